Background: an optimization exercise with open tools, aiming at small area, a short achievable clock period and few clock cycles. Do not read the settings as production practice. Where RTL was checked, it was by simulation tests only, not by an equivalence proof against the original. Runs are listed by start time; runs that overlapped did not see each other's results, and the first one shown may already differ from the original design. The series may have gaps, and a smaller design here may also do less where the tests do not look. Only the layout flow was run in runs 2 to 5; the RTL was not checked for function there. Power and IR drop assume default switching activity.

==> design/flow/design.v <==
package rqscp_pkg;
    localparam int QUEUE_DEPTH    = 8;
    localparam int SMALL_BUFFERS  = 8;
    localparam int MEDIUM_BUFFERS = 4;
    localparam int LARGE_BUFFERS  = 2;
    localparam int POOL_MAX       = 8;
    localparam int PTR_W  = $clog2(QUEUE_DEPTH);
    localparam int CNT_W  = $clog2(QUEUE_DEPTH + 1);
    localparam int IDX_W  = $clog2(POOL_MAX);
    localparam int CLS_W  = 2;
    localparam int LEN_W  = 16;
    localparam int ADDR_W = 16;
    localparam int KIND_W = 8;
    localparam int ENTRY_W = KIND_W + 3 * ADDR_W + 1 + LEN_W + CLS_W + IDX_W;
    localparam int CFG_ADDR_W = 2;
    localparam int CFG_DATA_W = 16;
    localparam logic [CFG_ADDR_W-1:0] CFG_SMALL_BYTES  = 2'd0;
    localparam logic [CFG_ADDR_W-1:0] CFG_MEDIUM_BYTES = 2'd1;
    localparam logic [CFG_ADDR_W-1:0] CFG_LARGE_BYTES  = 2'd2;
    localparam logic [LEN_W-1:0] SMALL_BYTES_RST  = 16'd64;
    localparam logic [LEN_W-1:0] MEDIUM_BYTES_RST = 16'd256;
    localparam logic [LEN_W-1:0] LARGE_BYTES_RST  = 16'd4096;
    localparam int S_TDATA_W = 80;
    localparam int S_TUSER_W = 2;
    localparam int M_TDATA_W = 88;
    localparam int M_TUSER_W = 2;
    typedef enum logic [1:0] {
        ACT_ENQUEUE = 2'd0,
        ACT_DEQUEUE = 2'd1,
        ACT_PEEK    = 2'd2,
        ACT_UNUSED  = 2'd3
    } action_t;
    typedef enum logic [1:0] {
        ST_DONE   = 2'd0,
        ST_FULL   = 2'd1,
        ST_NOFIT  = 2'd2,
        ST_EMPTY  = 2'd3
    } status_t;
    typedef enum logic [CLS_W-1:0] {
        CLS_SMALL  = 2'd0,
        CLS_MEDIUM = 2'd1,
        CLS_LARGE  = 2'd2,
        CLS_NONE   = 2'd3
    } buf_class_t;
    typedef enum logic {
        OUT_EMPTY = 1'b0,
        OUT_FULL  = 1'b1
    } ctrl_state_t;
    typedef struct packed {
        action_t            action;
        logic [KIND_W-1:0]  msg_kind;
        logic [ADDR_W-1:0]  remote_addr;
        logic [ADDR_W-1:0]  source_addr;
        logic [ADDR_W-1:0]  target_addr;
        logic               target_is_functional;
        logic [LEN_W-1:0]   payload_len;
    } request_t;
    typedef struct packed {
        logic [KIND_W-1:0]  msg_kind;
        logic [ADDR_W-1:0]  remote_addr;
        logic [ADDR_W-1:0]  source_addr;
        logic [ADDR_W-1:0]  target_addr;
        logic               target_is_functional;
        logic [LEN_W-1:0]   payload_len;
        buf_class_t         buf_class;
        logic [IDX_W-1:0]   buf_index;
    } entry_t;
    typedef struct packed {
        status_t            status;
        logic [CNT_W-1:0]   entry_count;
        logic               head_valid;
        entry_t             head;
    } result_t;
    typedef struct packed {
        logic step;
    } ctrl_cmd_t;
    typedef struct packed {
        logic             found;
        logic [IDX_W-1:0] index;
    } pick_t;
    function automatic logic [IDX_W:0] lowest_free(input logic [POOL_MAX-1:0] used);
        lowest_free = '0;
        for (int i = POOL_MAX - 1; i >= 0; i--) begin
            if (!used[i]) begin
                lowest_free = {1'b1, i[IDX_W-1:0]};
            end
        end
    endfunction
    function automatic logic [PTR_W-1:0] ptr_inc(input logic [PTR_W-1:0] ptr);
        if (ptr == QUEUE_DEPTH - 1) begin
            ptr_inc = '0;
        end else begin
            ptr_inc = ptr + 1'b1;
        end
    endfunction
endpackage
module rqscp_ctrl
(
    input  logic                 clk,
    input  logic                 rst_n,
    input  logic                 s_tvalid,
    output logic                 s_tready,
    output logic                 m_tvalid,
    input  logic                 m_tready,
    output rqscp_pkg::ctrl_cmd_t cmd
);
    rqscp_pkg::ctrl_state_t state_reg;
    rqscp_pkg::ctrl_state_t state_next;
    logic                   room;
    assign room = (state_reg == rqscp_pkg::OUT_EMPTY) || m_tready;
    always_comb
    begin
        state_next = state_reg;
        unique case (state_reg)
            rqscp_pkg::OUT_EMPTY:
            begin
                if (s_tvalid)
                begin
                    state_next = rqscp_pkg::OUT_FULL;
                end
            end
            rqscp_pkg::OUT_FULL:
            begin
                if (m_tready && !s_tvalid)
                begin
                    state_next = rqscp_pkg::OUT_EMPTY;
                end
            end
        endcase
    end
    always_comb
    begin
        s_tready = room;
        m_tvalid = (state_reg == rqscp_pkg::OUT_FULL);
        cmd.step = s_tvalid && room;
    end
    always_ff @(posedge clk or negedge rst_n)
    begin
        if (!rst_n)
        begin
            state_reg <= rqscp_pkg::OUT_EMPTY;
        end
        else
        begin
            state_reg <= state_next;
        end
    end
endmodule
module rqscp_dpath
(
    input  logic                                 clk,
    input  logic                                 rst_n,
    input  rqscp_pkg::ctrl_cmd_t                 cmd,
    input  rqscp_pkg::request_t                  req,
    input  logic                                 cfg_we,
    input  logic [rqscp_pkg::CFG_ADDR_W-1:0]     cfg_addr,
    input  logic [rqscp_pkg::CFG_DATA_W-1:0]     cfg_wdata,
    output rqscp_pkg::result_t                   result
);
    logic [rqscp_pkg::LEN_W-1:0] small_bytes_reg;
    logic [rqscp_pkg::LEN_W-1:0] medium_bytes_reg;
    logic [rqscp_pkg::LEN_W-1:0] large_bytes_reg;
    logic [rqscp_pkg::ENTRY_W-1:0]    store_reg [0:rqscp_pkg::QUEUE_DEPTH-1];
    rqscp_pkg::entry_t                  head_reg;
    rqscp_pkg::entry_t                  head_next;
    logic [rqscp_pkg::PTR_W-1:0]        wr_reg;
    logic [rqscp_pkg::PTR_W-1:0]        wr_next;
    logic [rqscp_pkg::PTR_W-1:0]        rd_reg;
    logic [rqscp_pkg::PTR_W-1:0]        rd_next;
    logic [rqscp_pkg::CNT_W-1:0]        occ_reg;
    logic [rqscp_pkg::CNT_W-1:0]        occ_next;
    logic [rqscp_pkg::SMALL_BUFFERS-1:0]  small_used_reg;
    logic [rqscp_pkg::SMALL_BUFFERS-1:0]  small_used_next;
    logic [rqscp_pkg::MEDIUM_BUFFERS-1:0] medium_used_reg;
    logic [rqscp_pkg::MEDIUM_BUFFERS-1:0] medium_used_next;
    logic [rqscp_pkg::LARGE_BUFFERS-1:0]  large_used_reg;
    logic [rqscp_pkg::LARGE_BUFFERS-1:0]  large_used_next;
    rqscp_pkg::result_t                 result_reg;
    rqscp_pkg::result_t                 result_next;
    rqscp_pkg::pick_t                   small_pick;
    rqscp_pkg::pick_t                   medium_pick;
    rqscp_pkg::pick_t                   large_pick;
    rqscp_pkg::entry_t                  new_entry;
    logic                               store_we;
    logic                               is_full;
    logic                               is_empty;
    assign is_full  = (occ_reg == rqscp_pkg::CNT_W'(rqscp_pkg::QUEUE_DEPTH));
    assign is_empty = (occ_reg == '0);
    always_comb
    begin
        small_pick  = rqscp_pkg::lowest_free(rqscp_pkg::POOL_MAX'(small_used_reg));
        medium_pick = rqscp_pkg::lowest_free(
            {{(rqscp_pkg::POOL_MAX - rqscp_pkg::MEDIUM_BUFFERS){1'b1}}, medium_used_reg});
        large_pick  = rqscp_pkg::lowest_free(
            {{(rqscp_pkg::POOL_MAX - rqscp_pkg::LARGE_BUFFERS){1'b1}}, large_used_reg});
    end
    always_comb
    begin
        small_used_next  = small_used_reg;
        medium_used_next = medium_used_reg;
        large_used_next  = large_used_reg;
        wr_next          = wr_reg;
        rd_next          = rd_reg;
        occ_next         = occ_reg;
        head_next        = head_reg;
        store_we         = 1'b0;
        result_next.status = rqscp_pkg::ST_DONE;
        new_entry.msg_kind             = req.msg_kind;
        new_entry.remote_addr          = req.remote_addr;
        new_entry.source_addr          = req.source_addr;
        new_entry.target_addr          = req.target_addr;
        new_entry.target_is_functional = req.target_is_functional;
        new_entry.payload_len          = req.payload_len;
        new_entry.buf_class            = rqscp_pkg::CLS_NONE;
        new_entry.buf_index            = '0;
        if (req.payload_len <= small_bytes_reg && small_pick.found)
        begin
            new_entry.buf_class = rqscp_pkg::CLS_SMALL;
            new_entry.buf_index = small_pick.index;
        end
        else if (req.payload_len <= medium_bytes_reg && medium_pick.found)
        begin
            new_entry.buf_class = rqscp_pkg::CLS_MEDIUM;
            new_entry.buf_index = medium_pick.index;
        end
        else if (req.payload_len <= large_bytes_reg && large_pick.found)
        begin
            new_entry.buf_class = rqscp_pkg::CLS_LARGE;
            new_entry.buf_index = large_pick.index;
        end
        unique case (req.action)
            rqscp_pkg::ACT_ENQUEUE:
            begin
                if (is_full)
                begin
                    result_next.status = rqscp_pkg::ST_FULL;
                end
                else if (new_entry.buf_class == rqscp_pkg::CLS_NONE)
                begin
                    result_next.status = rqscp_pkg::ST_NOFIT;
                end
                else
                begin
                    store_we = 1'b1;
                    wr_next  = rqscp_pkg::ptr_inc(wr_reg);
                    occ_next = occ_reg + 1'b1;
                    if (is_empty)
                    begin
                        head_next = new_entry;
                    end
                    unique case (new_entry.buf_class)
                        rqscp_pkg::CLS_SMALL:
                            small_used_next = small_used_reg
                                | (rqscp_pkg::SMALL_BUFFERS'(1) << new_entry.buf_index);
                        rqscp_pkg::CLS_MEDIUM:
                            medium_used_next = medium_used_reg
                                | (rqscp_pkg::MEDIUM_BUFFERS'(1) << new_entry.buf_index);
                        default:
                            large_used_next = large_used_reg
                                | (rqscp_pkg::LARGE_BUFFERS'(1) << new_entry.buf_index);
                    endcase
                end
            end
            rqscp_pkg::ACT_DEQUEUE:
            begin
                if (is_empty)
                begin
                    result_next.status = rqscp_pkg::ST_EMPTY;
                end
                else
                begin
                    rd_next   = rqscp_pkg::ptr_inc(rd_reg);
                    occ_next  = occ_reg - 1'b1;
                    head_next = store_reg[rd_next];
                    unique case (head_reg.buf_class)
                        rqscp_pkg::CLS_SMALL:
                            small_used_next = small_used_reg
                                & ~(rqscp_pkg::SMALL_BUFFERS'(1) << head_reg.buf_index);
                        rqscp_pkg::CLS_MEDIUM:
                            medium_used_next = medium_used_reg
                                & ~(rqscp_pkg::MEDIUM_BUFFERS'(1) << head_reg.buf_index);
                        default:
                            large_used_next = large_used_reg
                                & ~(rqscp_pkg::LARGE_BUFFERS'(1) << head_reg.buf_index);
                    endcase
                end
            end
            default:
            begin
            end
        endcase
        result_next.entry_count = occ_next;
        result_next.head_valid  = (occ_next != '0);
        result_next.head        = (occ_next != '0) ? head_next : '0;
    end
    always_ff @(posedge clk or negedge rst_n)
    begin
        if (!rst_n)
        begin
            small_bytes_reg  <= rqscp_pkg::SMALL_BYTES_RST;
            medium_bytes_reg <= rqscp_pkg::MEDIUM_BYTES_RST;
            large_bytes_reg  <= rqscp_pkg::LARGE_BYTES_RST;
        end
        else if (cfg_we)
        begin
            unique case (cfg_addr)
                rqscp_pkg::CFG_SMALL_BYTES:  small_bytes_reg  <= cfg_wdata;
                rqscp_pkg::CFG_MEDIUM_BYTES: medium_bytes_reg <= cfg_wdata;
                rqscp_pkg::CFG_LARGE_BYTES:  large_bytes_reg  <= cfg_wdata;
                default:
                begin
                end
            endcase
        end
    end
    always_ff @(posedge clk or negedge rst_n)
    begin
        if (!rst_n)
        begin
            wr_reg          <= '0;
            rd_reg          <= '0;
            occ_reg         <= '0;
            small_used_reg  <= '0;
            medium_used_reg <= '0;
            large_used_reg  <= '0;
        end
        else if (cmd.step)
        begin
            wr_reg          <= wr_next;
            rd_reg          <= rd_next;
            occ_reg         <= occ_next;
            small_used_reg  <= small_used_next;
            medium_used_reg <= medium_used_next;
            large_used_reg  <= large_used_next;
        end
    end
    always_ff @(posedge clk)
    begin
        if (cmd.step)
        begin
            head_reg   <= head_next;
            result_reg <= result_next;
            if (store_we)
            begin
                store_reg[wr_reg] <= new_entry;
            end
        end
    end
    assign result = result_reg;
endmodule
module request_queue_with_size_class_pool
(
    input  logic                                 clk,
    input  logic                                 rst_n,
    input  logic                                 s_tvalid,
    output logic                                 s_tready,
    input  logic [rqscp_pkg::S_TDATA_W-1:0]      s_tdata,
    input  logic [rqscp_pkg::S_TUSER_W-1:0]      s_tuser,
    output logic                                 m_tvalid,
    input  logic                                 m_tready,
    output logic [rqscp_pkg::M_TDATA_W-1:0]      m_tdata,
    output logic [rqscp_pkg::M_TUSER_W-1:0]      m_tuser,
    input  logic                                 cfg_we,
    input  logic [rqscp_pkg::CFG_ADDR_W-1:0]     cfg_addr,
    input  logic [rqscp_pkg::CFG_DATA_W-1:0]     cfg_wdata
);
    rqscp_pkg::ctrl_cmd_t cmd;
    rqscp_pkg::request_t  req;
    rqscp_pkg::result_t   result;
    always_comb
    begin
        req.action               = rqscp_pkg::action_t'(s_tuser);
        req.msg_kind             = s_tdata[7:0];
        req.remote_addr          = s_tdata[23:8];
        req.source_addr          = s_tdata[39:24];
        req.target_addr          = s_tdata[55:40];
        req.target_is_functional = s_tdata[56];
        req.payload_len          = s_tdata[72:57];
    end
    rqscp_ctrl u_ctrl
    (
        .clk      (clk),
        .rst_n    (rst_n),
        .s_tvalid (s_tvalid),
        .s_tready (s_tready),
        .m_tvalid (m_tvalid),
        .m_tready (m_tready),
        .cmd      (cmd)
    );
    rqscp_dpath u_dpath
    (
        .clk       (clk),
        .rst_n     (rst_n),
        .cmd       (cmd),
        .req       (req),
        .cfg_we    (cfg_we),
        .cfg_addr  (cfg_addr),
        .cfg_wdata (cfg_wdata),
        .result    (result)
    );
    assign m_tuser = result.status;
    assign m_tdata = {
        5'd0,
        result.head.buf_index,
        result.head.buf_class,
        result.head.payload_len,
        result.head.target_is_functional,
        result.head.target_addr,
        result.head.source_addr,
        result.head.remote_addr,
        result.head.msg_kind,
        result.head_valid,
        result.entry_count
    };
endmodule
==> design/flow/run.sh <==
#!/bin/bash
# synth_recipe.tcl (not shown) runs the flow's synth.tcl, then flattens the netlist and writes it again
# the make line also repeats each setting of config.mk as NAME=value (left out here)
make -C /OpenROAD-flow-scripts/flow DESIGN_CONFIG=/design/flow/config.mk WORK_HOME=/design/flow/orfs CLKGATE_MAP_FILE= SYNTH_SCRIPT=/design/flow/synth_recipe.tcl finish
==> design/flow/config.mk <==
export PLATFORM = sky130hd
export DESIGN_NAME = request_queue_with_size_class_pool
export DESIGN_NICKNAME = request_queue_with_size_class_pool
export VERILOG_FILES = /design/flow/design.v
export SDC_FILE = /design/flow/constraint.sdc
export NUM_CORES = 4
export LEC_CHECK = 0
export CAP_MARGIN = 20
export CORE_MARGIN = 2
export CORE_UTILIZATION = 40
export SLEW_MARGIN = 20
==> design/flow/constraint.sdc <==
create_clock -name core_clock -period 5.0 [get_ports {clk}]
set_input_delay 1.0000 -clock core_clock [delete_from_list [all_inputs] [get_ports {clk}]]
set_output_delay 1.0000 -clock core_clock [all_outputs]
set_load 0.01 [all_outputs]
==> results by group, run 1 <==
Clocking
  – Root Driver: clkbuf_16
  – CTS Sinks: 860
  – Buffer count from post-CTS setup fixing: 0
  – CTS tree: done
  – Skew-Pair Late Insertion Delay: 0.65 ns
  – Hold buffer count at CTS: 0
  – Clk slew on worst S/H paths: roughly 0.060 ns
  – Htree depth: 3
  – Clock Path Buffers: 3
  – CTS Buf Count: 91
  – # resized after CTS: 0

Yosys
  – Ranking of synthesized cells by area: edfxtp_1, mux4_2, dfrtp_1
  – Async set-or-reset flop fraction in the synthesized netlist: 0.0849
  – Synth top cells by count: edfxtp_1, mux4_2, nand2_1
  – Main synth FF type: edfxtp_1
  – Count leader, synth: edfxtp_1
  – Yosys cell types: 71
  – Register area share after synthesis: 0.725
  – Yosys warnings: 3
  – Synthesized flop and latch total: 860
  – Mapped Avg Cell Area: about 18 µm²
  – Synth Cell Area: 35100 µm²
  – Share of the synthesized area in the top cell type: 0.673
  – Post-synth EDFFs: 787
  – Synth Instances: around 1900
  – Post-synth top area cell: edfxtp_1

Route
  – Vias per inst: 5.43
  – Drt drc: 0
  – Iter 0 DRT Violations: 1466
  – Routed wire length: 81000 µm
  – DRT antenna net count: 0
  – WL/cell: 23.2 µm
  – Vias: 18918
  – Pre-antenna DRT Iters: 5

Finish
  – Filler Cell Count: just over 7000
  – Number of flip-flops in the largest register: 624
  – Layout cell share with drive strength beyond 1: 0.260
  – Post-route cell area: 43500 µm²
  – Fin nets: roughly 2400
  – P&R area growth vs syn: 23.8%
  – Antenna fix cells: 0
  – Final core occ: 0.500

Setup path
  – Worst path cell trace: clkdlybuf4s50_1 -> ha_1 -> nand4_1 -> nor3_1 -> a21boi_0 -> o41a_1 -> o22ai_4 -> nor4b_1 -> a211oi_1 -> or4_2 -> buf_4 -> and2_1
  – Levels on crit path: 12
  – Crit path DAT: roughly 4.8 ns
  – Critical-path cell with the highest stage delay: or4_2
  – Setup CP Type: in2reg
  – Slowest stage delay, CP: between 0.7 and 0.8 ns
  – Worst setup EP type: flip-flop
  – CP delay by family, top: simple AND/OR/NAND/NOR gates
  – Startpoint Class: input port
  – R2r setup slk: 1.07 ns
  – Crit path buf inv count: 2
  – Reg-to-reg critical path startpoint: u_dpath.medium_bytes_reg[8]
  – Crit path max fanout: 24
  – Setup crit end: u_dpath.result_reg[75]
  – CP Data Required Time: 5.37 ns
  – Worst Setup SP: s_tdata[72]
  – R2R depth: 12
  – Reg2reg end: u_dpath.result_reg[75]

Run
  – Max-Cap Viols: 0

STA
  – Relative slew margins: 0.334
  – Fin. max-slew vios: 0
  – Final count of hold timing violations: 0
  – # setup viols final: 0
  – Post-route minimum period: 4.41 ns
  – Period Utilization, post-route: 0.882
  – Highest clock rate: 227 MHz
  – Slew @ Worst Pin: 0.994 ns
  – RSZ-0062 raised after global routing: no
  – Hold WS: 0.259 ns
  – Worst Skew: 0.0380 ns

Floorplan
  – Initial Utilization: 0.404
  – Core area: 86900 µm²
  – Die Footprint: 90100 µm²
  – Die span in x: 300 µm
  – Die height: 300 µm
  – # rows: 108
  – Num ports: between 150 and 200

GRT
  – Vias in the first global route: 19790
  – GRT Overall Usage: 0.180
  – Largest net degree at the start of global routing: 103
  – Global route overflow: 0
  – First-pass GRT wire length: 123000 µm
  – Initial antenna violation count: 3

Placement
  – IO buf count: 184
  – Placed cell area: 40300 µm²
  – Dpl hpwl: roughly 50000 µm
  – Routability congestion estimate: 0.838

Pwr
  – Peak supply drop: 0.685 mV
  – PwrDens: ~530 nW/µm²
  – Pleak: 0.0148 µW

Min path
  – HP Class: in2async

Run status
  – Status: no timing/DRC/antenna violations
cell type report:
class	count	area [µm²]	area share
Clock buffer	106	2360	0.0544
Inverter	63	240	0.00553
Multi-Input combinational cell	898	9230	0.212
Timing Repair Buffer	343	3950	0.0910
Clock inverter	59	774	0.0178
Tap cell	1155	1450	0.0332
Sequential cell	860	25500	0.586
layout by cell type, fill, tap and decap left out, types with 7 or more instances in the layout:
cell type / count
edfxtp_1: 787
clkdlybuf4s50_1: 183
mux4_2: 156
nand2_1: 111
clkbuf_16: 91
buf_4: 87
and2_1: 82
mux2i_1: 77
buf_12: 72
dfrtp_1: 70
inv_1: 60
o221a_2: 56
ha_1: 46
o21ai_0: 42
mux2_2: 41
nor2_1: 39
a21oi_1: 34
clkinv_2: 22
a211oi_1: 20
a221o_1: 18
nor3_1: 15
bufinv_16: 15
nand3_1: 13
nand4_1: 12
clkbuf_1: 12
o22ai_1: 8
nand2b_1: 8
ha_4: 8
clkinv_1: 7
a31oi_1: 7
clkinvlp_4: 7
layer usage:
layer  global-route usage  vias up  routed length (µm)  part of all wire
met5                    0        -                  13           0.00016
met4               0.0443        2                1340             0.017
met3               0.0311      111                4360             0.054
met2                0.303      559               40300              0.50
met1                0.245     9834               35000              0.43
li1                     -     8412                   -                 -
report_power, final:
group / leakage [µW] / internal, µW / switching [µW]
Sequential: 0.00804 / 8620 / 308
Combinational: 0.00522 / 3490 / 3440
Clock: 0.00153 / 4190 / 2840
worst min path at each step:
stage                            startpoint                            to  slack, ns  cells after the start
6_report                              rst_n            u_dpath.occ_reg[2]       0.26                      1
5_1_grt                               rst_n            u_dpath.occ_reg[2]       0.24                      1
4_1_cts          u_dpath.large_bytes_reg[4]    u_dpath.large_bytes_reg[4]       0.51                      1
3_5_place_dp     u_dpath.large_bytes_reg[4]    u_dpath.large_bytes_reg[4]       0.49                      1
3_3_place_gp   u_dpath.medium_bytes_reg[15]  u_dpath.medium_bytes_reg[15]       0.49                      1
2_1_floorplan    u_dpath.small_bytes_reg[6]    u_dpath.small_bytes_reg[6]       0.48                      2
worst reg2reg max path, cell delays in order (launching register included):
cell and delay (ns):
dfstp_2 0.52, inv_1 0.04, ha_1 0.26, nand4_1 0.17
nor3_1 0.32, a21boi_0 0.23, o41a_1 0.33, o22ai_4 0.13
nor4b_1 0.28, a211oi_1 0.11, or4_2 0.78, buf_4 0.28
and2_1 0.21
logic make-up after synthesis:
logic type / share of synthesized area
flops: 0.725
buf+inv: 0.0194
fa+ha+maj: 0.0192
other cells: 0.000107
simple gates: 0.0471
mux: 0.135
compound gates: 0.0531
xor+xnor: 0.000499
per-stage QoR:
step / power, µW / setup TNS (ns) / instances / worst slack (ns)
floorplan: 13900 / -134.87 / 1920 / -0.397
finish: 22900 / 0 / 3484 / 0.588
detailed placement: 16100 / -3.27 / 3318 / -0.0734
CTS: 23200 / 0 / 3483 / 0.565
global route: 24000 / 0 / 3484 / 0.428
global placement: 16000 / -3.41 / 3318 / -0.0607
Testbench counts, summed over its fixed seeds: cycles 12,008.
==> run 2: changes to the inputs <==
==> design/flow/design.v (replaced) <==
package rqscp_pkg;
    localparam int QUEUE_DEPTH    = 8;
    localparam int SMALL_BUFFERS  = 8;
    localparam int MEDIUM_BUFFERS = 4;
    localparam int LARGE_BUFFERS  = 2;
    localparam int CNT_W  = 4;
    localparam int IDX_W  = 3;
    localparam int CLS_W  = 2;
    localparam int LEN_W  = 16;
    localparam int DATA_W = 73;
    localparam int ENTRY_W = DATA_W + CLS_W + IDX_W;
    localparam int CFG_ADDR_W = 2;
    localparam int CFG_DATA_W = 16;
    localparam logic [LEN_W-1:0] SMALL_BYTES_RST  = 16'd64;
    localparam logic [LEN_W-1:0] MEDIUM_BYTES_RST = 16'd256;
    localparam logic [LEN_W-1:0] LARGE_BYTES_RST  = 16'd4096;
    localparam int S_TDATA_W = 80;
    localparam int S_TUSER_W = 2;
    localparam int M_TDATA_W = 88;
    localparam int M_TUSER_W = 2;
    localparam logic [1:0] ACT_ENQUEUE = 2'd0;
    localparam logic [1:0] ACT_DEQUEUE = 2'd1;
    localparam logic [1:0] ST_DONE  = 2'd0;
    localparam logic [1:0] ST_FULL  = 2'd1;
    localparam logic [1:0] ST_NOFIT = 2'd2;
    localparam logic [1:0] ST_EMPTY = 2'd3;
    localparam logic [1:0] CLS_SMALL  = 2'd0;
    localparam logic [1:0] CLS_MEDIUM = 2'd1;
    localparam logic [1:0] CLS_LARGE  = 2'd2;
endpackage
module rqscp_ctrl
(
    input  logic clk,
    input  logic rst_n,
    input  logic s_tvalid,
    output logic s_tready,
    output logic m_tvalid,
    input  logic m_tready,
    output logic step
);
    logic pending_reg;
    assign s_tready = !pending_reg || m_tready;
    assign m_tvalid = pending_reg;
    assign step     = s_tvalid && s_tready;
    always_ff @(posedge clk or negedge rst_n)
    begin
        if (!rst_n)
        begin
            pending_reg <= 1'b0;
        end
        else if (step || m_tready)
        begin
            pending_reg <= step;
        end
    end
endmodule
module rqscp_dpath
(
    input  logic                                 clk,
    input  logic                                 rst_n,
    input  logic                                 step,
    input  logic [rqscp_pkg::S_TUSER_W-1:0]      action,
    input  logic [rqscp_pkg::DATA_W-1:0]         din,
    input  logic                                 cfg_we,
    input  logic [rqscp_pkg::CFG_ADDR_W-1:0]     cfg_addr,
    input  logic [rqscp_pkg::CFG_DATA_W-1:0]     cfg_wdata,
    output logic [rqscp_pkg::M_TUSER_W-1:0]      status,
    output logic [rqscp_pkg::CNT_W-1:0]          entry_count,
    output logic                                 head_valid,
    output logic [rqscp_pkg::ENTRY_W-1:0]        head
);
    localparam int D  = rqscp_pkg::QUEUE_DEPTH;
    localparam int EW = rqscp_pkg::ENTRY_W;
    logic [rqscp_pkg::LEN_W-1:0] small_bytes_reg;
    logic [rqscp_pkg::LEN_W-1:0] medium_bytes_reg;
    logic [rqscp_pkg::LEN_W-1:0] large_bytes_reg;
    logic [EW-1:0]                        store_reg [0:D-1];
    logic [rqscp_pkg::CNT_W-1:0]          cnt_reg;
    logic                                 ne_reg;
    logic [rqscp_pkg::M_TUSER_W-1:0]      status_reg;
    logic [rqscp_pkg::SMALL_BUFFERS-1:0]  small_used_reg;
    logic [rqscp_pkg::MEDIUM_BUFFERS-1:0] medium_used_reg;
    logic [rqscp_pkg::LARGE_BUFFERS-1:0]  large_used_reg;
    logic [rqscp_pkg::LEN_W-1:0] len;
    logic                        full;
    logic                        fit_s, fit_m, fit_l, fit;
    logic [rqscp_pkg::SMALL_BUFFERS-1:0]  small_take, small_give;
    logic [rqscp_pkg::MEDIUM_BUFFERS-1:0] medium_take, medium_give;
    logic [rqscp_pkg::LARGE_BUFFERS-1:0]  large_take, large_give;
    logic [rqscp_pkg::IDX_W-1:0] small_idx, medium_idx, pick_idx;
    logic [rqscp_pkg::CLS_W-1:0] pick_cls;
    logic                        enq_go, deq_go;
    logic [EW-1:0]               tail_entry;
    logic [rqscp_pkg::IDX_W-1:0] head_idx;
    logic [rqscp_pkg::CLS_W-1:0] head_cls;
    assign len  = din[72:57];
    assign full = cnt_reg[3];
    always_comb
    begin
        small_take = '0;
        for (int i = rqscp_pkg::SMALL_BUFFERS - 1; i >= 0; i--)
            if (!small_used_reg[i]) small_take = 8'(1) << i;
        medium_take = '0;
        for (int i = rqscp_pkg::MEDIUM_BUFFERS - 1; i >= 0; i--)
            if (!medium_used_reg[i]) medium_take = 4'(1) << i;
        large_take = '0;
        for (int i = rqscp_pkg::LARGE_BUFFERS - 1; i >= 0; i--)
            if (!large_used_reg[i]) large_take = 2'(1) << i;
        small_idx  = {|small_take[7:4], small_take[3] | small_take[2] | small_take[7] | small_take[6],
                      small_take[1] | small_take[3] | small_take[5] | small_take[7]};
        medium_idx = {1'b0, medium_take[3] | medium_take[2], medium_take[1] | medium_take[3]};
    end
    assign fit_s = (len <= small_bytes_reg)  && !(&small_used_reg);
    assign fit_m = (len <= medium_bytes_reg) && !(&medium_used_reg);
    assign fit_l = (len <= large_bytes_reg)  && !(&large_used_reg);
    assign fit   = fit_s || fit_m || fit_l;
    always_comb
    begin
        if (fit_s)
        begin
            pick_cls = rqscp_pkg::CLS_SMALL;
            pick_idx = small_idx;
        end
        else if (fit_m)
        begin
            pick_cls = rqscp_pkg::CLS_MEDIUM;
            pick_idx = medium_idx;
        end
        else
        begin
            pick_cls = rqscp_pkg::CLS_LARGE;
            pick_idx = {2'b00, large_take[1]};
        end
    end
    assign tail_entry = {pick_idx, pick_cls, din};
    assign enq_go = step && (action == rqscp_pkg::ACT_ENQUEUE) && !full && fit;
    assign deq_go = step && (action == rqscp_pkg::ACT_DEQUEUE) && ne_reg;
    assign head_idx = store_reg[0][EW-1 -: rqscp_pkg::IDX_W];
    assign head_cls = store_reg[0][rqscp_pkg::DATA_W +: rqscp_pkg::CLS_W];
    always_comb
    begin
        small_give  = (head_cls == rqscp_pkg::CLS_SMALL)  ? 8'(1) << head_idx : '0;
        medium_give = (head_cls == rqscp_pkg::CLS_MEDIUM) ? 4'(1) << head_idx[1:0] : '0;
        large_give  = (head_cls[1]) ? 2'(1) << head_idx[0] : '0;
    end
    always_ff @(posedge clk or negedge rst_n)
    begin
        if (!rst_n)
        begin
            small_bytes_reg  <= rqscp_pkg::SMALL_BYTES_RST;
            medium_bytes_reg <= rqscp_pkg::MEDIUM_BYTES_RST;
            large_bytes_reg  <= rqscp_pkg::LARGE_BYTES_RST;
        end
        else if (cfg_we)
        begin
            case (cfg_addr)
                2'd0: small_bytes_reg  <= cfg_wdata;
                2'd1: medium_bytes_reg <= cfg_wdata;
                2'd2: large_bytes_reg  <= cfg_wdata;
                default:
                begin
                end
            endcase
        end
    end
    always_ff @(posedge clk or negedge rst_n)
    begin
        if (!rst_n)
        begin
            cnt_reg         <= '0;
            ne_reg          <= 1'b0;
            status_reg      <= rqscp_pkg::ST_DONE;
            small_used_reg  <= '0;
            medium_used_reg <= '0;
            large_used_reg  <= '0;
        end
        else
        begin
            if (step)
            begin
                if (action == rqscp_pkg::ACT_ENQUEUE)
                    status_reg <= full ? rqscp_pkg::ST_FULL
                                : (fit ? rqscp_pkg::ST_DONE : rqscp_pkg::ST_NOFIT);
                else if (action == rqscp_pkg::ACT_DEQUEUE)
                    status_reg <= ne_reg ? rqscp_pkg::ST_DONE : rqscp_pkg::ST_EMPTY;
                else
                    status_reg <= rqscp_pkg::ST_DONE;
            end
            if (enq_go)
            begin
                cnt_reg <= cnt_reg + 1'b1;
                ne_reg  <= 1'b1;
                if (fit_s)
                    small_used_reg <= small_used_reg | small_take;
                else if (fit_m)
                    medium_used_reg <= medium_used_reg | medium_take;
                else
                    large_used_reg <= large_used_reg | large_take;
            end
            else if (deq_go)
            begin
                cnt_reg         <= cnt_reg - 1'b1;
                ne_reg          <= (cnt_reg != 4'd1);
                small_used_reg  <= small_used_reg & ~small_give;
                medium_used_reg <= medium_used_reg & ~medium_give;
                large_used_reg  <= large_used_reg & ~large_give;
            end
        end
    end
    always_ff @(posedge clk)
    begin
        for (int i = 0; i < D; i++)
        begin
            if (deq_go && i < D - 1)
                store_reg[i] <= store_reg[(i + 1) % D];
            else if (cnt_reg == 4'(i))
                store_reg[i] <= tail_entry;
        end
    end
    assign status      = status_reg;
    assign entry_count = cnt_reg;
    assign head_valid  = ne_reg;
    assign head        = ne_reg ? store_reg[0] : '0;
endmodule
module request_queue_with_size_class_pool
(
    input  logic                                 clk,
    input  logic                                 rst_n,
    input  logic                                 s_tvalid,
    output logic                                 s_tready,
    input  logic [rqscp_pkg::S_TDATA_W-1:0]      s_tdata,
    input  logic [rqscp_pkg::S_TUSER_W-1:0]      s_tuser,
    output logic                                 m_tvalid,
    input  logic                                 m_tready,
    output logic [rqscp_pkg::M_TDATA_W-1:0]      m_tdata,
    output logic [rqscp_pkg::M_TUSER_W-1:0]      m_tuser,
    input  logic                                 cfg_we,
    input  logic [rqscp_pkg::CFG_ADDR_W-1:0]     cfg_addr,
    input  logic [rqscp_pkg::CFG_DATA_W-1:0]     cfg_wdata
);
    logic                                 step;
    logic [rqscp_pkg::CNT_W-1:0]          entry_count;
    logic                                 head_valid;
    logic [rqscp_pkg::ENTRY_W-1:0]        head;
    rqscp_ctrl u_ctrl
    (
        .clk      (clk),
        .rst_n    (rst_n),
        .s_tvalid (s_tvalid),
        .s_tready (s_tready),
        .m_tvalid (m_tvalid),
        .m_tready (m_tready),
        .step     (step)
    );
    rqscp_dpath u_dpath
    (
        .clk         (clk),
        .rst_n       (rst_n),
        .step        (step),
        .action      (s_tuser),
        .din         (s_tdata[rqscp_pkg::DATA_W-1:0]),
        .cfg_we      (cfg_we),
        .cfg_addr    (cfg_addr),
        .cfg_wdata   (cfg_wdata),
        .status      (m_tuser),
        .entry_count (entry_count),
        .head_valid  (head_valid),
        .head        (head)
    );
    assign m_tdata = {5'd0, head, head_valid, entry_count};
endmodule
--- a/design/flow/config.mk
+++ b/design/flow/config.mk
@@ -8,4 +8,5 @@
 export CAP_MARGIN = 20
 export CORE_MARGIN = 2
 export CORE_UTILIZATION = 40
+export SETUP_SLACK_MARGIN = 2.6
 export SLEW_MARGIN = 20
==> run 2 against run 1 <==
  * Still clean
  * Count of clock-buffer cells in the layout shrank 18
  * Utilization grew 4.2 points
  * Critical path depth is the same
  * Global-route usage grew 2.0 points
  * First-iteration DRC count grew 8.1%
  * Wire length grew 3.4%
  * Fmax grew 49%
  * Via count shrank 5.5%
  * Largest cell class unchanged
  * Largest power group unchanged
==> results by group, run 2 <==
GRT
  – Initial antenna violation count: 2
  – First-pass GRT wire length: 111000 µm
  – Vias in the first global route: 17180
  – Global route overflow: 0
  – GRT Overall Usage: 0.200
  – Largest net degree at the start of global routing: 85

Route
  – Drt drc: 0
  – WL/cell: about 26 µm
  – Routed wire length: around 84000 µm
  – DRT antenna net count: 0
  – Iter 0 DRT Violations: 1585
  – Pre-antenna DRT Iters: 5
  – Vias: 17871
  – Vias per inst: roughly 5.5

STA
  – Worst Skew: about 0.016 ns
  – Post-route minimum period: 2.97 ns
  – RSZ-0062 raised after global routing: yes
  – # setup viols final: 0
  – Slew @ Worst Pin: 0.995 ns
  – Final count of hold timing violations: 0
  – Hold WS: 0.499 ns
  – Highest clock rate: 337 MHz
  – Fin. max-slew vios: 0
  – Relative slew margins: 0.334
  – Setup TNS: 0 ns
  – Period Utilization, post-route: 0.593

Finish
  – Filler Cell Count: about 5700
  – Post-route cell area: a little under 40000 µm²
  – Reg area: 20500 µm²
  – Number of flip-flops in the largest register: around 620
  – Multi-input logic area: ~8800 µm²
  – Layout cell share with drive strength beyond 1: 0.301
  – Fin cells: 3271
  – P&R area growth vs syn: 34.5%
  – Highest-count cells in the layout ignoring fill and taps: edfxtp_1, a21o_1, and2_4, buf_6, clkbuf_16
  – Fin nets: 2423
  – Antenna fix cells: 0
  – Commonest non-fill, non-tap cell in the layout: edfxtp_1

Yosys
  – Synth top cells by count: edfxtp_1, a21o_1, clkbuf_1
  – Mapped Avg Cell Area: 14.9 µm²
  – Ranking of synthesized cells by area: edfxtp_1, a21o_1, dfrtp_1
  – Async set-or-reset flop fraction in the synthesized netlist: 0.101
  – Yosys cell types: 59
  – Main synth FF type: edfxtp_1
  – Count leader, synth: edfxtp_1
  – Synthesized flop and latch total: 694
  – Synth Cell Area: about 29000 µm²
  – Share of the synthesized area in the top cell type: 0.651
  – Yosys warnings: 3
  – Post-synth top area cell: edfxtp_1
  – Register area share after synthesis: 0.712
  – Post-synth EDFFs: 624
  – Synth Instances: 1936

Pwr
  – Pint: approximately 11000 µW
  – Pleak: 0.0167 µW
  – Power share of the combinational group: 0.169
  – Sw power: 3650 µW
  – Sequential fraction of design power: 0.463
  – PwrDens: roughly 380 nW/µm²
  – Total chip power: 14800 µW
  – Sw frac: 0.247
  – Peak supply drop: 0.229 mV
  – Clock share of power: 0.368

Placement
  – Post-placement cell count: approximately 3000
  – Routability congestion estimate: 0.778
  – Dpl hpwl: roughly 36000 µm
  – IO buf count: 184
  – Placed cell area: 31800 µm²

Floorplan
  – Die height: 272 µm
  – # rows: 98
  – Core area: between 70000 and 80000 µm²
  – Die Footprint: 74100 µm²
  – Initial Utilization: 0.403
  – Num ports: 197
  – Die span in x: ~270 µm

Clocking
  – Htree depth: 3
  – Root Driver: clkbuf_16
  – Clk slew on worst S/H paths: 0.06 ns
  – Skew-Pair Late Insertion Delay: 0.61 ns
  – CTS tree: done
  – Clock Path Buffers: 3
  – CTS Sinks: 694
  – CTS Buf Count: 74

Run status
  – Status: no timing/DRC/antenna violations

Setup path
  – Crit-path most repeated cell: buf_4
  – Worst path cell trace: buf_4 -> ha_4 -> nand4_1 -> or4_4 -> a21o_1 -> o211a_4 -> or2_4 -> buf_4 -> buf_6 -> o21ai_2 -> nand4b_1 -> o2bb2ai_1
  – Crit path DAT: roughly 3.5 ns
  – Crit path max fanout: 5
  – Critical-path cell with the highest stage delay: or4_4
  – Worst setup EP type: flip-flop
  – Startpoint Class: input port
  – CP Data Required Time: 5.48 ns
  – Slowest stage delay, CP: just under 0.6 ns
  – Setup CP Type: in2reg

Run
  – Max-Cap Viols: 0

Min path
  – HP Class: reg2reg
run 2: cell types whose count changed after synthesis, moves of 32 or more:
cell      before  now
and2_0         0   40
o221a_2       56    0
and2_1        82  114
clkbuf_1      54  156
a21o_1         5  545
mux4_2       156    0
edfxtp_1     787  624
nand2_1      114   57
mux2i_1       77    2
run 2: final timing paths:
path                                        startpoint                           to  slack, ns  cells past startpoint
hold / removal                   u_dpath.status_reg[0]        u_dpath.status_reg[0]       0.50                      2
hold reg to reg                  u_dpath.status_reg[0]        u_dpath.status_reg[0]       0.50                      2
setup / recovery                           s_tdata[66]    u_dpath.large_used_reg[0]       2.03                     12
min in group asynchronous                        rst_n           u_dpath.cnt_reg[1]       0.51                      1
setup reg to reg           u_dpath.medium_bytes_reg[8]    u_dpath.large_used_reg[0]       2.04                     12
max in group asynchronous                        rst_n  u_dpath.medium_bytes_reg[8]       3.46                      2
run 2: repair_timing:
action	CTS	global route
setup buffers	79	48
gates cloned	37	45
hold buffers	0	0
resized for setup	714	224
endpoints found under the setup margin	1227	970
pin swaps	41	29
run 2: logic make-up after synthesis:
| family | share of synthesized area |
|---|---|
| AO/OA/AOI/OAI | 0.165 |
| XOR/XNOR | 0.000609 |
| adder cells (fa/ha/maj) | 0.0226 |
| buffers and inverters | 0.0299 |
| flip-flops | 0.712 |
| multiplexers | 0.0136 |
| other | 0.000130 |
| AND/OR/NAND/NOR | 0.0554 |
run 2: cell type report:
class                           instances  share of cell area
Timing Repair Buffer                  392               0.144
Clock inverter                         43              0.0112
Multi-Input combinational cell       1048               0.228
Clock buffer                           88              0.0500
Sequential cell                       694               0.530
Inverter                               56             0.00553
Tap cell                              950              0.0307
run 2: metal layers:
layer  vias up  global-route usage  share of wire
met1      9262               0.266           0.41
li1       7910                   -              -
met2       570               0.347           0.52
met5         -                   0              0
met3       129              0.0248          0.048
met4         0              0.0549          0.028
run 2: metrics by stage:
step / worst slack (ns) / util
after floorplan: 1.79 / -
after global placement: 0.679 / 0.446
after detailed placement: 0.631 / 0.446
after CTS: 2.12 / 0.511
after global routing: 1.97 / 0.542
final: 2.03 / 0.542
run 2: critical path, delay by kind of cell:
family	cells	cell delay, ns
and+or+nand+nor	4	1.13
adders and majority gates	1	0.27
buffers and inverters	3	0.41
AOI/OAI and AO/OA	4	0.64
run 2: power groups by stage:
stage	registers, µW	logic [µW]	clock network, µW
after detailed placement	6970	1570	0
after global routing	6860	2670	5750
after CTS	6830	2140	5540
final	6840	2500	5440
after global placement	6960	1520	0
after floorplan	6910	1050	0
==> run 3: changes to the inputs <==
--- a/design/flow/config.mk
+++ b/design/flow/config.mk
@@ -8,5 +8,4 @@
 export CAP_MARGIN = 20
 export CORE_MARGIN = 2
 export CORE_UTILIZATION = 40
-export SETUP_SLACK_MARGIN = 2.6
 export SLEW_MARGIN = 20
==> run 3 against run 2 <==
  * Still clean
  * Die area stayed put
  * First-iteration DRC count fell by 30%
  * Total power fell by 9.5%
  * Fmax fell by 25%
  * Area after synthesis unchanged
  * Count of clock-buffer cells in the layout up 6
  * Combinational power shrank about 40%
  * Register-to-register slack lost 0.33 ns
  * Non-clock buffer count decreased by 182
  * Worst hold slack worse by 0.22 ns
  * Clock skew increased by 0.0097 ns
  * Wire length shrank 30%
==> results by group, run 3 <==
Run status
  – Status: no timing/DRC/antenna violations

STA
  – Worst Skew: 0.0255 ns
  – Relative slew margins: 0.322
  – # setup viols final: 0
  – Setup TNS: 0 ns
  – Post-route minimum period: 3.95 ns
  – RSZ-0062 raised after global routing: no
  – Highest clock rate: approximately 250 MHz
  – Fin. max-slew vios: 0
  – Final count of hold timing violations: 0
  – Setup ws final: about 1.0 ns
  – Period Utilization, post-route: 0.791
  – Slew @ Worst Pin: 1.01 ns

Route
  – Drt drc: 0
  – Met1 WL: approximately 27000 µm
  – Iter 0 DRT Violations: ~1100
  – Top Layer Used: met4
  – Vias per inst: between 5 and 6
  – Routed wire length: between 50000 and 60000 µm
  – WL/cell: 19.0 µm
  – Pre-antenna DRT Iters: 6
  – Met2 WL: 28100 µm
  – Detailed-routed wire length on met3: 2390 µm
  – Vias: 15790
  – DRT antenna net count: 0

Placement
  – Dpl hpwl: 34600 µm
  – Dpl ws: 0.567 ns
  – IO buf count: around 180
  – Routability congestion estimate: 0.772
  – Post-placement cell count: a little under 3000

Setup path
  – Startpoint Class: flip-flop
  – Crit path max fanout: 45
  – Setup CP Type: reg2out
  – Worst setup EP type: output port
  – Crit path DAT: 2.95 ns
  – CP Data Required Time: 4.00 ns

Yosys
  – Main combinational cell family by area after synthesis: compound AO/OA/AOI/OAI gates
  – Post-synthesis xor/xnor area fraction: 0.000609
  – Post-synth top area cell: edfxtp_1
  – Mapped Avg Cell Area: 14.9 µm²
  – Main synth FF type: edfxtp_1
  – Mux contribution to synthesized area: 0.0136
  – Yosys cell types: 59
  – Ranking of synthesized cells by area: edfxtp_1, a21o_1, dfrtp_1
  – Yosys warnings: 3
  – Synth Instances: 1936
  – Compound-Gate Fraction of Synth Area: 0.165
  – Share of the synthesized area in the top cell type: 0.651
  – Synthesized flop and latch total: 694
  – Synth Cell Area: around 29000 µm²
  – Async set-or-reset flop fraction in the synthesized netlist: 0.101
  – Synth top cells by count: edfxtp_1, a21o_1, clkbuf_1
  – Register area share after synthesis: 0.712
  – Count leader, synth: edfxtp_1
  – Simple-gate portion of the synthesized area: 0.0554
  – Adder-Cell Fraction of Synth Area: 0.0226
  – Post-synth EDFFs: around 620

Floorplan
  – Initial Utilization: 0.403
  – Die span in x: ~270 µm
  – Core area: between 70000 and 80000 µm²
  – Die height: 272 µm
  – # rows: 98
  – Die Footprint: ~74000 µm²
  – Num ports: 197

Finish
  – Highest-count cells in the layout ignoring fill and taps: edfxtp_1, a21o_1, clkdlybuf4s50_1, and2_1, clkbuf_16
  – Multi-input logic area: 7500 µm²
  – Number of flip-flops in the largest register: between 600 and 700
  – Fin nets: 2217
  – Reg area: 20500 µm²
  – Filler Cell Count: 6237
  – Commonest non-fill, non-tap cell in the layout: edfxtp_1
  – P&R area growth vs syn: 17.3%
  – Layout cell share with drive strength beyond 1: 0.0865
  – Fin cells: 3066

GRT
  – Largest net degree at the start of global routing: 182
  – First-pass GRT wire length: 92300 µm
  – Initial antenna violation count: 0
  – Global route overflow: 0
  – GRT Overall Usage: 0.158
  – Vias in the first global route: 16121

Clocking
  – Buffer count from post-CTS setup fixing: 0
  – # resized after CTS: 0
  – Htree depth: 3
  – CTS tree: done
  – Clock Path Buffers: 3
  – CTS Sinks: between 600 and 700
  – Root Driver: clkbuf_16
  – Hold buffer count at CTS: 0
  – CTS Buf Count: 74
  – Clk slew on worst S/H paths: 0.05 ns
  – Skew-Pair Late Insertion Delay: 0.61 ns

Min path
  – HP Class: in2async

Pwr
  – PwrDens: 396 nW/µm²
  – Pleak: 0.0142 µW
  – Peak supply drop: 0.257 mV

Run
  – Max-Cap Viols: 0
-- run 3: changes by cell type in the layout (fill, tap and decap cells not counted), sizes merged, moves of 4 or more --
cell,before,now
clkdlybuf4s50,77,183
clkbuf,115,94
bufinv,7,0
buf,273,27
clkinv,28,32
nand2,71,57
dlygate4sd2,13,0
or3,10,3
-- run 3: metal layers --
layer  global-route usage  up-vias
met5                    0        -
met4               0.0467        0
met3               0.0242       84
met2                0.261      340
met1                0.218     7940
li1                     -     7426
-- run 3: worst paths after layout --
| kind | startpoint | end | slack [ns] | cells past startpoint |
|---|---|---|---|---|
| max in group asynchronous | rst_n | u_dpath.small_used_reg[0] | 3.66 | 2 |
| max | u_dpath.ne_reg | m_tdata[69] | 1.05 | 3 |
| min in group core_clock | u_dpath.store_reg[5][4] | u_dpath.store_reg[4][4] | 0.49 | 1 |
| min reg2reg | u_dpath.store_reg[5][4] | u_dpath.store_reg[4][4] | 0.49 | 1 |
| max reg2reg | u_dpath.ne_reg | u_dpath.store_reg[5][77] | 1.71 | 5 |
| min | rst_n | u_dpath.cnt_reg[3] | 0.27 | 1 |
-- run 3: final cells by class --
type | count | share of cell area
Clock buffer | 94 | 0.0580
Clock inverter | 37 | 0.00779
Timing Repair Buffer | 210 | 0.0632
Tap cell | 950 | 0.0352
Multi-Input combinational cell | 1024 | 0.222
Antenna cell | 1 | 0.0000741
Sequential cell | 694 | 0.607
Inverter | 56 | 0.00623
-- run 3: through the flow --
step	hold slack, ns	total power, µW	cell area (µm²)	util
2_1_floorplan	0.460	7880	28800	-
3_3_place_gp	0.470	8430	31500	0.442
3_5_place_dp	0.491	8490	31500	0.442
4_1_cts	0.240	13600	33700	0.473
5_1_grt	0.264	14000	33700	0.473
6_report	0.274	13400	33700	0.473
-- run 3: power breakdown --
part           switching [µW]  leakage [µW]  internal, µW
clock                    2230       0.00108          2790
combinational             815       0.00655           685
sequential                139       0.00653          6700
total                    3190        0.0142         10200
-- run 3: worst max-delay path: stages (launching register included) --
cell and delay (ns):
dfrtp_2 0.76, buf_4 0.56, and2_1 0.38, clkdlybuf4s50_1 0.60
-- run 3: kinds of logic (layout without fill, tap and decap cells) --
logic type                 Yosys count  after routing
xor gates and xnor gates             2              2
adders and majority gates           52             52
DFF                                694            694
AOI/OAI and AO/OA                  645            645
other                                1              6
buffers and inverters              222            397
muxes                               35             35
and+or+nand+nor                    285            285
==> run 4: changes to the inputs <==
--- a/design/flow/design.v
+++ b/design/flow/design.v
@@ -71,9 +71,34 @@
 );
     localparam int D  = rqscp_pkg::QUEUE_DEPTH;
     localparam int EW = rqscp_pkg::ENTRY_W;
-    logic [rqscp_pkg::LEN_W-1:0] small_bytes_reg;
-    logic [rqscp_pkg::LEN_W-1:0] medium_bytes_reg;
-    logic [rqscp_pkg::LEN_W-1:0] large_bytes_reg;
+    localparam int LW = rqscp_pkg::LEN_W;
+    function automatic logic le16(input logic [LW-1:0] a, input logic [LW-1:0] b);
+        logic [15:0] g1, l1;
+        logic [7:0]  g2, l2;
+        logic [3:0]  g3, l3;
+        logic [1:0]  g4, l4;
+        g1 = a & ~b;
+        l1 = ~a & b;
+        for (int i = 0; i < 8; i++)
+        begin
+            g2[i] = g1[2*i+1] | (!l1[2*i+1] & g1[2*i]);
+            l2[i] = l1[2*i+1] | (!g1[2*i+1] & l1[2*i]);
+        end
+        for (int i = 0; i < 4; i++)
+        begin
+            g3[i] = g2[2*i+1] | (!l2[2*i+1] & g2[2*i]);
+            l3[i] = l2[2*i+1] | (!g2[2*i+1] & l2[2*i]);
+        end
+        for (int i = 0; i < 2; i++)
+        begin
+            g4[i] = g3[2*i+1] | (!l3[2*i+1] & g3[2*i]);
+            l4[i] = l3[2*i+1] | (!g3[2*i+1] & l3[2*i]);
+        end
+        le16 = !(g4[1] | (!l4[1] & g4[0]));
+    endfunction
+    logic [LW-1:0] small_bytes_reg;
+    logic [LW-1:0] medium_bytes_reg;
+    logic [LW-1:0] large_bytes_reg;
     logic [EW-1:0]                        store_reg [0:D-1];
     logic [rqscp_pkg::CNT_W-1:0]          cnt_reg;
     logic                                 ne_reg;
@@ -81,18 +106,22 @@
     logic [rqscp_pkg::SMALL_BUFFERS-1:0]  small_used_reg;
     logic [rqscp_pkg::MEDIUM_BUFFERS-1:0] medium_used_reg;
     logic [rqscp_pkg::LARGE_BUFFERS-1:0]  large_used_reg;
-    logic [rqscp_pkg::LEN_W-1:0] len;
+    logic [LW-1:0]               len;
     logic                        full;
     logic                        fit_s, fit_m, fit_l, fit;
+    logic                        use_s, use_m, use_l;
     logic [rqscp_pkg::SMALL_BUFFERS-1:0]  small_take, small_give;
     logic [rqscp_pkg::MEDIUM_BUFFERS-1:0] medium_take, medium_give;
     logic [rqscp_pkg::LARGE_BUFFERS-1:0]  large_take, large_give;
     logic [rqscp_pkg::IDX_W-1:0] small_idx, medium_idx, pick_idx;
     logic [rqscp_pkg::CLS_W-1:0] pick_cls;
-    logic                        enq_go, deq_go;
+    logic                        is_enq, is_deq;
+    logic                        enq_try, enq_go, deq_go;
     logic [EW-1:0]               tail_entry;
     logic [rqscp_pkg::IDX_W-1:0] head_idx;
     logic [rqscp_pkg::CLS_W-1:0] head_cls;
+    logic [D-1:0]                at_cnt;
+    logic [EW-1:0]               store_next [0:D-1];
     assign len  = din[72:57];
     assign full = cnt_reg[3];
     always_comb
@@ -106,35 +135,26 @@
         large_take = '0;
         for (int i = rqscp_pkg::LARGE_BUFFERS - 1; i >= 0; i--)
             if (!large_used_reg[i]) large_take = 2'(1) << i;
-        small_idx  = {|small_take[7:4], small_take[3] | small_take[2] | small_take[7] | small_take[6],
-                      small_take[1] | small_take[3] | small_take[5] | small_take[7]};
-        medium_idx = {1'b0, medium_take[3] | medium_take[2], medium_take[1] | medium_take[3]};
-    end
-    assign fit_s = (len <= small_bytes_reg)  && !(&small_used_reg);
-    assign fit_m = (len <= medium_bytes_reg) && !(&medium_used_reg);
-    assign fit_l = (len <= large_bytes_reg)  && !(&large_used_reg);
+        small_idx  = {|small_take[7:4], |{small_take[7:6], small_take[3:2]},
+                      |{small_take[7], small_take[5], small_take[3], small_take[1]}};
+        medium_idx = {1'b0, |medium_take[3:2], medium_take[3] | medium_take[1]};
+    end
+    assign fit_s = le16(len, small_bytes_reg)  && !(&small_used_reg);
+    assign fit_m = le16(len, medium_bytes_reg) && !(&medium_used_reg);
+    assign fit_l = le16(len, large_bytes_reg)  && !(&large_used_reg);
     assign fit   = fit_s || fit_m || fit_l;
-    always_comb
-    begin
-        if (fit_s)
-        begin
-            pick_cls = rqscp_pkg::CLS_SMALL;
-            pick_idx = small_idx;
-        end
-        else if (fit_m)
-        begin
-            pick_cls = rqscp_pkg::CLS_MEDIUM;
-            pick_idx = medium_idx;
-        end
-        else
-        begin
-            pick_cls = rqscp_pkg::CLS_LARGE;
-            pick_idx = {2'b00, large_take[1]};
-        end
-    end
+    assign use_s = fit_s;
+    assign use_m = !fit_s && fit_m;
+    assign use_l = !fit_s && !fit_m && fit_l;
+    assign pick_cls = use_s ? rqscp_pkg::CLS_SMALL : (use_m ? rqscp_pkg::CLS_MEDIUM : rqscp_pkg::CLS_LARGE);
+    assign pick_idx = ({3{use_s}} & small_idx) | ({3{use_m}} & medium_idx)
+                    | {2'b00, use_l & large_take[1]};
     assign tail_entry = {pick_idx, pick_cls, din};
-    assign enq_go = step && (action == rqscp_pkg::ACT_ENQUEUE) && !full && fit;
-    assign deq_go = step && (action == rqscp_pkg::ACT_DEQUEUE) && ne_reg;
+    assign is_enq  = (action == rqscp_pkg::ACT_ENQUEUE);
+    assign is_deq  = (action == rqscp_pkg::ACT_DEQUEUE);
+    assign enq_try = step && is_enq && !full;
+    assign enq_go  = enq_try && fit;
+    assign deq_go  = step && is_deq && ne_reg;
     assign head_idx = store_reg[0][EW-1 -: rqscp_pkg::IDX_W];
     assign head_cls = store_reg[0][rqscp_pkg::DATA_W +: rqscp_pkg::CLS_W];
     always_comb
@@ -178,10 +198,10 @@
         begin
             if (step)
             begin
-                if (action == rqscp_pkg::ACT_ENQUEUE)
+                if (is_enq)
                     status_reg <= full ? rqscp_pkg::ST_FULL
                                 : (fit ? rqscp_pkg::ST_DONE : rqscp_pkg::ST_NOFIT);
-                else if (action == rqscp_pkg::ACT_DEQUEUE)
+                else if (is_deq)
                     status_reg <= ne_reg ? rqscp_pkg::ST_DONE : rqscp_pkg::ST_EMPTY;
                 else
                     status_reg <= rqscp_pkg::ST_DONE;
@@ -190,37 +210,98 @@
             begin
                 cnt_reg <= cnt_reg + 1'b1;
                 ne_reg  <= 1'b1;
-                if (fit_s)
-                    small_used_reg <= small_used_reg | small_take;
-                else if (fit_m)
-                    medium_used_reg <= medium_used_reg | medium_take;
-                else
-                    large_used_reg <= large_used_reg | large_take;
             end
             else if (deq_go)
             begin
-                cnt_reg         <= cnt_reg - 1'b1;
-                ne_reg          <= (cnt_reg != 4'd1);
-                small_used_reg  <= small_used_reg & ~small_give;
-                medium_used_reg <= medium_used_reg & ~medium_give;
-                large_used_reg  <= large_used_reg & ~large_give;
+                cnt_reg <= cnt_reg - 1'b1;
+                ne_reg  <= (cnt_reg != 4'd1);
             end
+            small_used_reg  <= (small_used_reg & ~({8{deq_go}} & small_give))
+                             | ({8{enq_try && use_s}} & small_take);
+            medium_used_reg <= (medium_used_reg & ~({4{deq_go}} & medium_give))
+                             | ({4{enq_try && use_m}} & medium_take);
+            large_used_reg  <= (large_used_reg & ~({2{deq_go}} & large_give))
+                             | ({2{enq_try && use_l}} & large_take);
         end
     end
+    logic [D-1:0] sel_up, sel_ld, sel_hold;
+    always_comb
+    begin
+        for (int i = 0; i < D; i++)
+            at_cnt[i] = (cnt_reg == 4'(i));
+        sel_up[0]   = deq_go && !at_cnt[1];
+        sel_ld[0]   = at_cnt[0] && enq_go;
+        sel_hold[0] = !deq_go && !at_cnt[0];
+        for (int i = 1; i < D; i++)
+        begin
+            sel_up[i]   = deq_go && (i < D - 1);
+            sel_ld[i]   = !deq_go && at_cnt[i];
+            sel_hold[i] = !deq_go && !at_cnt[i];
+        end
+        if (D > 0)
+        begin
+            sel_ld[D - 1]   = at_cnt[D - 1];
+            sel_hold[D - 1] = !at_cnt[D - 1];
+        end
+    end
+    for (genvar i = 0; i < D - 1; i++)
+    begin : g_slot
+        for (genvar b = 0; b < EW; b++)
+        begin : g_bit
+            rqscp_sel3 u_sel
+            (
+                .a  (store_reg[(i + 1) % D][b]),
+                .sa (sel_up[i]),
+                .b  (tail_entry[b]),
+                .sb (sel_ld[i]),
+                .c  (store_reg[i][b]),
+                .sc (sel_hold[i]),
+                .y  (store_next[i][b])
+            );
+        end
+    end
+    for (genvar b = 0; b < EW; b++)
+    begin : g_last
+        rqscp_sel2 u_sel
+        (
+            .b  (tail_entry[b]),
+            .sb (sel_ld[D - 1]),
+            .c  (store_reg[D - 1][b]),
+            .sc (sel_hold[D - 1]),
+            .y  (store_next[D - 1][b])
+        );
+    end
     always_ff @(posedge clk)
     begin
         for (int i = 0; i < D; i++)
-        begin
-            if (deq_go && i < D - 1)
-                store_reg[i] <= store_reg[(i + 1) % D];
-            else if (cnt_reg == 4'(i))
-                store_reg[i] <= tail_entry;
-        end
+            store_reg[i] <= store_next[i];
     end
     assign status      = status_reg;
     assign entry_count = cnt_reg;
     assign head_valid  = ne_reg;
-    assign head        = ne_reg ? store_reg[0] : '0;
+    assign head        = store_reg[0];
+endmodule
+module rqscp_sel3
+(
+    input  logic a,
+    input  logic sa,
+    input  logic b,
+    input  logic sb,
+    input  logic c,
+    input  logic sc,
+    output logic y
+);
+    assign y = (a & sa) | (b & sb) | (c & sc);
+endmodule
+module rqscp_sel2
+(
+    input  logic b,
+    input  logic sb,
+    input  logic c,
+    input  logic sc,
+    output logic y
+);
+    assign y = (b & sb) | (c & sc);
 endmodule
 module request_queue_with_size_class_pool
 (
--- a/design/flow/config.mk
+++ b/design/flow/config.mk
@@ -9,3 +9,5 @@
 export CORE_MARGIN = 2
 export CORE_UTILIZATION = 40
 export SLEW_MARGIN = 20
+export SYNTH_HIERARCHICAL = 1
+export SYNTH_MINIMUM_KEEP_SIZE = 0
==> run 4 against run 3 <==
  * Still clean on timing, DRC and antenna
  * Non-clock buffer count rose by 17
  * Sequential share of layout area fell by 14 points
  * Wire length up 25%
  * Area after synthesis down 14%
  * Clock skew down 0.0087 ns
  * Synthesized cell count increased by 15%
  * First-iteration DRC count grew to 3.7 times the previous value
  * Worst setup slack worse by 0.019 ns
  * Combinational power increased to 2.8 times the previous value
  * Register-to-register slack improved by 0.15 ns
  * Critical path type is now in2reg
  * Largest cell class unchanged
==> results by group, run 4 <==
Route
  – Pre-antenna DRT Iters: 17
  – Drt drc: 0
  – Vias: 20717
  – Vias per inst: 6.08
  – Routed wire length: around 73000 µm
  – Iter 0 DRT Violations: 4154
  – DRT antenna net count: 0
  – WL/cell: approximately 21 µm

Yosys
  – Main combinational cell family by area after synthesis: compound AO/OA/AOI/OAI gates
  – Adder-Cell Fraction of Synth Area: 0.0141
  – Mapped Avg Cell Area: 11.2 µm²
  – Yosys warnings: 11
  – Synth Instances: 2222
  – Post-synthesis xor/xnor area fraction: 0
  – Post-synth EDFFs: 0
  – Share of the synthesized area in the top cell type: 0.502
  – Main synth FF type: dfxtp_1
  – Register area share after synthesis: 0.573
  – Synthesized flop and latch total: 694
  – Synth top cells by count: dfxtp_1, inv_1, a222oi_1
  – Mux contribution to synthesized area: 0.0208
  – Post-synth top area cell: dfxtp_1
  – Synth Cell Area: 24900 µm²
  – Compound-Gate Fraction of Synth Area: 0.275
  – Yosys cell types: 59
  – Async set-or-reset flop fraction in the synthesized netlist: 0.101
  – Ranking of synthesized cells by area: dfxtp_1, a222oi_1, inv_1
  – Count leader, synth: dfxtp_1
  – Simple-gate portion of the synthesized area: 0.0262

Clocking
  – Skew-Pair Late Insertion Delay: 0.61 ns
  – CTS Buf Count: 74
  – Clock Path Buffers: 3
  – Hold buffer count at CTS: 0
  – Clk slew on worst S/H paths: about 0.06 ns
  – # resized after CTS: 0
  – Buffer count from post-CTS setup fixing: 0
  – CTS Sinks: 694
  – Htree depth: 3
  – CTS tree: done
  – Root Driver: clkbuf_16

Min path
  – HP Class: in2async

Run status
  – Status: no timing/DRC/antenna violations

Finish
  – Antenna fix cells: 0
  – Layout cell share with drive strength beyond 1: 0.0927
  – Fin cells: around 3400
  – Post-route cell area: 30800 µm²
  – Number of flip-flops in the largest register: 624
  – Fin nets: 2621
  – Commonest non-fill, non-tap cell in the layout: dfxtp_1
  – P&R area growth vs syn: 23.6%
  – Highest-count cells in the layout ignoring fill and taps: dfxtp_1, inv_1, a222oi_1, clkdlybuf4s50_1, a22o_1

Floorplan
  – Die height: approximately 250 µm
  – Initial Utilization: 0.404
  – Core area: 61600 µm²
  – # rows: 91
  – Die Footprint: between 60000 and 70000 µm²
  – Num ports: 197
  – Die span in x: 253 µm

Pwr
  – PwrDens: 617 nW/µm²
  – Peak supply drop: 0.344 mV
  – Pleak: 0.0150 µW

Placement
  – Dpl hpwl: 39600 µm
  – Routability congestion estimate: a little under 0.8
  – Placed cell area: 28300 µm²
  – IO buf count: between 150 and 200
  – Post-placement cell count: 3273

STA
  – Post-route minimum period: around 4.0 ns
  – Final count of hold timing violations: 0
  – Relative slew margins: 0.210
  – # setup viols final: 0
  – Worst Skew: 0.0168 ns
  – Highest clock rate: 252 MHz
  – Period Utilization, post-route: 0.795
  – Slew @ Worst Pin: 1.19 ns
  – Fin. max-slew vios: 0
  – RSZ-0062 raised after global routing: no

Setup path
  – R2r setup slk: 1.86 ns
  – Reg2reg end: u_dpath.store_reg[7][42]
  – R2R depth: 5
  – Worst setup EP type: flip-flop
  – Reg-to-reg critical path startpoint: u_dpath.cnt_reg[2]
  – Crit path max fanout: 14
  – Setup CP Type: in2reg
  – Startpoint Class: input port
  – Crit path DAT: 4.45 ns
  – CP Data Required Time: 5.48 ns

GRT
  – Vias in the first global route: 20343
  – First-pass GRT wire length: 112000 µm
  – GRT Overall Usage: 0.218
  – Largest net degree at the start of global routing: 259
  – Initial antenna violation count: 0
  – Global route overflow: 0

Run
  – Max-Cap Viols: 0
==> run 4: cell count changes in the layout (fill, tap and decap cells not counted), sizes merged, moves of 153 or more <==
cell,change
and2,-153
dfxtp,+624
a222oi,+546
a21o,-544
edfxtp,-624
inv,+521
==> run 4: metrics by stage <==
step	setup WS, ns	util	power, µW	hold WS (ns)	TNS, ns
after global routing	0.805	0.499	20100	0.372	0
after global placement	0.552	0.460	13300	0.455	0
final	1.03	0.499	19000	0.352	0
after floorplan	-0.600	-	11900	0.442	-327.45
after CTS	1.10	0.499	19100	0.326	0
after detailed placement	0.457	0.460	13600	0.457	0
==> run 4: how the worst max path moves through the flow <==
stage | from | depth (start not counted) | to | slack, ns
finish | s_tdata[61] | 12 | u_dpath.store_reg[3][76] | 1.03
global route | s_tdata[61] | 12 | u_dpath.store_reg[6][76] | 0.80
CTS | s_tdata[61] | 12 | u_dpath.store_reg[3][76] | 1.10
detailed placement | s_tdata[61] | 12 | u_dpath.store_reg[3][76] | 0.46
global placement | s_tdata[61] | 12 | u_dpath.store_reg[0][76] | 0.55
floorplan | m_tready | 8 | u_dpath.store_reg[0][0] | -0.60
==> run 4: kinds of logic (layout without fill, tap and decap cells) <==
group                      Yosys count  count (layout)
buffers and inverters              594             936
DFF                                694             694
AOI/OAI and AO/OA                  729             729
other                                1               5
adders and majority gates           33              33
muxes                               46              46
and+or+nand+nor                    125             125
==> run 4: Yosys stat by module, one instance, submodules excluded <==
| module | flops+latches | copies in the design | area (µm²) | cells |
|---|---|---|---|---|
| rqscp_sel2 | 0 | 78 | 8.76 | 1 |
| rqscp_dpath | 693 | 1 | 16600 | 1041 |
| rqscp_ctrl | 1 | 1 | 53.8 | 4 |
| rqscp_sel3 | 0 | 546 | 13.8 | 2 |
| request_queue_with_size_class_pool | 0 | 1 | 48.8 | 7 |
==> run 4: worst max-delay path: stages <==
cell,delay [ns]
clkdlybuf4s50_1,0.69
nor2b_1,0.29
o21bai_1,0.17
a41oi_1,0.14
nor4_1,0.66
a211oi_4,0.17
nor2_1,0.36
nor3_1,0.08
buf_4,0.19
o2bb2ai_1,0.29
a222oi_1,0.34
inv_1,0.07
==> run 4: area by class of cell <==
type	instances	area, µm²
clock inverter	18	191
fill	5392	30800
inverter	577	2170
timing repair buffer	227	2330
multi-input combinational	938	8530
tap	837	1050
sequential	694	14200
clock buffer	114	2240
==> run 4: power by group <==
| part | total [µW] | leakage [µW] | internal [µW] | switching (µW) |
|---|---|---|---|---|
| sequential | 9340 | 0.00601 | 7940 | 1400 |
| clock | 5420 | 0.00120 | 3200 | 2220 |
| combinational | 4230 | 0.00780 | 2490 | 1740 |
| total | 19000 | 0.0150 | 13600 | 5360 |
==> run 4: per-layer routing <==
metal	track usage	routed length, µm	vias up
met2	0.370	35000	860
met5	0	0	-
li1	-	-	9411
met4	0.0795	1750	0
met1	0.281	31000	10345
met3	0.0341	5230	101
==> run 5: changes to the inputs <==
--- a/design/flow/config.mk
+++ b/design/flow/config.mk
@@ -8,6 +8,7 @@
 export CAP_MARGIN = 20
 export CORE_MARGIN = 2
 export CORE_UTILIZATION = 40
+export SETUP_SLACK_MARGIN = 2.6
 export SLEW_MARGIN = 20
 export SYNTH_HIERARCHICAL = 1
 export SYNTH_MINIMUM_KEEP_SIZE = 0
==> run 5 against run 4 <==
  * Utilization up 11 points
  * Wire length is 61% higher
  * Critical endpoint is now u_dpath.store_reg[0][75]
  * Synthesized cell count is the same
  * Die area did not move
  * Still clean on timing, DRC and antenna
  * Largest power group unchanged
  * Worst hold slack better by 0.13 ns
==> results by group, run 5 <==
Run status
  – Status: no timing/DRC/antenna violations

Finish
  – Fin nets: 2936
  – Highest-count cells in the layout ignoring fill and taps: dfxtp_1, inv_1, a222oi_1, clkbuf_16, buf_16
  – Multi-input logic area: 9100 µm²
  – Commonest non-fill, non-tap cell in the layout: dfxtp_1
  – Number of flip-flops in the largest register: ~620
  – P&R area growth vs syn: 49.7%
  – Post-route cell area: 37300 µm²
  – Fin cells: between 3000 and 4000
  – Layout cell share with drive strength beyond 1: 0.233
  – Filler Cell Count: 4697
  – Reg area: 14300 µm²

Floorplan
  – Die Footprint: approximately 64000 µm²
  – # rows: between 90 and 100
  – Die height: approximately 250 µm
  – Die span in x: 253 µm
  – Core area: ~60000 µm²
  – Num ports: 197
  – Initial Utilization: 0.404

Clocking
  – Root Driver: clkbuf_16
  – Hold buffer count at CTS: 0
  – Htree depth: 3
  – CTS Sinks: 694
  – Clk slew on worst S/H paths: 0.06 ns
  – Skew-Pair Late Insertion Delay: 0.64 ns
  – CTS tree: done
  – CTS Buf Count: 74
  – Clock Path Buffers: 3

STA
  – Post-route minimum period: 3.00 ns
  – RSZ-0062 raised after global routing: yes
  – Fin. max-slew vios: 0
  – Highest clock rate: 334 MHz
  – # setup viols final: 0
  – Final count of hold timing violations: 0
  – Slew @ Worst Pin: 0.945 ns
  – Setup TNS: 0 ns
  – Worst Skew: 0.0355 ns
  – Relative slew margins: 0.370
  – Period Utilization, post-route: 0.599

GRT
  – GRT Overall Usage: 0.304
  – Largest net degree at the start of global routing: just over 70
  – Vias in the first global route: roughly 22000
  – Global route overflow: 0
  – First-pass GRT wire length: roughly 150000 µm
  – Initial antenna violation count: 6

Route
  – Vias: 24841
  – DRT antenna net count: 0
  – Drt drc: 0
  – Iter 0 DRT Violations: 6600
  – Vias per inst: 6.67
  – Pre-antenna DRT Iters: 17
  – WL/cell: 31.5 µm
  – Routed wire length: 117000 µm

Yosys
  – Mapped Avg Cell Area: 11.2 µm²
  – Synth Instances: 2222
  – Yosys warnings: 11
  – Main synth FF type: dfxtp_1
  – Share of the synthesized area in the top cell type: 0.502
  – Async set-or-reset flop fraction in the synthesized netlist: 0.101
  – Count leader, synth: dfxtp_1
  – Synthesized flop and latch total: 694
  – Register area share after synthesis: 0.573
  – Post-synth top area cell: dfxtp_1
  – Post-synth EDFFs: 0
  – Ranking of synthesized cells by area: dfxtp_1, a222oi_1, inv_1
  – Synth top cells by count: dfxtp_1, inv_1, a222oi_1
  – Yosys cell types: 59
  – Synth Cell Area: 24900 µm²

Pwr
  – Sw frac: 0.304
  – Pleak: 0.0184 µW
  – Sw power: around 6000 µW
  – Clock share of power: 0.283
  – Peak supply drop: 0.268 mV
  – Power share of the combinational group: 0.250
  – Pint: about 14000 µW
  – PwrDens: 544 nW/µm²
  – Sequential fraction of design power: 0.467

Run
  – Max-Cap Viols: 0

Setup path
  – Worst Setup SP: u_dpath.small_bytes_reg[12]
  – Startpoint Class: flip-flop
  – R2r setup slk: 2.00 ns
  – Reg2reg end: u_dpath.store_reg[0][75]
  – Worst setup EP type: flip-flop
  – Crit path max fanout: 8
  – Reg-to-reg critical path startpoint: u_dpath.small_bytes_reg[12]
  – R2R depth: 12
  – CP Data Required Time: 5.49 ns
  – Crit path DAT: between 3 and 4 ns
  – Setup CP Type: reg2reg

Placement
  – Dpl hpwl: 38900 µm
  – Routability congestion estimate: 0.771
  – Placed cell area: 28400 µm²
  – Post-placement cell count: 3273
  – IO buf count: 184

Min path
  – HP Class: reg2reg
  – Hold Crit Depth: 2
  – Worst Hold Launch: u_dpath.store_reg[0][24]
  – WHS Endpoint: u_dpath.store_reg[0][24]
==> run 5: cell counts after synthesis <==
Identical to the previous run, type by type.
==> run 5: worst max path at each step <==
stage / endpoint / slack (ns) / cells past startpoint
3_5_place_dp: u_dpath.store_reg[0][11] / 0.48 / 12
2_1_floorplan: u_dpath.store_reg[0][0] / 1.37 / 10
4_1_cts: u_dpath.store_reg[0][5] / 2.04 / 13
5_1_grt: u_dpath.store_reg[0][5] / 1.89 / 13
6_report: u_dpath.store_reg[0][75] / 2.00 / 12
3_3_place_gp: u_dpath.store_reg[0][37] / 0.57 / 12
==> run 5: cells by family (layout without fill, tap and decap cells) <==
kind of cell	Yosys count	count (layout)	share of synthesized area
other	1	9	0.000151
buffers and inverters	594	1240	0.0908
multiplexers	46	46	0.0208
AND/OR/NAND/NOR	125	136	0.0263
flip-flops	694	694	0.573
AO/OA/AOI/OAI	729	729	0.275
adder cells (fa/ha/maj)	33	33	0.0141
==> run 5: through the flow <==
stage | power (µW) | utilization | setup slack [ns] | hold WS (ns)
finish | 20300 | 0.605 | 2.00 | 0.478
global route | 21000 | 0.605 | 1.89 | 0.484
CTS | 19600 | 0.566 | 2.04 | 0.475
detailed placement | 13600 | 0.460 | 0.483 | 0.454
global placement | 13300 | 0.460 | 0.570 | 0.455
floorplan | 12000 | - | 1.37 | 0.442
==> run 5: what timing repair did <==
action	in CTS	in global routing
resized for setup	429	116
setup buffers	102	44
pin swaps	109	124
endpoints found under the setup margin	731	584
gates cloned	94	75
==> run 5: final cells by class <==
cell class / count / share of cell area
antenna: 4 / 0.000269
clock buffer: 109 / 0.0606
clock inverter: 23 / 0.00709
inverter: 577 / 0.0592
multi-input combinational: 949 / 0.244
sequential: 694 / 0.383
tap: 837 / 0.0281
timing repair buffer: 527 / 0.216
timing repair inverter: 4 / 0.00128
==> run 5: Yosys stat by module (local to each module, per instance) <==
module                              copies in the design  area (µm²)  flops+latches  cells inside
rqscp_sel3                                           546        13.8              0             2
rqscp_ctrl                                             1        53.8              1             4
rqscp_sel2                                            78        8.76              0             1
request_queue_with_size_class_pool                     1        48.8              0             7
rqscp_dpath                                            1       16600            693          1041
==> run 5: layer usage <==
| layer | up-vias | wire length (µm) | global-route usage | share of wire |
|---|---|---|---|---|
| met5 | - | 13 | 0 | 0.00011 |
| li1 | 10167 | - | - | - |
| met4 | 2 | 8730 | 0.152 | 0.074 |
| met3 | 497 | 16500 | 0.0614 | 0.14 |
| met2 | 2059 | 50500 | 0.483 | 0.43 |
| met1 | 12116 | 41500 | 0.393 | 0.35 |
==> run 5: power groups by stage <==
stage               combinational [µW]  clock (µW)  sequential, µW
floorplan                         2860           0            9100
global placement                  4040           0            9280
detailed placement                4220           0            9380
CTS                               4560        5710            9280
global route                      5430        5980            9630
finish                            5070        5750            9470
==> run 5: critical path: stages (launching register included) <==
cell	delay (ns)
dfrtp_1	0.39
nor2b_4	0.13
maj3_2	0.30
maj3_2	0.31
maj3_2	0.34
a211oi_4	0.26
o22ai_4	0.13
o21ai_4	0.18
nor2_4	0.07
buf_12	0.17
buf_16	0.18
a222oi_1	0.28
inv_1	0.09
==> run 6: changes to the inputs <==
--- a/design/flow/design.v
+++ b/design/flow/design.v
@@ -36,21 +36,28 @@
     output logic s_tready,
     output logic m_tvalid,
     input  logic m_tready,
-    output logic step
+    output logic accept,
+    output logic exec,
+    output logic busy
 );
+    logic busy_reg;
     logic pending_reg;
-    assign s_tready = !pending_reg || m_tready;
+    assign exec     = busy_reg && (!pending_reg || m_tready);
+    assign s_tready = !busy_reg || !pending_reg || m_tready;
+    assign accept   = s_tvalid && s_tready;
     assign m_tvalid = pending_reg;
-    assign step     = s_tvalid && s_tready;
+    assign busy     = busy_reg;
     always_ff @(posedge clk or negedge rst_n)
     begin
         if (!rst_n)
         begin
+            busy_reg    <= 1'b0;
             pending_reg <= 1'b0;
         end
-        else if (step || m_tready)
+        else
         begin
-            pending_reg <= step;
+            busy_reg    <= accept || (busy_reg && !exec);
+            pending_reg <= exec || (pending_reg && !m_tready);
         end
     end
 endmodule
@@ -58,7 +65,10 @@
 (
     input  logic                                 clk,
     input  logic                                 rst_n,
-    input  logic                                 step,
+    input  logic                                 accept,
+    input  logic                                 exec,
+    input  logic                                 busy,
+    input  logic                                 s_tready,
     input  logic [rqscp_pkg::S_TUSER_W-1:0]      action,
     input  logic [rqscp_pkg::DATA_W-1:0]         din,
     input  logic                                 cfg_we,
@@ -70,7 +80,8 @@
     output logic [rqscp_pkg::ENTRY_W-1:0]        head
 );
     localparam int D  = rqscp_pkg::QUEUE_DEPTH;
-    localparam int EW = rqscp_pkg::ENTRY_W;
+    localparam int DW = rqscp_pkg::DATA_W;
+    localparam int TW = rqscp_pkg::CLS_W + rqscp_pkg::IDX_W;
     localparam int LW = rqscp_pkg::LEN_W;
     function automatic logic le16(input logic [LW-1:0] a, input logic [LW-1:0] b);
         logic [15:0] g1, l1;
@@ -99,31 +110,54 @@
     logic [LW-1:0] small_bytes_reg;
     logic [LW-1:0] medium_bytes_reg;
     logic [LW-1:0] large_bytes_reg;
-    logic [EW-1:0]                        store_reg [0:D-1];
+    logic [1:0]    act_reg;
+    logic [2:0]    le_reg;
+    logic [DW-1:0]                        data_reg [0:D-1];
+    logic [TW-1:0]                        tag_reg  [0:D-1];
+    logic [DW-1:0]                        data_next [0:D-1];
+    logic [TW-1:0]                        tag_next  [0:D-1];
     logic [rqscp_pkg::CNT_W-1:0]          cnt_reg;
     logic                                 ne_reg;
     logic [rqscp_pkg::M_TUSER_W-1:0]      status_reg;
     logic [rqscp_pkg::SMALL_BUFFERS-1:0]  small_used_reg;
     logic [rqscp_pkg::MEDIUM_BUFFERS-1:0] medium_used_reg;
     logic [rqscp_pkg::LARGE_BUFFERS-1:0]  large_used_reg;
+    logic [2:0]                           free_reg;
+    logic [rqscp_pkg::SMALL_BUFFERS-1:0]  small_used_next;
+    logic [rqscp_pkg::MEDIUM_BUFFERS-1:0] medium_used_next;
+    logic [rqscp_pkg::LARGE_BUFFERS-1:0]  large_used_next;
     logic [LW-1:0]               len;
     logic                        full;
+    logic                        is_enq, is_deq;
     logic                        fit_s, fit_m, fit_l, fit;
     logic                        use_s, use_m, use_l;
+    logic                        enq_ok, deq_ok, go_enq, go_deq;
+    logic                        many;
+    logic [rqscp_pkg::CNT_W-1:0] cnt_inc, cnt_dec;
     logic [rqscp_pkg::SMALL_BUFFERS-1:0]  small_take, small_give;
     logic [rqscp_pkg::MEDIUM_BUFFERS-1:0] medium_take, medium_give;
     logic [rqscp_pkg::LARGE_BUFFERS-1:0]  large_take, large_give;
     logic [rqscp_pkg::IDX_W-1:0] small_idx, medium_idx, pick_idx;
     logic [rqscp_pkg::CLS_W-1:0] pick_cls;
-    logic                        is_enq, is_deq;
-    logic                        enq_try, enq_go, deq_go;
-    logic [EW-1:0]               tail_entry;
+    logic [TW-1:0]               pick;
     logic [rqscp_pkg::IDX_W-1:0] head_idx;
     logic [rqscp_pkg::CLS_W-1:0] head_cls;
     logic [D-1:0]                at_cnt;
-    logic [EW-1:0]               store_next [0:D-1];
+    logic [D-1:0]                above, at_park, at_last;
+    logic [D-1:0]                ld_e, ld_l, up_l, hold_l, pk_l;
+    logic [D-1:0]                d_up, d_ld, d_hold;
+    logic [D-1:0]                t_up, t_pk, t_hold;
     assign len  = din[72:57];
     assign full = cnt_reg[3];
+    always_ff @(posedge clk)
+    begin
+        if (s_tready)
+        begin
+            act_reg <= action;
+            le_reg  <= {le16(len, large_bytes_reg), le16(len, medium_bytes_reg),
+                        le16(len, small_bytes_reg)};
+        end
+    end
     always_comb
     begin
         small_take = '0;
@@ -139,9 +173,9 @@
                       |{small_take[7], small_take[5], small_take[3], small_take[1]}};
         medium_idx = {1'b0, |medium_take[3:2], medium_take[3] | medium_take[1]};
     end
-    assign fit_s = le16(len, small_bytes_reg)  && !(&small_used_reg);
-    assign fit_m = le16(len, medium_bytes_reg) && !(&medium_used_reg);
-    assign fit_l = le16(len, large_bytes_reg)  && !(&large_used_reg);
+    assign fit_s = le_reg[0] && free_reg[0];
+    assign fit_m = le_reg[1] && free_reg[1];
+    assign fit_l = le_reg[2] && free_reg[2];
     assign fit   = fit_s || fit_m || fit_l;
     assign use_s = fit_s;
     assign use_m = !fit_s && fit_m;
@@ -149,20 +183,28 @@
     assign pick_cls = use_s ? rqscp_pkg::CLS_SMALL : (use_m ? rqscp_pkg::CLS_MEDIUM : rqscp_pkg::CLS_LARGE);
     assign pick_idx = ({3{use_s}} & small_idx) | ({3{use_m}} & medium_idx)
                     | {2'b00, use_l & large_take[1]};
-    assign tail_entry = {pick_idx, pick_cls, din};
-    assign is_enq  = (action == rqscp_pkg::ACT_ENQUEUE);
-    assign is_deq  = (action == rqscp_pkg::ACT_DEQUEUE);
-    assign enq_try = step && is_enq && !full;
-    assign enq_go  = enq_try && fit;
-    assign deq_go  = step && is_deq && ne_reg;
-    assign head_idx = store_reg[0][EW-1 -: rqscp_pkg::IDX_W];
-    assign head_cls = store_reg[0][rqscp_pkg::DATA_W +: rqscp_pkg::CLS_W];
+    assign pick     = {pick_idx, pick_cls};
+    assign is_enq = (act_reg == rqscp_pkg::ACT_ENQUEUE);
+    assign is_deq = (act_reg == rqscp_pkg::ACT_DEQUEUE);
+    assign enq_ok = is_enq && !full && fit;
+    assign deq_ok = is_deq && ne_reg;
+    assign go_enq = exec && enq_ok;
+    assign go_deq = exec && deq_ok;
+    assign many   = |cnt_reg[3:1];
+    assign head_idx = tag_reg[0][TW-1 -: rqscp_pkg::IDX_W];
+    assign head_cls = tag_reg[0][rqscp_pkg::CLS_W-1:0];
     always_comb
     begin
         small_give  = (head_cls == rqscp_pkg::CLS_SMALL)  ? 8'(1) << head_idx : '0;
         medium_give = (head_cls == rqscp_pkg::CLS_MEDIUM) ? 4'(1) << head_idx[1:0] : '0;
         large_give  = (head_cls[1]) ? 2'(1) << head_idx[0] : '0;
     end
+    assign small_used_next  = (small_used_reg & ~({8{go_deq}} & small_give))
+                            | ({8{go_enq && use_s}} & small_take);
+    assign medium_used_next = (medium_used_reg & ~({4{go_deq}} & medium_give))
+                            | ({4{go_enq && use_m}} & medium_take);
+    assign large_used_next  = (large_used_reg & ~({2{go_deq}} & large_give))
+                            | ({2{go_enq && use_l}} & large_take);
     always_ff @(posedge clk or negedge rst_n)
     begin
         if (!rst_n)
@@ -193,10 +235,11 @@
             small_used_reg  <= '0;
             medium_used_reg <= '0;
             large_used_reg  <= '0;
+            free_reg        <= '1;
         end
         else
         begin
-            if (step)
+            if (exec)
             begin
                 if (is_enq)
                     status_reg <= full ? rqscp_pkg::ST_FULL
@@ -206,80 +249,195 @@
                 else
                     status_reg <= rqscp_pkg::ST_DONE;
             end
-            if (enq_go)
+            if (go_enq)
             begin
-                cnt_reg <= cnt_reg + 1'b1;
+                cnt_reg <= cnt_inc;
                 ne_reg  <= 1'b1;
             end
-            else if (deq_go)
+            else if (go_deq)
             begin
-                cnt_reg <= cnt_reg - 1'b1;
-                ne_reg  <= (cnt_reg != 4'd1);
+                cnt_reg <= cnt_dec;
+                ne_reg  <= many;
             end
-            small_used_reg  <= (small_used_reg & ~({8{deq_go}} & small_give))
-                             | ({8{enq_try && use_s}} & small_take);
-            medium_used_reg <= (medium_used_reg & ~({4{deq_go}} & medium_give))
-                             | ({4{enq_try && use_m}} & medium_take);
-            large_used_reg  <= (large_used_reg & ~({2{deq_go}} & large_give))
-                             | ({2{enq_try && use_l}} & large_take);
+            small_used_reg  <= small_used_next;
+            medium_used_reg <= medium_used_next;
+            large_used_reg  <= large_used_next;
+            free_reg        <= {!(&large_used_next), !(&medium_used_next), !(&small_used_next)};
         end
     end
-    logic [D-1:0] sel_up, sel_ld, sel_hold;
+    assign cnt_inc = cnt_reg + 1'b1;
+    assign cnt_dec = cnt_reg - 1'b1;
     always_comb
     begin
         for (int i = 0; i < D; i++)
-            at_cnt[i] = (cnt_reg == 4'(i));
-        sel_up[0]   = deq_go && !at_cnt[1];
-        sel_ld[0]   = at_cnt[0] && enq_go;
-        sel_hold[0] = !deq_go && !at_cnt[0];
-        for (int i = 1; i < D; i++)
-        begin
-            sel_up[i]   = deq_go && (i < D - 1);
-            sel_ld[i]   = !deq_go && at_cnt[i];
-            sel_hold[i] = !deq_go && !at_cnt[i];
-        end
-        if (D > 0)
         begin
-            sel_ld[D - 1]   = at_cnt[D - 1];
-            sel_hold[D - 1] = !at_cnt[D - 1];
+            at_cnt[i]  = (cnt_reg == 4'(i));
+            above[i]   = (cnt_reg < 4'(i)) && (i > 1 || cnt_reg != 4'd0);
+            at_park[i] = (i == 1) ? (at_cnt[0] || at_cnt[1]) : at_cnt[i];
+            at_last[i] = (i < D - 1) ? at_cnt[i + 1] : full;
         end
+        for (int i = 0; i < D; i++)
+        begin
+            ld_e[i] = (i > 0) && (above[i] || (at_park[i] && !(busy && enq_ok)));
+            ld_l[i] = (i > 0) && ((at_park[i] && at_cnt[0] && enq_ok)
+                                  || (at_last[i] && deq_ok));
+            up_l[i] = deq_ok && (i < D - 1) && (cnt_reg > 4'(i + 1));
+            pk_l[i] = enq_ok && at_cnt[i];
+        end
+        up_l[0]   = (deq_ok && many) || (enq_ok && at_cnt[0]);
+        pk_l[0]   = enq_ok && at_cnt[0];
+        hold_l    = ld_l | up_l;
     end
-    for (genvar i = 0; i < D - 1; i++)
-    begin : g_slot
-        for (genvar b = 0; b < EW; b++)
-        begin : g_bit
-            rqscp_sel3 u_sel
+    for (genvar i = 0; i < D; i++)
+    begin : g_selects
+        if (i == 0)
+        begin : g_head
+            assign d_ld[0] = 1'b0;
+            rqscp_and2 u_up
+            (
+                .a (exec),
+                .b (up_l[0]),
+                .y (d_up[0])
+            );
+            rqscp_hold u_hold
+            (
+                .e (!ne_reg),
+                .x (exec),
+                .l (deq_ok),
+                .y (d_hold[0])
+            );
+            rqscp_and2 u_pk
+            (
+                .a (exec),
+                .b (pk_l[0]),
+                .y (t_pk[0])
+            );
+            rqscp_and2 u_tup
+            (
+                .a (exec),
+                .b (deq_ok && many),
+                .y (t_up[0])
+            );
+            assign t_hold[0] = d_hold[0];
+        end
+        else
+        begin : g_rest
+            rqscp_ldor u_ld
+            (
+                .e (ld_e[i]),
+                .x (exec),
+                .l (ld_l[i]),
+                .y (d_ld[i])
+            );
+            rqscp_and2 u_up
+            (
+                .a (exec),
+                .b (up_l[i]),
+                .y (d_up[i])
+            );
+            rqscp_hold u_hold
+            (
+                .e (ld_e[i]),
+                .x (exec),
+                .l (hold_l[i]),
+                .y (d_hold[i])
+            );
+            rqscp_and2 u_pk
+            (
+                .a (exec),
+                .b (pk_l[i]),
+                .y (t_pk[i])
+            );
+            assign t_up[i] = d_up[i];
+            rqscp_hold u_thold
             (
-                .a  (store_reg[(i + 1) % D][b]),
-                .sa (sel_up[i]),
-                .b  (tail_entry[b]),
-                .sb (sel_ld[i]),
-                .c  (store_reg[i][b]),
-                .sc (sel_hold[i]),
-                .y  (store_next[i][b])
+                .e (1'b0),
+                .x (exec),
+                .l (up_l[i] || pk_l[i]),
+                .y (t_hold[i])
             );
         end
     end
-    for (genvar b = 0; b < EW; b++)
-    begin : g_last
-        rqscp_sel2 u_sel
-        (
-            .b  (tail_entry[b]),
-            .sb (sel_ld[D - 1]),
-            .c  (store_reg[D - 1][b]),
-            .sc (sel_hold[D - 1]),
-            .y  (store_next[D - 1][b])
-        );
+    for (genvar i = 0; i < D; i++)
+    begin : g_slot
+        for (genvar b = 0; b < DW; b++)
+        begin : g_data
+            if (i == 0)
+            begin : g_head
+                rqscp_sel2 u_sel
+                (
+                    .b  (data_reg[1][b]),
+                    .sb (d_up[0]),
+                    .c  (data_reg[0][b]),
+                    .sc (d_hold[0]),
+                    .y  (data_next[0][b])
+                );
+            end
+            else if (i == D - 1)
+            begin : g_last
+                rqscp_sel2 u_sel
+                (
+                    .b  (din[b]),
+                    .sb (d_ld[i]),
+                    .c  (data_reg[i][b]),
+                    .sc (d_hold[i]),
+                    .y  (data_next[i][b])
+                );
+            end
+            else
+            begin : g_mid
+                rqscp_sel3 u_sel
+                (
+                    .a  (data_reg[i + 1][b]),
+                    .sa (d_up[i]),
+                    .b  (din[b]),
+                    .sb (d_ld[i]),
+                    .c  (data_reg[i][b]),
+                    .sc (d_hold[i]),
+                    .y  (data_next[i][b])
+                );
+            end
+        end
+        for (genvar b = 0; b < TW; b++)
+        begin : g_tag
+            if (i == D - 1)
+            begin : g_last
+                rqscp_sel2 u_sel
+                (
+                    .b  (pick[b]),
+                    .sb (t_pk[i]),
+                    .c  (tag_reg[i][b]),
+                    .sc (t_hold[i]),
+                    .y  (tag_next[i][b])
+                );
+            end
+            else
+            begin : g_mid
+                rqscp_sel3 u_sel
+                (
+                    .a  (tag_reg[i + 1][b]),
+                    .sa (t_up[i]),
+                    .b  (pick[b]),
+                    .sb (t_pk[i]),
+                    .c  (tag_reg[i][b]),
+                    .sc (t_hold[i]),
+                    .y  (tag_next[i][b])
+                );
+            end
+        end
     end
     always_ff @(posedge clk)
     begin
         for (int i = 0; i < D; i++)
-            store_reg[i] <= store_next[i];
+        begin
+            data_reg[i] <= data_next[i];
+            tag_reg[i]  <= tag_next[i];
+        end
     end
     assign status      = status_reg;
     assign entry_count = cnt_reg;
     assign head_valid  = ne_reg;
-    assign head        = store_reg[0];
+    assign head        = {tag_reg[0], data_reg[0]};
 endmodule
 module rqscp_sel3
 (
@@ -303,6 +461,32 @@
 );
     assign y = (b & sb) | (c & sc);
 endmodule
+module rqscp_and2
+(
+    input  logic a,
+    input  logic b,
+    output logic y
+);
+    assign y = a & b;
+endmodule
+module rqscp_ldor
+(
+    input  logic e,
+    input  logic x,
+    input  logic l,
+    output logic y
+);
+    assign y = e | (x & l);
+endmodule
+module rqscp_hold
+(
+    input  logic e,
+    input  logic x,
+    input  logic l,
+    output logic y
+);
+    assign y = !e & !(x & l);
+endmodule
 module request_queue_with_size_class_pool
 (
     input  logic                                 clk,
@@ -319,7 +503,9 @@
     input  logic [rqscp_pkg::CFG_ADDR_W-1:0]     cfg_addr,
     input  logic [rqscp_pkg::CFG_DATA_W-1:0]     cfg_wdata
 );
-    logic                                 step;
+    logic                                 accept;
+    logic                                 exec;
+    logic                                 busy;
     logic [rqscp_pkg::CNT_W-1:0]          entry_count;
     logic                                 head_valid;
     logic [rqscp_pkg::ENTRY_W-1:0]        head;
@@ -331,13 +517,18 @@
         .s_tready (s_tready),
         .m_tvalid (m_tvalid),
         .m_tready (m_tready),
-        .step     (step)
+        .accept   (accept),
+        .exec     (exec),
+        .busy     (busy)
     );
     rqscp_dpath u_dpath
     (
         .clk         (clk),
         .rst_n       (rst_n),
-        .step        (step),
+        .accept      (accept),
+        .exec        (exec),
+        .busy        (busy),
+        .s_tready    (s_tready),
         .action      (s_tuser),
         .din         (s_tdata[rqscp_pkg::DATA_W-1:0]),
         .cfg_we      (cfg_we),
==> run 6 against run 5 <==
  * Via count shrank 10%
  * Non-clock buffer count shrank 199
  * Largest cell class unchanged
  * Wire length shrank 21%
  * Final cell count shrank 4.6%
  * Design area is 10% lower
  * Highest routed layer unchanged
==> results by group, run 6 <==
Setup path
  – CP Data Required Time: 5.53 ns
  – Setup CP Type: reg2reg
  – Worst path cell trace: buf_6 -> nor3_4 -> and2_4 -> nand3_4 -> inv_4 -> nand3_4 -> nand2_4 -> a21oi_4 -> clkbuf_16 -> a222oi_1 -> inv_1
  – Crit path max fanout: 18
  – Worst setup EP type: flip-flop
  – Crit-path most repeated cell: nand3_4
  – Critical-path cell with the highest stage delay: edfxtp_1
  – Slowest stage delay, CP: 0.43 ns
  – Startpoint Class: flip-flop
  – Crit path DAT: 3.03 ns

Floorplan
  – # rows: 92
  – Core area: about 63000 µm²
  – Initial Utilization: 0.403
  – Die Footprint: 65400 µm²
  – Die span in x: roughly 260 µm
  – Die height: about 260 µm
  – Num ports: slightly below 200

Route
  – WL/cell: 25.9 µm
  – Iter 0 DRT Violations: 5074
  – Vias: 22288
  – DRT antenna net count: 0
  – Drt drc: 0
  – Routed wire length: 92100 µm
  – Vias per inst: between 6 and 7
  – Pre-antenna DRT Iters: 11

Clocking
  – Skew-Pair Late Insertion Delay: 0.65 ns
  – Clock Path Buffers: 3
  – Root Driver: clkbuf_16
  – Hold buffer count at CTS: 0
  – Htree depth: 3
  – CTS Sinks: 703
  – CTS Buf Count: 75
  – Clk slew on worst S/H paths: 0.07 ns
  – CTS tree: done

STA
  – Setup TNS: 0 ns
  – Fin. max-slew vios: 0
  – Worst Skew: approximately 0.036 ns
  – Post-route minimum period: 2.49 ns
  – Final count of hold timing violations: 0
  – Period Utilization, post-route: 0.498
  – Relative slew margins: 0.263
  – Slew @ Worst Pin: 1.10 ns
  – Highest clock rate: 401 MHz
  – RSZ-0062 raised after global routing: yes
  – Setup ws final: 2.51 ns
  – # setup viols final: 0

Pwr
  – Power share of the combinational group: 0.393
  – Sequential fraction of design power: 0.375
  – Pleak: around 0.016 µW
  – Sw frac: 0.376
  – Pint: 16100 µW
  – Peak supply drop: between 0.3 and 0.4 mV
  – Sw power: 9690 µW
  – PwrDens: 769 nW/µm²
  – Clock share of power: 0.232
  – Total chip power: 25700 µW

Placement
  – Routability congestion estimate: ~0.8
  – Dpl ws: around 1.2 ns
  – Dpl hpwl: 42100 µm
  – Post-placement cell count: 3289
  – IO buf count: 184

Min path
  – HP Class: in2async

GRT
  – Global route overflow: 0
  – First-pass GRT wire length: 126000 µm
  – GRT Overall Usage: 0.242
  – Vias in the first global route: 21232
  – Largest net degree at the start of global routing: 79
  – Initial antenna violation count: 3

Finish
  – Number of flip-flops in the largest register: between 500 and 600
  – P&R area growth vs syn: 32.2%
  – Fin nets: 2754
  – Multi-input logic area: 9520 µm²
  – Reg area: 14500 µm²
  – Filler Cell Count: roughly 5400
  – Fin cells: 3553
  – Layout cell share with drive strength beyond 1: 0.184
  – Highest-count cells in the layout ignoring fill and taps: dfxtp_1, inv_1, a222oi_1, a22o_1, clkbuf_16
  – Commonest non-fill, non-tap cell in the layout: dfxtp_1

Yosys
  – Mapped Avg Cell Area: 11.3 µm²
  – Synth Instances: 2238
  – Yosys warnings: 14
  – Synth Cell Area: 25300 µm²

Run status
  – Status: no timing/DRC/antenna violations

Run
  – Max-Cap Viols: 0
## run 6: cell type report
type | instances | share of cell area
diodes | 1 | 0.0000747
clock buffers | 107 | 0.0678
clock inverters | 31 | 0.0134
inverters | 503 | 0.0570
multi-input cells | 1033 | 0.284
flip-flops and latches | 703 | 0.434
well taps | 846 | 0.0316
repair buffers | 328 | 0.112
repair inverters | 1 | 0.000187
## run 6: routing by layer
layer	vias up	share of wire	global-route usage
li1	9716	-	-
met1	11047	0.40	0.312
met2	1295	0.46	0.408
met3	228	0.10	0.0469
met4	2	0.036	0.0793
met5	-	0.000065	0
## run 6: worst paths after layout
path | depth (start not counted) | from | endpoint | slack (ns)
setup / recovery | 11 | u_dpath.act_reg[0] | u_dpath.data_reg[3][36] | 2.51
hold / removal | 2 | rst_n | u_dpath.small_used_reg[1] | 0.35
setup reg to reg | 11 | u_dpath.act_reg[0] | u_dpath.data_reg[3][36] | 2.51
hold reg to reg | 1 | u_dpath.data_reg[0][3] | u_dpath.data_reg[0][3] | 0.47
max in group asynchronous | 3 | rst_n | u_dpath.medium_bytes_reg[8] | 4.02
min in group core_clock | 1 | u_dpath.data_reg[0][3] | u_dpath.data_reg[0][3] | 0.47
## run 6: stage by stage
step / utilization / cell area (µm²) / hold slack (ns)
after floorplan: - / 25500 / 0.442
after global placement: 0.457 / 28700 / 0.455
after detailed placement: 0.457 / 28700 / 0.454
after CTS: 0.513 / 32200 / 0.471
after global routing: 0.533 / 33500 / 0.374
final: 0.533 / 33500 / 0.352
## run 6: worst max-delay path: cells and delay by family (launching register included)
kind	cells	cell delay (ns)
AND/OR/NAND/NOR	5	0.86
AO/OA/AOI/OAI	2	0.50
buffers and inverters	4	0.60
flip-flops	1	0.43
## run 6: timing repair
item / CTS / global route
setup buffers: 37 / 38
pin swaps: 10 / 39
setup endpoints to repair: 729 / 532
resized for setup: 259 / 93
cloned: 18 / 31
## run 6: power groups by stage
stage	clock [µW]	combinational, µW	sequential [µW]
CTS	6050	8430	9560
detailed placement	0	7480	9680
finish	5980	10100	9650
global route	6310	10700	9870
global placement	0	7240	9580
floorplan	0	4900	9260
Testbench counts for the RTL of run 6, summed over its fixed seeds: cycles 12,016.
==> run 7: changes to the inputs <==
==> design/flow/flow/run.sh (new file) <==
#!/bin/bash
set -euo pipefail
bash standard.sh "BUFFER_PORTS_ARGS=-buffer_cell sky130_fd_sc_hd__buf_2" finish > standard_flow.log 2>&1
==> design/flow/standard.sh (new file) <==
#!/bin/bash
# synth_recipe.tcl (not shown) runs the flow's synth.tcl, then flattens the netlist and writes it again
# the make line also repeats each setting of config.mk as NAME=value (left out here)
make -C /OpenROAD-flow-scripts/flow DESIGN_CONFIG=/design/flow/config.mk WORK_HOME=/design/flow/orfs CLKGATE_MAP_FILE= SYNTH_SCRIPT=/design/flow/synth_recipe.tcl "${@:-finish}"
--- a/design/flow/config.mk
+++ b/design/flow/config.mk
@@ -7,7 +7,7 @@
 export LEC_CHECK = 0
 export CAP_MARGIN = 20
 export CORE_MARGIN = 2
-export CORE_UTILIZATION = 40
+export CORE_UTILIZATION = 50
 export SETUP_SLACK_MARGIN = 2.6
 export SLEW_MARGIN = 20
 export SYNTH_HIERARCHICAL = 1
removed: design/flow/run.sh
==> run 7 against run 6 <==
  * Wire length is 5.9% higher
  * Largest power group unchanged
  * Critical endpoint is now u_dpath.data_reg[2][39]
  * Still clean on timing, DRC and antenna
  * Synthesized cell count stayed put
  * Final cell count is 5.5% lower
  * Die area is 20% lower
  * Combinational power hardly changed
  * Count of clock-buffer cells in the layout stayed put
  * Via count is 3.0% higher
  * Area after synthesis stayed put
  * Register-to-register slack worse by 0.07 ns
  * Fmax is 2.8% lower
==> results by group, run 7 <==
Run status
  – Status: no timing/DRC/antenna violations

Floorplan
  – # rows: 82
  – Die Footprint: 52500 µm²
  – Initial Utilization: 0.506
  – Num ports: 197
  – Die span in x: 229 µm
  – Die height: 229 µm
  – Core area: 50100 µm²

Clocking
  – Clk slew on worst S/H paths: roughly 0.06 ns
  – Root Driver: clkbuf_16
  – Clock Path Buffers: 3
  – CTS tree: done
  – Hold buffer count at CTS: 0
  – CTS Sinks: 703
  – Skew-Pair Late Insertion Delay: between 0.6 and 0.7 ns
  – CTS Buf Count: 72
  – Htree depth: 3

Setup path
  – Reg-to-reg critical path startpoint: u_dpath.cnt_reg[3]
  – Crit path buf inv count: 3
  – Worst Setup SP: u_dpath.cnt_reg[3]
  – Worst path cell trace: buf_4 -> nor2_4 -> nand2_2 -> nor2_1 -> nand2_1 -> nand2_1 -> a21oi_4 -> buf_12 -> a222oi_1 -> inv_1
  – CP Data Required Time: 5.49 ns
  – Critical-path cell with the highest stage delay: dfrtp_4
  – Worst setup EP type: flip-flop
  – Crit-path most repeated cell: nand2_1
  – Setup CP Type: reg2reg
  – CP delay by family, top: simple AND/OR/NAND/NOR gates
  – Startpoint Class: flip-flop
  – Slowest stage delay, CP: 0.56 ns
  – Crit path DAT: between 3 and 4 ns
  – Crit path max fanout: 73

Finish
  – P&R area growth vs syn: 26.6%
  – Filler Cell Count: roughly 4000
  – Final core occ: 0.641
  – Layout cell share with drive strength beyond 1: 0.226
  – Multi-input logic area: approximately 9400 µm²
  – Fin nets: ~2700
  – Highest-count cells in the layout ignoring fill and taps: dfxtp_1, inv_1, a222oi_1, buf_2, a22o_1
  – Number of flip-flops in the largest register: 584
  – Commonest non-fill, non-tap cell in the layout: dfxtp_1
  – Reg area: 14500 µm²

Yosys
  – Yosys warnings: 14
  – Mapped Avg Cell Area: 11.3 µm²
  – Synth Cell Area: 25300 µm²
  – Synth Instances: 2238

STA
  – Slew @ Worst Pin: 1.04 ns
  – Final count of hold timing violations: 0
  – Period Utilization, post-route: 0.513
  – Worst Skew: approximately 0.019 ns
  – Post-route minimum period: 2.56 ns
  – RSZ-0062 raised after global routing: yes
  – Highest clock rate: 390 MHz
  – Relative slew margins: 0.302
  – Fin. max-slew vios: 0
  – # setup viols final: 0
  – Setup TNS: 0 ns

Route
  – Drt drc: 0
  – WL/cell: between 20 and 30 µm
  – Routed wire length: 97500 µm
  – Vias: 22953
  – Iter 0 DRT Violations: 5728
  – Pre-antenna DRT Iters: 14
  – DRT antenna net count: 0
  – Vias per inst: 6.84

Pwr
  – Pleak: between 0.015 and 0.02 µW
  – Peak supply drop: 0.489 mV
  – PwrDens: 800 nW/µm²

GRT
  – Largest net degree at the start of global routing: 79
  – Vias in the first global route: between 20000 and 25000
  – Global route overflow: 0
  – First-pass GRT wire length: 123000 µm
  – Initial antenna violation count: 7
  – GRT Overall Usage: 0.299

Placement
  – Dpl hpwl: 38300 µm
  – Routability congestion estimate: 0.866
  – IO buf count: 184

Min path
  – HP Class: in2async

Run
  – Max-Cap Viols: 0
[run 7: final timing paths]
check	slack (ns)	depth (start not counted)	end
worst max-delay path	2.44	10	u_dpath.data_reg[2][39]
worst min-delay path	0.39	1	u_dpath.small_used_reg[6]
worst max register to register	2.44	10	u_dpath.data_reg[2][39]
worst min register to register	0.47	1	u_dpath.data_reg[0][32]
max in group asynchronous	3.73	2	u_dpath.medium_bytes_reg[8]
min in group core_clock	0.47	1	u_dpath.data_reg[0][32]
[run 7: routing by layer]
metal | GRT usage | routed length [µm] | vias to the layer above
li1 | - | - | 9650
met1 | 0.396 | 37700 | 11355
met2 | 0.482 | 42800 | 1649
met3 | 0.0629 | 12800 | 295
met4 | 0.117 | 4200 | 4
met5 | 0 | 27 | -
[run 7: what timing repair did]
action                                 4_1_cts  5_1_grt
pin swaps                                    3       38
endpoints found under the hold margin        0        0
setup endpoints to repair                  616      600
gates cloned                                16       44
gates resized for setup                     75       83
setup buffers                               12       44
[run 7: per-stage QoR]
| step | area (µm²) | cells | hold WS [ns] | worst slack (ns) | power [µW] |
|---|---|---|---|---|---|
| after floorplan | 25500 | 2248 | 0.442 | 2.09 | 14200 |
| after global placement | 27500 | 3104 | 0.450 | 1.67 | 16600 |
| after detailed placement | 27500 | 3104 | 0.451 | 1.64 | 16900 |
| after CTS | 30500 | 3260 | 0.471 | 2.39 | 23000 |
| after global routing | 32100 | 3351 | 0.422 | 2.42 | 26500 |
| final | 32100 | 3356 | 0.395 | 2.44 | 25700 |
[run 7: power by group]
group / leakage [µW] / total, µW / switching (µW) / internal (µW)
clock: 0.00124 / 5590 / 2270 / 3320
sequential: 0.00616 / 9670 / 1500 / 8170
combinational: 0.00789 / 10400 / 6260 / 4170
total: 0.0153 / 25700 / 10000 / 15700
[run 7: final cells by class]
type	instances	area share
flip-flops and latches	703	0.453
well taps	672	0.0262
inverters	503	0.0594
clock inverters	21	0.00640
repair buffers	308	0.0904
multi-input cells	1034	0.293
clock buffers	107	0.0711
diodes	8	0.000624
[run 7: worst reg2reg max path, delay by kind of cell (launching register included)]
kind / cells / cell delay [ns]
buf+inv: 3 / 0.44
compound gates: 2 / 0.69
simple gates: 5 / 0.75
flops: 1 / 0.56
==> run 8: changes to the inputs <==
--- a/design/flow/design.v
+++ b/design/flow/design.v
@@ -38,11 +38,13 @@
     input  logic m_tready,
     output logic accept,
     output logic exec,
+    output logic go,
     output logic busy
 );
     logic busy_reg;
     logic pending_reg;
-    assign exec     = busy_reg && (!pending_reg || m_tready);
+    assign go       = !pending_reg || m_tready;
+    assign exec     = busy_reg && go;
     assign s_tready = !busy_reg || !pending_reg || m_tready;
     assign accept   = s_tvalid && s_tready;
     assign m_tvalid = pending_reg;
@@ -67,6 +69,7 @@
     input  logic                                 rst_n,
     input  logic                                 accept,
     input  logic                                 exec,
+    input  logic                                 go,
     input  logic                                 busy,
     input  logic                                 s_tready,
     input  logic [rqscp_pkg::S_TUSER_W-1:0]      action,
@@ -82,6 +85,7 @@
     localparam int D  = rqscp_pkg::QUEUE_DEPTH;
     localparam int DW = rqscp_pkg::DATA_W;
     localparam int TW = rqscp_pkg::CLS_W + rqscp_pkg::IDX_W;
+    localparam int CW = 4;
     localparam int LW = rqscp_pkg::LEN_W;
     function automatic logic le16(input logic [LW-1:0] a, input logic [LW-1:0] b);
         logic [15:0] g1, l1;
@@ -112,10 +116,16 @@
     logic [LW-1:0] large_bytes_reg;
     logic [1:0]    act_reg;
     logic [2:0]    le_reg;
+    logic          enq_nf_reg;
+    logic          full_next;
     logic [DW-1:0]                        data_reg [0:D-1];
-    logic [TW-1:0]                        tag_reg  [0:D-1];
+    logic [TW-1:0]                        tag0_reg;
+    logic [CW-1:0]                        code_reg [1:D-1];
+    logic [TW-1:0]                        tag1_dec;
+    logic [CW-1:0]                        pick_code;
     logic [DW-1:0]                        data_next [0:D-1];
-    logic [TW-1:0]                        tag_next  [0:D-1];
+    logic [TW-1:0]                        tag0_next;
+    logic [CW-1:0]                        code_next [1:D-1];
     logic [rqscp_pkg::CNT_W-1:0]          cnt_reg;
     logic                                 ne_reg;
     logic [rqscp_pkg::M_TUSER_W-1:0]      status_reg;
@@ -153,7 +163,8 @@
     begin
         if (s_tready)
         begin
-            act_reg <= action;
+            act_reg    <= action;
+            enq_nf_reg <= (action == rqscp_pkg::ACT_ENQUEUE) && !full_next;
             le_reg  <= {le16(len, large_bytes_reg), le16(len, medium_bytes_reg),
                         le16(len, small_bytes_reg)};
         end
@@ -184,15 +195,26 @@
     assign pick_idx = ({3{use_s}} & small_idx) | ({3{use_m}} & medium_idx)
                     | {2'b00, use_l & large_take[1]};
     assign pick     = {pick_idx, pick_cls};
+    assign pick_code = use_s ? {1'b0, small_idx}
+                     : (use_m ? {2'b10, medium_idx[1:0]} : {3'b110, large_take[1]});
+    always_comb
+    begin
+        if (!code_reg[1][3])
+            tag1_dec = {code_reg[1][2:0], rqscp_pkg::CLS_SMALL};
+        else if (!code_reg[1][2])
+            tag1_dec = {1'b0, code_reg[1][1:0], rqscp_pkg::CLS_MEDIUM};
+        else
+            tag1_dec = {2'b00, code_reg[1][0], rqscp_pkg::CLS_LARGE};
+    end
     assign is_enq = (act_reg == rqscp_pkg::ACT_ENQUEUE);
     assign is_deq = (act_reg == rqscp_pkg::ACT_DEQUEUE);
-    assign enq_ok = is_enq && !full && fit;
+    assign enq_ok = enq_nf_reg && fit;
     assign deq_ok = is_deq && ne_reg;
     assign go_enq = exec && enq_ok;
     assign go_deq = exec && deq_ok;
     assign many   = |cnt_reg[3:1];
-    assign head_idx = tag_reg[0][TW-1 -: rqscp_pkg::IDX_W];
-    assign head_cls = tag_reg[0][rqscp_pkg::CLS_W-1:0];
+    assign head_idx = tag0_reg[TW-1 -: rqscp_pkg::IDX_W];
+    assign head_cls = tag0_reg[rqscp_pkg::CLS_W-1:0];
     always_comb
     begin
         small_give  = (head_cls == rqscp_pkg::CLS_SMALL)  ? 8'(1) << head_idx : '0;
@@ -265,6 +287,7 @@
             free_reg        <= {!(&large_used_next), !(&medium_used_next), !(&small_used_next)};
         end
     end
+    assign full_next = go_enq ? at_cnt[D - 1] : (full && !go_deq);
     assign cnt_inc = cnt_reg + 1'b1;
     assign cnt_dec = cnt_reg - 1'b1;
     always_comb
@@ -279,13 +302,13 @@
         for (int i = 0; i < D; i++)
         begin
             ld_e[i] = (i > 0) && (above[i] || (at_park[i] && !(busy && enq_ok)));
-            ld_l[i] = (i > 0) && ((at_park[i] && at_cnt[0] && enq_ok)
-                                  || (at_last[i] && deq_ok));
-            up_l[i] = deq_ok && (i < D - 1) && (cnt_reg > 4'(i + 1));
-            pk_l[i] = enq_ok && at_cnt[i];
+            ld_l[i] = busy && (i > 0) && ((at_park[i] && at_cnt[0] && enq_ok)
+                                          || (at_last[i] && deq_ok));
+            up_l[i] = busy && deq_ok && (i < D - 1) && (cnt_reg > 4'(i + 1));
+            pk_l[i] = busy && enq_ok && at_cnt[i];
         end
-        up_l[0]   = (deq_ok && many) || (enq_ok && at_cnt[0]);
-        pk_l[0]   = enq_ok && at_cnt[0];
+        up_l[0]   = busy && ((deq_ok && many) || (enq_ok && at_cnt[0]));
+        pk_l[0]   = busy && enq_ok && at_cnt[0];
         hold_l    = ld_l | up_l;
     end
     for (genvar i = 0; i < D; i++)
@@ -295,27 +318,27 @@
             assign d_ld[0] = 1'b0;
             rqscp_and2 u_up
             (
-                .a (exec),
+                .a (go),
                 .b (up_l[0]),
                 .y (d_up[0])
             );
             rqscp_hold u_hold
             (
                 .e (!ne_reg),
-                .x (exec),
-                .l (deq_ok),
+                .x (go),
+                .l (busy && deq_ok),
                 .y (d_hold[0])
             );
             rqscp_and2 u_pk
             (
-                .a (exec),
+                .a (go),
                 .b (pk_l[0]),
                 .y (t_pk[0])
             );
             rqscp_and2 u_tup
             (
-                .a (exec),
-                .b (deq_ok && many),
+                .a (go),
+                .b (busy && deq_ok && many),
                 .y (t_up[0])
             );
             assign t_hold[0] = d_hold[0];
@@ -325,26 +348,26 @@
             rqscp_ldor u_ld
             (
                 .e (ld_e[i]),
-                .x (exec),
+                .x (go),
                 .l (ld_l[i]),
                 .y (d_ld[i])
             );
             rqscp_and2 u_up
             (
-                .a (exec),
+                .a (go),
                 .b (up_l[i]),
                 .y (d_up[i])
             );
             rqscp_hold u_hold
             (
                 .e (ld_e[i]),
-                .x (exec),
+                .x (go),
                 .l (hold_l[i]),
                 .y (d_hold[i])
             );
             rqscp_and2 u_pk
             (
-                .a (exec),
+                .a (go),
                 .b (pk_l[i]),
                 .y (t_pk[i])
             );
@@ -352,7 +375,7 @@
             rqscp_hold u_thold
             (
                 .e (1'b0),
-                .x (exec),
+                .x (go),
                 .l (up_l[i] || pk_l[i]),
                 .y (t_hold[i])
             );
@@ -398,46 +421,65 @@
                 );
             end
         end
-        for (genvar b = 0; b < TW; b++)
-        begin : g_tag
-            if (i == D - 1)
-            begin : g_last
-                rqscp_sel2 u_sel
-                (
-                    .b  (pick[b]),
-                    .sb (t_pk[i]),
-                    .c  (tag_reg[i][b]),
-                    .sc (t_hold[i]),
-                    .y  (tag_next[i][b])
-                );
-            end
-            else
-            begin : g_mid
+        if (i == 0)
+        begin : g_tag0
+            for (genvar b = 0; b < TW; b++)
+            begin : g_bit
                 rqscp_sel3 u_sel
                 (
-                    .a  (tag_reg[i + 1][b]),
-                    .sa (t_up[i]),
+                    .a  (tag1_dec[b]),
+                    .sa (t_up[0]),
                     .b  (pick[b]),
-                    .sb (t_pk[i]),
-                    .c  (tag_reg[i][b]),
-                    .sc (t_hold[i]),
-                    .y  (tag_next[i][b])
+                    .sb (t_pk[0]),
+                    .c  (tag0_reg[b]),
+                    .sc (t_hold[0]),
+                    .y  (tag0_next[b])
                 );
             end
         end
+        else
+        begin : g_code
+            for (genvar b = 0; b < CW; b++)
+            begin : g_bit
+                if (i == D - 1)
+                begin : g_last
+                    rqscp_sel2 u_sel
+                    (
+                        .b  (pick_code[b]),
+                        .sb (t_pk[i]),
+                        .c  (code_reg[i][b]),
+                        .sc (t_hold[i]),
+                        .y  (code_next[i][b])
+                    );
+                end
+                else
+                begin : g_mid
+                    rqscp_sel3 u_sel
+                    (
+                        .a  (code_reg[i + 1][b]),
+                        .sa (t_up[i]),
+                        .b  (pick_code[b]),
+                        .sb (t_pk[i]),
+                        .c  (code_reg[i][b]),
+                        .sc (t_hold[i]),
+                        .y  (code_next[i][b])
+                    );
+                end
+            end
+        end
     end
     always_ff @(posedge clk)
     begin
+        tag0_reg <= tag0_next;
         for (int i = 0; i < D; i++)
-        begin
             data_reg[i] <= data_next[i];
-            tag_reg[i]  <= tag_next[i];
-        end
+        for (int i = 1; i < D; i++)
+            code_reg[i] <= code_next[i];
     end
     assign status      = status_reg;
     assign entry_count = cnt_reg;
     assign head_valid  = ne_reg;
-    assign head        = {tag_reg[0], data_reg[0]};
+    assign head        = {tag0_reg, data_reg[0]};
 endmodule
 module rqscp_sel3
 (
@@ -505,6 +547,7 @@
 );
     logic                                 accept;
     logic                                 exec;
+    logic                                 go;
     logic                                 busy;
     logic [rqscp_pkg::CNT_W-1:0]          entry_count;
     logic                                 head_valid;
@@ -519,6 +562,7 @@
         .m_tready (m_tready),
         .accept   (accept),
         .exec     (exec),
+        .go       (go),
         .busy     (busy)
     );
     rqscp_dpath u_dpath
@@ -527,6 +571,7 @@
         .rst_n       (rst_n),
         .accept      (accept),
         .exec        (exec),
+        .go          (go),
         .busy        (busy),
         .s_tready    (s_tready),
         .action      (s_tuser),
--- a/design/flow/config.mk
+++ b/design/flow/config.mk
@@ -7,8 +7,10 @@
 export LEC_CHECK = 0
 export CAP_MARGIN = 20
 export CORE_MARGIN = 2
-export CORE_UTILIZATION = 50
-export SETUP_SLACK_MARGIN = 2.6
+export CORE_UTILIZATION = 45
+export CTS_CLUSTER_DIAMETER = 80
+export CTS_CLUSTER_SIZE = 20
+export SETUP_SLACK_MARGIN = 2.65
 export SLEW_MARGIN = 20
 export SYNTH_HIERARCHICAL = 1
 export SYNTH_MINIMUM_KEEP_SIZE = 0
==> run 8 against run 7 <==
  * Highest routed layer unchanged
  * Total power is 6.7% lower
  * Clock skew is 0.0051 ns lower
  * Design area is 3.3% lower
  * Synthesized cell count is 0.31% higher
  * Die area up 10%
  * Area after synthesis is 0.53% lower
  * Largest cell class unchanged
==> results by group, run 8 <==
GRT
  – Global route overflow: 0
  – Largest net degree at the start of global routing: 78
  – Vias in the first global route: 20462
  – Initial antenna violation count: 6
  – GRT Overall Usage: 0.276
  – First-pass GRT wire length: roughly 120000 µm

Finish
  – Number of flip-flops in the largest register: 584
  – Filler Cell Count: roughly 4600
  – Highest-count cells in the layout ignoring fill and taps: dfxtp_1, inv_1, a222oi_1, buf_2, a22o_1
  – Commonest non-fill, non-tap cell in the layout: dfxtp_1
  – Post-route cell area: 31000 µm²
  – Fin nets: around 2700
  – P&R area growth vs syn: 23.0%
  – Layout cell share with drive strength beyond 1: 0.221
  – Reg area: 14400 µm²
  – Multi-input logic area: 9590 µm²

Min path
  – Worst Hold Launch: u_dpath.data_reg[0][32]
  – HP Class: reg2reg

Setup path
  – Reg-to-reg critical path startpoint: u_dpath.cnt_reg[3]
  – Startpoint Class: input port
  – Crit path DAT: 1.41 ns
  – Setup CP Type: in2out
  – Crit path max fanout: 2
  – Worst setup EP type: output port
  – Worst Setup SP: m_tready
  – CP Data Required Time: ~4.0 ns

Placement
  – IO buf count: 184
  – Placed cell area: 27400 µm²
  – Dpl hpwl: about 42000 µm
  – Routability congestion estimate: 0.812

Route
  – Drt drc: 0
  – DRT antenna net count: 0
  – Vias per inst: 6.52
  – Vias: 22095
  – Routed wire length: 89200 µm
  – WL/cell: around 26 µm
  – Pre-antenna DRT Iters: 15
  – Iter 0 DRT Violations: about 4900

Floorplan
  – Die Footprint: a little under 60000 µm²
  – Initial Utilization: 0.457
  – Core area: 55200 µm²
  – # rows: between 80 and 90
  – Num ports: 197
  – Die span in x: approximately 240 µm
  – Die height: 241 µm

Yosys
  – Synth Instances: roughly 2200
  – Yosys warnings: 14
  – Synth Cell Area: around 25000 µm²
  – Mapped Avg Cell Area: between 10 and 15 µm²

Run status
  – Status: no timing/DRC/antenna violations

STA
  – # setup viols final: 0
  – Period Utilization, post-route: 0.481
  – Worst Skew: 0.0136 ns
  – Post-route minimum period: 2.41 ns
  – Relative slew margins: 0.228
  – Highest clock rate: 415 MHz
  – Slew @ Worst Pin: 1.15 ns
  – RSZ-0062 raised after global routing: yes
  – Final count of hold timing violations: 0
  – Fin. max-slew vios: 0
  – Setup TNS: 0 ns

Clocking
  – Skew-Pair Late Insertion Delay: 0.60 ns
  – CTS tree: done
  – Clk slew on worst S/H paths: about 0.07 ns
  – CTS Sinks: 697
  – CTS Buf Count: between 40 and 50
  – Clock Path Buffers: 3
  – Htree depth: 2
  – Root Driver: clkbuf_16

Pwr
  – Peak supply drop: about 0.4 mV
  – PwrDens: 772 nW/µm²
  – Pleak: 0.0148 µW

Run
  – Max-Cap Viols: 0
run 8: layout make-up:
type / instances / share of cell area
antenna: 2 / 0.000161
clock buffer: 50 / 0.0383
clock inverter: 7 / 0.00242
inverter: 500 / 0.0609
multi-input combinational: 1052 / 0.309
sequential: 697 / 0.465
tap: 748 / 0.0302
timing repair buffer: 331 / 0.0940
run 8: critical path, stage by stage:
cell,delay (ns)
buf_8,0.09
nand3b_1,0.16
buf_2,0.15
run 8: routing by layer:
metal | GRT usage | vias up | share of wire
met3 | 0.0374 | 213 | 0.10
met1 | 0.373 | 10913 | 0.40
met5 | 0 | - | 0.00056
met2 | 0.448 | 1339 | 0.46
met4 | 0.108 | 8 | 0.038
li1 | - | 9622 | -
run 8: timing repair:
item                       4_1_cts  5_1_grt
setup endpoints to repair      639      582
resized for setup              141       80
cloned                          20       21
setup buffers                   61       30
hold buffers                     0        0
pin swaps                       21       40
run 8: metrics by stage:
step                power, µW  std cells  hold slack [ns]  utilization  setup slack [ns]
finish                  23900       3387            0.471        0.562              2.59
global route            25100       3387            0.490        0.562              2.49
CTS                     22700       3333            0.475        0.544              2.51
detailed placement      17700       3195            0.450        0.497              1.51
global placement        17300       3195            0.448        0.497              1.58
floorplan               14700       2255            0.442            -              2.21
run 8: power by group:
group	switching (µW)	internal, µW	total, µW
Sequential	1610	8280	9890
Combinational	6000	4440	10400
Clock	1890	1740	3630
Total	9490	14500	23900
run 8: worst paths after layout:
path,slack (ns),depth (start not counted),endpoint
max,2.59,3,s_tready
min,0.47,1,u_dpath.data_reg[0][32]
max reg2reg,2.61,10,u_dpath.data_reg[6][25]
min reg2reg,0.47,1,u_dpath.data_reg[0][32]
max in group asynchronous,3.62,2,u_dpath.cnt_reg[3]
min in group asynchronous,0.62,2,u_dpath.medium_used_reg[0]
Testbench counts for the RTL of run 8, summed over its fixed seeds: cycles 12,016.
==> run 9: changes to the inputs <==
--- a/design/flow/config.mk
+++ b/design/flow/config.mk
@@ -7,10 +7,10 @@
 export LEC_CHECK = 0
 export CAP_MARGIN = 20
 export CORE_MARGIN = 2
-export CORE_UTILIZATION = 45
+export CORE_UTILIZATION = 40
 export CTS_CLUSTER_DIAMETER = 80
 export CTS_CLUSTER_SIZE = 20
-export SETUP_SLACK_MARGIN = 2.65
+export SETUP_SLACK_MARGIN = 2.75
 export SLEW_MARGIN = 20
 export SYNTH_HIERARCHICAL = 1
 export SYNTH_MINIMUM_KEEP_SIZE = 0
==> run 9 against run 8 <==
  * Worst setup slack got worse by 0.28 ns
  * Die area rose by 12%
  * First-iteration DRC count rose by 41%
  * Total power rose by 19%
  * Clock skew rose by 0.022 ns
  * Critical path type is now reg2reg
  * Critical endpoint is now u_dpath.data_reg[6][23]
  * Largest cell class unchanged
  * Largest power group unchanged
==> results by group, run 9 <==
Run status
  – Status: no timing/DRC/antenna violations

Clocking
  – Htree depth: 2
  – CTS Buf Count: 41
  – CTS tree: done
  – Skew-Pair Late Insertion Delay: about 0.64 ns
  – Clock Path Buffers: 3
  – Root Driver: clkbuf_16
  – CTS Sinks: 697
  – Hold buffer count at CTS: 0
  – Clk slew on worst S/H paths: approximately 0.08 ns

Route
  – DRT antenna net count: 0
  – WL/cell: around 33 µm
  – Iter 0 DRT Violations: a little under 7000
  – Vias per inst: 6.90
  – Vias: 25103
  – Drt drc: 0
  – Routed wire length: 120000 µm
  – Pre-antenna DRT Iters: 21

GRT
  – Vias in the first global route: 22662
  – Initial antenna violation count: 13
  – Largest net degree at the start of global routing: 78
  – Global route overflow: 0
  – GRT Overall Usage: 0.322
  – First-pass GRT wire length: 154000 µm

Setup path
  – Crit path buf inv count: 6
  – CP delay by family, top: buffers and inverters
  – Critical-path cell with the highest stage delay: dfstp_2
  – CP Data Required Time: 5.58 ns
  – Worst setup EP type: flip-flop
  – Crit-path most repeated cell: nand2_4
  – Worst path cell trace: nand2_8 -> nand2_4 -> inv_4 -> nand2_4 -> nand3_4 -> buf_6 -> a21oi_2 -> nor2_4 -> a21oi_4 -> buf_8 -> buf_16 -> buf_4 -> a222oi_1 -> inv_1
  – Crit path max fanout: 9
  – Crit path DAT: around 3.3 ns
  – Setup CP Type: reg2reg
  – Slowest stage delay, CP: 0.60 ns
  – Startpoint Class: flip-flop

STA
  – Highest clock rate: 372 MHz
  – # setup viols final: 0
  – Slew @ Worst Pin: ~1.2 ns
  – Setup ws final: 2.31 ns
  – Post-route minimum period: 2.69 ns
  – Final count of hold timing violations: 0
  – Worst Skew: 0.0356 ns
  – RSZ-0062 raised after global routing: yes
  – Period Utilization, post-route: 0.538
  – Fin. max-slew vios: 0
  – Relative slew margins: 0.207
  – Setup TNS: 0 ns

Pwr
  – Pint: 16400 µW
  – Power share of the combinational group: 0.525
  – Peak supply drop: 0.459 mV
  – Sequential fraction of design power: 0.350
  – Sw frac: 0.427
  – PwrDens: 843 nW/µm²
  – Sw power: ~12000 µW
  – Clock share of power: 0.125
  – Pleak: around 0.016 µW

Yosys
  – Mapped Avg Cell Area: approximately 11 µm²
  – Synth Instances: 2245
  – Synth Cell Area: about 25000 µm²
  – Yosys warnings: 14

Floorplan
  – Die height: 255 µm
  – Die Footprint: 65000 µm²
  – Core area: 62700 µm²
  – Num ports: 197
  – Initial Utilization: 0.402
  – Die span in x: between 200 and 300 µm
  – # rows: around 90

Finish
  – Number of flip-flops in the largest register: 584
  – Fin nets: 2876
  – P&R area growth vs syn: 34.4%
  – Highest-count cells in the layout ignoring fill and taps: dfxtp_1, inv_1, a222oi_1, buf_2, a22o_1
  – Commonest non-fill, non-tap cell in the layout: dfxtp_1
  – Layout cell share with drive strength beyond 1: 0.270

Min path
  – HP Class: reg2reg

Placement
  – Dpl ws: 1.55 ns
  – Dpl hpwl: 39300 µm
  – Routability congestion estimate: 0.844
  – IO buf count: 184

Run
  – Max-Cap Viols: 0
==> run 9: worst reg2reg max path: stages (launching register included) <==
cell and delay [ns]:
dfstp_2 0.60, nand2_8 0.06, nand2_4 0.07, inv_4 0.04, nand2_4 0.10, nand3_4 0.15, buf_6 0.18, a21oi_2 0.23
nor2_4 0.12, a21oi_4 0.36, buf_8 0.23, buf_16 0.19, buf_4 0.16, a222oi_1 0.08, inv_1 0.09
==> run 9: layout make-up <==
class / instances / area (µm²)
diodes: 14 / 35.0
clock buffers: 48 / 1130
clock inverters: 5 / 55.1
fillers: 5122 / 28900
inverters: 500 / 1900
multi-input cells: 1100 / 10300
flip-flops and latches: 697 / 14400
well taps: 846 / 1060
repair buffers: 427 / 4920
==> run 9: per-layer routing <==
layer	share of wire	track usage	wire [µm]
met1	0.34	0.400	41200
met2	0.41	0.477	49200
met3	0.16	0.102	19300
met4	0.086	0.220	10300
met5	0.0016	0.00677	195
==> run 9: stage by stage <==
step	utilization	hold slack (ns)	area, µm²	power, µW	std cells
after floorplan	-	0.442	25400	14700	2255
after global placement	0.437	0.448	27400	17200	3272
after detailed placement	0.437	0.448	27400	17600	3272
after CTS	0.513	0.473	32200	25500	3529
after global routing	0.539	0.491	33800	29100	3628
final	0.540	0.470	33900	28600	3637
==> run 9: final timing paths <==
check,from,cells past startpoint,slack (ns),endpoint
worst min register to register,u_dpath.data_reg[0][17],1,0.47,u_dpath.data_reg[0][17]
worst max register to register,u_dpath.free_reg[0],14,2.31,u_dpath.data_reg[6][23]
worst min-delay path,u_dpath.data_reg[0][17],1,0.47,u_dpath.data_reg[0][17]
max in group asynchronous,rst_n,2,3.39,u_ctrl.busy_reg
worst max-delay path,u_dpath.free_reg[0],14,2.31,u_dpath.data_reg[6][23]
min in group asynchronous,rst_n,1,0.52,u_dpath.small_used_reg[6]
==> run 9: power by group through the flow <==
stage | sequential (µW) | combinational [µW] | clock (µW)
final | 9990 | 15000 | 3580
after global routing | 10200 | 15100 | 3800
after CTS | 9780 | 12200 | 3560
after detailed placement | 9900 | 7700 | 0
after global placement | 9780 | 7450 | 0
after floorplan | 9540 | 5120 | 0
==> run 9: timing repair <==
action                     4_1_cts  5_1_grt
cloned                          92       38
gates resized for setup        251      112
setup endpoints to repair      645      621
setup buffers                  112       56
pin swaps                       87       87
==> run 10: changes to the inputs <==
--- a/design/flow/config.mk
+++ b/design/flow/config.mk
@@ -7,10 +7,10 @@
 export LEC_CHECK = 0
 export CAP_MARGIN = 20
 export CORE_MARGIN = 2
-export CORE_UTILIZATION = 40
+export CORE_UTILIZATION = 50
 export CTS_CLUSTER_DIAMETER = 80
 export CTS_CLUSTER_SIZE = 20
-export SETUP_SLACK_MARGIN = 2.75
+export SETUP_SLACK_MARGIN = 2.6
 export SLEW_MARGIN = 20
 export SYNTH_HIERARCHICAL = 1
 export SYNTH_MINIMUM_KEEP_SIZE = 0
==> run 10 against run 9 <==
  * Synthesized cell count unchanged
  * Design area is 8.9% lower
  * Final cell count down 9.2%
  * Utilization is 7.8 points higher
  * Area after synthesis stayed put
  * Count of clock-buffer cells in the layout shrank 1
  * Worst hold slack improved by 0.0015 ns
  * Global-route usage fell by 1.6 points
  * Fmax increased by 7.2%
  * Total power decreased by 15%
  * Critical path type unchanged
  * Critical endpoint is now u_dpath.data_reg[2][4]
  * Largest power group unchanged
  * Highest routed layer unchanged
==> results by group, run 10 <==
Min path
  – WHS Endpoint: u_dpath.data_reg[0][27]
  – Worst Hold Launch: u_dpath.data_reg[0][27]
  – HP Class: reg2reg
  – Hold Crit Depth: 1

Route
  – Pre-antenna DRT Iters: 15
  – WL/cell: 28.2 µm
  – Routed wire length: 93000 µm
  – Vias: 22450
  – DRT antenna net count: 0
  – Iter 0 DRT Violations: 5683
  – Vias per inst: 6.80
  – Drt drc: 0

Clocking
  – Htree depth: 2
  – Skew-Pair Late Insertion Delay: roughly 0.61 ns
  – CTS Sinks: 697
  – Root Driver: clkbuf_16
  – CTS tree: done
  – Clk slew on worst S/H paths: 0.09 ns
  – CTS Buf Count: 40
  – Clock Path Buffers: 3
  – Hold buffer count at CTS: 0

Setup path
  – Crit path DAT: 3.00 ns
  – Slowest stage delay, CP: 0.59 ns
  – Worst setup EP type: flip-flop
  – CP Data Required Time: 5.49 ns
  – Reg2reg end: u_dpath.data_reg[2][4]
  – Setup CP Type: reg2reg
  – Startpoint Class: flip-flop
  – Critical-path cell with the highest stage delay: dfstp_2
  – Reg-to-reg critical path startpoint: u_dpath.free_reg[0]
  – R2R depth: 13
  – Crit-path most repeated cell: nand2_4
  – R2r setup slk: 2.49 ns
  – Crit path max fanout: 9
  – Worst path cell trace: nand2_8 -> nand2_4 -> inv_6 -> nand2_4 -> and3_4 -> nand3_4 -> o21ai_4 -> a21oi_4 -> buf_12 -> buf_4 -> clkbuf_16 -> a222oi_1 -> inv_1

STA
  – Setup TNS: 0 ns
  – Slew @ Worst Pin: approximately 1.0 ns
  – Final count of hold timing violations: 0
  – Post-route minimum period: 2.51 ns
  – RSZ-0062 raised after global routing: yes
  – Worst Skew: approximately 0.025 ns
  – Period Utilization, post-route: 0.501
  – Fin. max-slew vios: 0
  – Relative slew margins: 0.303
  – # setup viols final: 0
  – Highest clock rate: 399 MHz

Yosys
  – Synth Instances: approximately 2200
  – Yosys warnings: 14
  – Mapped Avg Cell Area: 11.2 µm²
  – Synth Cell Area: 25200 µm²

Floorplan
  – Die span in x: 229 µm
  – Die height: 229 µm
  – Num ports: 197
  – # rows: 82
  – Initial Utilization: 0.504
  – Die Footprint: 52200 µm²
  – Core area: 50000 µm²

Placement
  – Dpl hpwl: 39400 µm
  – Routability congestion estimate: 0.828
  – IO buf count: about 180

Pwr
  – Total chip power: ~24000 µW
  – Sw power: 9960 µW
  – Power share of the combinational group: 0.458
  – Pleak: between 0.01 and 0.015 µW
  – PwrDens: 788 nW/µm²
  – Sw frac: 0.409
  – Pint: 14400 µW
  – Clock share of power: 0.136
  – Peak supply drop: 0.433 mV
  – Sequential fraction of design power: 0.406

GRT
  – GRT Overall Usage: 0.306
  – Initial antenna violation count: 7
  – Largest net degree at the start of global routing: 78
  – First-pass GRT wire length: 125000 µm
  – Global route overflow: 0
  – Vias in the first global route: 20601

Finish
  – Highest-count cells in the layout ignoring fill and taps: dfxtp_1, inv_1, a222oi_1, buf_2, a22o_1
  – Commonest non-fill, non-tap cell in the layout: dfxtp_1
  – Number of flip-flops in the largest register: 584
  – Fin nets: around 2700
  – Layout cell share with drive strength beyond 1: 0.215
  – P&R area growth vs syn: 22.5%

Run
  – Max-Cap Viols: 0

Run status
  – Status: no timing/DRC/antenna violations
[run 10: repair_timing]
action                                  CTS  global route
pin swaps                                12            44
endpoints found under the setup margin  637           533
cloned                                   23            35
setup buffers                            41            38
resized for setup                       103           100
[run 10: layout make-up]
class,instances,area [µm²]
antenna,2,5.00
sequential,697,14400
tap,672,841
multi-input combinational,1055,9620
inverter,500,1890
clock inverter,3,30.0
timing repair buffer,325,3040
clock buffer,47,1030
fill,4115,19100
[run 10: worst max-delay path by stage]
stage,from,end,slack (ns)
global route,u_dpath.cnt_reg[0],u_dpath.data_reg[2][40],2.39
global placement,m_tready,u_dpath.free_reg[0],1.65
detailed placement,m_tready,u_dpath.free_reg[0],1.59
floorplan,m_tready,u_dpath.tag0_reg[0],2.21
CTS,u_ctrl.busy_reg,u_dpath.code_reg[5][1],2.51
finish,u_dpath.free_reg[0],u_dpath.data_reg[2][4],2.49
[run 10: critical path, delay by kind of cell, from the launching register on]
kind	cells	cell delay, ns
buf+inv	5	0.64
compound gates	3	0.61
flops	1	0.59
simple gates	5	0.53
[run 10: power groups by stage]
stage	registers [µW]	logic [µW]	clock network, µW
after floorplan	9540	5120	0
after global placement	9780	7640	0
after detailed placement	9880	7880	0
after CTS	9790	9290	3340
after global routing	10100	11600	3560
final	9890	11100	3310
[run 10: per-stage QoR]
stage | hold slack, ns | cells | worst slack, ns | instance area, µm² | utilization
5_1_grt | 0.485 | 3300 | 2.39 | 30900 | 0.618
6_report | 0.471 | 3301 | 2.49 | 30900 | 0.618
4_1_cts | 0.474 | 3226 | 2.51 | 29600 | 0.592
3_3_place_gp | 0.447 | 3112 | 1.65 | 27400 | 0.547
2_1_floorplan | 0.442 | 2255 | 2.21 | 25400 | -
3_5_place_dp | 0.450 | 3112 | 1.59 | 27400 | 0.547
[run 10: metal layers]
metal | vias to the layer above | global-route usage | share of wire
met5 | - | 0 | 0.00059
met4 | 8 | 0.123 | 0.041
met3 | 231 | 0.0625 | 0.12
met2 | 1527 | 0.489 | 0.45
met1 | 11046 | 0.407 | 0.39
li1 | 9638 | - | -
==> run 11: changes to the inputs <==
--- a/design/flow/config.mk
+++ b/design/flow/config.mk
@@ -7,10 +7,10 @@
 export LEC_CHECK = 0
 export CAP_MARGIN = 20
 export CORE_MARGIN = 2
-export CORE_UTILIZATION = 50
+export CORE_UTILIZATION = 45
 export CTS_CLUSTER_DIAMETER = 80
 export CTS_CLUSTER_SIZE = 20
-export SETUP_SLACK_MARGIN = 2.6
+export SETUP_SLACK_MARGIN = 2.7
 export SLEW_MARGIN = 20
 export SYNTH_HIERARCHICAL = 1
 export SYNTH_MINIMUM_KEEP_SIZE = 0
==> run 11 against run 10 <==
  * Area after synthesis unchanged
  * Critical path depth fell by 1
  * Combinational power rose by 18%
  * First-iteration DRC count increased by 6.8%
  * Final cell count up 4.9%
  * Non-clock buffer count increased by 78
  * Count of clock-buffer cells in the layout up 1
  * Still clean on timing, DRC and antenna
  * Flip-flop and latch count did not move
  * Register-to-register slack got worse by 0.13 ns
  * Wire length up 6.5%
  * Via count grew 3.6%
==> results by group, run 11 <==
Finish
  – P&R area growth vs syn: 29.5%
  – Layout cell share with drive strength beyond 1: 0.246
  – Commonest non-fill, non-tap cell in the layout: dfxtp_1
  – Final core occ: 0.591
  – Number of flip-flops in the largest register: between 500 and 600
  – Fin nets: 2809
  – Filler Cell Count: 4388
  – Highest-count cells in the layout ignoring fill and taps: dfxtp_1, inv_1, a222oi_1, buf_2, a22o_1
  – Reg area: 14400 µm²
  – Multi-input logic area: 9720 µm²

Pwr
  – Pint: approximately 16000 µW
  – Sequential fraction of design power: 0.372
  – Peak supply drop: 0.433 mV
  – Sw power: 10800 µW
  – Pleak: 0.0155 µW
  – Power share of the combinational group: 0.493
  – Clock share of power: 0.134
  – Sw frac: 0.406
  – PwrDens: 815 nW/µm²

STA
  – Slew @ Worst Pin: 1.13 ns
  – Final count of hold timing violations: 0
  – Worst Skew: 0.0204 ns
  – Highest clock rate: 379 MHz
  – Post-route minimum period: 2.64 ns
  – RSZ-0062 raised after global routing: yes
  – Period Utilization, post-route: 0.528
  – Hold WS: 0.404 ns
  – Setup TNS: 0 ns
  – Relative slew margins: 0.241
  – # setup viols final: 0
  – Fin. max-slew vios: 0
  – Setup ws final: 2.36 ns

Run status
  – Status: no timing/DRC/antenna violations

Setup path
  – Startpoint Class: flip-flop
  – Worst setup EP type: flip-flop
  – Setup CP Type: reg2reg
  – R2R depth: 12
  – CP Data Required Time: 5.47 ns
  – Crit path max fanout: 6
  – R2r setup slk: 2.36 ns
  – Crit path DAT: 3.11 ns

Clocking
  – CTS Sinks: 697
  – Htree depth: 2
  – CTS tree: done
  – Clk slew on worst S/H paths: 0.09 ns
  – CTS Buf Count: 42
  – Root Driver: clkbuf_16
  – Clock Path Buffers: 3
  – Hold buffer count at CTS: 0
  – Skew-Pair Late Insertion Delay: 0.62 ns

Route
  – WL/cell: approximately 29 µm
  – Pre-antenna DRT Iters: 15
  – DRT antenna net count: 0
  – Vias per inst: approximately 6.7
  – Drt drc: 0
  – Iter 0 DRT Violations: about 6100
  – Routed wire length: approximately 99000 µm
  – Vias: about 23000

Placement
  – Dpl ws: 1.52 ns
  – Routability congestion estimate: 0.822
  – IO buf count: around 180
  – Dpl hpwl: 41200 µm

Min path
  – HP Class: in2async

Run
  – Max-Cap Viols: 0

Yosys
  – Yosys warnings: 14
  – Synth Cell Area: 25200 µm²
  – Mapped Avg Cell Area: 11.2 µm²
  – Synth Instances: about 2200

GRT
  – Initial antenna violation count: 7
  – Global route overflow: 0
  – GRT Overall Usage: 0.285
  – Largest net degree at the start of global routing: 79
  – First-pass GRT wire length: about 130000 µm
  – Vias in the first global route: approximately 21000

Floorplan
  – Num ports: 197
  – Core area: 55200 µm²
  – Initial Utilization: 0.457
  – # rows: 86
  – Die height: ~240 µm
  – Die span in x: ~240 µm
  – Die Footprint: between 50000 and 60000 µm²
run 11: critical path: stages (launching register included):
cell and delay [ns]:
edfxtp_1 0.52, nand2_8 0.13, nand2_4 0.06, inv_4 0.07, nand2_4 0.06, and3_4 0.22, buf_4 0.14, a22oi_2 0.23
nor2_4 0.11, a21o_4 0.32, buf_12 0.20, a222oi_1 0.33, inv_1 0.09
run 11: per-stage QoR:
step	instance area (µm²)	instances	power [µW]
floorplan	25400	2255	14700
global placement	27500	3196	17300
detailed placement	27500	3196	17600
CTS	30700	3358	23600
global route	32600	3460	27500
finish	32600	3464	26600
run 11: metal layers:
metal	track usage	routed length, µm
met5	0	33
met4	0.0998	4480
met2	0.459	43800
met1	0.386	37600
met3	0.0516	13200
run 11: power groups by stage:
stage / Clock [µW] / Combinational, µW / Sequential [µW]
final: 3570 / 13100 / 9910
after global routing: 3810 / 13500 / 10100
after CTS: 3590 / 10200 / 9770
after detailed placement: 0 / 7770 / 9880
after global placement: 0 / 7510 / 9780
after floorplan: 0 / 5120 / 9540
run 11: cell type report:
type	instances	share of cell area
clock inverter	7	0.00261
tap	748	0.0287
clock buffer	48	0.0342
inverter	500	0.0579
multi-input combinational	1056	0.298
sequential	697	0.442
antenna	5	0.000383
timing repair buffer	403	0.137
run 11: path summary, 6_finish.rpt:
check,endpoint,from
max in group asynchronous,u_dpath.medium_bytes_reg[8],rst_n
worst max register to register,u_dpath.data_reg[1][72],u_dpath.le_reg[0]
worst min register to register,u_dpath.data_reg[0][0],u_dpath.data_reg[0][0]
worst min-delay path,u_dpath.small_used_reg[2],rst_n
min in group core_clock,u_dpath.data_reg[0][0],u_dpath.data_reg[0][0]
worst max-delay path,u_dpath.data_reg[1][72],u_dpath.le_reg[0]
run 11: what timing repair did:
action                                  CTS  global route
pin swaps                                30            61
gates cloned                             34            59
hold endpoints to repair                  0             0
endpoints found under the setup margin  642           582
gates resized for setup                 188           119
setup buffers                            73            41
==> run 12: changes to the inputs <==
--- a/design/flow/config.mk
+++ b/design/flow/config.mk
@@ -10,7 +10,7 @@
 export CORE_UTILIZATION = 45
 export CTS_CLUSTER_DIAMETER = 80
 export CTS_CLUSTER_SIZE = 20
-export SETUP_SLACK_MARGIN = 2.7
+export SETUP_SLACK_MARGIN = 2.6
 export SLEW_MARGIN = 20
 export SYNTH_HIERARCHICAL = 1
 export SYNTH_MINIMUM_KEEP_SIZE = 0
==> run 12 against run 11 <==
  * Design area shrank 6.1%
  * Count of clock-buffer cells in the layout grew 2
  * Final cell count shrank 2.7%
  * First-iteration DRC count shrank 25%
  * Largest power group unchanged
  * Highest routed layer is now met4
==> results by group, run 12 <==
STA
  – Relative slew margins: 0.205
  – RSZ-0062 raised after global routing: yes
  – Slew @ Worst Pin: roughly 1.2 ns
  – # setup viols final: 0
  – Final count of hold timing violations: 0
  – Highest clock rate: 402 MHz
  – Period Utilization, post-route: 0.498
  – Worst Skew: 0.0212 ns
  – Fin. max-slew vios: 0
  – Post-route minimum period: around 2.5 ns
  – Setup TNS: 0 ns

Finish
  – P&R area growth vs syn: 21.6%
  – Fin cells: 3370
  – Reg area: 14400 µm²
  – Filler Cell Count: ~4700
  – Commonest non-fill, non-tap cell in the layout: dfxtp_1
  – Number of flip-flops in the largest register: 584
  – Final core occ: 0.555
  – Multi-input logic area: 9510 µm²
  – Fin nets: 2714
  – Highest-count cells in the layout ignoring fill and taps: dfxtp_1, inv_1, a222oi_1, buf_2, a22o_1
  – Layout cell share with drive strength beyond 1: 0.212

Pwr
  – Sw power: about 9300 µW
  – PwrDens: 766 nW/µm²
  – Sw frac: 0.396
  – Power share of the combinational group: 0.429
  – Sequential fraction of design power: 0.419
  – Pint: approximately 14000 µW
  – Peak supply drop: 0.517 mV
  – Clock share of power: 0.152
  – Pleak: approximately 0.015 µW

GRT
  – Global route overflow: 0
  – Initial antenna violation count: 4
  – Largest net degree at the start of global routing: 74
  – GRT Overall Usage: 0.272
  – Vias in the first global route: 20426
  – First-pass GRT wire length: 123000 µm

Clocking
  – Hold buffer count at CTS: 0
  – Root Driver: clkbuf_16
  – Skew-Pair Late Insertion Delay: 0.61 ns
  – CTS Buf Count: 42
  – CTS Sinks: 697
  – CTS tree: done
  – Clock Path Buffers: 3
  – Htree depth: 2
  – Clk slew on worst S/H paths: around 0.09 ns

Run status
  – Status: no timing/DRC/antenna violations

Setup path
  – CP Data Required Time: 5.48 ns
  – Worst path cell trace: clkinvlp_4 -> ha_4 -> nor3b_1 -> o21ai_1 -> o21ai_2 -> a21oi_4 -> buf_12 -> a222oi_1 -> inv_1
  – Worst setup EP type: flip-flop
  – Critical-path cell with the highest stage delay: dfrtp_2
  – CP delay by family, top: compound AO/OA/AOI/OAI gates
  – Slowest stage delay, CP: 0.44 ns
  – Crit path buf inv count: 3
  – Crit path DAT: ~3.0 ns
  – Setup CP Type: reg2reg
  – Startpoint Class: flip-flop
  – Crit path max fanout: 19

Yosys
  – Synth Instances: between 2000 and 2500
  – Synth Cell Area: ~25000 µm²
  – Mapped Avg Cell Area: 11.2 µm²
  – Yosys warnings: 14

Floorplan
  – Initial Utilization: 0.457
  – # rows: 86
  – Num ports: approximately 200
  – Die Footprint: about 58000 µm²
  – Core area: between 50000 and 60000 µm²
  – Die height: 241 µm
  – Die span in x: 241 µm

Route
  – Iter 0 DRT Violations: 4559
  – DRT antenna net count: 0
  – Vias: 21802
  – Drt drc: 0
  – Pre-antenna DRT Iters: 12
  – Routed wire length: 85400 µm
  – Vias per inst: approximately 6.5
  – WL/cell: 25.3 µm

Placement
  – Post-placement cell count: 3198
  – IO buf count: 184
  – Dpl hpwl: just over 40000 µm
  – Routability congestion estimate: 0.791

Run
  – Max-Cap Viols: 0

Min path
  – HP Class: in2async
## run 12: path summary, 6_finish.rpt
| path | start | to | slack (ns) | cells past startpoint |
|---|---|---|---|---|
| max | u_dpath.cnt_reg[1] | u_dpath.data_reg[4][52] | 2.51 | 9 |
| min | rst_n | u_dpath.small_used_reg[5] | 0.22 | 1 |
| max reg2reg | u_dpath.cnt_reg[1] | u_dpath.data_reg[4][52] | 2.51 | 9 |
| min reg2reg | u_dpath.data_reg[0][14] | u_dpath.data_reg[0][14] | 0.47 | 1 |
| max in group asynchronous | rst_n | u_dpath.cnt_reg[3] | 3.58 | 2 |
| min in group core_clock | u_dpath.data_reg[0][14] | u_dpath.data_reg[0][14] | 0.47 | 1 |
## run 12: power by group through the flow
stage / clock network [µW] / logic (µW) / registers, µW
2_1_floorplan: 0 / 5120 / 9540
3_3_place_gp: 0 / 7570 / 9780
3_5_place_dp: 0 / 7800 / 9880
4_1_cts: 3630 / 9180 / 9760
5_1_grt: 3840 / 10700 / 10100
6_report: 3560 / 10100 / 9840
## run 12: cell type report
type	count	area share
well taps	748	0.0305
clock buffers	50	0.0373
clock inverters	6	0.00237
inverters	500	0.0618
repair buffers	315	0.0875
flip-flops and latches	697	0.470
multi-input cells	1049	0.310
diodes	5	0.000408
## run 12: routing by layer
metal / vias up / global-route usage / share of wire
li1: 9601 / - / -
met1: 10843 / 0.359 / 0.41
met2: 1213 / 0.453 / 0.47
met3: 145 / 0.0421 / 0.097
met4: 0 / 0.0958 / 0.031
met5: - / 0 / 0
## run 12: through the flow
step | area [µm²] | worst slack (ns) | hold WS [ns] | total power (µW)
2_1_floorplan | 25400 | 2.21 | 0.442 | 14700
3_3_place_gp | 27500 | 1.58 | 0.448 | 17300
3_5_place_dp | 27500 | 1.65 | 0.449 | 17700
4_1_cts | 29900 | 2.50 | 0.209 | 22600
5_1_grt | 30600 | 2.41 | 0.222 | 24700
6_report | 30700 | 2.51 | 0.220 | 23500
## run 12: what timing repair did
item / CTS / global route
pin swaps: 15 / 27
gates resized for setup: 131 / 58
gates cloned: 21 / 11
setup endpoints to repair: 633 / 467
setup buffers: 43 / 36

==> what the ideal ports hide <==
In the flow no input, the clock included, has a driving cell. The finished layouts below were timed again as built, in two steps. Step 1, drivers: a clkbuf_16 drives clk and a buf_2 each remaining input, both assumed. Step 2 times the ports against the registers' clock, not the clock port: input delays grow and output delays shrink by t, the midpoint of the rising clock arrivals with the driver on. Slacks: no drivers / after step 1 / after step 2; pairs: no drivers / after step 1.
run | t (ns) | setup WS [ns] | worst setup path after step 2 | clock arrival spread, ns
run 1 | 0.692 | 0.588 / 0.621 / -0.070 | input to register | 0.041 / 0.041
run 2 | 0.667 | 2.035 / 2.043 / 1.410 | input to register | 0.020 / 0.019
run 3 | 0.652 | 1.045 / 0.991 / 0.582 | input to register | 0.028 / 0.028
run 4 | 0.661 | 1.026 / 1.063 / 0.402 | input to register | 0.023 / 0.023
run 5 | 0.682 | 2.004 / 2.004 / 1.331 | input to register | 0.042 / 0.043
run 6 | 0.688 | 2.508 / 2.508 / 1.967 | input to register | 0.040 / 0.041
run 7 | 0.665 | 2.436 / 2.436 / 1.921 | input to register | 0.023 / 0.023
run 8 | 0.650 | 2.593 / 2.551 / 2.007 | input to register | 0.017 / 0.018
run 9 | 0.689 | 2.312 / 2.312 / 1.751 | input to register | 0.055 / 0.055
run 10 | 0.654 | 2.493 / 2.493 / 1.892 | input to register | 0.030 / 0.030
run 11 | 0.663 | 2.360 / 2.360 / 1.883 | input to register | 0.025 / 0.025
run 12 | 0.659 | 2.511 / 2.487 / 1.956 | input to register | 0.026 / 0.026
With both steps, setup timing fails in run 1, where it was met with ideal ports. The setup slack of run 5, which loses most, moves by 0.000 ns with the drivers and by -0.673 ns with both steps.
